Context: an optimization exercise on an open-source flow, tuned for small area. The choices shown serve that exercise and are no tape-out recipe.
At most, simulation tests tie the RTL to the original design; equivalence was not proved.
The runs stand in the order in which they began. Some may have run side by side, so a run need not build on the results above it, and the first need not be the original design.
The series may have gaps, and a smaller design here may also do less where the tests do not look.
For runs 14, 24 and 29, only the layout was checked, not whether the RTL still works.
Power is estimated from default activity; no workload was simulated. No driver is modelled on the clock port, so clocking that relies on it looks cheaper here than on a real chip.

==> design.v <==
package dmem_pkg;
    typedef enum logic [1:0] {
        ST_IDLE = 2'd0,
        ST_WAIT = 2'd1,
        ST_RESP = 2'd2
    } dmem_state_t;
    localparam int DMEM_DEPTH       = 32;
    localparam int DMEM_WAIT_CYCLES = 1;
    localparam int DMEM_IDX_W       = 5;
    function automatic logic dmem_in_range(
        input logic [31:0] addr_hi
    );
        dmem_in_range = (addr_hi == 32'd0);
    endfunction
endpackage
module dmem_array
#(
    parameter int DATA_W = 32,
    parameter int DEPTH  = dmem_pkg::DMEM_DEPTH,
    parameter int IDX_W  = dmem_pkg::DMEM_IDX_W
) (
    input  logic              clk,
    input  logic              i_clr,
    input  logic              i_we,
    input  logic [IDX_W-1:0]  i_waddr,
    input  logic [DATA_W-1:0] i_wdata,
    input  logic [IDX_W-1:0]  i_raddr,
    output logic [DATA_W-1:0] o_rdata
);
    logic [DATA_W-1:0] r_mem [DEPTH];
    always_ff @(posedge clk) begin
        if (i_clr) begin
            for (int i = 0; i < DEPTH; i++) begin
                r_mem[i] <= '0;
            end
        end else if (i_we) begin
            r_mem[i_waddr] <= i_wdata;
        end
    end
    assign o_rdata = r_mem[i_raddr];
endmodule
module data_mem_responder
#(
    parameter int DATA_W      = 32,
    parameter int ADDR_W      = 10,
    parameter int DEPTH       = dmem_pkg::DMEM_DEPTH,
    parameter int WAIT_CYCLES = dmem_pkg::DMEM_WAIT_CYCLES
) (
    input  logic              clk,
    input  logic              reset,
    input  logic              req_valid,
    output logic              req_ready,
    input  logic              req_write,
    input  logic [ADDR_W-1:0] req_addr,
    input  logic [DATA_W-1:0] req_wdata,
    output logic              resp_valid,
    input  logic              resp_ready,
    output logic [DATA_W-1:0] resp_rdata,
    output logic              resp_err,
    output logic              resp_zero
);
    localparam logic [2:0] WC = 3'(WAIT_CYCLES);
    dmem_pkg::dmem_state_t r_state;
    dmem_pkg::dmem_state_t w_state_nxt;
    logic [2:0]  r_wait_cnt;
    logic [2:0]  w_wait_nxt;
    logic        w_enter_resp;
    logic        w_accept;
    logic        w_in_resp;
    logic              r_write;
    logic [ADDR_W-1:0] r_addr;
    logic [DATA_W-1:0] r_wdata;
    logic [DATA_W-1:0] r_rdata;
    logic              r_err;
    logic              w_op_write;
    logic [ADDR_W-1:0] w_op_addr;
    logic [DATA_W-1:0] w_op_wdata;
    logic              w_in_range;
    logic              w_mem_we;
    logic [DATA_W-1:0] w_mem_rdata;
    logic [31:0]       w_addr_hi;
    assign req_ready = (r_state == dmem_pkg::ST_IDLE);
    assign w_accept  = req_valid & req_ready;
    assign w_in_resp = (r_state == dmem_pkg::ST_RESP);
    assign w_op_write = req_ready ? req_write : r_write;
    assign w_op_addr  = req_ready ? req_addr  : r_addr;
    assign w_op_wdata = req_ready ? req_wdata : r_wdata;
    assign w_addr_hi  = 32'(w_op_addr >> dmem_pkg::DMEM_IDX_W);
    assign w_in_range = dmem_pkg::dmem_in_range(w_addr_hi);
    assign w_mem_we   = w_enter_resp & w_op_write & w_in_range;
    dmem_array #(
        .DATA_W (DATA_W),
        .DEPTH  (DEPTH),
        .IDX_W  (dmem_pkg::DMEM_IDX_W)
    ) u_array (
        .clk     (clk),
        .i_clr   (reset),
        .i_we    (w_mem_we),
        .i_waddr (w_op_addr[dmem_pkg::DMEM_IDX_W-1:0]),
        .i_wdata (w_op_wdata),
        .i_raddr (w_op_addr[dmem_pkg::DMEM_IDX_W-1:0]),
        .o_rdata (w_mem_rdata)
    );
    always_ff @(posedge clk) begin
        if (reset) begin
            r_state    <= dmem_pkg::ST_IDLE;
            r_wait_cnt <= 3'd0;
        end else begin
            r_state    <= w_state_nxt;
            r_wait_cnt <= w_wait_nxt;
        end
    end
    always_comb begin
        w_state_nxt  = r_state;
        w_wait_nxt   = r_wait_cnt;
        w_enter_resp = 1'b0;
        unique case (r_state)
            dmem_pkg::ST_IDLE: begin
                if (w_accept) begin
                    if (WC == 3'd0) begin
                        w_state_nxt  = dmem_pkg::ST_RESP;
                        w_enter_resp = 1'b1;
                    end else begin
                        w_state_nxt = dmem_pkg::ST_WAIT;
                        w_wait_nxt  = WC - 3'd1;
                    end
                end
            end
            dmem_pkg::ST_WAIT: begin
                if (r_wait_cnt == 3'd0) begin
                    w_state_nxt  = dmem_pkg::ST_RESP;
                    w_enter_resp = 1'b1;
                end else begin
                    w_wait_nxt = r_wait_cnt - 3'd1;
                end
            end
            dmem_pkg::ST_RESP: begin
                if (resp_ready) begin
                    w_state_nxt = dmem_pkg::ST_IDLE;
                end
            end
            default: begin
                w_state_nxt = dmem_pkg::ST_IDLE;
            end
        endcase
    end
    always_ff @(posedge clk) begin
        if (reset) begin
            r_write <= 1'b0;
            r_addr  <= '0;
            r_wdata <= '0;
        end else if (w_accept) begin
            r_write <= req_write;
            r_addr  <= req_addr;
            r_wdata <= req_wdata;
        end
    end
    always_ff @(posedge clk) begin
        if (reset) begin
            r_rdata <= '0;
            r_err   <= 1'b0;
        end else if (w_enter_resp) begin
            if (w_op_write || !w_in_range) begin
                r_rdata <= '0;
            end else begin
                r_rdata <= w_mem_rdata;
            end
            r_err <= !w_in_range;
        end
    end
    assign resp_valid = w_in_resp;
    assign resp_rdata = w_in_resp ? r_rdata : '0;
    assign resp_err   = w_in_resp & r_err;
    assign resp_zero  = w_in_resp & (r_rdata == '0);
endmodule
==> run.sh <==
#!/bin/bash
# synth_recipe.tcl (not shown) runs the flow's synth.tcl, then flattens the netlist and writes it again
# the make line also repeats each setting of config.mk as NAME=value (left out here)
make -C /OpenROAD-flow-scripts/flow DESIGN_CONFIG=/design/flow/config.mk WORK_HOME=/design/flow/orfs CLKGATE_MAP_FILE= SYNTH_SCRIPT=/design/flow/synth_recipe.tcl finish
==> config.mk <==
export PLATFORM = sky130hd
export DESIGN_NAME = data_mem_responder
export DESIGN_NICKNAME = data_mem_responder
export VERILOG_FILES = /design/flow/design.v
export SDC_FILE = /design/flow/constraint.sdc
export NUM_CORES = 4
export LEC_CHECK = 0
export CAP_MARGIN = 20
export CORE_MARGIN = 2
export CORE_UTILIZATION = 40
export SLEW_MARGIN = 20
==> constraint.sdc <==
create_clock -name core_clock -period 6.0 [get_ports {clk}]
set_input_delay 1.2000 -clock core_clock [delete_from_list [all_inputs] [get_ports {clk}]]
set_output_delay 1.2000 -clock core_clock [all_outputs]
set_load 0.01 [all_outputs]
==> flow_metrics.tcl, run 1 <==
set metrics [dict create \
    critical_path_peak_fanout 23 \
    holdPathStages 2 \
    r2r_start "r_state[1]$_SDFFE_PP0P_" \
    antenna_found_initial 11 \
    vias_per_cell 5.806 \
    rsz0062_at_grt "no" \
    cts_max_level 3 \
    period_share_pct 84.25 \
    fill_cells 10810 \
    worstHoldStart "r_addr[9]$_SDFFE_PP0P_" \
    period_minus_slack_ns 5.055 \
    cts_tree "done" \
    synth_edf_count 1024 \
    yosysSeqAreaShare_pct 66.91 \
    area_delta_synth_final_pct 14.74 \
    holdPathEnd "r_addr[9]$_SDFFE_PP0P_" \
    die_area_um2 123700 \
    initial_utilization_pct 40.32 \
    worstSetupEndpointType "primary output" \
    synth_mux_area_share_pct 4.086 \
    drv_slew 0 \
    ant_nets 0 \
    grt_util_all_layers_pct 25.53 \
    max_freq_ghz 0.1978 \
    syn_nets 4365 \
    dpl_worst_slack_ns 1.124 \
    ys_ff_latch 1105 \
    final_cell_mix "1052 x nor2_1, 1024 x edfxtp_1, 784 x nand2_1, 148 x buf_4, 134 x nand3_1" \
    worst_setup_path_start_kind "flip-flop" \
    syn_inst 4316 \
    rrSetupSlack_ns 1.49 \
    setup_viol 0 \
    num_vias 34910 \
    skew_ns 0.02232 \
    clk_pin_slew_ns 0.06 \
    synth_comb_area_leader "simple AND/OR/NAND/NOR gates" \
    cts_root_buf "clkbuf_16" \
    critPathSlowestCell "buf_4" \
    crit_path_frequent_cell "buf_4" \
    relSlewSlack_pct 15.52 \
    routed_wl_um 159300 \
    final_common_cell "nor2_1" \
    initialDrtViolationCount 4766 \
    die_x_um 351.8 \
    drc_errors 0 \
    grt_max_degree 113 \
    synth_top_flop_cell "edfxtp_1" \
    portBuffers 82 \
    cts_made_buffers 113 \
    die_h_um 351.8 \
    cp.arrival_ns 3.86 \
    vdd_drop_max_uv 244.6 \
    overflow 0 \
    yosys.cell_types.count 66 \
    tns_ns 0 \
    drv_cap 0 \
    reg2reg_depth 10 \
    tightest_slew_ns 1.259 \
    crit_type "reg -> out" \
    synthAdderAreaFrac_pct 0.05173 \
    core-area_um2 120000 \
    hp-class "reg -> reg" \
    synthXorXnorAreaFrac_pct 0 \
    r2r-end "r_rdata[6]$_SDFFE_PP0P_" \
    cts.sinks 1105 \
    yosysWarnings 2 \
    cts_buffer_depth 3 \
    gp_congestion 0.9061 \
    firstDrtPassIters 6 \
    ctsResizeCount 0 \
    hpwl_um 98830 \
    grt_pass1_vias 33290 \
    setup_slack_ns 0.9448 \
    syn_area_per_cell_um2 11.21 \
    slowest_delay_ns 0.72 \
    cts_hold_buf 0 \
    insertion_delay_ns 0.72 \
    worstPathRequired_ns 4.80 \
    post_cts_buffers 0 \
    fin_nets 4345 \
    yosys.area_share.simple_pct 18.89 \
    syn_area_um2 48380 \
    async_reset_ff_share_pct 0 \
    wire_per_inst_um 26.49 \
    leakage_nw 19.44 \
    powerDensity_nw_per_um2 328.9 \
    ios 83 \
    num_rows 127 \
    layout-drive-gt1-share_pct 10.53 \
    status "timing/DRC/antenna clean" \
    synth_compound_area_share_pct 6.280 \
    grt_pass1_wl_um 230400 \
    hold_viol 0 \
    crit_chain "or2_1 > inv_4 > buf_4 > buf_4 > clkdlybuf4s50_1" \
]
-- where the power goes --
part           internal (mW)  total, mW  leakage [nW]  switching [mW]
clock network           4.28       7.34          1.89            3.06
logic                  0.568       2.15          6.30            1.58
registers               8.65       8.77          11.3           0.123
total                   13.5       18.3          19.4            4.76
-- worst max-delay path: cells and delay by family (launching register included) --
family / cells / cell delay, ns
and+or+nand+nor: 1 / 0.60
DFF: 1 / 0.45
buffers and inverters: 4 / 2.05
-- cell type report --
type	count	area, µm²	share of cell area [%]
flip-flops and latches	1105	32370	58.32
clock inverters	50	575.6	1.037
inverters	6	25.02	0.04508
repair buffers	255	2460	4.432
multi-input cells	2815	14760	26.59
clock buffers	166	3292	5.930
diodes	4	10.01	0.01803
well taps	1612	2017	3.634
-- metal layers --
metal  GRT usage, %  vias up  share of wire [%]  wire length, µm
met5         0.8634        -               0.16              257
met4          9.079       20                3.4             5441
met3          7.278      300                 12            19410
met2          39.00     2015                 45            71130
met1          34.69    17410                 40            63060
li1               -    15170                  -                -
-- cell usage after synthesis, types with 9 or more instances --
master	instances	area, µm²
nand4_1	63	394.1
buf_4	22	165.2
edfxtp_1	1024	30750
o211ai_1	9	67.56
clkbuf_1	207	777.0
o22ai_1	17	106.4
o21ai_1	9	45.04
dfxtp_1	81	1622
a32oi_1	95	832.1
buf_6	10	112.6
nor2_1	1058	3971
o2111ai_1	16	140.1
a21oi_1	103	515.5
a22o_1	9	78.83
nand2b_1	36	225.2
and2_1	37	231.5
buf_1	12	45.04
and3_1	43	269.0
a21o_1	15	112.6
nor4_1	32	200.2
nand2_1	784	2943
a211oi_1	35	262.8
mux4_2	16	360.4
nand3_1	134	670.6
buf_2	137	685.7
mux2i_1	159	1592
a31oi_1	61	381.6
-- registers in the layout (all words and copies together), names as in the netlist --
signal	flops
u_array.r_mem	1024
r_rdata	32
r_wdata	32
r_addr	10
r_wait_cnt	3
r_state	2
r_err	1
r_write	1
-- worst max-delay path by stage --
stage | endpoint | slack, ns | start | cells after the start
3_5_place_dp | r_rdata[12]$_SDFFE_PP0P_ | 1.12 | req_addr[0] | 8
2_1_floorplan | u_array.r_mem[0][0]$_SDFFCE_PN0P_ | 2.16 | req_addr[0] | 8
6_report | req_ready | 0.94 | r_state[1]$_SDFFE_PP0P_ | 5
5_1_grt | req_ready | 0.83 | r_state[1]$_SDFFE_PP0P_ | 5
4_1_cts | req_ready | 0.91 | r_state[1]$_SDFFE_PP0P_ | 5
3_3_place_gp | r_rdata[12]$_SDFFE_PP0P_ | 1.12 | req_addr[0] | 8
-- per-stage QoR --
stage               cells  hold WS [ns]  power [mW]  cell area (µm²)  util [%]
floorplan            4316        0.4309       10.09            48380         -
global placement     5788        0.4395       10.99            51500     42.93
CTS                  6005        0.4505       18.24            55390     46.17
finish               6013        0.4487       18.26            55510     46.27
detailed placement   5789        0.4420       11.01            51520     42.95
global route         6009        0.4988       18.72            55500     46.26
-- logic make-up (layout without fill, tap and decap cells) --
logic type | Yosys count | in the layout
simple gates | 2216 | 2216
flops | 1105 | 1105
compound gates | 420 | 420
buf+inv | 396 | 477
mux | 177 | 177
fa+ha+maj | 2 | 2
other cells | 0 | 4
==> run 2, diff against run 1 <==
==> design.v (replaced) <==
package dmem_pkg;
    localparam int DMEM_DEPTH = 32;
    localparam int DMEM_IDX_W = 5;
endpackage
module dmem_array
#(
    parameter int DATA_W = 32,
    parameter int DEPTH  = dmem_pkg::DMEM_DEPTH,
    parameter int IDX_W  = dmem_pkg::DMEM_IDX_W
) (
    input  logic              clk,
    input  logic              i_clr,
    input  logic              i_we,
    input  logic [IDX_W-1:0]  i_waddr,
    input  logic [DATA_W-1:0] i_wdata,
    input  logic [IDX_W-1:0]  i_raddr,
    output logic [DATA_W-1:0] o_rdata
);
    logic              r_par;
    logic [DATA_W-1:0] r_bits [DEPTH];
    logic [DEPTH-1:0]  w_row_a;
    logic [DEPTH-1:0]  w_row_b;
    logic [DATA_W-1:0] w_col_d;
    logic [DATA_W-1:0] w_sel;
    always_ff @(posedge clk) begin
        r_par <= ~r_par & ~i_clr;
    end
    always_comb begin
        for (int i = 0; i < DEPTH; i++) begin
            w_row_a[i] = ~(i_we & ~i_clr & (i_waddr == IDX_W'(i)));
            w_row_b[i] = ~w_row_a[i] | i_clr;
        end
    end
    assign w_col_d = i_wdata ^ {DATA_W{r_par}};
    always_ff @(posedge clk) begin
        for (int i = 0; i < DEPTH; i++) begin
            for (int j = 0; j < DATA_W; j++) begin
                r_bits[i][j] <= ~((w_row_a[i] | w_col_d[j]) & (w_row_b[i] | r_bits[i][j]));
            end
        end
    end
    always_comb begin
        w_sel = '0;
        for (int i = 0; i < DEPTH; i++) begin
            w_sel = w_sel | (r_bits[i] & {DATA_W{i_raddr == IDX_W'(i)}});
        end
    end
    assign o_rdata = w_sel ^ {DATA_W{r_par}};
endmodule
module data_mem_responder
#(
    parameter int DATA_W = 32,
    parameter int ADDR_W = 10,
    parameter int DEPTH  = dmem_pkg::DMEM_DEPTH
) (
    input  logic              clk,
    input  logic              reset,
    input  logic              req_valid,
    output logic              req_ready,
    input  logic              req_write,
    input  logic [ADDR_W-1:0] req_addr,
    input  logic [DATA_W-1:0] req_wdata,
    output logic              resp_valid,
    input  logic              resp_ready,
    output logic [DATA_W-1:0] resp_rdata,
    output logic              resp_err,
    output logic              resp_zero
);
    localparam int IDX_W = dmem_pkg::DMEM_IDX_W;
    logic             r_wait;
    logic             r_resp;
    logic [IDX_W-1:0] r_idx;
    logic             r_load;
    logic             r_err;
    logic              w_idle;
    logic              w_accept;
    logic              w_in_range;
    logic              w_mem_we;
    logic [DATA_W-1:0] w_mem_rdata;
    logic              w_show;
    assign w_idle     = ~r_wait & ~r_resp;
    assign w_accept   = req_valid & w_idle;
    assign w_in_range = (req_addr[ADDR_W-1:IDX_W] == '0);
    assign w_mem_we   = w_accept & req_write & w_in_range;
    dmem_array #(
        .DATA_W (DATA_W),
        .DEPTH  (DEPTH),
        .IDX_W  (IDX_W)
    ) u_array (
        .clk     (clk),
        .i_clr   (reset),
        .i_we    (w_mem_we),
        .i_waddr (req_addr[IDX_W-1:0]),
        .i_wdata (req_wdata),
        .i_raddr (r_idx),
        .o_rdata (w_mem_rdata)
    );
    always_ff @(posedge clk) begin
        if (reset) begin
            r_wait <= 1'b0;
            r_resp <= 1'b0;
        end else begin
            r_wait <= w_accept;
            r_resp <= r_wait | (r_resp & ~resp_ready);
        end
    end
    always_ff @(posedge clk) begin
        if (w_idle) begin
            r_idx  <= req_addr[IDX_W-1:0];
            r_load <= ~req_write & w_in_range;
            r_err  <= ~w_in_range;
        end
    end
    assign w_show = r_resp & r_load;
    assign req_ready  = w_idle;
    assign resp_valid = r_resp;
    assign resp_rdata = w_show ? w_mem_rdata : '0;
    assign resp_err   = r_resp & r_err;
    assign resp_zero  = r_resp & (resp_rdata == '0);
endmodule
==> flow_metrics.tcl, run 2 <==
set metrics [dict create \
    syn_inst 4766 \
    final_common_cell "nand2_1" \
    drv_slew 0 \
    grtUsageMet2_pct 48.62 \
    max_freq_ghz 0.1657 \
    period_minus_slack_ns 6.035 \
    place_inst 5969 \
    initial_utilization_pct 40.47 \
    cts_hold_buf 0 \
    synth_edf_count 7 \
    hold_slack_ns 0.4415 \
    initialDrtViolationCount 7506 \
    power_frac_seq_pct 44.7 \
    worst_setup_path_start_kind "flip-flop" \
    async_reset_ff_share_pct 0 \
    overflow 0 \
    core-area_um2 105600 \
    leakage_nw 18.12 \
    use_met1_pct 49.10 \
    status "complete, but fails checks" \
    syn_nets 4813 \
    fin_cells 6223 \
    crit_buf_inv 5 \
    synth.largest_area_cell "dfxtp_1" \
    cp_top_family "simple AND/OR/NAND/NOR gates" \
    cp.arrival_ns 4.83 \
    ys_ff_latch 1034 \
    synth_top_flop_cell "dfxtp_1" \
    top_usage_layer "met1" \
    cts_tree "done" \
    skew_ns 0.03195 \
    clockPowerShare_pct 42.5 \
    yosysWarnings 3 \
    ios 83 \
    period_share_pct 100.6 \
    fill_cells 9680 \
    cts_max_level 3 \
    die_area_um2 109400 \
    tns_ns -0.03455 \
    yosysSeqAreaShare_pct 48.62 \
    yosys.cell_types.count 79 \
    finalPower_mw 17.23 \
    synth_top_area_share_pct 48.13 \
    portBuffers 82 \
    grt_max_degree 214 \
    synthXorXnorAreaFrac_pct 1.025 \
    crit_path_frequent_cell "buf_4" \
    cts.sinks 1034 \
    fin_nets 4787 \
    synth_most_common_cell "nand2_1" \
    critPathSlowestCell "or4_1" \
    vdd_drop_max_uv 299.6 \
    vias_per_cell 6.537 \
    synth_comb_area_leader "compound AO/OA/AOI/OAI gates" \
    swShare_pct 27.38 \
    cts_made_buffers 107 \
    top_regs "u_array.r_bits (1024), r_idx (5)" \
    crit_type "reg -> out" \
    switchingPower_mw 4.718 \
    top_register "u_array.r_bits" \
    cts_buffer_depth 3 \
    drv_cap 0 \
    antenna_found_initial 6 \
    rsz0062_at_grt "no" \
    failed_checks "setup timing" \
    die_x_um 330.8 \
    relSlewSlack_pct 15.86 \
    slowest_delay_ns 0.71 \
    grt_util_all_layers_pct 34.61 \
    synth.area.top_cells "dfxtp_1 48%, o31ai_1 18%, nand2_1 9.6%" \
    hpwl_um 118200 \
    powerDensity_nw_per_um2 338.0 \
    num_rows 119 \
    worstPathRequired_ns 4.80 \
    layout-drive-gt1-share_pct 14.56 \
    yosys.area_share.simple_pct 15.97 \
    setup_slack_ns -0.03455 \
    critical_path_peak_fanout 10 \
    hold_viol 0 \
    syn_area_per_cell_um2 8.963 \
    hp-class "reg -> reg" \
    worstSetupEndpointType "primary output" \
    p_int_mw 12.52 \
    largest_register_ff_count 1024 \
    routed_wl_um 194600 \
    use_met3_pct 8.875 \
    grt_pass1_wl_um 274100 \
    clk_pin_slew_ns 0.07 \
    crit_chain "buf_4 > buf_12 > buf_4 > mux2i_2 > nor3_1 > a31oi_1 > nand4_1 > or4_1 > and4_1 > nor3_1 > nor4_4 > buf_4 > dlygate4sd2_1" \
    synth_mux_area_share_pct 2.668 \
    wire_per_inst_um 31.27 \
    cts_root_buf "clkbuf_16" \
    setup_viol 1 \
    synth_compound_area_share_pct 26.24 \
    num_vias 40680 \
    synthAdderAreaFrac_pct 0 \
    die_h_um 330.8 \
    ant_nets 0 \
    firstDrtPassIters 8 \
    grt_pass1_vias 36180 \
    drc_errors 0 \
    area_delta_synth_final_pct 19.35 \
    tightest_slew_ns 1.262 \
    gp_congestion 0.9494 \
    insertion_delay_ns 0.71 \
    final_cell_mix "1085 x nand2_1, 1026 x dfxtp_1, 1024 x o31ai_1, 265 x buf_4, 221 x a22oi_1" \
    yosys-top-cells-count "1088 x nand2_1, 1027 x dfxtp_1, 1024 x o31ai_1" \
    syn_area_um2 42720 \
    pwr-share-comb_pct 12.8 \
]
-- run 2: layout make-up --
type / instances / area [µm²] / share of cell area (%)
clock inverters: 47 / 688.2 / 1.350
multi-input cells: 3188 / 20730 / 40.66
diodes: 3 / 7.507 / 0.01472
inverters: 5 / 18.77 / 0.03681
repair buffers: 404 / 3877 / 7.605
clock buffers: 151 / 3147 / 6.172
flip-flops and latches: 1034 / 20770 / 40.75
well taps: 1391 / 1740 / 3.414
-- run 2: cell families after synthesis --
group / after synthesis
compound gates: 1469
xor+xnor: 50
buf+inv: 545
flops: 1034
mux: 110
simple gates: 1558
-- run 2: final timing paths --
path | from | to | slack [ns] | depth (start not counted)
worst max-delay path | r_idx[2]$_DFFE_PP_ | resp_zero | -0.03 | 13
worst max register to register | r_resp$_SDFF_PP0_ | u_array.r_bits[24][19]$_DFF_P_ | 2.52 | 8
worst min-delay path | u_array.r_bits[2][22]$_DFF_P_ | u_array.r_bits[2][22]$_DFF_P_ | 0.44 | 1
worst min register to register | u_array.r_bits[2][22]$_DFF_P_ | u_array.r_bits[2][22]$_DFF_P_ | 0.44 | 1
-- run 2: repair_timing --
action,CTS,global route
pin swaps,30,0
endpoints found under the setup margin,4,1
cloned,3,0
setup buffers,49,0
resized for setup,119,1
-- run 2: per-layer routing --
layer	vias up	part of all wire (%)
met4	10	5.3
met1	19270	40
met2	3221	40
met5	-	0.030
li1	17630	-
met3	549	14
-- run 2: power groups by stage --
| stage | sequential [mW] | clock [mW] | combinational, mW |
|---|---|---|---|
| floorplan | 7.71 | 0 | 1.15 |
| global placement | 7.82 | 0 | 1.96 |
| detailed placement | 7.81 | 0 | 1.97 |
| CTS | 7.67 | 7.32 | 2.11 |
| global route | 7.73 | 7.60 | 2.25 |
| finish | 7.70 | 7.33 | 2.21 |
-- run 2: per-stage QoR --
| stage | util (%) | instance area (µm²) | worst slack, ns |
|---|---|---|---|
| after floorplan | - | 42720 | 1.892 |
| after global placement | 43.60 | 46030 | -0.6374 |
| after detailed placement | 43.60 | 46030 | -0.6532 |
| after CTS | 48.25 | 50940 | 0.1849 |
| after global routing | 48.29 | 50980 | 0.02227 |
| final | 48.30 | 50980 | -0.03455 |
==> run 3, diff against run 2 <==
--- a/design.v
+++ b/design.v
@@ -17,35 +17,88 @@
     output logic [DATA_W-1:0] o_rdata
 );
     logic              r_par;
-    logic [DATA_W-1:0] r_bits [DEPTH];
+    logic [DEPTH-1:0][DATA_W-1:0] r_bits;
+    logic [DEPTH-1:0][DATA_W-1:0] w_next;
     logic [DEPTH-1:0]  w_row_a;
     logic [DEPTH-1:0]  w_row_b;
+    logic [DEPTH-1:0]  w_rsel_n;
     logic [DATA_W-1:0] w_col_d;
-    logic [DATA_W-1:0] w_sel;
+    logic [DATA_W-1:0] w_col_z;
     always_ff @(posedge clk) begin
         r_par <= ~r_par & ~i_clr;
     end
     always_comb begin
         for (int i = 0; i < DEPTH; i++) begin
-            w_row_a[i] = ~(i_we & ~i_clr & (i_waddr == IDX_W'(i)));
-            w_row_b[i] = ~w_row_a[i] | i_clr;
+            w_row_a[i]  = ~(i_we & ~i_clr & (i_waddr == IDX_W'(i)));
+            w_row_b[i]  = ~w_row_a[i] | i_clr;
+            w_rsel_n[i] = ~(i_raddr == IDX_W'(i));
         end
     end
     assign w_col_d = i_wdata ^ {DATA_W{r_par}};
-    always_ff @(posedge clk) begin
-        for (int i = 0; i < DEPTH; i++) begin
-            for (int j = 0; j < DATA_W; j++) begin
-                r_bits[i][j] <= ~((w_row_a[i] | w_col_d[j]) & (w_row_b[i] | r_bits[i][j]));
-            end
+    for (genvar i = 0; i < DEPTH; i++) begin : g_row
+        for (genvar j = 0; j < DATA_W; j++) begin : g_bit
+            dmem_cell_nx u_nx (
+                .i_a (w_row_a[i]),
+                .i_b (w_row_b[i]),
+                .i_d (w_col_d[j]),
+                .i_s (r_bits[i][j]),
+                .o_y (w_next[i][j])
+            );
         end
     end
-    always_comb begin
-        w_sel = '0;
-        for (int i = 0; i < DEPTH; i++) begin
-            w_sel = w_sel | (r_bits[i] & {DATA_W{i_raddr == IDX_W'(i)}});
+    always_ff @(posedge clk) begin
+        r_bits <= w_next;
+    end
+    for (genvar j = 0; j < DATA_W; j++) begin : g_col
+        logic [DEPTH-1:0] w_col_s;
+        for (genvar i = 0; i < DEPTH; i++) begin : g_s
+            assign w_col_s[i] = r_bits[i][j];
         end
+        dmem_rd_col #(.DEPTH(DEPTH)) u_col (
+            .i_sel_n (w_rsel_n),
+            .i_s     (w_col_s),
+            .o_z     (w_col_z[j])
+        );
     end
-    assign o_rdata = w_sel ^ {DATA_W{r_par}};
+    assign o_rdata = ~(w_col_z ^ {DATA_W{r_par}});
+endmodule
+module dmem_cell_nx (
+    input  logic i_a,
+    input  logic i_b,
+    input  logic i_d,
+    input  logic i_s,
+    output logic o_y
+);
+    assign o_y = ~((i_a | i_d) & (i_b | i_s));
+endmodule
+module dmem_rd_col
+#(
+    parameter int DEPTH = dmem_pkg::DMEM_DEPTH
+) (
+    input  logic [DEPTH-1:0] i_sel_n,
+    input  logic [DEPTH-1:0] i_s,
+    output logic             o_z
+);
+    logic [DEPTH/2-1:0] w_pz;
+    for (genvar k = 0; k < DEPTH / 2; k++) begin : g_pair
+        dmem_rd_pair u_pair (
+            .i_sel_n0 (i_sel_n[2*k]),
+            .i_s0     (i_s[2*k]),
+            .i_sel_n1 (i_sel_n[2*k+1]),
+            .i_s1     (i_s[2*k+1]),
+            .o_z      (w_pz[k])
+        );
+    end
+    assign o_z = |w_pz;
+endmodule
+module dmem_rd_pair (
+    input  logic i_sel_n0,
+    input  logic i_s0,
+    input  logic i_sel_n1,
+    input  logic i_s1,
+    output logic o_z
+);
+    assign o_z = ~((i_sel_n0 | i_s0) & (i_sel_n1 | i_s1));
 endmodule
 module data_mem_responder
 #(
--- a/config.mk
+++ b/config.mk
@@ -5,7 +5,9 @@
 export SDC_FILE = /design/flow/constraint.sdc
 export NUM_CORES = 4
 export LEC_CHECK = 0
+export ABC_AREA = 1
 export CAP_MARGIN = 20
 export CORE_MARGIN = 2
 export CORE_UTILIZATION = 40
 export SLEW_MARGIN = 20
+export SYNTH_HIERARCHICAL = 1
==> flow_metrics.tcl, run 3 <==
set metrics [dict create \
    switchingPower_mw 5.502 \
    powerDensity_nw_per_um2 244.2 \
    cts_max_level 3 \
    async_reset_ff_share_pct 0 \
    clk_pin_slew_ns 0.07 \
    vias_per_cell 3.697 \
    num_rows 147 \
    drv_cap 0 \
    synth_top_area_share_pct 35.92 \
    finalPower_mw 18.11 \
    dpl-instance-area_um2 70150 \
    core-area_um2 160600 \
    insertion_delay_ns 0.74 \
    fill_cells 17210 \
    synth_top_flop_cell "dfxtp_1" \
    cts.sinks 1034 \
    syn_area_um2 64700 \
    cts_root_buf "clkbuf_16" \
    critical_path_peak_fanout 32 \
    synth_compound_area_share_pct 0.1257 \
    gp_congestion 0.8752 \
    cts_buffer_depth 3 \
    num_vias 56170 \
    power_frac_seq_pct 42.1 \
    final_cell_mix "6191 x inv_1, 4852 x nand2_1, 1026 x dfxtp_1, 368 x nor2_1, 131 x buf_4" \
    yosys-top-cells-count "6191 x inv_1, 4852 x nand2_1, 1027 x dfxtp_1" \
    wire_per_inst_um 12.70 \
    rsz0062_at_grt "yes" \
    fin_nets 12990 \
    fin_util_pct 46.18 \
    grt_util_all_layers_pct 23.58 \
    initialDrtViolationCount 4278 \
    vdd_drop_max_uv 257.8 \
    top_regs "u_array.r_bits (1024), r_idx (5)" \
    skew_ns 0.01943 \
    hp-class "reg -> reg" \
    antenna_found_initial 6 \
    synth_most_common_cell "inv_1" \
    p_int_mw 12.61 \
    synth.area.top_cells "inv_1 36%, dfxtp_1 32%, nand2_1 28%" \
    multi_input_area_um2 21240 \
    synthAdderAreaFrac_pct 0 \
    synth.largest_area_cell "inv_1" \
    drv_slew 0 \
    status "timing/DRC/antenna clean" \
    syn_inst 12600 \
    routed_wl_um 192900 \
    die_x_um 406.2 \
    cts_tree "done" \
    post_cts_buffers 0 \
    grt_pass1_wl_um 294500 \
    design_area_um2 74150 \
    tightest_slew_ns 1.152 \
    setup_viol 0 \
    max_freq_ghz 0.1692 \
    yosys.cell_types.count 24 \
    die_h_um 406.2 \
    die_area_um2 165000 \
    grt_max_degree 40 \
    final_common_cell "inv_1" \
    hold_viol 0 \
    yosysSeqAreaShare_pct 32.10 \
    swShare_pct 30.39 \
    ios 83 \
    ant_nets 0 \
    hpwl_um 123800 \
    period_minus_slack_ns 5.911 \
    seq_area_um2 20770 \
    yosysWarnings 8 \
    overflow 0 \
    portBuffers 82 \
    relSlewSlack_pct 23.20 \
    syn_nets 12650 \
    worstPathRequired_ns 4.80 \
    hold_slack_ns 0.4542 \
    tns_ns 0 \
    clockPowerShare_pct 41.2 \
    firstDrtPassIters 5 \
    worstSetupEndpointType "primary output" \
    grt_pass1_vias 49320 \
    yosys.area_share.simple_pct 30.76 \
    ys_ff_latch 1034 \
    cp.arrival_ns 4.71 \
    drc_errors 0 \
    cts_hold_buf 0 \
    layout-drive-gt1-share_pct 3.092 \
    crit_type "reg -> out" \
    pwr-share-comb_pct 16.7 \
    initial_utilization_pct 40.30 \
    synth_comb_area_leader "buffers and inverters" \
    synthXorXnorAreaFrac_pct 0.8663 \
    worst_setup_path_start_kind "flip-flop" \
    antenna_cells 0 \
    area_delta_synth_final_pct 14.60 \
    synth_mux_area_share_pct 0 \
    syn_area_per_cell_um2 5.134 \
    leakage_nw 66.14 \
    largest_register_ff_count 1024 \
    top_register "u_array.r_bits" \
    cts_made_buffers 119 \
    period_share_pct 98.51 \
    synth_edf_count 7 \
]
[run 3: final timing paths]
check | startpoint | end | slack, ns | depth (start not counted)
worst min-delay path | u_array.r_bits[110]$_DFF_P_ | u_array.r_bits[110]$_DFF_P_ | 0.45 | 3
worst min register to register | u_array.r_bits[110]$_DFF_P_ | u_array.r_bits[110]$_DFF_P_ | 0.45 | 3
worst max-delay path | r_idx[3]$_DFFE_PN_ | resp_zero | 0.09 | 18
worst max register to register | u_array.r_par$_DFF_P_ | u_array.r_bits[624]$_DFF_P_ | 1.98 | 7
[run 3: cell type report]
type                            instances  share of cell area [%]
Sequential cell                      1034                   28.02
Clock inverter                         31                  0.5231
Timing Repair Buffer                  239                   3.100
Inverter                             6192                   31.35
Multi-Input combinational cell       5357                   28.64
Clock buffer                          180                   4.732
Tap cell                             2160                   3.645
[run 3: stage by stage]
stage	cells	setup slack, ns
floorplan	12600	2.309
global placement	14980	0.2505
detailed placement	14980	0.2835
CTS	15190	0.03921
global route	15190	-0.04925
finish	15190	0.08947
[run 3: repair_timing]
action / in CTS / in global routing
resized for setup: 14 / 15
cloned: 0 / 0
setup endpoints to repair: 2 / 2
[run 3: metal layers]
layer	track usage [%]	share of wire (%)	vias to the layer above
met4	5.244	1.9	8
li1	-	-	32530
met5	0	0.024	-
met2	37.29	41	1045
met3	4.052	6.9	196
met1	33.33	50	22390
[run 3: cell families after synthesis]
kind of cell / Yosys count
buffers and inverters: 6211
flip-flops: 1034
XOR/XNOR: 64
AND/OR/NAND/NOR: 5278
AO/OA/AOI/OAI: 15
[run 3: per-module statistics from Yosys, one instance, submodules excluded, excerpt]
module / copies in the design / cells
data_mem_responder: 1 / 120
dmem_cell_nx: 1024 / 7
dmem_rd_pair: 512 / 7
[run 3: power groups by stage]
stage               Combinational [mW]  Clock [mW]  Sequential (mW)
global route                      3.43        7.88             7.68
finish                            3.03        7.46             7.62
detailed placement                2.98           0             7.77
CTS                               3.00        7.60             7.62
floorplan                         1.87           0             7.71
global placement                  2.97           0             7.76
[run 3: worst max-delay path, cell delays in order (launching register included)]
cell and delay [ns]:
edfxtp_1 0.45, nand2_1 0.13, inv_1 0.11, nand3_1 0.15, buf_12 0.23, inv_1 0.06, nand2_1 0.06, nand2_1 0.05
nor2_1 0.38, nand2_1 0.30, nor2_2 0.28, nand2_1 0.10, xnor2_1 0.15, o21ai_0 0.21, nand2_1 0.08, nor2_1 0.18
nand3_1 0.18, nor2_4 0.23, clkdlybuf4s50_1 0.58
==> run 4, diff against run 3 <==
--- a/design.v
+++ b/design.v
@@ -125,6 +125,7 @@
     logic [IDX_W-1:0] r_idx;
     logic             r_load;
     logic             r_err;
+    logic             r_zero;
     logic              w_idle;
     logic              w_accept;
     logic              w_in_range;
@@ -164,10 +165,13 @@
             r_err  <= ~w_in_range;
         end
     end
+    always_ff @(posedge clk) begin
+        r_zero <= ~(r_load & (|w_mem_rdata));
+    end
     assign w_show = r_resp & r_load;
     assign req_ready  = w_idle;
     assign resp_valid = r_resp;
     assign resp_rdata = w_show ? w_mem_rdata : '0;
     assign resp_err   = r_resp & r_err;
-    assign resp_zero  = r_resp & (resp_rdata == '0);
+    assign resp_zero  = r_resp & r_zero;
 endmodule
--- a/config.mk
+++ b/config.mk
@@ -5,7 +5,6 @@
 export SDC_FILE = /design/flow/constraint.sdc
 export NUM_CORES = 4
 export LEC_CHECK = 0
-export ABC_AREA = 1
 export CAP_MARGIN = 20
 export CORE_MARGIN = 2
 export CORE_UTILIZATION = 40
==> flow_metrics.tcl, run 4 <==
set metrics [dict create \
    synth.largest_area_cell "dfxtp_1" \
    synth_top_area_share_pct 61.78 \
    setup_viol 0 \
    grt_pass1_wl_um 207500 \
    worstSetupEndpointType "primary output" \
    cts.sinks 1035 \
    synth.area.top_cells "dfxtp_1 62%, o22ai_1 29%, nor4_1 2.5%" \
    slowest_delay_ns 0.73 \
    insertion_delay_ns 0.68 \
    grt_max_degree 42 \
    wire_per_inst_um 31.42 \
    synth_top_flop_cell "dfxtp_1" \
    core-area_um2 82240 \
    drv_cap 0 \
    relSlewSlack_pct 25.52 \
    overflow 0 \
    ant_nets 0 \
    fin_util_pct 50.94 \
    skew_ns 0.03047 \
    fill_cells 7170 \
    synth_most_common_cell "o22ai_1" \
    max_freq_ghz 0.1668 \
    drc_errors 0 \
    firstDrtPassIters 6 \
    ys_ff_latch 1035 \
    async_reset_ff_share_pct 0 \
    tns_ns 0 \
    antenna_found_initial 7 \
    yosys-top-cells-count "1536 x o22ai_1, 1028 x dfxtp_1, 132 x nor4_1" \
    die_x_um 292.6 \
    die_h_um 292.6 \
    cts_buffer_depth 3 \
    dpl-instance-area_um2 38090 \
    period_share_pct 99.95 \
    synth_edf_count 7 \
    ios 83 \
    grt_util_all_layers_pct 32.05 \
    leakage_nw 15.29 \
    cts_max_level 3 \
    syn_area_um2 33310 \
    hold_viol 0 \
    tightest_slew_ns 1.116 \
    cts_root_buf "clkbuf_16" \
    cts_made_buffers 103 \
    cp.arrival_ns 4.80 \
    powerDensity_nw_per_um2 394.0 \
    num_vias 32310 \
    clk_pin_slew_ns 0.06 \
    worst_setup_path_start_kind "flip-flop" \
    gp_congestion 0.9374 \
    crit_type "reg -> out" \
    initial_utilization_pct 40.51 \
    largest_register_ff_count 1024 \
    hp-class "reg -> reg" \
    cts_hold_buf 0 \
    die_area_um2 85610 \
    design_area_um2 41890 \
    critPathSlowestCell "nor4_2" \
    final_cell_mix "1536 x o22ai_1, 1027 x dfxtp_1, 222 x buf_4, 106 x clkbuf_16, 104 x nor4_1" \
    worstPathRequired_ns 4.80 \
    status "timing/DRC/antenna clean" \
    top_regs "u_array.r_bits (1024), r_idx (5)" \
    vdd_drop_max_uv 240.7 \
    critical_path_peak_fanout 12 \
    num_rows 105 \
    portBuffers 82 \
    ctsResizeCount 1 \
    fin_nets 3449 \
    layout-drive-gt1-share_pct 14.08 \
    area_delta_synth_final_pct 25.75 \
    multi_input_area_um2 13050 \
    routed_wl_um 143300 \
    hpwl_um 86970 \
    top_register "u_array.r_bits" \
    vias_per_cell 7.083 \
    cts_tree "done" \
    period_minus_slack_ns 5.997 \
    initialDrtViolationCount 4285 \
    yosys.cell_types.count 31 \
    yosysWarnings 8 \
    final_common_cell "o22ai_1" \
    syn_nets 3058 \
    seq_area_um2 20790 \
    drv_slew 0 \
    rsz0062_at_grt "no" \
    syn_area_per_cell_um2 11.06 \
    crit_buf_inv 2 \
    crit_chain "and3b_1 > nand2_1 > buf_4 > o22ai_1 > nor4_2 > nand4_1 > xnor2_1 > and3_1 > clkdlybuf4s50_1" \
    finalPower_mw 16.50 \
    cp_top_family "simple AND/OR/NAND/NOR gates" \
    yosysSeqAreaShare_pct 62.41 \
    grt_pass1_vias 30850 \
    post_cts_buffers 0 \
    syn_inst 3011 \
]
run 4: metrics by stage:
stage,instances,worst slack (ns),hold slack [ns]
floorplan,3011,2.582,0.4265
global placement,4351,0.2161,0.4364
detailed placement,4362,0.5189,0.4415
CTS,4553,0.007448,0.4497
global route,4558,0.06640,0.4570
finish,4561,0.003041,0.4467
run 4: layout make-up:
class / instances / area share, %
Sequential cell: 1035 / 49.64
Multi-Input combinational cell: 1934 / 31.15
Timing Repair Buffer: 327 / 7.324
Clock buffer: 149 / 7.267
Tap cell: 1070 / 3.196
Clock inverter: 42 / 1.398
Antenna cell: 3 / 0.01792
Inverter: 1 / 0.008961
run 4: worst paths after layout:
path	slack (ns)	depth (start not counted)	endpoint	start
worst max register to register	1.70	8	u_array.r_bits[530]$_DFF_P_	r_resp$_SDFF_PP0_
worst max-delay path	0.003	9	resp_rdata[24]	r_idx[3]$_DFFE_PN_
worst min-delay path	0.45	1	u_array.r_bits[42]$_DFF_P_	u_array.r_bits[42]$_DFF_P_
worst min register to register	0.45	1	u_array.r_bits[42]$_DFF_P_	u_array.r_bits[42]$_DFF_P_
run 4: where the power goes:
group          switching (mW)  leakage [nW]  internal [mW]
Combinational            1.31          4.81          0.661
Clock                    2.80          1.79           4.05
Sequential              0.295          8.69           7.38
run 4: logic make-up after synthesis:
group                     after synthesis  synth area share [%]
AOI/OAI and AO/OA                    1570                 29.77
xor gates and xnor gates               64                 1.683
buffers and inverters                  42                0.7662
DFF                                  1035                 62.41
and+or+nand+nor                       300                 5.378
run 4: per-module statistics from Yosys (local to each module, per instance), a selection:
module | cells inside | copies in the design | flops+latches | cell area, µm²
dmem_rd_pair | 1 | 512 | 0 | 6.256
data_mem_responder | 73 | 1 | 10 | 675.6
dmem_cell_nx | 1 | 1024 | 0 | 6.256
run 4: routing by layer:
layer / track usage [%] / vias up / part of all wire, %
met2: 47.77 / 2146 / 43
met1: 41.95 / 16060 / 40
met4: 18.97 / 12 / 6.3
met3: 8.165 / 476 / 11
li1: - / 13620 / -
met5: 0 / - / 0.056
==> run 5, diff against run 4 <==
--- a/config.mk
+++ b/config.mk
@@ -8,5 +8,6 @@
 export CAP_MARGIN = 20
 export CORE_MARGIN = 2
 export CORE_UTILIZATION = 40
+export GPL_TIMING_DRIVEN = 0
 export SLEW_MARGIN = 20
 export SYNTH_HIERARCHICAL = 1
==> flow_metrics.tcl, run 5 <==
set metrics [dict create \
    status "complete, but fails checks" \
    failed_checks "setup timing" \
    reg2reg_depth 11 \
    hold_viol 0 \
    holdPathStages 1 \
    synth.area.top_cells "dfxtp_1 62%, o22ai_1 29%, nor4_1 2.5%" \
    worstHoldStart "u_array.r_bits[389]$_DFF_P_" \
    syn_area_per_cell_um2 11.06 \
    drv_cap 0 \
    r2r-end "r_zero$_DFF_P_" \
    drv_slew 0 \
    period_share_pct 103.2 \
    yosys-top-cells-count "1536 x o22ai_1, 1028 x dfxtp_1, 132 x nor4_1" \
    cts_max_level 3 \
    syn_area_um2 33310 \
    grt_pass1_vias 29460 \
    grt_max_degree 33 \
    synth.largest_area_cell "dfxtp_1" \
    rrSetupSlack_ns 1.64 \
    dpl-instance-area_um2 39540 \
    cts_made_buffers 104 \
    worstPathRequired_ns 4.80 \
    vias_per_cell 6.911 \
    num_rows 105 \
    clk_pin_slew_ns 0.06 \
    area_delta_synth_final_pct 30.65 \
    routed_wl_um 137800 \
    largest_register_ff_count 1024 \
    critPathSlowestCell "nor4_1" \
    wire_per_inst_um 30.63 \
    powerDensity_nw_per_um2 387.4 \
    yosysSeqAreaShare_pct 62.41 \
    cts_buffer_depth 3 \
    antenna_found_initial 6 \
    portBuffers 82 \
    leakage_nw 15.96 \
    grt_util_all_layers_pct 30.91 \
    finalPower_mw 16.86 \
    die_area_um2 85610 \
    gp_congestion 0.9777 \
    ant_nets 0 \
    die_h_um 292.6 \
    vdd_drop_max_uv 238.0 \
    tightest_slew_ns 1.305 \
    cts_root_buf "clkbuf_16" \
    max_freq_ghz 0.1615 \
    initial_utilization_pct 40.51 \
    top_register "u_array.r_bits" \
    relSlewSlack_pct 12.21 \
    setup_slack_ns -0.1924 \
    grt_pass1_wl_um 199300 \
    slowest_delay_ns 1.11 \
    post_cts_buffers 0 \
    hpwl_um 90200 \
    ys_ff_latch 1035 \
    crit_chain "and2_1 > clkbuf_1 > nand2_4 > o22ai_1 > nor4_1 > nand4_1 > xnor2_1 > and3_1 > clkdlybuf4s50_1" \
    synth_top_flop_cell "dfxtp_1" \
    cts_hold_buf 0 \
    drc_errors 0 \
    fin_nets 3385 \
    final_common_cell "o22ai_1" \
    syn_inst 3011 \
    dpl_worst_slack_ns 0.5014 \
    syn_nets 3058 \
    layout-drive-gt1-share_pct 15.62 \
    hp-class "reg -> reg" \
    critical_path_peak_fanout 32 \
    final_cell_mix "1536 x o22ai_1, 1028 x dfxtp_1, 107 x clkbuf_16, 83 x buf_16, 82 x clkdlybuf4s50_1" \
    crit_type "reg -> out" \
    synth_most_common_cell "o22ai_1" \
    synth_edf_count 7 \
    async_reset_ff_share_pct 0 \
    cts.sinks 1035 \
    core-area_um2 82240 \
    setup_viol 6 \
    top_regs "u_array.r_bits (1024), r_idx (5)" \
    yosysWarnings 8 \
    initialDrtViolationCount 3692 \
    cts_tree "done" \
    cp.arrival_ns 4.99 \
    die_x_um 292.6 \
    synth_top_area_share_pct 61.78 \
    worstSetupEndpointType "primary output" \
    yosys.cell_types.count 31 \
    insertion_delay_ns 0.67 \
    num_vias 31090 \
    r2r_start "r_idx[0]$_DFFE_PN_" \
    design_area_um2 43520 \
    worst_setup_path_start_kind "flip-flop" \
    firstDrtPassIters 6 \
    ios 83 \
    skew_ns 0.02129 \
    holdPathEnd "u_array.r_bits[389]$_DFF_P_" \
    overflow 0 \
    period_minus_slack_ns 6.192 \
]
-- run 5: worst max-delay path by stage --
stage,start,endpoint,slack [ns],cells after the start
2_1_floorplan,r_idx[1]$_DFFE_PN_,resp_rdata[31],2.58,8
3_3_place_gp,r_idx[0]$_DFFE_PN_,resp_rdata[12],-0.39,9
3_5_place_dp,r_idx[1]$_DFFE_PN_,resp_rdata[15],0.50,9
4_1_cts,r_idx[4]$_DFFE_PN_,resp_rdata[15],0.04,8
5_1_grt,r_idx[0]$_DFFE_PN_,resp_rdata[4],-0.02,9
6_report,r_idx[0]$_DFFE_PN_,resp_rdata[21],-0.19,9
-- run 5: power breakdown --
part,internal [mW],leakage (nW),switching [mW],total (mW)
combinational,0.721,5.39,1.33,2.05
sequential,7.38,8.69,0.261,7.64
clock,4.36,1.88,2.80,7.16
total,12.5,16.0,4.40,16.9
-- run 5: kinds of logic (layout without fill, tap and decap cells) --
kind of cell	Yosys count	in the layout	share of synthesized area (%)
other	0	3	0
AO/OA/AOI/OAI	1570	1570	29.77
buffers and inverters	42	456	0.7662
XOR/XNOR	64	64	1.683
AND/OR/NAND/NOR	300	300	5.378
flip-flops	1035	1035	62.41
-- run 5: timing repair --
item,CTS,global route
endpoints found under the setup margin,6,18
cloned,0,0
resized for setup,12,15
-- run 5: modules after synthesis, one instance, submodules excluded, excerpt --
module,flip-flops and latches,cells
data_mem_responder,10,73
dmem_cell_nx,0,1
dmem_rd_pair,0,1
-- run 5: worst max-delay path, delay by kind of cell (launching register included) --
family | cells | cell delay [ns]
xor gates and xnor gates | 1 | 0.38
AOI/OAI and AO/OA | 1 | 0.14
DFF | 1 | 0.44
buffers and inverters | 2 | 0.91
and+or+nand+nor | 5 | 2.39
-- run 5: metal layers --
metal | routed length [µm] | track usage [%] | vias up
met5 | 178 | 0 | -
met3 | 15680 | 9.067 | 413
met1 | 53380 | 39.21 | 15190
li1 | - | - | 13520
met2 | 58850 | 45.81 | 1953
met4 | 9672 | 20.14 | 10
-- run 5: through the flow --
stage,instances,setup TNS (ns),hold slack (ns),util (%)
floorplan,3011,0,0.4265,-
global placement,4163,-2.557,0.4359,43.13
detailed placement,4302,0,0.4391,48.08
CTS,4495,0,0.4477,52.79
global route,4495,-0.01505,0.4546,52.91
finish,4498,-0.3244,0.4445,52.92
-- run 5: area by class of cell --
| type | count | area (µm²) |
|---|---|---|
| plain buffers | 41 | 251.5 |
| inverters | 1 | 3.754 |
| multi-input cells | 1934 | 13520 |
| clock inverters | 53 | 775.7 |
| flip-flops and latches | 1035 | 20790 |
| repair buffers | 221 | 3804 |
| clock buffers | 140 | 3032 |
| fillers | 6972 | 38720 |
| well taps | 1070 | 1339 |
| diodes | 3 | 7.507 |
==> run 6, diff against run 5 <==
--- a/design.v
+++ b/design.v
@@ -13,17 +13,22 @@
     input  logic              i_we,
     input  logic [IDX_W-1:0]  i_waddr,
     input  logic [DATA_W-1:0] i_wdata,
-    input  logic [IDX_W-1:0]  i_raddr,
-    output logic [DATA_W-1:0] o_rdata
-);
-    logic              r_par;
+    input  logic [3:0]        i_rlo,
+    input  logic [DEPTH/4-1:0] i_rhi,
+    input  logic              i_show,
+    output logic [DATA_W-1:0] o_rdata,
+    output logic              o_zero
+);
+    logic                         r_par;
     logic [DEPTH-1:0][DATA_W-1:0] r_bits;
     logic [DEPTH-1:0][DATA_W-1:0] w_next;
-    logic [DEPTH-1:0]  w_row_a;
-    logic [DEPTH-1:0]  w_row_b;
-    logic [DEPTH-1:0]  w_rsel_n;
-    logic [DATA_W-1:0] w_col_d;
-    logic [DATA_W-1:0] w_col_z;
+    logic [DEPTH-1:0]             w_row_a;
+    logic [DEPTH-1:0]             w_row_b;
+    logic [DEPTH-1:0]             w_rsel_n;
+    logic [DATA_W-1:0]            w_col_d;
+    logic [DATA_W-1:0]            w_col_z;
+    logic                         w_show0_n;
+    logic                         w_show1_n;
     always_ff @(posedge clk) begin
         r_par <= ~r_par & ~i_clr;
     end
@@ -31,7 +36,7 @@
         for (int i = 0; i < DEPTH; i++) begin
             w_row_a[i]  = ~(i_we & ~i_clr & (i_waddr == IDX_W'(i)));
             w_row_b[i]  = ~w_row_a[i] | i_clr;
-            w_rsel_n[i] = ~(i_raddr == IDX_W'(i));
+            w_rsel_n[i] = ~(i_rlo[i % 4] & i_rhi[i / 4]);
         end
     end
     assign w_col_d = i_wdata ^ {DATA_W{r_par}};
@@ -49,18 +54,23 @@
     always_ff @(posedge clk) begin
         r_bits <= w_next;
     end
+    assign w_show0_n = ~(i_show & ~r_par);
+    assign w_show1_n = ~(i_show & r_par);
     for (genvar j = 0; j < DATA_W; j++) begin : g_col
         logic [DEPTH-1:0] w_col_s;
         for (genvar i = 0; i < DEPTH; i++) begin : g_s
             assign w_col_s[i] = r_bits[i][j];
         end
         dmem_rd_col #(.DEPTH(DEPTH)) u_col (
-            .i_sel_n (w_rsel_n),
-            .i_s     (w_col_s),
-            .o_z     (w_col_z[j])
+            .i_sel_n   (w_rsel_n),
+            .i_s       (w_col_s),
+            .i_show0_n (w_show0_n),
+            .i_show1_n (w_show1_n),
+            .o_z       (w_col_z[j]),
+            .o_q       (o_rdata[j])
         );
     end
-    assign o_rdata = ~(w_col_z ^ {DATA_W{r_par}});
+    assign o_zero = r_par ? ~(|w_col_z) : (&w_col_z);
 endmodule
 module dmem_cell_nx (
     input  logic i_a,
@@ -77,7 +87,10 @@
 ) (
     input  logic [DEPTH-1:0] i_sel_n,
     input  logic [DEPTH-1:0] i_s,
-    output logic             o_z
+    input  logic             i_show0_n,
+    input  logic             i_show1_n,
+    output logic             o_z,
+    output logic             o_q
 );
     logic [DEPTH/2-1:0] w_pz;
     for (genvar k = 0; k < DEPTH / 2; k++) begin : g_pair
@@ -90,6 +103,12 @@
         );
     end
     assign o_z = |w_pz;
+    dmem_rd_out u_out (
+        .i_z       (o_z),
+        .i_show0_n (i_show0_n),
+        .i_show1_n (i_show1_n),
+        .o_q       (o_q)
+    );
 endmodule
 module dmem_rd_pair (
     input  logic i_sel_n0,
@@ -99,6 +118,14 @@
     output logic o_z
 );
     assign o_z = ~((i_sel_n0 | i_s0) & (i_sel_n1 | i_s1));
+endmodule
+module dmem_rd_out (
+    input  logic i_z,
+    input  logic i_show0_n,
+    input  logic i_show1_n,
+    output logic o_q
+);
+    assign o_q = ~(i_z ? i_show1_n : i_show0_n);
 endmodule
 module data_mem_responder
 #(
@@ -120,18 +147,18 @@
     output logic              resp_zero
 );
     localparam int IDX_W = dmem_pkg::DMEM_IDX_W;
-    logic             r_wait;
-    logic             r_resp;
-    logic [IDX_W-1:0] r_idx;
-    logic             r_load;
-    logic             r_err;
-    logic             r_zero;
-    logic              w_idle;
-    logic              w_accept;
-    logic              w_in_range;
-    logic              w_mem_we;
-    logic [DATA_W-1:0] w_mem_rdata;
-    logic              w_show;
+    logic               r_wait;
+    logic               r_resp;
+    logic [3:0]         r_rlo;
+    logic [DEPTH/4-1:0] r_rhi;
+    logic               r_load;
+    logic               r_err;
+    logic               r_zero;
+    logic               w_idle;
+    logic               w_accept;
+    logic               w_in_range;
+    logic               w_mem_we;
+    logic               w_mem_zero;
     assign w_idle     = ~r_wait & ~r_resp;
     assign w_accept   = req_valid & w_idle;
     assign w_in_range = (req_addr[ADDR_W-1:IDX_W] == '0);
@@ -146,8 +173,11 @@
         .i_we    (w_mem_we),
         .i_waddr (req_addr[IDX_W-1:0]),
         .i_wdata (req_wdata),
-        .i_raddr (r_idx),
-        .o_rdata (w_mem_rdata)
+        .i_rlo   (r_rlo),
+        .i_rhi   (r_rhi),
+        .i_show  (r_resp & r_load),
+        .o_rdata (resp_rdata),
+        .o_zero  (w_mem_zero)
     );
     always_ff @(posedge clk) begin
         if (reset) begin
@@ -160,18 +190,19 @@
     end
     always_ff @(posedge clk) begin
         if (w_idle) begin
-            r_idx  <= req_addr[IDX_W-1:0];
+            for (int k = 0; k < 4; k++)
+                r_rlo[k] <= (req_addr[1:0] == 2'(k));
+            for (int k = 0; k < DEPTH / 4; k++)
+                r_rhi[k] <= (req_addr[IDX_W-1:2] == (IDX_W-2)'(k));
             r_load <= ~req_write & w_in_range;
             r_err  <= ~w_in_range;
         end
     end
     always_ff @(posedge clk) begin
-        r_zero <= ~(r_load & (|w_mem_rdata));
-    end
-    assign w_show = r_resp & r_load;
+        r_zero <= ~r_load | w_mem_zero;
+    end
     assign req_ready  = w_idle;
     assign resp_valid = r_resp;
-    assign resp_rdata = w_show ? w_mem_rdata : '0;
     assign resp_err   = r_resp & r_err;
     assign resp_zero  = r_resp & r_zero;
 endmodule
--- a/config.mk
+++ b/config.mk
@@ -8,6 +8,5 @@
 export CAP_MARGIN = 20
 export CORE_MARGIN = 2
 export CORE_UTILIZATION = 40
-export GPL_TIMING_DRIVEN = 0
 export SLEW_MARGIN = 20
 export SYNTH_HIERARCHICAL = 1
==> flow_metrics.tcl, run 6 <==
set metrics [dict create \
    vdd_drop_max_uv 240.3 \
    core-area_um2 82110 \
    design_area_um2 41330 \
    worst_setup_path_start_kind "flip-flop" \
    hpwl_um 85460 \
    yosys-top-cells-count "1536 x o22ai_1, 1028 x dfxtp_1, 135 x nor4_1" \
    max_freq_ghz 0.1648 \
    tightest_slew_ns 1.259 \
    finalPower_mw 16.63 \
    skew_ns 0.02007 \
    layout-drive-gt1-share_pct 13.07 \
    grt_pass1_wl_um 203000 \
    cts_made_buffers 103 \
    die_h_um 291.9 \
    relSlewSlack_pct 15.34 \
    area_delta_synth_final_pct 24.65 \
    syn_area_per_cell_um2 11.12 \
    power_frac_seq_pct 46.5 \
    wire_per_inst_um 30.94 \
    syn_inst 2982 \
    rsz0062_at_grt "no" \
    crit_end "resp_rdata[28]" \
    r2r_start "r_rlo[2]$_DFFE_PP_" \
    setup_viol 1 \
    hold_viol 0 \
    post_cts_buffers 0 \
    cts_max_level 3 \
    p_int_mw 12.00 \
    initial_utilization_pct 40.38 \
    cp.arrival_ns 4.87 \
    overflow 0 \
    ios 83 \
    syn_nets 3029 \
    synth.area.top_cells "dfxtp_1 62%, o22ai_1 29%, nor4_1 2.5%" \
    fin_cells 4537 \
    routed_wl_um 140400 \
    hp-class "reg -> reg" \
    synth.largest_area_cell "dfxtp_1" \
    die_area_um2 85210 \
    critical_path_peak_fanout 14 \
    setup_slack_ns -0.06892 \
    tns_ns -0.06892 \
    async_reset_ff_share_pct 0 \
    vias_per_cell 6.985 \
    r2r-end "r_zero$_DFF_P_" \
    yosysSeqAreaShare_pct 63.34 \
    cts_hold_buf 0 \
    cp-startpoint "r_rlo[2]$_DFFE_PP_" \
    swShare_pct 27.88 \
    powerDensity_nw_per_um2 402.5 \
    initialDrtViolationCount 4587 \
    dpl_worst_slack_ns 0.7636 \
    clk_pin_slew_ns 0.06 \
    synth_top_flop_cell "dfxtp_1" \
    portBuffers 82 \
    grt_max_degree 33 \
    firstDrtPassIters 6 \
    leakage_nw 15.10 \
    cts_root_buf "clkbuf_16" \
    die_x_um 291.9 \
    cts_buffer_depth 3 \
    period_minus_slack_ns 6.069 \
    top_register "u_array.r_bits" \
    antenna_found_initial 11 \
    cts_tree "done" \
    gp_congestion 0.9621 \
    yosysWarnings 8 \
    clockPowerShare_pct 39.4 \
    final_cell_mix "1536 x o22ai_1, 1027 x dfxtp_1, 210 x buf_4, 114 x nor4_1, 106 x clkbuf_16" \
    synth_edf_count 14 \
    switchingPower_mw 4.637 \
    syn_area_um2 33150 \
    worstSetupEndpointType "primary output" \
    grt_pass1_vias 30280 \
    failed_checks "setup timing" \
    grt_util_all_layers_pct 31.58 \
    place_inst 4341 \
    insertion_delay_ns 0.66 \
    reg2reg_depth 11 \
    num_rows 105 \
    status "complete, but fails checks" \
    drv_cap 0 \
    yosys.cell_types.count 31 \
    largest_register_ff_count 1024 \
    num_vias 31690 \
    period_share_pct 101.1 \
    rrSetupSlack_ns 0.91 \
    crit_type "reg -> out" \
    ant_nets 0 \
    top_regs "u_array.r_bits (1024), r_rhi (8), r_rlo (4)" \
    drv_slew 0 \
    cts.sinks 1042 \
    pwr-share-comb_pct 14.1 \
    synth_top_area_share_pct 62.07 \
    drc_errors 0 \
    fin_nets 3425 \
    synth_most_common_cell "o22ai_1" \
    dpl-instance-area_um2 37790 \
    final_common_cell "o22ai_1" \
    ys_ff_latch 1042 \
    worstPathRequired_ns 4.80 \
]
-- run 6: changes by cell type in the layout (fill, tap and decap cells not counted), moves of 28 or more --
cell,before,now
buf_4,18,210
buf_16,83,4
nand2_1,2,68
nor4_1,74,114
nor4_2,60,20
nand2b_1,0,37
mux2i_1,0,32
and3_1,33,2
xnor2_1,31,0
buf_6,28,0
-- run 6: cell families after synthesis --
logic type	share of synthesized area, %
AO/OA/AOI/OAI	29.05
flip-flops	63.34
AND/OR/NAND/NOR	5.616
XOR/XNOR	0.8454
multiplexers	0.9661
buffers and inverters	0.1849
-- run 6: power groups by stage --
stage	registers, mW	clock network, mW	logic, mW
after floorplan	7.79	0	1.00
after global placement	7.85	0	2.16
after detailed placement	7.86	0	2.22
after CTS	7.72	6.60	2.22
after global routing	7.78	6.90	2.38
final	7.74	6.56	2.34
-- run 6: layout make-up --
type,count,area (µm²)
fillers,7154,40780
well taps,1070,1339
flip-flops and latches,1042,21000
clock inverters,39,365.4
inverters,1,3.754
repair buffers,305,2688
clock buffers,153,3089
multi-input cells,1925,12830
diodes,2,5.005
-- run 6: layer usage --
layer | track usage, % | part of all wire [%] | up-vias
met4 | 19.20 | 6.4 | 10
met5 | 0 | 0.041 | -
li1 | - | - | 13470
met1 | 41.82 | 40 | 15620
met3 | 10.21 | 12 | 403
met2 | 44.61 | 41 | 2190
-- run 6: worst min path at each step --
stage	slack, ns	cells after the start	to	from
global route	0.46	1	u_array.r_bits[114]$_DFF_P_	u_array.r_bits[114]$_DFF_P_
detailed placement	0.44	1	u_array.r_bits[263]$_DFF_P_	u_array.r_bits[263]$_DFF_P_
global placement	0.44	1	u_array.r_bits[194]$_DFF_P_	u_array.r_bits[194]$_DFF_P_
CTS	0.45	1	u_array.r_bits[159]$_DFF_P_	u_array.r_bits[159]$_DFF_P_
finish	0.44	1	u_array.r_bits[546]$_DFF_P_	u_array.r_bits[546]$_DFF_P_
floorplan	0.41	1	r_zero$_DFF_P_	r_load$_DFFE_PP_
-- run 6: critical path: stages, from the launching register on --
cell             delay, ns
edfxtp_1              0.60
nand2_1               0.69
buf_4                 0.34
buf_4                 0.24
o22ai_1               0.13
nor4_1                0.95
nand4_1               0.42
mux2i_1               0.27
clkdlybuf4s50_1       0.56
-- run 6: what timing repair did --
item	in CTS	in global routing
endpoints found under the setup margin	0	1
gates resized for setup	0	1
hold endpoints to repair	0	0
-- run 6: per-module statistics from Yosys (local to each module, per instance), a selection --
module | flops+latches | cells inside
data_mem_responder | 17 | 44
dmem_cell_nx | 0 | 1
dmem_rd_out | 0 | 1
dmem_rd_pair | 0 | 1
-- run 6: stage by stage --
step / util (%) / hold slack, ns
6_report: 50.33 / 0.4442
2_1_floorplan: - / 0.4119
3_5_place_dp: 46.03 / 0.4414
5_1_grt: 50.33 / 0.4558
4_1_cts: 50.23 / 0.4496
3_3_place_gp: 45.95 / 0.4361
==> run 7, diff against run 6 <==
==> flow/run.sh (new file) <==
#!/bin/bash
# Standard ORFS layout (standard.sh) with three knobs changed:
#  - port buffers use the small sky130_fd_sc_hd__buf_1 (repair may upsize);
#  - CTS inserts no dummy loads;
#  - CTS leaf clustering set below.
# Everything else, synthesis included, is the standard flow.
set -euo pipefail
export BUFFER_PORTS_ARGS="-buffer_cell sky130_fd_sc_hd__buf_1"
export CTS_ARGS="-sink_clustering_enable -repair_clock_nets -dont_use_dummy_load"
bash standard.sh > standard_flow.log 2>&1
==> standard.sh (new file) <==
#!/bin/bash
# synth_recipe.tcl (not shown) runs the flow's synth.tcl, then flattens the netlist and writes it again
# the make line also repeats each setting of config.mk as NAME=value (left out here)
make -C /OpenROAD-flow-scripts/flow DESIGN_CONFIG=/design/flow/config.mk WORK_HOME=/design/flow/orfs CLKGATE_MAP_FILE= SYNTH_SCRIPT=/design/flow/synth_recipe.tcl "${@:-finish}"
removed: run.sh
==> flow_metrics.tcl, run 7 <==
set metrics [dict create \
    ios 83 \
    powerDensity_nw_per_um2 390.4 \
    tns_ns 0 \
    synth.largest_area_cell "dfxtp_1" \
    drv_cap 0 \
    p_int_mw 11.13 \
    seq_area_um2 21000 \
    post_cts_buffers 0 \
    cts.sinks 1042 \
    cp.arrival_ns 4.45 \
    core-area_um2 82110 \
    skew_ns 0.07660 \
    insertion_delay_ns 0.68 \
    fin_nets 3394 \
    gp_congestion 0.9532 \
    grt_util_all_layers_pct 30.55 \
    yosys-top-cells-count "1536 x o22ai_1, 1028 x dfxtp_1, 135 x nor4_1" \
    final_common_cell "o22ai_1" \
    syn_area_um2 33150 \
    top_regs "u_array.r_bits (1024), r_rhi (8), r_rlo (4)" \
    swShare_pct 28.13 \
    period_share_pct 94.18 \
    async_reset_ff_share_pct 0 \
    grt_max_degree 38 \
    largest_register_ff_count 1024 \
    switchingPower_mw 4.355 \
    cts_max_level 3 \
    worstPathRequired_ns 4.80 \
    critical_path_peak_fanout 19 \
    final_cell_mix "1536 x o22ai_1, 1027 x dfxtp_1, 182 x buf_4, 119 x nor4_1, 104 x clkbuf_16" \
    clockPowerShare_pct 35.7 \
    syn_inst 2982 \
    syn_area_per_cell_um2 11.12 \
    cp-startpoint "r_rlo[1]$_DFFE_PP_" \
    dpl_worst_slack_ns 1.226 \
    layout-drive-gt1-share_pct 10.46 \
    num_vias 30690 \
    status "timing/DRC/antenna clean" \
    grt_pass1_vias 28900 \
    clk_pin_slew_ns 0.06 \
    portBuffers 82 \
    setup_viol 0 \
    cts_tree "done" \
    crit_type "reg -> out" \
    yosys.cell_types.count 31 \
    cts_buffer_depth 3 \
    yosysSeqAreaShare_pct 63.34 \
    overflow 0 \
    die_x_um 291.9 \
    period_minus_slack_ns 5.651 \
    initial_utilization_pct 40.38 \
    ys_ff_latch 1042 \
    vdd_drop_max_uv 231.8 \
    r2r_start "r_rlo[1]$_DFFE_PP_" \
    num_rows 105 \
    grt_pass1_wl_um 196800 \
    setup_slack_ns 0.3490 \
    cts_hold_buf 0 \
    cts_made_buffers 104 \
    vias_per_cell 6.950 \
    hold_viol 0 \
    hold_slack_ns 0.4442 \
    die_h_um 291.9 \
    synth_edf_count 14 \
    top_register "u_array.r_bits" \
    drc_errors 0 \
    multi_input_area_um2 12830 \
    hpwl_um 82930 \
    rsz0062_at_grt "no" \
    fin_util_pct 48.31 \
    synth_most_common_cell "o22ai_1" \
    fill_cells 7460 \
    relSlewSlack_pct 16.35 \
    area_delta_synth_final_pct 19.64 \
    leakage_nw 14.28 \
    wire_per_inst_um 30.52 \
    power_frac_seq_pct 49.9 \
    drv_slew 0 \
    max_freq_ghz 0.1770 \
    initialDrtViolationCount 4387 \
    ant_nets 0 \
    synth.area.top_cells "dfxtp_1 62%, o22ai_1 29%, nor4_1 2.5%" \
    synth_top_area_share_pct 62.07 \
    worstHoldStart "u_array.r_bits[34]$_DFF_P_" \
    hp-class "reg -> reg" \
    firstDrtPassIters 7 \
    syn_nets 3029 \
    antenna_found_initial 12 \
    synth_top_flop_cell "dfxtp_1" \
    die_area_um2 85210 \
    routed_wl_um 134800 \
    finalPower_mw 15.49 \
    ctsResizeCount 0 \
    pwr-share-comb_pct 14.4 \
    cts_root_buf "clkbuf_16" \
    tightest_slew_ns 1.243 \
    worst_setup_path_start_kind "flip-flop" \
    yosysWarnings 8 \
    worstSetupEndpointType "primary output" \
]
run 7: cell counts after synthesis:
Identical to the previous run, type by type.
run 7: per-module statistics from Yosys, one instance, submodules excluded, excerpt:
| module | area, µm² | times used | cells | flops+latches |
|---|---|---|---|---|
| dmem_cell_nx | 6.256 | 1024 | 1 | 0 |
| dmem_rd_out | 10.01 | 32 | 1 | 0 |
| dmem_rd_pair | 6.256 | 512 | 1 | 0 |
| data_mem_responder | 653.1 | 1 | 44 | 17 |
run 7: cell families (layout without fill, tap and decap cells):
kind of cell | count (synthesis) | count (layout) | synth area share, %
other cells | 0 | 1 | 0
compound gates | 1538 | 1538 | 29.05
simple gates | 323 | 323 | 5.616
buf+inv | 15 | 378 | 0.1849
xor+xnor | 32 | 32 | 0.8454
mux | 32 | 32 | 0.9661
flops | 1042 | 1042 | 63.34
run 7: critical path: stages, from the launching register on:
cell,delay [ns]
edfxtp_1,0.64
nand2_1,0.69
buf_4,0.41
o22ai_1,0.13
nor4_1,1.04
nand4_1,0.42
mux2i_1,0.25
buf_1,0.17
run 7: routing by layer:
layer	routed length, µm	part of all wire (%)	GRT usage [%]
met1	55480	41	42.13
met2	55470	41	43.10
met3	16910	13	9.522
met4	6608	4.9	14.94
met5	319	0.24	0
run 7: power groups by stage:
stage / clock network (mW) / registers [mW] / logic, mW
finish: 5.52 / 7.73 / 2.23
global route: 5.80 / 7.78 / 2.28
CTS: 5.55 / 7.72 / 2.12
detailed placement: 0 / 7.85 / 2.12
global placement: 0 / 7.86 / 2.08
floorplan: 0 / 7.79 / 1.00
run 7: path summary, 6_finish.rpt:
kind,end,slack [ns],cells after the start
hold reg to reg,u_array.r_bits[34]$_DFF_P_,0.44,1
hold / removal,u_array.r_bits[34]$_DFF_P_,0.44,1
setup / recovery,resp_rdata[31],0.35,7
setup reg to reg,r_zero$_DFF_P_,1.09,10
run 7: through the flow:
step                      std cells  instance area [µm²]
after global routing           4415                39660
after CTS                      4414                39590
after global placement         4307                36890
after floorplan                2982                33150
final                          4416                39670
after detailed placement       4310                36990
run 7: layout make-up:
type                       instances  share of cell area (%)
multi-input combinational       1925                   32.35
timing repair buffer             273                   4.750
antenna                            1                0.006309
sequential                      1042                   52.95
clock buffer                     104                   6.561
inverter                           1                0.009463
tap                             1070                   3.375
==> run 8, diff against run 7 <==
--- a/flow/run.sh
+++ b/flow/run.sh
@@ -6,5 +6,5 @@
 # Everything else, synthesis included, is the standard flow.
 set -euo pipefail
 export BUFFER_PORTS_ARGS="-buffer_cell sky130_fd_sc_hd__buf_1"
-export CTS_ARGS="-sink_clustering_enable -repair_clock_nets -dont_use_dummy_load"
+export CTS_ARGS="-sink_clustering_enable -repair_clock_nets -dont_use_dummy_load -buf_list sky130_fd_sc_hd__clkbuf_4 -root_buf sky130_fd_sc_hd__clkbuf_16"
 bash standard.sh > standard_flow.log 2>&1
==> flow_metrics.tcl, run 8 <==
set metrics [dict create \
    status "timing/DRC/antenna clean" \
    fill_cells 7568 \
    core-area_um2 82110 \
    powerDensity_nw_per_um2 389.9 \
    initial_utilization_pct 40.38 \
    yosys-top-cells-count "1536 x o22ai_1, 1028 x dfxtp_1, 135 x nor4_1" \
    worstPathRequired_ns 4.80 \
    cts_tree "done" \
    r2r_start "r_rlo[1]$_DFFE_PP_" \
    holdPathStages 1 \
    worstHoldStart "u_array.r_bits[122]$_DFF_P_" \
    clockPowerShare_pct 35.7 \
    top_regs "u_array.r_bits (1024), r_rhi (8), r_rlo (4)" \
    firstDrtPassIters 8 \
    wire_per_inst_um 29.72 \
    clk_pin_slew_ns 0.06 \
    grt_util_all_layers_pct 31.03 \
    period_minus_slack_ns 5.717 \
    final_cell_mix "1536 x o22ai_1, 1027 x dfxtp_1, 249 x clkbuf_4, 182 x buf_4, 120 x nor4_1" \
    crit_type "reg -> out" \
    max_freq_ghz 0.1749 \
    ctsResizeCount 0 \
    die_x_um 291.9 \
    portBuffers 82 \
    ant_nets 0 \
    setup_viol 0 \
    tns_ns 0 \
    seq_area_um2 21000 \
    num_rows 105 \
    die_area_um2 85210 \
    drv_cap 0 \
    hold_slack_ns 0.4446 \
    use_met1_pct 42.45 \
    cp.arrival_ns 4.52 \
    reg2reg_depth 10 \
    rsz0062_at_grt "no" \
    vias_per_cell 6.905 \
    cts_buffer_depth 4 \
    hp-class "reg -> reg" \
    syn_area_um2 33150 \
    die_h_um 291.9 \
    yosysWarnings 8 \
    synthXorXnorAreaFrac_pct 0.8453 \
    worstSetupEndpointType "primary output" \
    routed_wl_um 136700 \
    leakage_nw 14.55 \
    synth_comb_area_leader "compound AO/OA/AOI/OAI gates" \
    ys_ff_latch 1042 \
    synth_compound_area_share_pct 29.05 \
    relSlewSlack_pct 11.86 \
    cts_made_buffers 282 \
    synth_edf_count 14 \
    fin_cells 4600 \
    top_usage_layer "met2" \
    fin_nets 3572 \
    largest_register_ff_count 1024 \
    period_share_pct 95.29 \
    grt_max_degree 38 \
    drv_slew 0 \
    pwr-share-comb_pct 14.4 \
    post_cts_buffers 0 \
    antenna_found_initial 11 \
    swShare_pct 29.15 \
    worst_setup_path_start_kind "flip-flop" \
    synth_most_common_cell "o22ai_1" \
    critical_path_peak_fanout 19 \
    top_register "u_array.r_bits" \
    cts_max_level 5 \
    switchingPower_mw 4.518 \
    use_met3_pct 10.18 \
    vdd_drop_max_uv 201.5 \
    async_reset_ff_share_pct 0 \
    layout-drive-gt1-share_pct 14.96 \
    cts_hold_buf 0 \
    p_int_mw 10.98 \
    synth_top_flop_cell "dfxtp_1" \
    grt_pass1_vias 30110 \
    syn_nets 3029 \
    yosysSeqAreaShare_pct 63.34 \
    final_common_cell "o22ai_1" \
    synth.largest_area_cell "dfxtp_1" \
    ios 83 \
    initialDrtViolationCount 4672 \
    cp-startpoint "r_rlo[1]$_DFFE_PP_" \
    skew_ns 0.02955 \
    gp_congestion 0.9532 \
    hpwl_um 82930 \
    tightest_slew_ns 1.310 \
    cts.sinks 1042 \
    cts_root_buf "clkbuf_16" \
    hold_viol 0 \
    multi_input_area_um2 12820 \
    yosys.area_share.simple_pct 5.616 \
    grtUsageMet2_pct 43.51 \
    drc_errors 0 \
    insertion_delay_ns 0.74 \
    synthAdderAreaFrac_pct 0 \
    synth.area.top_cells "dfxtp_1 62%, o22ai_1 29%, nor4_1 2.5%" \
    syn_inst 2982 \
    synth_mux_area_share_pct 0.9661 \
    syn_area_per_cell_um2 11.12 \
    power_frac_seq_pct 49.9 \
    num_vias 31770 \
    area_delta_synth_final_pct 19.92 \
    overflow 0 \
    synth_top_area_share_pct 62.07 \
    yosys.cell_types.count 31 \
    place_inst 4310 \
    grt_pass1_wl_um 199700 \
]
-- run 8: Yosys stat by module (local to each module, per instance), a selection --
| module | cells inside | area (µm²) |
|---|---|---|
| dmem_rd_pair | 1 | 6.256 |
| dmem_cell_nx | 1 | 6.256 |
| dmem_rd_out | 1 | 10.01 |
| data_mem_responder | 44 | 653.1 |
-- run 8: cells by family after synthesis --
kind of cell,count (synthesis)
xor gates and xnor gates,32
and+or+nand+nor,323
AOI/OAI and AO/OA,1538
buffers and inverters,15
muxes,32
DFF,1042
-- run 8: final timing paths --
kind | end | slack, ns
max | resp_rdata[31] | 0.28
min | u_array.r_bits[122]$_DFF_P_ | 0.44
min reg2reg | u_array.r_bits[122]$_DFF_P_ | 0.44
max reg2reg | r_zero$_DFF_P_ | 1.08
-- run 8: through the flow --
| stage | utilization, % | power [mW] | instance area (µm²) | setup slack [ns] |
|---|---|---|---|---|
| after floorplan | - | 8.788 | 33150 | 1.934 |
| after global placement | 44.93 | 9.934 | 36890 | 1.219 |
| after detailed placement | 45.05 | 9.974 | 36990 | 1.226 |
| after CTS | 48.33 | 15.43 | 39690 | 0.4436 |
| after global routing | 48.41 | 15.99 | 39750 | 0.2657 |
| final | 48.42 | 15.50 | 39760 | 0.2826 |
-- run 8: final cells by class --
class | count | share of cell area, %
Antenna cell | 7 | 0.04406
Clock buffer | 282 | 6.778
Inverter | 1 | 0.009441
Multi-Input combinational cell | 1925 | 32.23
Sequential cell | 1042 | 52.83
Tap cell | 1070 | 3.367
Timing Repair Buffer | 273 | 4.739
-- run 8: worst max-delay path: stages, from the launching register on --
cell and delay [ns]:
edfxtp_1 0.65, nand2_1 0.65, buf_4 0.40, o22ai_1 0.13, nor4_1 1.04, nand4_1 0.45
mux2i_1 0.26, buf_1 0.17
-- run 8: power by group through the flow --
stage | logic (mW) | clock network [mW] | registers (mW)
finish | 2.24 | 5.53 | 7.73
global route | 2.27 | 5.95 | 7.77
CTS | 2.12 | 5.60 | 7.72
detailed placement | 2.12 | 0 | 7.85
global placement | 2.08 | 0 | 7.86
floorplan | 1.00 | 0 | 7.79
-- run 8: layer usage --
metal	share of wire [%]	vias to the layer above
met1	41	15400
li1	-	13780
met5	0.15	-
met3	13	347
met2	41	2229
met4	4.6	16
==> run 9, diff against run 8 <==
--- a/flow/run.sh
+++ b/flow/run.sh
@@ -6,5 +6,5 @@
 # Everything else, synthesis included, is the standard flow.
 set -euo pipefail
 export BUFFER_PORTS_ARGS="-buffer_cell sky130_fd_sc_hd__buf_1"
-export CTS_ARGS="-sink_clustering_enable -repair_clock_nets -dont_use_dummy_load -buf_list sky130_fd_sc_hd__clkbuf_4 -root_buf sky130_fd_sc_hd__clkbuf_16"
+export CTS_ARGS="-sink_clustering_enable -repair_clock_nets -dont_use_dummy_load -buf_list sky130_fd_sc_hd__clkbuf_8 -root_buf sky130_fd_sc_hd__clkbuf_16"
 bash standard.sh > standard_flow.log 2>&1
==> flow_metrics.tcl, run 9 <==
set metrics [dict create \
    top_register "u_array.r_bits" \
    fin_nets 3456 \
    portBuffers 82 \
    critPathSlowestCell "nor4_1" \
    swShare_pct 29.25 \
    clockPowerShare_pct 33.2 \
    syn_nets 3029 \
    async_reset_ff_share_pct 0 \
    rsz0062_at_grt "no" \
    cp.arrival_ns 4.51 \
    num_rows 105 \
    design_area_um2 39350 \
    initial_utilization_pct 40.38 \
    skew_ns 0.07713 \
    period_minus_slack_ns 5.711 \
    drv_cap 0 \
    core-area_um2 82110 \
    leakage_nw 14.20 \
    ctsResizeCount 0 \
    firstDrtPassIters 6 \
    ys_ff_latch 1042 \
    cts_tree "done" \
    drc_errors 0 \
    hp-class "reg -> reg" \
    die_area_um2 85210 \
    ant_nets 0 \
    area_delta_synth_final_pct 18.69 \
    relSlewSlack_pct 12.65 \
    top_regs "u_array.r_bits (1024), r_rhi (8), r_rlo (4)" \
    antenna_cells 0 \
    reg2reg_depth 10 \
    overflow 0 \
    drv_slew 0 \
    layout-drive-gt1-share_pct 12.06 \
    syn_inst 2982 \
    cts_hold_buf 0 \
    gp_congestion 0.9532 \
    grt_pass1_wl_um 197200 \
    hpwl_um 82930 \
    synth_top_area_share_pct 62.07 \
    grt_util_all_layers_pct 30.72 \
    yosys-top-cells-count "1536 x o22ai_1, 1028 x dfxtp_1, 135 x nor4_1" \
    initialDrtViolationCount 4417 \
    vdd_drop_max_uv 241.5 \
    r2r_start "r_rlo[1]$_DFFE_PP_" \
    yosysSeqAreaShare_pct 63.34 \
    max_freq_ghz 0.1751 \
    setup_viol 0 \
    r2r-end "r_zero$_DFF_P_" \
    tightest_slew_ns 1.298 \
    post_cts_buffers 0 \
    worstPathRequired_ns 4.80 \
    routed_wl_um 135400 \
    synth_top_flop_cell "dfxtp_1" \
    crit_type "reg -> out" \
    crit_chain "nand2_1 > buf_4 > o22ai_1 > nor4_1 > nand4_1 > mux2i_1 > buf_1" \
    cts_buffer_depth 3 \
    yosys.cell_types.count 31 \
    synth.largest_area_cell "dfxtp_1" \
    slowest_delay_ns 1.08 \
    die_x_um 291.9 \
    synth_most_common_cell "o22ai_1" \
    grt_max_degree 38 \
    tns_ns 0 \
    syn_area_per_cell_um2 11.12 \
    power_frac_seq_pct 51.8 \
    critical_path_peak_fanout 19 \
    final_common_cell "o22ai_1" \
    cts.sinks 1042 \
    insertion_delay_ns 0.72 \
    pwr-share-comb_pct 15.0 \
    hold_viol 0 \
    wire_per_inst_um 30.25 \
    dpl-instance-area_um2 36990 \
    ios 83 \
    antenna_found_initial 12 \
    powerDensity_nw_per_um2 379.4 \
    p_int_mw 10.56 \
    die_h_um 291.9 \
    cts_made_buffers 166 \
    worstSetupEndpointType "primary output" \
    yosysWarnings 8 \
    vias_per_cell 6.907 \
    synth.area.top_cells "dfxtp_1 62%, o22ai_1 29%, nor4_1 2.5%" \
    rrSetupSlack_ns 0.97 \
    period_share_pct 95.19 \
    status "timing/DRC/antenna clean" \
    synth_edf_count 14 \
    cp-startpoint "r_rlo[1]$_DFFE_PP_" \
    clk_pin_slew_ns 0.06 \
    largest_register_ff_count 1024 \
    switchingPower_mw 4.366 \
    cts_root_buf "clkbuf_16" \
    fin_util_pct 47.93 \
    final_cell_mix "1536 x o22ai_1, 1027 x dfxtp_1, 182 x buf_4, 165 x clkbuf_8, 120 x nor4_1" \
    worst_setup_path_start_kind "flip-flop" \
    num_vias 30920 \
    crit_end "resp_rdata[29]" \
    grt_pass1_vias 29140 \
    syn_area_um2 33150 \
    cts_max_level 4 \
]
## run 9: cell families after synthesis
logic type                after synthesis  synth area share, %
buffers and inverters                  15               0.1849
muxes                                  32               0.9661
xor gates and xnor gates               32               0.8454
and+or+nand+nor                       323                5.616
AOI/OAI and AO/OA                    1538                29.05
DFF                                  1042                63.34
## run 9: critical path: cells and delay by family (launching register included)
| kind | cells | cell delay [ns] |
|---|---|---|
| DFF | 1 | 0.62 |
| muxes | 1 | 0.27 |
| AOI/OAI and AO/OA | 1 | 0.13 |
| and+or+nand+nor | 3 | 2.19 |
| buffers and inverters | 2 | 0.58 |
## run 9: worst min path at each step
stage	start	to	slack, ns	cells past startpoint
final	u_array.r_bits[284]$_DFF_P_	u_array.r_bits[284]$_DFF_P_	0.44	1
after global routing	u_array.r_bits[925]$_DFF_P_	u_array.r_bits[925]$_DFF_P_	0.46	1
after CTS	u_array.r_bits[284]$_DFF_P_	u_array.r_bits[284]$_DFF_P_	0.45	1
after detailed placement	u_array.r_bits[13]$_DFF_P_	u_array.r_bits[13]$_DFF_P_	0.44	1
after global placement	u_array.r_bits[594]$_DFF_P_	u_array.r_bits[594]$_DFF_P_	0.44	1
after floorplan	r_load$_DFFE_PP_	r_zero$_DFF_P_	0.41	1
## run 9: power by group through the flow
stage          combinational (mW)  clock (mW)  sequential [mW]
2_1_floorplan                1.00           0             7.79
3_3_place_gp                 2.08           0             7.86
3_5_place_dp                 2.12           0             7.85
4_1_cts                      2.12        4.98             7.72
5_1_grt                      2.27        5.26             7.78
6_report                     2.23        4.96             7.73
## run 9: final cells by class
| class | count | area [µm²] |
|---|---|---|
| inverters | 1 | 3.754 |
| fillers | 7517 | 42760 |
| repair buffers | 273 | 1884 |
| clock buffers | 166 | 2296 |
| well taps | 1070 | 1339 |
| multi-input cells | 1925 | 12820 |
| flip-flops and latches | 1042 | 21000 |
## run 9: metrics by stage
| stage | total power [mW] | hold slack (ns) | instances | worst slack [ns] |
|---|---|---|---|---|
| after floorplan | 8.788 | 0.4119 | 2982 | 1.934 |
| after global placement | 9.934 | 0.4361 | 4307 | 1.219 |
| after detailed placement | 9.974 | 0.4415 | 4310 | 1.226 |
| after CTS | 14.82 | 0.4479 | 4476 | 0.4952 |
| after global routing | 15.31 | 0.4561 | 4477 | 0.4176 |
| final | 14.93 | 0.4426 | 4477 | 0.2887 |
## run 9: metal layers
metal	wire length, µm	up-vias	track usage, %
met5	112	-	0
met4	6608	20	15.51
met3	16420	355	9.591
met2	55540	1929	43.03
met1	56750	15150	42.45
li1	-	13470	-
## run 9: per-module statistics from Yosys, one instance, submodules excluded, excerpt
module              cells  flip-flops and latches
data_mem_responder     44                      17
dmem_cell_nx            1                       0
dmem_rd_out             1                       0
dmem_rd_pair            1                       0
==> run 10, diff against run 9 <==
--- a/flow/run.sh
+++ b/flow/run.sh
@@ -6,5 +6,5 @@
 # Everything else, synthesis included, is the standard flow.
 set -euo pipefail
 export BUFFER_PORTS_ARGS="-buffer_cell sky130_fd_sc_hd__buf_1"
-export CTS_ARGS="-sink_clustering_enable -repair_clock_nets -dont_use_dummy_load -buf_list sky130_fd_sc_hd__clkbuf_8 -root_buf sky130_fd_sc_hd__clkbuf_16"
+export CTS_ARGS="-sink_clustering_enable -repair_clock_nets -dont_use_dummy_load -buf_list sky130_fd_sc_hd__clkbuf_16 -root_buf sky130_fd_sc_hd__clkbuf_16 -sink_clustering_size 25 -sink_clustering_max_diameter 100"
 bash standard.sh > standard_flow.log 2>&1
==> flow_metrics.tcl, run 10 <==
set metrics [dict create \
    status "timing/DRC/antenna clean" \
    cts_root_buf "clkbuf_16" \
    core-area_um2 82110 \
    die_x_um 291.9 \
    yosys.cell_types.count 31 \
    dpl-instance-area_um2 36990 \
    drv_cap 0 \
    overflow 0 \
    grt_max_degree 38 \
    max_freq_ghz 0.1785 \
    ant_nets 0 \
    powerDensity_nw_per_um2 353.3 \
    cts_max_level 2 \
    antenna_found_initial 9 \
    wire_per_inst_um 30.56 \
    crit_buf_inv 2 \
    drv_slew 0 \
    crit_cells 7 \
    synth.area.top_cells "dfxtp_1 62%, o22ai_1 29%, nor4_1 2.5%" \
    hold_viol 0 \
    cts_hold_buf 0 \
    grt_pass1_wl_um 194300 \
    syn_area_um2 33150 \
    leakage_nw 13.57 \
    design_area_um2 38220 \
    slowest_delay_ns 1.00 \
    worstSetupEndpointType "primary output" \
    cts_made_buffers 47 \
    critPathSlowestCell "nor4_1" \
    async_reset_ff_share_pct 0 \
    worst_setup_path_start_kind "flip-flop" \
    grt_pass1_vias 28070 \
    hpwl_um 82930 \
    synth_top_area_share_pct 62.07 \
    cts_buffer_depth 3 \
    top_register "u_array.r_bits" \
    area_delta_synth_final_pct 15.28 \
    drc_errors 0 \
    die_h_um 291.9 \
    final_cell_mix "1536 x o22ai_1, 1027 x dfxtp_1, 182 x buf_4, 119 x nor4_1, 82 x buf_1" \
    setup_viol 0 \
    syn_nets 3029 \
    yosys-top-cells-count "1536 x o22ai_1, 1028 x dfxtp_1, 135 x nor4_1" \
    ctsResizeCount 0 \
    largest_register_ff_count 1024 \
    period_share_pct 93.35 \
    layout-drive-gt1-share_pct 8.911 \
    firstDrtPassIters 6 \
    place_inst 4310 \
    hold_slack_ns 0.4504 \
    portBuffers 82 \
    syn_area_per_cell_um2 11.12 \
    clk_pin_slew_ns 0.10 \
    ios 83 \
    vdd_drop_max_uv 217.5 \
    top_regs "u_array.r_bits (1024), r_rhi (8), r_rlo (4)" \
    routed_wl_um 133300 \
    fin_nets 3337 \
    ys_ff_latch 1042 \
    worstPathRequired_ns 4.80 \
    crit_type "reg -> out" \
    reg2reg_depth 10 \
    yosysWarnings 8 \
    synth.largest_area_cell "dfxtp_1" \
    initialDrtViolationCount 4306 \
    gp_congestion 0.9532 \
    post_cts_buffers 0 \
    cts_tree "done" \
    fill_cells 7598 \
    rsz0062_at_grt "no" \
    cp_top_family "simple AND/OR/NAND/NOR gates" \
    skew_ns 0.06416 \
    die_area_um2 85210 \
    finalPower_mw 13.50 \
    initial_utilization_pct 40.38 \
    vias_per_cell 7.003 \
    fin_cells 4361 \
    holdPathStages 1 \
    relSlewSlack_pct 11.56 \
    num_rows 105 \
    dpl_worst_slack_ns 1.226 \
    synth_top_flop_cell "dfxtp_1" \
    num_vias 30540 \
    setup_slack_ns 0.3988 \
    cts.sinks 1042 \
    synth_most_common_cell "o22ai_1" \
    grt_util_all_layers_pct 30.08 \
    critical_path_peak_fanout 19 \
    cp.arrival_ns 4.40 \
    synth_edf_count 14 \
    tightest_slew_ns 1.316 \
    yosysSeqAreaShare_pct 63.34 \
    fin_util_pct 46.55 \
    tns_ns 0 \
    hp-class "reg -> reg" \
    crit_chain "nand2_1 > buf_4 > o22ai_1 > nor4_1 > nand4_1 > mux2i_1 > buf_1" \
    insertion_delay_ns 0.66 \
    final_common_cell "o22ai_1" \
    syn_inst 2982 \
    period_minus_slack_ns 5.601 \
]
-- run 10: cell counts after synthesis --
No cell type changed its count.
-- run 10: final cells by class --
| cell class | instances | area, µm² | area share (%) |
|---|---|---|---|
| inverters | 1 | 3.754 | 0.009821 |
| diodes | 3 | 7.507 | 0.01964 |
| clock buffers | 47 | 1176 | 3.077 |
| well taps | 1070 | 1339 | 3.503 |
| flip-flops and latches | 1042 | 21000 | 54.96 |
| multi-input cells | 1925 | 12800 | 33.50 |
| repair buffers | 273 | 1884 | 4.930 |
-- run 10: worst paths after layout --
kind / startpoint / end / slack [ns]
min: u_array.r_bits[284]$_DFF_P_ / u_array.r_bits[284]$_DFF_P_ / 0.45
min reg2reg: u_array.r_bits[284]$_DFF_P_ / u_array.r_bits[284]$_DFF_P_ / 0.45
max reg2reg: r_rlo[0]$_DFFE_PP_ / r_zero$_DFF_P_ / 1.07
max: r_rlo[0]$_DFFE_PP_ / resp_rdata[29] / 0.40
-- run 10: worst reg2reg max path, cell delays in order (launching register included) --
cell	delay (ns)
edfxtp_1	0.65
nand2_1	0.66
buf_4	0.43
o22ai_1	0.14
nor4_1	1.00
nand4_1	0.44
nor4_1	0.36
and4_1	0.38
nand4_1	0.14
o41ai_2	0.28
nand2b_1	0.33
-- run 10: cell families after synthesis --
kind of cell	after synthesis	share of synthesized area, %
AOI/OAI and AO/OA	1538	29.05
xor gates and xnor gates	32	0.8454
muxes	32	0.9661
buffers and inverters	15	0.1849
and+or+nand+nor	323	5.616
DFF	1042	63.34
-- run 10: per-module statistics from Yosys, one instance, submodules excluded, excerpt --
module	flops+latches	times used
dmem_rd_out	0	32
dmem_cell_nx	0	1024
dmem_rd_pair	0	512
data_mem_responder	17	1
-- run 10: power by group --
group          leakage, nW  total (mW)  switching (mW)  internal, mW
registers             8.77        7.72           0.281          7.44
clock network        0.579        3.56            2.15          1.41
logic                 4.22        2.23            1.57         0.659
total                 13.6        13.5            4.00          9.50
-- run 10: per-layer routing --
layer	wire length, µm	global-route usage [%]
met1	56540	43.01
met2	55200	43.05
met3	15560	7.398
met4	5904	12.67
met5	69	0
==> run 11, diff against run 10 <==
--- a/flow/run.sh
+++ b/flow/run.sh
@@ -7,4 +7,5 @@
 set -euo pipefail
 export BUFFER_PORTS_ARGS="-buffer_cell sky130_fd_sc_hd__buf_1"
 export CTS_ARGS="-sink_clustering_enable -repair_clock_nets -dont_use_dummy_load -buf_list sky130_fd_sc_hd__clkbuf_16 -root_buf sky130_fd_sc_hd__clkbuf_16 -sink_clustering_size 25 -sink_clustering_max_diameter 100"
+export RECOVER_POWER=100
 bash standard.sh > standard_flow.log 2>&1
==> flow_metrics.tcl, run 11 <==
set metrics [dict create \
    tns_ns 0 \
    synth_comb_area_leader "compound AO/OA/AOI/OAI gates" \
    synth.area.top_cells "dfxtp_1 62%, o22ai_1 29%, nor4_1 2.5%" \
    drv_cap 28 \
    max_freq_ghz 0.1719 \
    powerDensity_nw_per_um2 355.8 \
    failed_checks "capacitance limit, slew limit" \
    synthXorXnorAreaFrac_pct 0.8453 \
    dpl-instance-area_um2 36990 \
    tightest_slew_ns 2.467 \
    grt_pass1_vias 28070 \
    async_reset_ff_share_pct 0 \
    yosys.area_share.simple_pct 5.616 \
    rsz0062_at_grt "no" \
    syn_area_um2 33150 \
    cts_tree "done" \
    top_register "u_array.r_bits" \
    synth_mux_area_share_pct 0.9661 \
    setup_viol 0 \
    period_share_pct 96.98 \
    yosysSeqAreaShare_pct 63.34 \
    layout-drive-gt1-share_pct 7.360 \
    top_regs "u_array.r_bits (1024), r_rhi (8), r_rlo (4)" \
    synth_edf_count 14 \
    synth_most_common_cell "o22ai_1" \
    cts_buffer_depth 3 \
    ant_nets 0 \
    hpwl_um 82930 \
    leakage_nw 13.38 \
    num_vias 30400 \
    core-area_um2 82110 \
    grt_util_all_layers_pct 30.08 \
    relSlewSlack_pct -64.50 \
    yosys.cell_types.count 31 \
    gp_congestion 0.9532 \
    worst_setup_path_start_kind "flip-flop" \
    portBuffers 82 \
    hp-class "reg -> reg" \
    crit_type "reg -> out" \
    cts_root_buf "clkbuf_16" \
    cts.sinks 1042 \
    initialDrtViolationCount 4244 \
    fin_nets 3337 \
    hold_viol 0 \
    critical_path_peak_fanout 17 \
    synth_top_flop_cell "dfxtp_1" \
    worstSetupEndpointType "primary output" \
    area_delta_synth_final_pct 14.39 \
    ctsResizeCount 0 \
    drc_errors 0 \
    fill_cells 7650 \
    drv_slew 839 \
    seq_area_um2 21000 \
    die_x_um 291.9 \
    skew_ns 0.06826 \
    routed_wl_um 133300 \
    worstPathRequired_ns 4.80 \
    die_area_um2 85210 \
    ios 83 \
    vdd_drop_max_uv 219.8 \
    status "complete, but fails checks" \
    ys_ff_latch 1042 \
    final_common_cell "o22ai_1" \
    cts_made_buffers 47 \
    synthAdderAreaFrac_pct 0 \
    cp.arrival_ns 4.62 \
    largest_register_ff_count 1024 \
    antenna_found_initial 9 \
    initial_utilization_pct 40.38 \
    vias_per_cell 6.969 \
    clk_pin_slew_ns 0.11 \
    insertion_delay_ns 0.66 \
    yosysWarnings 8 \
    grt_max_degree 38 \
    final_cell_mix "1536 x o22ai_1, 1027 x dfxtp_1, 132 x buf_4, 124 x nor4_1, 76 x buf_1" \
    yosys-top-cells-count "1536 x o22ai_1, 1028 x dfxtp_1, 135 x nor4_1" \
    synth.largest_area_cell "dfxtp_1" \
    grt_pass1_wl_um 194300 \
    syn_nets 3029 \
    num_rows 105 \
    design_area_um2 37930 \
    wire_per_inst_um 30.56 \
    firstDrtPassIters 5 \
    cts_hold_buf 0 \
    cts_max_level 2 \
    syn_area_per_cell_um2 11.12 \
    die_h_um 291.9 \
    period_minus_slack_ns 5.819 \
    post_cts_buffers 0 \
    synth_top_area_share_pct 62.07 \
    syn_inst 2982 \
    synth_compound_area_share_pct 29.05 \
    multi_input_area_um2 12760 \
    overflow 0 \
]
run 11: cell types whose count changed in the layout (fill, tap and decap cells not counted), sizes merged:
| cell | change |
|---|---|
| buf | -61 |
| clkbuf | +61 |
| diode | +1 |
run 11: layout make-up:
type	instances	share of cell area (%)
Tap cell	1070	3.530
Clock buffer	47	3.101
Inverter	1	0.009897
Antenna cell	4	0.02639
Sequential cell	1042	55.38
Timing Repair Buffer	273	4.295
Multi-Input combinational cell	1925	33.66
run 11: stage by stage:
stage               utilization, %  power (mW)  std cells  setup slack (ns)  hold WS, ns
floorplan                        -       8.788       2982             1.934       0.4119
detailed placement           45.05       9.974       4310             1.226       0.4415
global route                 46.18       13.82       4358            0.2399       0.4622
finish                       46.19       13.50       4362            0.1811       0.4515
CTS                          46.48       13.40       4357            0.5472       0.4531
global placement             44.93       9.934       4307             1.219       0.4361
run 11: modules after synthesis, one instance, submodules excluded, a selection:
module	area [µm²]	copies in the design	cells inside
dmem_cell_nx	6.256	1024	1
dmem_rd_pair	6.256	512	1
data_mem_responder	653.1	1	44
dmem_rd_out	10.01	32	1
run 11: worst paths after layout:
kind	slack, ns	endpoint	cells after the start	start
min reg2reg	0.45	u_array.r_bits[13]$_DFF_P_	1	u_array.r_bits[13]$_DFF_P_
max	0.18	resp_rdata[3]	7	r_rlo[2]$_DFFE_PP_
min	0.45	u_array.r_bits[13]$_DFF_P_	1	u_array.r_bits[13]$_DFF_P_
max reg2reg	0.82	r_zero$_DFF_P_	10	r_rlo[2]$_DFFE_PP_
run 11: cells by family (layout without fill, tap and decap cells):
kind of cell,Yosys count,in the layout
AO/OA/AOI/OAI,1538,1538
other,0,4
AND/OR/NAND/NOR,323,323
flip-flops,1042,1042
buffers and inverters,15,321
multiplexers,32,32
XOR/XNOR,32,32
run 11: worst max-delay path, stage by stage (launching register included):
cell      delay, ns
edfxtp_1       0.62
nand2_1        0.75
buf_4          0.34
o22ai_1        0.11
nor4_1         1.24
nand4_1        0.44
mux2i_1        0.26
buf_1          0.17
run 11: report_power, final:
part | leakage, nW | internal (mW) | switching [mW] | total, mW
registers | 8.77 | 7.44 | 0.280 | 7.72
clock network | 0.579 | 1.41 | 2.16 | 3.57
logic | 4.03 | 0.647 | 1.57 | 2.21
run 11: metal layers:
metal  global-route usage (%)  up-vias  share of wire (%)
met5                        0        -              0.047
li1                         -    13240                  -
met3                    7.398      269                 11
met4                    12.67       10                4.5
met2                    43.05     1924                 41
met1                    43.01    14960                 43
==> run 12, diff against run 11 <==
==> flow/run.sh (replaced) <==
#!/bin/bash
# Standard ORFS layout (standard.sh, synthesis included) with these
# knobs changed:
#  - before floorplan, combinational cells are put back to drive 1
#    (flow/downsize.tcl); repair sizes up where needed;
#  - port buffers use the small sky130_fd_sc_hd__buf_1 (repair may upsize);
#  - CTS inserts no dummy loads, and clusters up to 25 sinks per
#    clkbuf_16 leaf buffer.
set -euo pipefail
export PRE_FLOORPLAN_TCL="$PWD/flow/downsize.tcl"
export BUFFER_PORTS_ARGS="-buffer_cell sky130_fd_sc_hd__buf_1"
export CTS_ARGS="-sink_clustering_enable -repair_clock_nets -dont_use_dummy_load -buf_list sky130_fd_sc_hd__clkbuf_16 -root_buf sky130_fd_sc_hd__clkbuf_16 -sink_clustering_size 25 -sink_clustering_max_diameter 100"
bash standard.sh > standard_flow.log 2>&1
==> flow/downsize.tcl (new file) <==
# Before floorplan: put every combinational cell that synthesis sized up
# back to its drive-1 variant (same function); the later repair steps size
# up again only where slew, capacitance or timing need it.
set db [ord::get_db]
set block [ord::get_db_block]
set n 0
foreach inst [$block getInsts] {
  set name [[$inst getMaster] getName]
  if { ![regexp {^(sky130_fd_sc_hd__[a-z0-9]+)_([0-9]+)$} $name -> base drive] } {
    continue
  }
  if { $drive <= 1 } {
    continue
  }
  if { [regexp {df|dl|buf|inv|conb|tap|fill|decap} $base] } {
    continue
  }
  set m1 [$db findMaster ${base}_1]
  if { $m1 ne "NULL" && $m1 ne "" } {
    $inst swapMaster $m1
    incr n
  }
}
puts "downsize.tcl: $n instances set to drive 1"
==> flow_metrics.tcl, run 12 <==
set metrics [dict create \
    antenna_found_initial 10 \
    insertion_delay_ns 0.63 \
    worstHoldStart "u_array.r_bits[372]$_DFF_P_" \
    hpwl_um 80350 \
    drv_cap 0 \
    period_minus_slack_ns 5.536 \
    dpl_worst_slack_ns 1.239 \
    yosys.cell_types.count 31 \
    syn_inst 2982 \
    firstDrtPassIters 7 \
    seq_area_um2 21000 \
    yosysWarnings 8 \
    cts_made_buffers 47 \
    gp_congestion 0.9053 \
    die_area_um2 85140 \
    grt_util_all_layers_pct 28.82 \
    worstSetupEndpointType "primary output" \
    rsz0062_at_grt "no" \
    top_regs "u_array.r_bits (1024), r_rhi (8), r_rlo (4)" \
    layout-drive-gt1-share_pct 8.908 \
    ctsResizeCount 0 \
    wire_per_inst_um 29.39 \
    multi_input_area_um2 12800 \
    async_reset_ff_share_pct 0 \
    relSlewSlack_pct 14.19 \
    yosys-top-cells-count "1536 x o22ai_1, 1028 x dfxtp_1, 135 x nor4_1" \
    synth_edf_count 14 \
    skew_ns 0.04307 \
    syn_nets 3029 \
    critPathSlowestCell "nor4_1" \
    hold_slack_ns 0.4505 \
    final_common_cell "o22ai_1" \
    place_inst 4309 \
    status "timing/DRC/antenna clean" \
    grt_max_degree 34 \
    fin_cells 4362 \
    grt_pass1_vias 27520 \
    overflow 0 \
    ys_ff_latch 1042 \
    post_cts_buffers 0 \
    area_delta_synth_final_pct 15.58 \
    powerDensity_nw_per_um2 351.6 \
    max_freq_ghz 0.1806 \
    cp_top_family "simple AND/OR/NAND/NOR gates" \
    slowest_delay_ns 0.98 \
    ios 83 \
    largest_register_ff_count 1024 \
    critical_path_peak_fanout 19 \
    period_share_pct 92.27 \
    synth_most_common_cell "o22ai_1" \
    worstPathRequired_ns 4.80 \
    hold_viol 0 \
    drc_errors 0 \
    fin_nets 3338 \
    initial_utilization_pct 40.41 \
    r2r_start "r_rlo[1]$_DFFE_PP_" \
    worst_setup_path_start_kind "flip-flop" \
    ant_nets 0 \
    cts_hold_buf 0 \
    synth.largest_area_cell "dfxtp_1" \
    fill_cells 7648 \
    drv_slew 0 \
    top_register "u_array.r_bits" \
    synth_top_flop_cell "dfxtp_1" \
    cts_tree "done" \
    grt_pass1_wl_um 187200 \
    syn_area_per_cell_um2 11.11 \
    setup_viol 0 \
    portBuffers 82 \
    cts_root_buf "clkbuf_16" \
    vdd_drop_max_uv 192.5 \
    cp-startpoint "r_rlo[2]$_DFFE_PP_" \
    crit_type "reg -> out" \
    vias_per_cell 6.871 \
    tightest_slew_ns 1.275 \
    yosysSeqAreaShare_pct 63.34 \
    leakage_nw 13.59 \
    final_cell_mix "1536 x o22ai_1, 1027 x dfxtp_1, 179 x buf_4, 115 x nor4_1, 82 x buf_1" \
    die_h_um 291.8 \
    syn_area_um2 33130 \
    clk_pin_slew_ns 0.10 \
    cts_buffer_depth 3 \
    crit_chain "nand2_1 > buf_4 > o22ai_1 > nor4_1 > nand4_1 > mux2i_1 > buf_1" \
    tns_ns 0 \
    synth_top_area_share_pct 62.07 \
    setup_slack_ns 0.4639 \
    num_rows 105 \
    synth.area.top_cells "dfxtp_1 62%, o22ai_1 29%, nor4_1 2.5%" \
    hp-class "reg -> reg" \
    cts.sinks 1042 \
    num_vias 29970 \
    routed_wl_um 128200 \
    cts_max_level 2 \
    initialDrtViolationCount 3625 \
    die_x_um 291.8 \
    crit_buf_inv 2 \
    cp.arrival_ns 4.34 \
    core-area_um2 81980 \
]
## run 12: cell counts after synthesis
No cell type changed its count.
## run 12: per-module statistics from Yosys, one instance, submodules excluded, excerpt
module,cell area [µm²],flops+latches
data_mem_responder,653.1,17
dmem_cell_nx,6.256,0
dmem_rd_out,10.01,0
dmem_rd_pair,6.256,0
## run 12: cells by family (layout without fill, tap and decap cells)
| group | Yosys count | in the layout | synth area share (%) |
|---|---|---|---|
| AOI/OAI and AO/OA | 1538 | 1538 | 29.05 |
| xor gates and xnor gates | 32 | 32 | 0.8454 |
| buffers and inverters | 15 | 322 | 0.1849 |
| DFF | 1042 | 1042 | 63.34 |
| muxes | 32 | 32 | 0.9661 |
| other | 0 | 3 | 0 |
| and+or+nand+nor | 323 | 323 | 5.616 |
## run 12: worst reg2reg max path, stage by stage, from the launching register on
cell and delay [ns]:
edfxtp_1 0.61, nand2_1 0.63, buf_4 0.40, o22ai_1 0.13
nor4_1 0.98, nand4_1 0.39, nor4_1 0.81, nand4_1 0.17
o41ai_1 0.33, buf_4 0.21, nand2b_1 0.11
## run 12: worst paths after layout
kind,depth (start not counted),to,slack [ns]
max,7,resp_rdata[15],0.46
min,1,u_array.r_bits[372]$_DFF_P_,0.45
max reg2reg,10,r_zero$_DFF_P_,1.18
min reg2reg,1,u_array.r_bits[372]$_DFF_P_,0.45
## run 12: through the flow
step | area, µm² | power, mW | util (%)
2_1_floorplan | 33130 | 8.786 | -
3_3_place_gp | 36910 | 9.919 | 45.03
3_5_place_dp | 37020 | 9.961 | 45.16
4_1_cts | 38200 | 13.38 | 46.60
5_1_grt | 38280 | 13.83 | 46.70
6_report | 38290 | 13.46 | 46.71
## run 12: cell type report
type	instances	area share (%)
Sequential cell	1042	54.85
Inverter	1	0.009803
Tap cell	1070	3.496
Clock buffer	47	3.072
Antenna cell	3	0.01961
Timing Repair Buffer	274	5.130
Multi-Input combinational cell	1925	33.42
## run 12: routing by layer
layer,track usage (%),up-vias,wire length (µm)
li1,-,13260,-
met5,0,-,57
met1,41.15,14670,55320
met2,41.90,1743,53950
met4,11.67,10,5598
met3,6.645,283,13250
## run 12: power breakdown
part           switching (mW)  total [mW]  internal [mW]
clock                    2.13        3.54           1.41
combinational            1.52        2.20          0.679
sequential              0.283        7.72           7.44
==> run 13, diff against run 12 <==
--- a/design.v
+++ b/design.v
@@ -10,9 +10,10 @@
 ) (
     input  logic              clk,
     input  logic              i_clr,
-    input  logic              i_we,
-    input  logic [IDX_W-1:0]  i_waddr,
-    input  logic [DATA_W-1:0] i_wdata,
+    input  logic              i_kill,
+    input  logic [IDX_W-1:0]  i_kaddr,
+    input  logic              i_set,
+    input  logic [DATA_W-1:0] i_sdata,
     input  logic [3:0]        i_rlo,
     input  logic [DEPTH/4-1:0] i_rhi,
     input  logic              i_show,
@@ -22,8 +23,7 @@
     logic                         r_par;
     logic [DEPTH-1:0][DATA_W-1:0] r_bits;
     logic [DEPTH-1:0][DATA_W-1:0] w_next;
-    logic [DEPTH-1:0]             w_row_a;
-    logic [DEPTH-1:0]             w_row_b;
+    logic [DEPTH-1:0]             w_row_r;
     logic [DEPTH-1:0]             w_rsel_n;
     logic [DATA_W-1:0]            w_col_d;
     logic [DATA_W-1:0]            w_col_z;
@@ -34,18 +34,17 @@
     end
     always_comb begin
         for (int i = 0; i < DEPTH; i++) begin
-            w_row_a[i]  = ~(i_we & ~i_clr & (i_waddr == IDX_W'(i)));
-            w_row_b[i]  = ~w_row_a[i] | i_clr;
             w_rsel_n[i] = ~(i_rlo[i % 4] & i_rhi[i / 4]);
-        end
-    end
-    assign w_col_d = i_wdata ^ {DATA_W{r_par}};
+            w_row_r[i]  = i_clr | (i_kill & (i_kaddr == IDX_W'(i))) |
+                          (i_set & ~w_rsel_n[i]);
+        end
+    end
+    assign w_col_d = {DATA_W{i_clr | i_kill}} | (i_sdata ^ {DATA_W{r_par}});
     for (genvar i = 0; i < DEPTH; i++) begin : g_row
         for (genvar j = 0; j < DATA_W; j++) begin : g_bit
             dmem_cell_nx u_nx (
-                .i_a (w_row_a[i]),
-                .i_b (w_row_b[i]),
-                .i_d (w_col_d[j]),
+                .i_r (w_row_r[i]),
+                .i_c (w_col_d[j]),
                 .i_s (r_bits[i][j]),
                 .o_y (w_next[i][j])
             );
@@ -73,13 +72,12 @@
     assign o_zero = r_par ? ~(|w_col_z) : (&w_col_z);
 endmodule
 module dmem_cell_nx (
-    input  logic i_a,
-    input  logic i_b,
-    input  logic i_d,
+    input  logic i_r,
+    input  logic i_c,
     input  logic i_s,
     output logic o_y
 );
-    assign o_y = ~((i_a | i_d) & (i_b | i_s));
+    assign o_y = ~((i_r & i_c) | i_s);
 endmodule
 module dmem_rd_col
 #(
@@ -154,6 +152,7 @@
     logic               r_load;
     logic               r_err;
     logic               r_zero;
+    logic [DATA_W-1:0]  r_wdata;
     logic               w_idle;
     logic               w_accept;
     logic               w_in_range;
@@ -170,9 +169,10 @@
     ) u_array (
         .clk     (clk),
         .i_clr   (reset),
-        .i_we    (w_mem_we),
-        .i_waddr (req_addr[IDX_W-1:0]),
-        .i_wdata (req_wdata),
+        .i_kill  (w_mem_we),
+        .i_kaddr (req_addr[IDX_W-1:0]),
+        .i_set   (r_wait & ~r_load & ~r_err),
+        .i_sdata (r_wdata),
         .i_rlo   (r_rlo),
         .i_rhi   (r_rhi),
         .i_show  (r_resp & r_load),
@@ -199,6 +199,9 @@
         end
     end
     always_ff @(posedge clk) begin
+        r_wdata <= req_wdata;
+    end
+    always_ff @(posedge clk) begin
         r_zero <= ~r_load | w_mem_zero;
     end
     assign req_ready  = w_idle;
==> flow_metrics.tcl, run 13 <==
set metrics [dict create \
    status "timing/DRC/antenna clean" \
    multi_input_area_um2 11050 \
    max_freq_ghz 0.1805 \
    num_vias 26490 \
    skew_ns 0.04000 \
    slowest_delay_ns 1.00 \
    cts_root_buf "clkbuf_16" \
    design_area_um2 36470 \
    cts_max_level 2 \
    cp.arrival_ns 4.34 \
    grt_util_all_layers_pct 24.72 \
    worst_setup_path_start_kind "flip-flop" \
    finalPower_mw 14.31 \
    crit_buf_inv 1 \
    largest_register_ff_count 1024 \
    initialDrtViolationCount 2895 \
    hp-class "reg -> reg" \
    p_int_mw 10.25 \
    die_h_um 290.0 \
    fin_nets 3317 \
    relSlewSlack_pct 13.97 \
    drv_cap 0 \
    core-area_um2 80810 \
    fill_cells 7647 \
    ios 83 \
    vias_per_cell 6.120 \
    top_usage_layer "met1" \
    cts.sinks 1074 \
    cts_made_buffers 48 \
    yosysWarnings 8 \
    syn_nets 3094 \
    tightest_slew_ns 1.279 \
    layout-drive-gt1-share_pct 5.630 \
    grtUsageMet2_pct 35.67 \
    rsz0062_at_grt "no" \
    grt_max_degree 38 \
    drc_errors 0 \
    pwr-share-comb_pct 14.4 \
    cts_hold_buf 0 \
    swShare_pct 28.39 \
    top_regs "u_array.r_bits (1024), r_wdata (32), r_rhi (8)" \
    crit_chain "nand2_2 > o22ai_1 > nor4_1 > nand4_1 > mux2i_1 > buf_1" \
    tns_ns 0 \
    overflow 0 \
    antenna_found_initial 2 \
    use_met1_pct 36.88 \
    switchingPower_mw 4.064 \
    grt_pass1_vias 24640 \
    top_register "u_array.r_bits" \
    grt_pass1_wl_um 160200 \
    gp_congestion 0.9018 \
    setup_viol 0 \
    die_x_um 290.0 \
    clockPowerShare_pct 25.2 \
    worstPathRequired_ns 4.80 \
    clk_pin_slew_ns 0.10 \
    worstSetupEndpointType "primary output" \
    drv_slew 0 \
    vdd_drop_max_uv 224.3 \
    dpl-instance-area_um2 35270 \
    cts_buffer_depth 3 \
    portBuffers 82 \
    crit_type "reg -> out" \
    routed_wl_um 108400 \
    powerDensity_nw_per_um2 392.4 \
    seq_area_um2 21640 \
    cts_tree "done" \
    final_cell_mix "1059 x dfxtp_1, 1032 x a21oi_1, 512 x o22ai_1, 134 x nor4_1, 117 x buf_4" \
    num_rows 104 \
    die_area_um2 84130 \
    leakage_nw 13.60 \
    syn_inst 3047 \
    power_frac_seq_pct 60.4 \
    period_minus_slack_ns 5.539 \
    critPathSlowestCell "nor4_1" \
    fin_util_pct 45.13 \
    period_share_pct 92.32 \
    wire_per_inst_um 25.06 \
    hold_viol 0 \
    ant_nets 0 \
    antenna_cells 0 \
    cp_top_family "simple AND/OR/NAND/NOR gates" \
    hpwl_um 67380 \
    final_common_cell "dfxtp_1" \
    initial_utilization_pct 40.50 \
    post_cts_buffers 0 \
    ctsResizeCount 0 \
    insertion_delay_ns 0.64 \
    firstDrtPassIters 5 \
    use_met3_pct 5.070 \
    critical_path_peak_fanout 24 \
]
## run 13: final cells by class
class,count,share of cell area [%]
clock buffer,48,3.294
timing repair buffer,202,3.404
inverter,1,0.01029
sequential,1074,59.35
multi-input combinational,1943,30.31
tap,1060,3.637
## run 13: final timing paths
path                                    start                     endpoint  slack [ns]  depth (start not counted)
hold reg to reg   u_array.r_bits[699]$_DFF_P_  u_array.r_bits[699]$_DFF_P_        0.41                          1
setup / recovery           r_rlo[2]$_DFFE_PP_               resp_rdata[31]        0.46                          6
setup reg to reg           r_rlo[2]$_DFFE_PP_               r_zero$_DFF_P_        1.09                          9
hold / removal    u_array.r_bits[699]$_DFF_P_  u_array.r_bits[699]$_DFF_P_        0.41                          1
## run 13: power groups by stage
| stage | clock network, mW | logic (mW) | registers [mW] |
|---|---|---|---|
| 5_1_grt | 3.91 | 2.18 | 8.76 |
| 3_3_place_gp | 0 | 1.94 | 8.79 |
| 3_5_place_dp | 0 | 2.00 | 8.77 |
| 6_report | 3.61 | 2.06 | 8.64 |
| 4_1_cts | 3.66 | 1.99 | 8.62 |
| 2_1_floorplan | 0 | 1.17 | 8.65 |
## run 13: per-layer routing
metal | vias to the layer above | share of wire [%]
li1 | 12280 | -
met1 | 12800 | 47
met2 | 1246 | 41
met3 | 152 | 9.5
met4 | 4 | 2.9
met5 | - | 0.029
## run 13: through the flow
step                std cells  hold slack (ns)  worst slack (ns)
CTS                      4328           0.4128            0.6646
detailed placement       4280           0.3991             1.261
floorplan                3047           0.3891             1.545
global route             4328           0.4183            0.5093
global placement         4279           0.3967             1.194
finish                   4328           0.4107            0.4611
==> run 14, diff against run 13 <==
--- a/design.v
+++ b/design.v
@@ -15,7 +15,7 @@
     input  logic              i_set,
     input  logic [DATA_W-1:0] i_sdata,
     input  logic [3:0]        i_rlo,
-    input  logic [DEPTH/4-1:0] i_rhi,
+    input  logic [IDX_W-3:0]  i_rhi,
     input  logic              i_show,
     output logic [DATA_W-1:0] o_rdata,
     output logic              o_zero
@@ -34,7 +34,7 @@
     end
     always_comb begin
         for (int i = 0; i < DEPTH; i++) begin
-            w_rsel_n[i] = ~(i_rlo[i % 4] & i_rhi[i / 4]);
+            w_rsel_n[i] = ~(i_rlo[i % 4] & (i_rhi == (IDX_W-2)'(i / 4)));
             w_row_r[i]  = i_clr | (i_kill & (i_kaddr == IDX_W'(i))) |
                           (i_set & ~w_rsel_n[i]);
         end
@@ -148,7 +148,7 @@
     logic               r_wait;
     logic               r_resp;
     logic [3:0]         r_rlo;
-    logic [DEPTH/4-1:0] r_rhi;
+    logic [IDX_W-3:0]   r_rhi;
     logic               r_load;
     logic               r_err;
     logic               r_zero;
@@ -192,8 +192,7 @@
         if (w_idle) begin
             for (int k = 0; k < 4; k++)
                 r_rlo[k] <= (req_addr[1:0] == 2'(k));
-            for (int k = 0; k < DEPTH / 4; k++)
-                r_rhi[k] <= (req_addr[IDX_W-1:2] == (IDX_W-2)'(k));
+            r_rhi <= req_addr[IDX_W-1:2];
             r_load <= ~req_write & w_in_range;
             r_err  <= ~w_in_range;
         end
==> flow_metrics.tcl, run 14 <==
set metrics [dict create \
    status "timing/DRC/antenna clean" \
    num_vias 27130 \
    post_cts_buffers 0 \
    die_h_um 289.3 \
    cp-startpoint "r_rhi[2]$_DFFE_PP_" \
    max_freq_ghz 0.1719 \
    reg2reg_depth 11 \
    top_usage_layer "met2" \
    num_rows 104 \
    grt_pass1_vias 25270 \
    crit_type "reg -> out" \
    cts_tree "done" \
    final_common_cell "dfxtp_1" \
    r2r-end "r_zero$_DFF_P_" \
    use_met1_pct 37.61 \
    cts_root_buf "clkbuf_16" \
    powerDensity_nw_per_um2 380.6 \
    period_minus_slack_ns 5.819 \
    yosysWarnings 8 \
    worstSetupEndpointType "primary output" \
    worstHoldStart "u_array.r_bits[98]$_DFF_P_" \
    drv_cap 0 \
    layout-drive-gt1-share_pct 6.796 \
    hold_viol 0 \
    worstPathRequired_ns 4.80 \
    largest_register_ff_count 1024 \
    initial_utilization_pct 40.42 \
    vias_per_cell 6.224 \
    cts_buffer_depth 3 \
    hpwl_um 74860 \
    worst_setup_path_start_kind "flip-flop" \
    place_inst 4305 \
    setup_viol 0 \
    leakage_nw 13.64 \
    cts_hold_buf 0 \
    ios 83 \
    die_area_um2 83690 \
    skew_ns 0.09613 \
    portBuffers 82 \
    top_regs "u_array.r_bits (1024), r_wdata (32), r_rlo (4)" \
    use_met3_pct 4.150 \
    drc_errors 0 \
    cts.sinks 1069 \
    holdPathEnd "u_array.r_bits[98]$_DFF_P_" \
    fin_nets 3345 \
    gp_congestion 0.9246 \
    tns_ns 0 \
    insertion_delay_ns 0.67 \
    core-area_um2 80550 \
    hp-class "reg -> reg" \
    grt_pass1_wl_um 171200 \
    period_share_pct 96.98 \
    top_register "u_array.r_bits" \
    overflow 0 \
    cp.arrival_ns 4.62 \
    relSlewSlack_pct 19.47 \
    cts_made_buffers 49 \
    rsz0062_at_grt "no" \
    wire_per_inst_um 26.96 \
    cts_max_level 2 \
    die_x_um 289.3 \
    critical_path_peak_fanout 13 \
    vdd_drop_max_uv 283.4 \
    fin_cells 4359 \
    syn_nets 3093 \
    rrSetupSlack_ns 0.79 \
    clk_pin_slew_ns 0.09 \
    grtUsageMet2_pct 41.68 \
    ctsResizeCount 0 \
    initialDrtViolationCount 3056 \
    grt_max_degree 33 \
    holdPathStages 1 \
    routed_wl_um 117500 \
    grt_util_all_layers_pct 27.42 \
    drv_slew 0 \
    ant_nets 0 \
    firstDrtPassIters 6 \
    final_cell_mix "1059 x dfxtp_1, 1025 x a21oi_1, 512 x o22ai_1, 134 x nor4_1, 130 x buf_4" \
    r2r_start "r_rhi[2]$_DFFE_PP_" \
    antenna_found_initial 3 \
    syn_inst 3046 \
    tightest_slew_ns 1.208 \
]
-- run 14: changes by cell type in the layout (fill, tap and decap cells not counted), moves of 7 or more --
cell      delta
a21oi_1      -7
a221o_1     -18
a31oi_1     +11
buf_4       +13
nand3_1      +7
o21ai_4      +8
o221ai_4    +15
-- run 14: metrics by stage --
stage / utilization, % / hold slack, ns / total power, mW / instance area [µm²] / worst slack, ns
2_1_floorplan: - / 0.3891 / 9.667 / 32560 / 1.384
3_3_place_gp: 44.23 / 0.3971 / 10.49 / 35630 / 0.8213
3_5_place_dp: 44.31 / 0.3991 / 10.54 / 35690 / 0.8847
4_1_cts: 45.83 / 0.4064 / 14.05 / 36920 / 0.3024
5_1_grt: 45.91 / 0.4187 / 14.60 / 36980 / 0.03691
6_report: 45.92 / 0.4068 / 14.08 / 36990 / 0.1815
-- run 14: metal layers --
layer / vias up / share of wire (%)
met1: 13130 / 43
met5: - / 0.022
met4: 4 / 5.7
met3: 264 / 8.4
li1: 12400 / -
met2: 1329 / 43
-- run 14: where the power goes --
part           internal (mW)  total [mW]  switching (mW)
Combinational          0.620        1.85            1.23
Sequential              8.09        8.60           0.506
Clock                   1.46        3.63            2.17
Total                   10.2        14.1            3.90
-- run 14: final cells by class --
class	count	area [µm²]
timing repair buffer	224	1554
sequential	1069	21490
multi-input combinational	1952	11370
antenna	3	7.507
inverter	2	7.507
clock buffer	49	1226
fill	7434	43560
tap	1060	1326
-- run 14: worst max path at each step --
stage	endpoint	slack (ns)	cells past startpoint
2_1_floorplan	u_array.r_bits[384]$_DFF_P_	1.38	6
3_3_place_gp	r_zero$_DFF_P_	0.82	11
3_5_place_dp	r_zero$_DFF_P_	0.88	11
4_1_cts	resp_rdata[1]	0.30	7
5_1_grt	resp_rdata[1]	0.04	7
6_report	resp_rdata[1]	0.18	7
-- run 14: worst max-delay path, cell delays in order, from the launching register on --
cell	delay, ns
edfxtp_1	0.57
nor3b_1	0.83
nand2_1	0.94
o22ai_1	0.44
nor4_1	0.11
nand4_1	0.30
mux2i_1	0.57
buf_1	0.22
==> run 15, diff against run 14 <==
--- a/design.v
+++ b/design.v
@@ -15,7 +15,7 @@
     input  logic              i_set,
     input  logic [DATA_W-1:0] i_sdata,
     input  logic [3:0]        i_rlo,
-    input  logic [IDX_W-3:0]  i_rhi,
+    input  logic [DEPTH/4-1:0] i_rhi,
     input  logic              i_show,
     output logic [DATA_W-1:0] o_rdata,
     output logic              o_zero
@@ -34,7 +34,7 @@
     end
     always_comb begin
         for (int i = 0; i < DEPTH; i++) begin
-            w_rsel_n[i] = ~(i_rlo[i % 4] & (i_rhi == (IDX_W-2)'(i / 4)));
+            w_rsel_n[i] = ~(i_rlo[i % 4] & i_rhi[i / 4]);
             w_row_r[i]  = i_clr | (i_kill & (i_kaddr == IDX_W'(i))) |
                           (i_set & ~w_rsel_n[i]);
         end
@@ -148,7 +148,7 @@
     logic               r_wait;
     logic               r_resp;
     logic [3:0]         r_rlo;
-    logic [IDX_W-3:0]   r_rhi;
+    logic [DEPTH/4-1:0] r_rhi;
     logic               r_load;
     logic               r_err;
     logic               r_zero;
@@ -192,7 +192,8 @@
         if (w_idle) begin
             for (int k = 0; k < 4; k++)
                 r_rlo[k] <= (req_addr[1:0] == 2'(k));
-            r_rhi <= req_addr[IDX_W-1:2];
+            for (int k = 0; k < DEPTH / 4; k++)
+                r_rhi[k] <= (req_addr[IDX_W-1:2] == (IDX_W-2)'(k));
             r_load <= ~req_write & w_in_range;
             r_err  <= ~w_in_range;
         end
==> flow/run.sh (replaced) <==
#!/bin/bash
# Standard ORFS layout (standard.sh, synthesis included) with these
# knobs changed:
#  - before floorplan, combinational cells are put back to drive 1
#    (flow/downsize.tcl); repair sizes up where needed;
#  - port buffers use the small sky130_fd_sc_hd__buf_1 (repair may upsize);
#  - CTS inserts no dummy loads, and clusters up to 28 sinks per
#    clkbuf_16 leaf buffer.
set -euo pipefail
export PRE_FLOORPLAN_TCL="$PWD/flow/downsize.tcl"
export BUFFER_PORTS_ARGS="-buffer_cell sky130_fd_sc_hd__buf_1"
export CTS_ARGS="-sink_clustering_enable -repair_clock_nets -dont_use_dummy_load -buf_list sky130_fd_sc_hd__clkbuf_16 -root_buf sky130_fd_sc_hd__clkbuf_16 -sink_clustering_size 28 -sink_clustering_max_diameter 120"
bash standard.sh > standard_flow.log 2>&1
--- a/config.mk
+++ b/config.mk
@@ -8,5 +8,6 @@
 export CAP_MARGIN = 20
 export CORE_MARGIN = 2
 export CORE_UTILIZATION = 40
+export GPL_TIMING_DRIVEN = 0
 export SLEW_MARGIN = 20
 export SYNTH_HIERARCHICAL = 1
==> flow_metrics.tcl, run 15 <==
set metrics [dict create \
    status "timing/DRC/antenna clean" \
    hpwl_um 70110 \
    crit_chain "clkbuf_1 > nand2_2 > buf_16 > o22ai_1 > nor4_1 > nand4_1 > mux2i_1 > buf_1" \
    die_x_um 290.0 \
    grt_util_all_layers_pct 24.86 \
    drv_slew 0 \
    fin_util_pct 46.31 \
    clockPowerShare_pct 24.3 \
    p_int_mw 10.20 \
    grt_max_degree 33 \
    max_freq_ghz 0.1864 \
    seq_area_um2 21640 \
    pwr-share-comb_pct 15.4 \
    cp.arrival_ns 4.17 \
    largest_register_ff_count 1024 \
    clk_pin_slew_ns 0.11 \
    rsz0062_at_grt "no" \
    cp_top_family "simple AND/OR/NAND/NOR gates" \
    die_h_um 290.0 \
    relSlewSlack_pct 6.932 \
    drc_errors 0 \
    hp-class "reg -> reg" \
    crit_cells 8 \
    tightest_slew_ns 1.383 \
    cts_max_level 2 \
    syn_nets 3094 \
    r2r-end "r_zero$_DFF_P_" \
    hold_viol 0 \
    setup_slack_ns 0.6349 \
    dpl_worst_slack_ns 0.9962 \
    crit_type "reg -> out" \
    critPathSlowestCell "nor4_1" \
    cts_root_buf "clkbuf_16" \
    fill_cells 7490 \
    num_rows 104 \
    slowest_delay_ns 0.95 \
    setup_viol 0 \
    overflow 0 \
    cts_tree "done" \
    final_common_cell "dfxtp_1" \
    period_minus_slack_ns 5.365 \
    holdPathStages 1 \
    die_area_um2 84130 \
    layout-drive-gt1-share_pct 7.121 \
    swShare_pct 28.47 \
    firstDrtPassIters 5 \
    hold_slack_ns 0.4073 \
    core-area_um2 80810 \
    initial_utilization_pct 40.50 \
    cp-startpoint "r_rlo[2]$_DFFE_PP_" \
    vias_per_cell 6.190 \
    grt_pass1_wl_um 161000 \
    top_register "u_array.r_bits" \
    worstSetupEndpointType "primary output" \
    post_cts_buffers 0 \
    crit_buf_inv 3 \
    multi_input_area_um2 11290 \
    syn_inst 3047 \
    fin_cells 4305 \
    cts_buffer_depth 3 \
    skew_ns 0.08285 \
    grt_pass1_vias 24720 \
    powerDensity_nw_per_um2 380.8 \
    initialDrtViolationCount 3086 \
    gp_congestion 0.8237 \
    cts_made_buffers 44 \
    top_regs "u_array.r_bits (1024), r_wdata (32), r_rhi (8)" \
    reg2reg_depth 10 \
    ctsResizeCount 0 \
    ant_nets 0 \
    insertion_delay_ns 0.64 \
    antenna_found_initial 4 \
    drv_cap 0 \
    leakage_nw 13.89 \
    r2r_start "r_rlo[2]$_DFFE_PP_" \
    worstPathRequired_ns 4.80 \
    vdd_drop_max_uv 233.1 \
    routed_wl_um 109100 \
    worst_setup_path_start_kind "flip-flop" \
    power_frac_seq_pct 60.4 \
    fin_nets 3293 \
    crit_end "resp_rdata[19]" \
    cts_hold_buf 0 \
    yosysWarnings 8 \
    portBuffers 82 \
    critical_path_peak_fanout 20 \
    place_inst 4260 \
    cts.sinks 1074 \
    switchingPower_mw 4.057 \
    rrSetupSlack_ns 1.10 \
    num_vias 26650 \
    ios 83 \
    final_cell_mix "1060 x dfxtp_1, 1032 x a21oi_1, 512 x o22ai_1, 124 x nor4_1, 90 x buf_1" \
    wire_per_inst_um 25.35 \
    period_share_pct 89.42 \
]
run 15: worst min path at each step:
stage / from / endpoint / slack, ns
after floorplan: u_array.r_bits[0]$_DFF_P_ / u_array.r_bits[0]$_DFF_P_ / 0.39
after global placement: u_array.r_bits[400]$_DFF_P_ / u_array.r_bits[400]$_DFF_P_ / 0.40
after detailed placement: u_array.r_bits[473]$_DFF_P_ / u_array.r_bits[473]$_DFF_P_ / 0.40
after CTS: u_array.r_bits[276]$_DFF_P_ / u_array.r_bits[276]$_DFF_P_ / 0.41
after global routing: u_array.r_bits[274]$_DFF_P_ / u_array.r_bits[274]$_DFF_P_ / 0.42
final: u_array.r_bits[306]$_DFF_P_ / u_array.r_bits[306]$_DFF_P_ / 0.41
run 15: area by class of cell:
type                    instances  share of cell area [%]
plain buffers                  29                  0.3109
flip-flops and latches       1074                   57.83
inverters                       1                 0.01003
well taps                    1060                   3.544
repair buffers                153                   5.182
multi-input cells            1943                   30.18
clock buffers                  44                   2.942
diodes                          1                0.006687
run 15: worst register-to-register path: stages (launching register included):
cell and delay, ns:
edfxtp_1 0.38, clkbuf_1 0.36, nand2_2 0.49, o22ai_1 0.14, nor4_1 1.15, nand4_1 0.56, or4_1 0.67, nor3_1 0.36
nand4_1 0.21, o41ai_1 0.41, nand2b_1 0.16
run 15: per-stage QoR:
| step | area [µm²] | TNS (ns) | total power, mW |
|---|---|---|---|
| after floorplan | 32730 | 0 | 9.827 |
| after global placement | 34360 | -252.82 | 10.64 |
| after detailed placement | 36280 | 0 | 10.86 |
| after CTS | 37380 | 0 | 14.22 |
| after global routing | 37420 | 0 | 14.79 |
| final | 37420 | 0 | 14.25 |
run 15: power groups by stage:
stage / Combinational, mW / Clock, mW / Sequential, mW
after floorplan: 1.17 / 0 / 8.65
after global placement: 1.90 / 0 / 8.74
after detailed placement: 2.11 / 0 / 8.74
after CTS: 2.10 / 3.52 / 8.59
after global routing: 2.30 / 3.77 / 8.72
final: 2.19 / 3.46 / 8.61
run 15: metal layers:
metal | global-route usage (%) | wire (µm) | up-vias
li1 | - | - | 12270
met1 | 37.41 | 49650 | 12940
met2 | 36.44 | 45530 | 1270
met3 | 4.496 | 11220 | 162
met4 | 6.504 | 2703 | 6
met5 | 0 | 35 | -
==> run 16, diff against run 15 <==
--- a/config.mk
+++ b/config.mk
@@ -8,6 +8,5 @@
 export CAP_MARGIN = 20
 export CORE_MARGIN = 2
 export CORE_UTILIZATION = 40
-export GPL_TIMING_DRIVEN = 0
 export SLEW_MARGIN = 20
 export SYNTH_HIERARCHICAL = 1
==> flow_metrics.tcl, run 16 <==
set metrics [dict create \
    portBuffers 82 \
    ant_nets 0 \
    largest_register_ff_count 1024 \
    period_share_pct 92.24 \
    dpl_worst_slack_ns 1.261 \
    antenna_cells 0 \
    slowest_delay_ns 1.00 \
    critical_path_peak_fanout 24 \
    rsz0062_at_grt "no" \
    overflow 0 \
    relSlewSlack_pct 9.285 \
    clockPowerShare_pct 24.5 \
    cp_top_family "simple AND/OR/NAND/NOR gates" \
    antenna_found_initial 2 \
    power_frac_seq_pct 61.0 \
    initialDrtViolationCount 2889 \
    cts_root_buf "clkbuf_16" \
    setup_viol 0 \
    grt_util_all_layers_pct 24.69 \
    crit_chain "nand2_2 > o22ai_1 > nor4_1 > nand4_1 > mux2i_1 > buf_1" \
    crit_type "reg -> out" \
    p_int_mw 10.14 \
    ctsResizeCount 0 \
    pwr-share-comb_pct 14.5 \
    max_freq_ghz 0.1807 \
    grt_max_degree 38 \
    post_cts_buffers 0 \
    seq_area_um2 21640 \
    vdd_drop_max_uv 267.2 \
    cts_made_buffers 44 \
    swShare_pct 28.46 \
    top_register "u_array.r_bits" \
    cp.arrival_ns 4.33 \
    yosysWarnings 8 \
    worst_setup_path_start_kind "flip-flop" \
    status "timing/DRC/antenna clean" \
    die_h_um 290.0 \
    drv_cap 0 \
    drc_errors 0 \
    setup_slack_ns 0.4658 \
    vias_per_cell 6.117 \
    fin_nets 3313 \
    routed_wl_um 108100 \
    tns_ns 0 \
    initial_utilization_pct 40.50 \
    top_regs "u_array.r_bits (1024), r_wdata (32), r_rhi (8)" \
    skew_ns 0.05975 \
    firstDrtPassIters 5 \
    core-area_um2 80810 \
    ios 83 \
    fin_cells 4324 \
    hpwl_um 67380 \
    tightest_slew_ns 1.348 \
    hp-class "reg -> reg" \
    num_rows 104 \
    die_area_um2 84130 \
    cts_tree "done" \
    cts_buffer_depth 3 \
    critPathSlowestCell "nor4_1" \
    gp_congestion 0.9018 \
    cts_max_level 2 \
    worstPathRequired_ns 4.80 \
    worstSetupEndpointType "primary output" \
    cts_hold_buf 0 \
    cts.sinks 1074 \
    period_minus_slack_ns 5.534 \
    leakage_nw 13.55 \
    wire_per_inst_um 25.01 \
    final_common_cell "dfxtp_1" \
    hold_viol 0 \
    layout-drive-gt1-share_pct 5.515 \
    switchingPower_mw 4.032 \
    r2r_start "r_rlo[2]$_DFFE_PP_" \
    die_x_um 290.0 \
    drv_slew 0 \
    multi_input_area_um2 11050 \
    worstHoldStart "u_array.r_bits[699]$_DFF_P_" \
    grt_pass1_vias 24470 \
    place_inst 4280 \
    insertion_delay_ns 0.64 \
    final_cell_mix "1059 x dfxtp_1, 1032 x a21oi_1, 512 x o22ai_1, 134 x nor4_1, 117 x buf_4" \
    clk_pin_slew_ns 0.11 \
    syn_inst 3047 \
    syn_nets 3094 \
    fill_cells 7655 \
    powerDensity_nw_per_um2 389.6 \
    crit_buf_inv 1 \
    cp-startpoint "r_rlo[2]$_DFFE_PP_" \
    num_vias 26450 \
    fin_util_pct 45.01 \
    grt_pass1_wl_um 160100 \
]
==> run 16: metrics by stage <==
step / area [µm²] / hold WS [ns] / power (mW)
floorplan: 32730 / 0.3891 / 9.827
CTS: 36370 / 0.4139 / 14.13
global placement: 35230 / 0.3967 / 10.73
detailed placement: 35270 / 0.3991 / 10.77
global route: 36370 / 0.4201 / 14.70
finish: 36370 / 0.4129 / 14.17
==> run 16: area by class of cell <==
type                       count  share of cell area (%)
tap                         1060                   3.647
clock buffer                  44                   3.028
inverter                       1                 0.01032
multi-input combinational   1943                   30.39
timing repair buffer         202                   3.413
sequential                  1074                   59.51
==> run 16: worst paths after layout <==
check,end,slack [ns],cells past startpoint
min,u_array.r_bits[699]$_DFF_P_,0.41,1
max reg2reg,r_zero$_DFF_P_,0.98,9
min reg2reg,u_array.r_bits[699]$_DFF_P_,0.41,1
max,resp_rdata[31],0.47,6
==> run 16: worst reg2reg max path: stages (launching register included) <==
cell,delay [ns]
edfxtp_1,0.62
nand2_2,0.72
o22ai_1,0.17
nor4_1,1.00
nand4_1,0.56
nor4_1,1.05
and4_1,0.34
nand4_1,0.10
o41ai_1,0.29
nand2b_1,0.14
==> run 16: metal layers <==
| metal | part of all wire, % | up-vias | track usage [%] |
|---|---|---|---|
| met5 | 0.029 | - | 0 |
| met1 | 47 | 12820 | 37.05 |
| li1 | - | 12280 | - |
| met2 | 41 | 1168 | 35.58 |
| met3 | 9.1 | 183 | 4.542 |
| met4 | 3.2 | 4 | 7.927 |
==> run 16: power by group through the flow <==
stage	Combinational (mW)	Sequential, mW	Clock [mW]
detailed placement	2.00	8.77	0
CTS	1.99	8.62	3.52
global route	2.18	8.76	3.76
floorplan	1.17	8.65	0
finish	2.06	8.64	3.47
global placement	1.94	8.79	0
==> run 17, diff against run 16 <==
==> flow/run.sh (replaced) <==
#!/bin/bash
# Standard ORFS layout (standard.sh, synthesis included) with these
# knobs changed:
#  - before floorplan, combinational cells are put back to drive 1
#    (flow/downsize.tcl); repair sizes up where needed;
#  - port buffers use the small sky130_fd_sc_hd__buf_1 (repair may upsize);
#  - CTS inserts no dummy loads, and clusters up to 32 sinks per
#    clkbuf_16 leaf buffer.
set -euo pipefail
export PRE_FLOORPLAN_TCL="$PWD/flow/downsize.tcl"
export BUFFER_PORTS_ARGS="-buffer_cell sky130_fd_sc_hd__buf_1"
export CTS_ARGS="-sink_clustering_enable -repair_clock_nets -dont_use_dummy_load -buf_list sky130_fd_sc_hd__clkbuf_16 -root_buf sky130_fd_sc_hd__clkbuf_16 -sink_clustering_size 32 -sink_clustering_max_diameter 120"
bash standard.sh > standard_flow.log 2>&1
==> flow_metrics.tcl, run 17 <==
set metrics [dict create \
    antenna_cells 0 \
    ctsResizeCount 0 \
    dpl-instance-area_um2 35270 \
    cts_root_buf "clkbuf_16" \
    initial_utilization_pct 40.50 \
    pwr-share-comb_pct 14.7 \
    die_area_um2 84130 \
    fill_cells 7677 \
    power_frac_seq_pct 61.8 \
    worst_setup_path_start_kind "flip-flop" \
    skew_ns 0.05499 \
    routed_wl_um 108100 \
    worstPathRequired_ns 4.80 \
    yosysWarnings 8 \
    drv_slew 0 \
    fin_nets 3308 \
    cp_top_family "simple AND/OR/NAND/NOR gates" \
    grt_pass1_vias 24450 \
    overflow 0 \
    grt_pass1_wl_um 160000 \
    rsz0062_at_grt "no" \
    crit_chain "nand2_2 > o22ai_1 > nor4_1 > nand4_1 > mux2i_1 > buf_1" \
    final_common_cell "dfxtp_1" \
    critPathSlowestCell "nor4_1" \
    die_h_um 290.0 \
    clockPowerShare_pct 23.5 \
    powerDensity_nw_per_um2 386.0 \
    design_area_um2 36240 \
    num_rows 104 \
    initialDrtViolationCount 2849 \
    ant_nets 0 \
    hold_viol 0 \
    die_x_um 290.0 \
    crit_type "reg -> out" \
    cp.arrival_ns 4.38 \
    syn_inst 3047 \
    layout-drive-gt1-share_pct 5.370 \
    cts_hold_buf 0 \
    grt_max_degree 38 \
    tns_ns 0 \
    post_cts_buffers 0 \
    place_inst 4280 \
    p_int_mw 9.999 \
    critical_path_peak_fanout 24 \
    vdd_drop_max_uv 227.4 \
    insertion_delay_ns 0.63 \
    firstDrtPassIters 5 \
    hpwl_um 67380 \
    cts_made_buffers 39 \
    swShare_pct 28.53 \
    top_regs "u_array.r_bits (1024), r_wdata (32), r_rhi (8)" \
    syn_nets 3094 \
    antenna_found_initial 2 \
    cts.sinks 1074 \
    cts_max_level 2 \
    portBuffers 82 \
    drv_cap 0 \
    switchingPower_mw 3.991 \
    fin_cells 4319 \
    cts_tree "done" \
    crit_buf_inv 1 \
    final_cell_mix "1059 x dfxtp_1, 1032 x a21oi_1, 512 x o22ai_1, 134 x nor4_1, 117 x buf_4" \
    largest_register_ff_count 1024 \
    period_share_pct 93.05 \
    drc_errors 0 \
    core-area_um2 80810 \
    gp_congestion 0.9018 \
    leakage_nw 13.49 \
    period_minus_slack_ns 5.583 \
    top_register "u_array.r_bits" \
    wire_per_inst_um 25.03 \
    grt_util_all_layers_pct 24.70 \
    num_vias 26410 \
    max_freq_ghz 0.1791 \
    cts_buffer_depth 3 \
    slowest_delay_ns 1.00 \
    ios 83 \
    relSlewSlack_pct 13.13 \
    hp-class "reg -> reg" \
    tightest_slew_ns 1.291 \
    status "timing/DRC/antenna clean" \
    vias_per_cell 6.115 \
    worstSetupEndpointType "primary output" \
    clk_pin_slew_ns 0.12 \
    setup_viol 0 \
]
-- run 17: layout make-up --
| type | instances | area [µm²] | share of cell area [%] |
|---|---|---|---|
| multi-input combinational | 1943 | 11050 | 30.50 |
| timing repair buffer | 202 | 1241 | 3.425 |
| clock buffer | 39 | 975.9 | 2.693 |
| inverter | 1 | 3.754 | 0.01036 |
| sequential | 1074 | 21640 | 59.71 |
| tap | 1060 | 1326 | 3.659 |
-- run 17: per-layer routing --
metal | track usage (%) | up-vias | share of wire, %
li1 | - | 12280 | -
met1 | 36.93 | 12750 | 47
met2 | 35.52 | 1205 | 41
met3 | 4.688 | 171 | 8.7
met4 | 8.232 | 4 | 3.3
met5 | 0 | - | 0.029
-- run 17: final timing paths --
path | from | to | slack (ns) | depth (start not counted)
worst max-delay path | r_rlo[2]$_DFFE_PP_ | resp_rdata[31] | 0.42 | 6
worst min-delay path | u_array.r_bits[699]$_DFF_P_ | u_array.r_bits[699]$_DFF_P_ | 0.41 | 1
worst max register to register | r_rlo[2]$_DFFE_PP_ | r_zero$_DFF_P_ | 0.89 | 9
worst min register to register | u_array.r_bits[699]$_DFF_P_ | u_array.r_bits[699]$_DFF_P_ | 0.41 | 1
-- run 17: power by group through the flow --
stage	combinational [mW]	clock, mW	sequential (mW)
global placement	1.94	0	8.79
global route	2.18	3.58	8.76
CTS	1.99	3.35	8.62
detailed placement	2.00	0	8.77
finish	2.06	3.29	8.64
floorplan	1.17	0	8.65
-- run 17: per-stage QoR --
stage          util [%]  setup WS (ns)  total power [mW]  hold slack, ns
4_1_cts           44.85         0.6518             13.96          0.4156
6_report          44.85         0.4170             13.99          0.4136
5_1_grt           44.85         0.4504             14.52          0.4217
3_3_place_gp      43.60          1.194             10.73          0.3967
3_5_place_dp      43.64          1.261             10.77          0.3991
2_1_floorplan         -          1.545             9.827          0.3891
==> run 18, diff against run 17 <==
==> flow/run.sh (replaced) <==
#!/bin/bash
# Standard ORFS layout (standard.sh, synthesis included) with these
# knobs changed:
#  - before floorplan, combinational cells are put back to drive 1
#    (flow/downsize.tcl); repair sizes up where needed;
#  - port buffers use the small sky130_fd_sc_hd__buf_1 (repair may upsize);
#  - CTS inserts no dummy loads, and clusters up to 28 sinks per
#    clkbuf_16 leaf buffer.
set -euo pipefail
export PRE_FLOORPLAN_TCL="$PWD/flow/downsize.tcl"
export BUFFER_PORTS_ARGS="-buffer_cell sky130_fd_sc_hd__buf_1"
export CTS_ARGS="-sink_clustering_enable -repair_clock_nets -dont_use_dummy_load -buf_list sky130_fd_sc_hd__clkbuf_16 -root_buf sky130_fd_sc_hd__clkbuf_16 -sink_clustering_size 28 -sink_clustering_max_diameter 120"
bash standard.sh > standard_flow.log 2>&1
--- a/config.mk
+++ b/config.mk
@@ -8,5 +8,6 @@
 export CAP_MARGIN = 20
 export CORE_MARGIN = 2
 export CORE_UTILIZATION = 40
+export PLACE_DENSITY = 0.75
 export SLEW_MARGIN = 20
 export SYNTH_HIERARCHICAL = 1
==> flow_metrics.tcl, run 18 <==
set metrics [dict create \
    status "timing/DRC/antenna clean" \
    ant_nets 0 \
    routed_wl_um 103700 \
    hpwl_um 64500 \
    post_cts_buffers 0 \
    crit_chain "nand2_1 > buf_4 > o22ai_1 > nor4_1 > nand4_1 > mux2i_1 > buf_1" \
    clockPowerShare_pct 24.3 \
    crit_end "resp_rdata[27]" \
    drv_cap 0 \
    ios 83 \
    final_common_cell "dfxtp_1" \
    crit_type "reg -> out" \
    relSlewSlack_pct 15.06 \
    top_register "u_array.r_bits" \
    tightest_slew_ns 1.262 \
    r2r-end "r_zero$_DFF_P_" \
    die_x_um 290.0 \
    die_h_um 290.0 \
    tns_ns 0 \
    dpl-instance-area_um2 35100 \
    antenna_found_initial 7 \
    grt_pass1_vias 25100 \
    switchingPower_mw 3.972 \
    ctsResizeCount 0 \
    drc_errors 0 \
    max_freq_ghz 0.1825 \
    worstPathRequired_ns 4.80 \
    setup_viol 0 \
    num_vias 27230 \
    worstSetupEndpointType "primary output" \
    p_int_mw 10.11 \
    seq_area_um2 21640 \
    grt_max_degree 37 \
    multi_input_area_um2 11040 \
    cts_buffer_depth 3 \
    syn_inst 3047 \
    vdd_drop_max_uv 298.2 \
    grt_util_all_layers_pct 23.29 \
    layout-drive-gt1-share_pct 4.923 \
    pwr-share-comb_pct 14.3 \
    cp.arrival_ns 4.28 \
    reg2reg_depth 10 \
    initialDrtViolationCount 3769 \
    drv_slew 0 \
    period_share_pct 91.35 \
    powerDensity_nw_per_um2 388.8 \
    hp-class "reg -> reg" \
    grt_pass1_wl_um 154300 \
    worst_setup_path_start_kind "flip-flop" \
    fin_util_pct 44.83 \
    num_rows 104 \
    setup_slack_ns 0.5193 \
    cts_root_buf "clkbuf_16" \
    portBuffers 82 \
    skew_ns 0.06362 \
    cp_top_family "simple AND/OR/NAND/NOR gates" \
    fin_nets 3299 \
    cts_tree "done" \
    gp_congestion 0.9127 \
    largest_register_ff_count 1024 \
    top_regs "u_array.r_bits (1024), r_wdata (32), r_rhi (8)" \
    critPathSlowestCell "nor4_1" \
    final_cell_mix "1059 x dfxtp_1, 1032 x a21oi_1, 512 x o22ai_1, 132 x nor4_1, 105 x buf_4" \
    crit_buf_inv 2 \
    initial_utilization_pct 40.50 \
    cts_made_buffers 44 \
    yosysWarnings 8 \
    cp-startpoint "r_rlo[0]$_DFFE_PP_" \
    die_area_um2 84130 \
    slowest_delay_ns 1.09 \
    hold_slack_ns 0.4095 \
    rrSetupSlack_ns 1.11 \
    overflow 0 \
    syn_nets 3094 \
    crit_cells 7 \
    wire_per_inst_um 24.05 \
    insertion_delay_ns 0.63 \
    core-area_um2 80810 \
    firstDrtPassIters 6 \
    hold_viol 0 \
    finalPower_mw 14.09 \
    fin_cells 4311 \
    leakage_nw 13.47 \
    cts_hold_buf 0 \
    design_area_um2 36230 \
    fill_cells 7473 \
    vias_per_cell 6.317 \
    cts.sinks 1074 \
    clk_pin_slew_ns 0.11 \
    power_frac_seq_pct 61.4 \
    dpl_worst_slack_ns 1.346 \
    period_minus_slack_ns 5.481 \
    place_inst 4266 \
    swShare_pct 28.20 \
    rsz0062_at_grt "no" \
    critical_path_peak_fanout 22 \
    r2r_start "r_rlo[1]$_DFFE_PP_" \
    cts_max_level 2 \
]
-- run 18: worst register-to-register path, stage by stage (launching register included) --
cell and delay (ns):
edfxtp_1 0.57, nand2_1 0.74, buf_4 0.46, o22ai_1 0.13, nor4_1 0.81, nand4_1 0.30
nor4b_1 0.77, and4_1 0.34, nand4_1 0.11, o41ai_1 0.43, nand2b_1 0.16
-- run 18: worst min-delay path by stage --
stage | slack, ns | depth (start not counted) | startpoint | endpoint
2_1_floorplan | 0.39 | 1 | u_array.r_bits[0]$_DFF_P_ | u_array.r_bits[0]$_DFF_P_
3_3_place_gp | 0.40 | 1 | u_array.r_bits[115]$_DFF_P_ | u_array.r_bits[115]$_DFF_P_
3_5_place_dp | 0.40 | 1 | u_array.r_bits[645]$_DFF_P_ | u_array.r_bits[645]$_DFF_P_
4_1_cts | 0.41 | 1 | u_array.r_bits[266]$_DFF_P_ | u_array.r_bits[266]$_DFF_P_
5_1_grt | 0.42 | 1 | u_array.r_bits[471]$_DFF_P_ | u_array.r_bits[471]$_DFF_P_
6_report | 0.41 | 1 | u_array.r_bits[301]$_DFF_P_ | u_array.r_bits[301]$_DFF_P_
-- run 18: area by class of cell --
class	instances	area share (%)
flip-flops and latches	1074	59.74
multi-input cells	1943	30.48
well taps	1060	3.661
repair buffers	188	3.067
clock buffers	44	3.039
inverters	1	0.01036
diodes	1	0.006907
-- run 18: layer usage --
metal  wire (µm)  vias to the layer above  global-route usage [%]
li1            -                    12250                       -
met1       43500                    13100                   32.87
met2       43150                     1655                   33.97
met3       13040                      229                   6.166
met4        3975                        6                   8.918
met5          40                        -                       0
-- run 18: power groups by stage --
stage               registers, mW  clock network (mW)  logic, mW
floorplan                    8.65                   0       1.17
global placement             8.76                   0       1.85
detailed placement           8.78                   0       1.92
CTS                          8.63                3.43       1.92
global route                 8.76                3.69       2.11
finish                       8.65                3.42       2.02
==> run 19, diff against run 18 <==
--- a/flow/run.sh
+++ b/flow/run.sh
@@ -3,11 +3,14 @@
 # knobs changed:
 #  - before floorplan, combinational cells are put back to drive 1
 #    (flow/downsize.tcl); repair sizes up where needed;
+#  - after placement repair, buffers go back to buf_1 and repair_design
+#    runs again (flow/shrink_buffers.tcl);
 #  - port buffers use the small sky130_fd_sc_hd__buf_1 (repair may upsize);
 #  - CTS inserts no dummy loads, and clusters up to 28 sinks per
 #    clkbuf_16 leaf buffer.
 set -euo pipefail
 export PRE_FLOORPLAN_TCL="$PWD/flow/downsize.tcl"
+export POST_RESIZE_TCL="$PWD/flow/shrink_buffers.tcl"
 export BUFFER_PORTS_ARGS="-buffer_cell sky130_fd_sc_hd__buf_1"
 export CTS_ARGS="-sink_clustering_enable -repair_clock_nets -dont_use_dummy_load -buf_list sky130_fd_sc_hd__clkbuf_16 -root_buf sky130_fd_sc_hd__clkbuf_16 -sink_clustering_size 28 -sink_clustering_max_diameter 120"
 bash standard.sh > standard_flow.log 2>&1
==> flow/shrink_buffers.tcl (new file) <==
# After placement repair: set the buffers that repair inserted back to
# sky130_fd_sc_hd__buf_1, then let repair_design size up or buffer again
# only where slew, capacitance or fanout need it.
set db [ord::get_db]
set block [ord::get_db_block]
set buf1 [$db findMaster sky130_fd_sc_hd__buf_1]
set n 0
foreach inst [$block getInsts] {
  set name [[$inst getMaster] getName]
  if { [regexp {^sky130_fd_sc_hd__buf_([0-9]+)$} $name -> drive] && $drive > 1 } {
    $inst swapMaster $buf1
    incr n
  }
}
puts "shrink_buffers.tcl: $n buffers set to buf_1"
estimate_parasitics -placement
repair_design -slew_margin 20 -cap_margin 20 -verbose
==> flow_metrics.tcl, run 19 <==
set metrics [dict create \
    syn_nets 3094 \
    maxUsedRoutingLayer "met5" \
    hp-class "reg -> reg" \
    ios 83 \
    wl_met1_um 43810 \
    post_cts_buffers 0 \
    syn_inst 3047 \
    failed_checks "setup timing" \
    wl_met2_um 44200 \
    skew_ns 0.05075 \
    routed_wl_um 104700 \
    layout-drive-gt1-share_pct 5.579 \
    crit_type "reg -> out" \
    cts.sinks 1074 \
    critical_path_peak_fanout 13 \
    num_rows 104 \
    drv_cap 0 \
    tightest_slew_ns 1.309 \
    period_share_pct 100.3 \
    period_minus_slack_ns 6.018 \
    initial_utilization_pct 40.50 \
    dr_wl_met3_um 12380 \
    hpwl_um 69600 \
    vdd_drop_max_uv 183.4 \
    max_freq_ghz 0.1662 \
    insertion_delay_ns 0.62 \
    top_regs "u_array.r_bits (1024), r_wdata (32), r_rhi (8)" \
    cts_made_buffers 44 \
    setup_viol 1 \
    ctsResizeCount 0 \
    fill_cells 7399 \
    status "complete, but fails checks" \
    r2r-end "r_zero$_DFF_P_" \
    design_area_um2 37030 \
    die_h_um 290.0 \
    worst_setup_path_start_kind "flip-flop" \
    finalPower_mw 14.17 \
    cts_tree "done" \
    grt_max_degree 37 \
    portBuffers 82 \
    grt_pass1_vias 25580 \
    cts_root_buf "clkbuf_16" \
    ant_nets 0 \
    worstPathRequired_ns 4.80 \
    rrSetupSlack_ns 0.61 \
    largest_register_ff_count 1024 \
    reg2reg_depth 11 \
    crit_path_frequent_cell "buf_1" \
    cts_buffer_depth 3 \
    drv_slew 0 \
    holdPathStages 1 \
    cts_max_level 2 \
    cp.arrival_ns 4.82 \
    vias_per_cell 6.287 \
    seq_area_um2 21640 \
    initialDrtViolationCount 3842 \
    final_cell_mix "1059 x dfxtp_1, 1032 x a21oi_1, 512 x o22ai_1, 133 x nor4_1, 105 x buf_1" \
    multi_input_area_um2 11040 \
    antenna_found_initial 5 \
    fin_nets 3347 \
    drc_errors 0 \
    overflow 0 \
    hold_viol 0 \
    die_x_um 290.0 \
    powerDensity_nw_per_um2 382.6 \
    final_common_cell "dfxtp_1" \
    yosysWarnings 8 \
    top_register "u_array.r_bits" \
    crit_chain "nand2_1 > buf_1 > buf_1 > o22ai_1 > nor4_1 > nand4_1 > mux2i_1 > buf_1" \
    gp_congestion 0.9127 \
    cts_hold_buf 0 \
    cp-startpoint "r_rlo[3]$_DFFE_PP_" \
    worstSetupEndpointType "primary output" \
    num_vias 27420 \
    holdPathEnd "u_array.r_bits[305]$_DFF_P_" \
    r2r_start "r_rlo[2]$_DFFE_PP_" \
    wire_per_inst_um 24.00 \
    relSlewSlack_pct 11.95 \
    slowest_delay_ns 0.79 \
    core-area_um2 80810 \
    clk_pin_slew_ns 0.11 \
    leakage_nw 13.88 \
    worstHoldStart "u_array.r_bits[305]$_DFF_P_" \
    grt_util_all_layers_pct 23.67 \
    rsz0062_at_grt "no" \
    die_area_um2 84130 \
    grt_pass1_wl_um 156800 \
    setup_slack_ns -0.01758 \
    dpl-instance-area_um2 35900 \
    critPathSlowestCell "nor4_1" \
    firstDrtPassIters 6 \
]
run 19: through the flow:
step	TNS, ns	std cells	setup WS, ns	utilization [%]	hold WS, ns
detailed placement	0	4314	0.8359	44.42	0.3991
floorplan	0	3047	1.545	-	0.3891
CTS	0	4358	0.1781	45.79	0.4070
finish	-0.01758	4361	-0.01758	45.83	0.4094
global route	0	4358	0.0006479	45.82	0.4099
global placement	0	4265	1.204	43.42	0.3965
run 19: where the power goes:
group / switching [mW] / leakage, nW / internal, mW
clock network: 2.10 / 0.542 / 1.33
logic: 1.38 / 4.27 / 0.715
registers: 0.527 / 9.07 / 8.13
run 19: metal layers:
metal | up-vias | GRT usage (%)
met5 | - | 0
met4 | 8 | 9.159
met3 | 261 | 5.691
met2 | 1576 | 35.17
met1 | 13210 | 33.18
li1 | 12360 | -
run 19: worst max-delay path: cells and delay by family, from the launching register on:
| kind | cells | cell delay (ns) |
|---|---|---|
| flip-flops | 1 | 0.57 |
| AO/OA/AOI/OAI | 1 | 0.16 |
| multiplexers | 1 | 0.29 |
| AND/OR/NAND/NOR | 3 | 1.84 |
| buffers and inverters | 3 | 1.33 |
run 19: final cells by class:
| type | instances | area share [%] |
|---|---|---|
| sequential | 1074 | 58.44 |
| multi-input combinational | 1943 | 29.80 |
| timing repair buffer | 236 | 5.176 |
| tap | 1060 | 3.581 |
| clock buffer | 44 | 2.973 |
| antenna | 3 | 0.02027 |
| inverter | 1 | 0.01014 |
run 19: worst max-delay path by stage:
stage	to	slack, ns	cells after the start
after detailed placement	u_array.r_bits[68]$_DFF_P_	0.84	8
after global placement	r_zero$_DFF_P_	1.20	10
after floorplan	u_array.r_bits[896]$_DFF_P_	1.55	5
after global routing	resp_rdata[3]	0.0006	8
after CTS	resp_rdata[22]	0.18	7
final	resp_rdata[3]	-0.02	8
==> run 20, diff against run 19 <==
==> flow/run.sh (replaced) <==
#!/bin/bash
# Standard ORFS layout (standard.sh, synthesis included) with these
# knobs changed:
#  - before floorplan, combinational cells are put back to drive 1
#    (flow/downsize.tcl); repair sizes up where needed;
#  - port buffers use the small sky130_fd_sc_hd__buf_1 (repair may upsize);
#  - CTS inserts no dummy loads, and clusters up to 30 sinks per
#    clkbuf_16 leaf buffer.
set -euo pipefail
export PRE_FLOORPLAN_TCL="$PWD/flow/downsize.tcl"
export BUFFER_PORTS_ARGS="-buffer_cell sky130_fd_sc_hd__buf_1"
export CTS_ARGS="-sink_clustering_enable -repair_clock_nets -dont_use_dummy_load -buf_list sky130_fd_sc_hd__clkbuf_16 -root_buf sky130_fd_sc_hd__clkbuf_16 -sink_clustering_size 30 -sink_clustering_max_diameter 120"
bash standard.sh > standard_flow.log 2>&1
removed: flow/shrink_buffers.tcl
==> flow_metrics.tcl, run 20 <==
set metrics [dict create \
    tightest_slew_ns 1.308 \
    post_cts_buffers 0 \
    vdd_drop_max_uv 222.0 \
    firstDrtPassIters 5 \
    worstPathRequired_ns 4.80 \
    num_rows 104 \
    cts_hold_buf 0 \
    critical_path_peak_fanout 18 \
    leakage_nw 13.44 \
    relSlewSlack_pct 12.02 \
    cp.arrival_ns 4.36 \
    portBuffers 82 \
    worst_setup_path_start_kind "flip-flop" \
    finalPower_mw 13.98 \
    crit_buf_inv 2 \
    top_register "u_array.r_bits" \
    hp-class "reg -> reg" \
    yosysWarnings 8 \
    layout-drive-gt1-share_pct 4.866 \
    cts.sinks 1074 \
    ctsResizeCount 0 \
    grt_util_all_layers_pct 23.25 \
    antenna_found_initial 7 \
    syn_inst 3047 \
    routed_wl_um 103300 \
    wire_per_inst_um 23.97 \
    slowest_delay_ns 0.98 \
    top_regs "u_array.r_bits (1024), r_wdata (32), r_rhi (8)" \
    drv_cap 0 \
    ant_nets 0 \
    status "timing/DRC/antenna clean" \
    grt_max_degree 37 \
    largest_register_ff_count 1024 \
    period_share_pct 92.64 \
    critPathSlowestCell "nor4_1" \
    skew_ns 0.04004 \
    overflow 0 \
    initialDrtViolationCount 3849 \
    fin_cells 4310 \
    drc_errors 0 \
    rsz0062_at_grt "no" \
    tns_ns 0 \
    cts_max_level 2 \
    cts_tree "done" \
    worstSetupEndpointType "primary output" \
    drv_slew 0 \
    core-area_um2 80810 \
    grt_pass1_wl_um 153800 \
    fill_cells 7486 \
    vias_per_cell 6.315 \
    clk_pin_slew_ns 0.12 \
    final_common_cell "dfxtp_1" \
    ios 83 \
    hold_viol 0 \
    die_x_um 290.0 \
    cts_root_buf "clkbuf_16" \
    reg2reg_depth 10 \
    place_inst 4266 \
    cts_made_buffers 41 \
    setup_viol 0 \
    initial_utilization_pct 40.50 \
    max_freq_ghz 0.1799 \
    fin_nets 3296 \
    seq_area_um2 21640 \
    crit_type "reg -> out" \
    gp_congestion 0.9127 \
    cts_buffer_depth 3 \
    crit_cells 7 \
    grt_pass1_vias 24920 \
    insertion_delay_ns 0.63 \
    period_minus_slack_ns 5.558 \
    powerDensity_nw_per_um2 386.7 \
    die_h_um 290.0 \
    holdPathStages 1 \
    crit_chain "nand2_1 > buf_4 > o22ai_1 > nor4_1 > nand4_1 > mux2i_1 > buf_1" \
    num_vias 27220 \
    final_cell_mix "1059 x dfxtp_1, 1032 x a21oi_1, 512 x o22ai_1, 131 x nor4_1, 105 x buf_4" \
    syn_nets 3094 \
    cp_top_family "simple AND/OR/NAND/NOR gates" \
    multi_input_area_um2 11050 \
    die_area_um2 84130 \
    hpwl_um 64500 \
]
==> run 20: power breakdown <==
group	switching, mW	internal (mW)	total [mW]	leakage, nW
Sequential	0.522	8.13	8.65	9.07
Combinational	1.35	0.661	2.02	3.86
Clock	2.07	1.24	3.32	0.505
Total	3.95	10.0	14.0	13.4
==> run 20: worst paths after layout <==
| check | startpoint | endpoint | slack [ns] |
|---|---|---|---|
| min reg2reg | u_array.r_bits[463]$_DFF_P_ | u_array.r_bits[463]$_DFF_P_ | 0.41 |
| min | u_array.r_bits[463]$_DFF_P_ | u_array.r_bits[463]$_DFF_P_ | 0.41 |
| max | r_rlo[1]$_DFFE_PP_ | resp_rdata[2] | 0.44 |
| max reg2reg | r_rlo[1]$_DFFE_PP_ | r_zero$_DFF_P_ | 1.07 |
==> run 20: area by class of cell <==
| class | count | share of cell area, % |
|---|---|---|
| clock buffers | 41 | 2.837 |
| well taps | 1060 | 3.667 |
| inverters | 1 | 0.01038 |
| multi-input cells | 1943 | 30.55 |
| diodes | 3 | 0.02076 |
| flip-flops and latches | 1074 | 59.84 |
| repair buffers | 188 | 3.072 |
==> run 20: per-stage QoR <==
| step | worst slack, ns | util, % | instance area, µm² | hold slack (ns) |
|---|---|---|---|---|
| 4_1_cts | 0.6685 | 44.71 | 36130 | 0.4147 |
| 6_report | 0.4415 | 44.75 | 36160 | 0.4126 |
| 3_3_place_gp | 1.204 | 43.42 | 35090 | 0.3965 |
| 3_5_place_dp | 1.346 | 43.44 | 35100 | 0.3991 |
| 2_1_floorplan | 1.545 | - | 32730 | 0.3891 |
| 5_1_grt | 0.5407 | 44.74 | 36160 | 0.4196 |
==> run 20: metal layers <==
| layer | global-route usage (%) | part of all wire [%] |
|---|---|---|
| met4 | 9.210 | 3.9 |
| met2 | 33.68 | 41 |
| met3 | 6.097 | 12 |
| met5 | 0 | 0.038 |
| met1 | 32.92 | 43 |
==> run 21, diff against run 20 <==
--- a/config.mk
+++ b/config.mk
@@ -8,6 +8,6 @@
 export CAP_MARGIN = 20
 export CORE_MARGIN = 2
 export CORE_UTILIZATION = 40
-export PLACE_DENSITY = 0.75
+export PLACE_DENSITY = 0.8
 export SLEW_MARGIN = 20
 export SYNTH_HIERARCHICAL = 1
==> flow_metrics.tcl, run 21 <==
set metrics [dict create \
    status "timing/DRC/antenna clean" \
    insertion_delay_ns 0.63 \
    slowest_delay_ns 0.80 \
    max_freq_ghz 0.1897 \
    cp.arrival_ns 4.07 \
    drv_slew 0 \
    cts_tree "done" \
    switchingPower_mw 4.038 \
    syn_inst 3047 \
    grt_util_all_layers_pct 23.96 \
    num_rows 104 \
    drc_errors 0 \
    critPathSlowestCell "nor4_1" \
    rrSetupSlack_ns 1.47 \
    setup_viol 0 \
    crit_buf_inv 2 \
    reg2reg_depth 10 \
    top_regs "u_array.r_bits (1024), r_wdata (32), r_rhi (8)" \
    holdPathEnd "u_array.r_bits[945]$_DFF_P_" \
    critical_path_peak_fanout 18 \
    ant_nets 0 \
    initial_utilization_pct 40.50 \
    period_minus_slack_ns 5.270 \
    clockPowerShare_pct 23.6 \
    ios 83 \
    crit_type "reg -> out" \
    worstSetupEndpointType "primary output" \
    fin_util_pct 45.06 \
    die_h_um 290.0 \
    power_frac_seq_pct 61.5 \
    die_x_um 290.0 \
    relSlewSlack_pct 15.19 \
    vdd_drop_max_uv 232.0 \
    portBuffers 82 \
    tns_ns 0 \
    hold_viol 0 \
    finalPower_mw 14.10 \
    layout-drive-gt1-share_pct 5.902 \
    p_int_mw 10.07 \
    num_vias 27970 \
    grt_pass1_wl_um 158300 \
    gp_congestion 0.9392 \
    clk_pin_slew_ns 0.11 \
    cts_made_buffers 41 \
    grt_pass1_vias 25960 \
    antenna_found_initial 4 \
    yosysWarnings 8 \
    crit_chain "nand2_1 > buf_4 > o22ai_1 > nor4_1 > nand4_1 > mux2i_1 > buf_1" \
    cts_buffer_depth 3 \
    worst_setup_path_start_kind "flip-flop" \
    vias_per_cell 6.459 \
    r2r_start "r_rlo[0]$_DFFE_PP_" \
    cts.sinks 1074 \
    cts_root_buf "clkbuf_16" \
    swShare_pct 28.63 \
    hp-class "reg -> reg" \
    drv_cap 0 \
    routed_wl_um 107400 \
    final_cell_mix "1059 x dfxtp_1, 1032 x a21oi_1, 512 x o22ai_1, 125 x buf_4, 123 x nor4_1" \
    post_cts_buffers 0 \
    firstDrtPassIters 8 \
    ctsResizeCount 0 \
    period_share_pct 87.84 \
    fin_nets 3319 \
    syn_nets 3094 \
    worstPathRequired_ns 4.80 \
    final_common_cell "dfxtp_1" \
    worstHoldStart "u_array.r_bits[945]$_DFF_P_" \
    cts_max_level 2 \
    die_area_um2 84130 \
    cp_top_family "simple AND/OR/NAND/NOR gates" \
    rsz0062_at_grt "no" \
    powerDensity_nw_per_um2 387.4 \
    initialDrtViolationCount 4191 \
    leakage_nw 13.57 \
    r2r-end "r_zero$_DFF_P_" \
    largest_register_ff_count 1024 \
    grt_max_degree 37 \
    overflow 0 \
    cts_hold_buf 0 \
    holdPathStages 1 \
    wire_per_inst_um 24.79 \
    tightest_slew_ns 1.260 \
    core-area_um2 80810 \
    top_register "u_array.r_bits" \
    pwr-share-comb_pct 14.9 \
    hpwl_um 68210 \
    skew_ns 0.06643 \
]
==> run 21: worst reg2reg max path, stage by stage, from the launching register on <==
cell and delay (ns):
edfxtp_1 0.59, nand2_1 0.75, buf_4 0.34, o22ai_1 0.11
nor4_1 0.68, nand4_1 0.31, nor4_1 0.89, and4_1 0.32
nand4_1 0.08, o41ai_1 0.26, nand2b_1 0.14
==> run 21: final cells by class <==
type                       count  area (µm²)
sequential                  1074       21640
fill                        7420       44400
timing repair buffer         211        1321
antenna                        1       2.502
inverter                       1       3.754
tap                         1060        1326
clock buffer                  41        1026
multi-input combinational   1943       11090
==> run 21: routing by layer <==
layer	track usage (%)	up-vias	part of all wire (%)
met5	0	-	0.020
met1	33.54	13460	41
li1	-	12280	-
met4	10.49	4	4.6
met2	33.52	1948	40
met3	7.843	283	15
==> run 21: worst max path at each step <==
stage / startpoint / end / slack (ns) / cells past startpoint
2_1_floorplan: req_addr[6] / u_array.r_bits[896]$_DFF_P_ / 1.55 / 5
3_3_place_gp: r_rlo[1]$_DFFE_PP_ / resp_rdata[13] / 1.61 / 6
3_5_place_dp: r_rlo[0]$_DFFE_PP_ / resp_rdata[13] / 1.60 / 6
4_1_cts: r_rlo[0]$_DFFE_PP_ / resp_rdata[13] / 0.90 / 6
5_1_grt: r_rlo[2]$_DFFE_PP_ / resp_rdata[25] / 0.75 / 7
6_report: r_rlo[2]$_DFFE_PP_ / resp_rdata[25] / 0.73 / 7
==> run 21: power by group through the flow <==
stage	Sequential, mW	Combinational (mW)	Clock (mW)
global placement	8.78	1.91	0
floorplan	8.65	1.17	0
detailed placement	8.79	1.98	0
CTS	8.65	1.97	3.32
global route	8.77	2.18	3.58
finish	8.67	2.10	3.33
==> run 21: metrics by stage <==
step / hold WS, ns / setup WS, ns / instance area, µm² / instances
global placement: 0.3969 / 1.606 / 35280 / 4288
floorplan: 0.3891 / 1.545 / 32730 / 3047
global route: 0.4222 / 0.7466 / 36410 / 4330
finish: 0.4132 / 0.7299 / 36410 / 4331
CTS: 0.4145 / 0.9028 / 36340 / 4330
detailed placement: 0.3991 / 1.601 / 35320 / 4289
==> run 22, diff against run 21 <==
--- a/config.mk
+++ b/config.mk
@@ -8,6 +8,6 @@
 export CAP_MARGIN = 20
 export CORE_MARGIN = 2
 export CORE_UTILIZATION = 40
-export PLACE_DENSITY = 0.8
+export PLACE_DENSITY = 0.7
 export SLEW_MARGIN = 20
 export SYNTH_HIERARCHICAL = 1
==> flow_metrics.tcl, run 22 <==
set metrics [dict create \
    crit_type "reg -> out" \
    cts_buffer_depth 3 \
    cts_root_buf "clkbuf_16" \
    powerDensity_nw_per_um2 385.6 \
    dpl-instance-area_um2 35060 \
    routed_wl_um 101900 \
    largest_register_ff_count 1024 \
    final_cell_mix "1059 x dfxtp_1, 1032 x a21oi_1, 512 x o22ai_1, 134 x nor4_1, 101 x buf_4" \
    drv_slew 0 \
    tightest_slew_ns 1.179 \
    cts_hold_buf 0 \
    critical_path_peak_fanout 22 \
    syn_inst 3047 \
    tns_ns 0 \
    num_vias 26920 \
    die_x_um 290.0 \
    firstDrtPassIters 6 \
    initialDrtViolationCount 3430 \
    fin_nets 3294 \
    ctsResizeCount 0 \
    die_area_um2 84130 \
    grt_pass1_vias 24890 \
    portBuffers 82 \
    vias_per_cell 6.251 \
    num_rows 104 \
    grt_pass1_wl_um 152900 \
    skew_ns 0.03446 \
    design_area_um2 36180 \
    vdd_drop_max_uv 275.1 \
    top_regs "u_array.r_bits (1024), r_wdata (32), r_rhi (8)" \
    syn_nets 3094 \
    hp-class "reg -> reg" \
    post_cts_buffers 0 \
    max_freq_ghz 0.1830 \
    cts.sinks 1074 \
    setup_viol 0 \
    period_share_pct 91.06 \
    core-area_um2 80810 \
    period_minus_slack_ns 5.464 \
    grt_util_all_layers_pct 23.08 \
    cp.arrival_ns 4.26 \
    worst_setup_path_start_kind "flip-flop" \
    cts_tree "done" \
    grt_max_degree 38 \
    gp_congestion 0.8857 \
    antenna_found_initial 4 \
    leakage_nw 13.45 \
    clk_pin_slew_ns 0.12 \
    wire_per_inst_um 23.67 \
    drv_cap 0 \
    insertion_delay_ns 0.62 \
    cts_made_buffers 41 \
    hold_viol 0 \
    ios 83 \
    holdPathStages 1 \
    overflow 0 \
    worstPathRequired_ns 4.80 \
    top_register "u_array.r_bits" \
    slowest_delay_ns 0.88 \
    layout-drive-gt1-share_pct 4.807 \
    die_h_um 290.0 \
    drc_errors 0 \
    initial_utilization_pct 40.50 \
    critPathSlowestCell "nor4_1" \
    status "timing/DRC/antenna clean" \
    reg2reg_depth 11 \
    worstSetupEndpointType "primary output" \
    final_common_cell "dfxtp_1" \
    relSlewSlack_pct 21.23 \
    yosysWarnings 8 \
    hpwl_um 63270 \
    rsz0062_at_grt "no" \
    cts_max_level 2 \
    ant_nets 0 \
    crit_chain "nand2_1 > buf_4 > o22ai_1 > nor4_1 > nand4_1 > mux2i_1 > buf_1" \
]
[run 22: changes by cell type in the layout (fill, tap and decap cells not counted), moves of 2 or more]
cell / previous run / this run
nor4_1: 123 / 134
a221o_2: 2 / 0
o21ai_2: 2 / 0
buf_16: 0 / 2
a221o_1: 23 / 25
buf_4: 125 / 101
buf_12: 3 / 0
o21ai_4: 1 / 3
nor4_2: 12 / 1
[run 22: worst max-delay path, delay by kind of cell (launching register included)]
family | cells | cell delay [ns]
AOI/OAI and AO/OA | 1 | 0.09
buffers and inverters | 2 | 0.50
DFF | 1 | 0.56
muxes | 1 | 0.28
and+or+nand+nor | 3 | 2.19
[run 22: stage by stage]
step	worst slack, ns	instances	hold slack, ns	utilization [%]	power, mW
after floorplan	1.545	3047	0.3891	-	9.827
after global placement	1.341	4261	0.3973	43.38	10.62
after detailed placement	1.253	4261	0.3991	43.39	10.68
after CTS	0.7892	4302	0.4141	44.66	13.87
after global routing	0.4412	4305	0.4224	44.77	14.46
final	0.5363	4307	0.4140	44.77	13.95
[run 22: layer usage]
metal	routed length, µm	vias to the layer above	global-route usage, %
met5	30	-	0
met4	3482	4	8.600
met3	11200	240	5.369
met2	42450	1452	33.64
met1	44770	12980	33.15
li1	-	12250	-
[run 22: path summary, 6_finish.rpt]
| check | from | endpoint | slack (ns) |
|---|---|---|---|
| max | r_rlo[0]$_DFFE_PP_ | resp_rdata[0] | 0.54 |
| min | u_array.r_bits[398]$_DFF_P_ | u_array.r_bits[398]$_DFF_P_ | 0.41 |
| max reg2reg | r_rlo[0]$_DFFE_PP_ | r_zero$_DFF_P_ | 0.73 |
| min reg2reg | u_array.r_bits[398]$_DFF_P_ | u_array.r_bits[398]$_DFF_P_ | 0.41 |
[run 22: power breakdown]
part | switching (mW) | leakage [nW] | internal (mW) | total [mW]
sequential | 0.527 | 9.07 | 8.13 | 8.66
clock | 2.08 | 0.505 | 1.24 | 3.32
combinational | 1.31 | 3.87 | 0.665 | 1.98
total | 3.92 | 13.4 | 10.0 | 14.0
[run 22: cell type report]
class / instances / area (µm²)
antenna: 2 / 5.005
clock buffer: 41 / 1026
fill: 7515 / 44630
inverter: 1 / 3.754
multi-input combinational: 1943 / 11040
sequential: 1074 / 21640
tap: 1060 / 1326
timing repair buffer: 186 / 1136
==> run 23, diff against run 22 <==
==> design.v (replaced) <==
package dmem_pkg;
    localparam int DMEM_DEPTH = 32;
    localparam int DMEM_IDX_W = 5;
endpackage
module dmem_array
#(
    parameter int DATA_W = 32,
    parameter int DEPTH  = dmem_pkg::DMEM_DEPTH,
    parameter int IDX_W  = dmem_pkg::DMEM_IDX_W
) (
    input  logic              clk,
    input  logic              i_clr,
    input  logic              i_cap,
    input  logic              i_store,
    input  logic [IDX_W-1:0]  i_addr,
    input  logic [DATA_W-1:0] i_wdata,
    input  logic              i_show,
    output logic [DATA_W-1:0] o_rdata,
    output logic              o_zero
);
    localparam int NPAIR = DEPTH / 2;
    logic [1:0]                   r_cnt;
    logic                         r_post;
    logic [3:0]                   r_plo;
    logic [NPAIR/4-1:0]           r_phi;
    logic                         r_lsb;
    logic [DATA_W-1:0]            r_wdata;
    logic                         r_wpend;
    logic [NPAIR-1:0][DATA_W-1:0] r_row_a;
    logic [NPAIR-1:0][DATA_W-1:0] r_row_b;
    logic [NPAIR-1:0][DATA_W-1:0] w_next_a;
    logic                         w_inb;
    logic                         w_fire;
    logic                         w_x;
    logic [NPAIR-1:0]             w_psel;
    logic [NPAIR-1:0]             w_pair_a;
    logic [NPAIR-1:0]             w_pair_b;
    logic [NPAIR-1:0]             w_sel_a_n;
    logic [NPAIR-1:0]             w_sel_b_n;
    logic [DATA_W-1:0]            w_col_d;
    logic [DATA_W-1:0]            w_col_z;
    logic                         w_show0_n;
    logic                         w_show1_n;
    always_ff @(posedge clk) begin
        if (i_clr) begin
            r_cnt <= 2'd0;
        end else begin
            r_cnt <= r_cnt + 2'd1;
        end
        r_post <= i_clr;
    end
    always_ff @(posedge clk) begin
        if (i_cap) begin
            for (int k = 0; k < 4; k++)
                r_plo[k] <= (i_addr[2:1] == 2'(k));
            for (int k = 0; k < NPAIR / 4; k++)
                r_phi[k] <= (i_addr[IDX_W-1:3] == (IDX_W-3)'(k));
            r_lsb   <= i_addr[0];
            r_wdata <= i_wdata;
        end
    end
    assign w_inb  = r_cnt[0] ^ r_lsb;
    assign w_fire = r_wpend & w_inb & ~i_clr;
    always_ff @(posedge clk) begin
        if (i_clr) begin
            r_wpend <= 1'b0;
        end else if (i_store) begin
            r_wpend <= 1'b1;
        end else if (w_fire) begin
            r_wpend <= 1'b0;
        end
    end
    always_comb begin
        for (int p = 0; p < NPAIR; p++) begin
            w_psel[p]    = r_plo[p % 4] & r_phi[p / 4];
            w_pair_a[p]  = ~(w_fire & w_psel[p]);
            w_pair_b[p]  = ~w_pair_a[p] | i_clr | r_post;
            w_sel_a_n[p] = ~(w_psel[p] & ~w_inb);
            w_sel_b_n[p] = ~(w_psel[p] & w_inb);
        end
    end
    assign w_col_d = r_wdata ^ {DATA_W{r_cnt[1] ^ r_lsb}};
    for (genvar p = 0; p < NPAIR; p++) begin : g_pair
        for (genvar j = 0; j < DATA_W; j++) begin : g_bit
            dmem_cell_nx u_nx (
                .i_a (w_pair_a[p]),
                .i_b (w_pair_b[p]),
                .i_d (w_col_d[j]),
                .i_s (r_row_b[p][j]),
                .o_y (w_next_a[p][j])
            );
        end
    end
    always_ff @(posedge clk) begin
        r_row_a <= w_next_a;
        r_row_b <= r_row_a;
    end
    assign w_x = r_lsb ? ~(r_cnt[1] ^ r_cnt[0]) : r_cnt[1];
    assign w_show0_n = ~(i_show & ~w_x);
    assign w_show1_n = ~(i_show & w_x);
    for (genvar j = 0; j < DATA_W; j++) begin : g_col
        logic [NPAIR-1:0] w_col_a;
        logic [NPAIR-1:0] w_col_b;
        for (genvar p = 0; p < NPAIR; p++) begin : g_s
            assign w_col_a[p] = r_row_a[p][j];
            assign w_col_b[p] = r_row_b[p][j];
        end
        dmem_rd_col #(.NPAIR(NPAIR)) u_col (
            .i_sel_a_n (w_sel_a_n),
            .i_a       (w_col_a),
            .i_sel_b_n (w_sel_b_n),
            .i_b       (w_col_b),
            .i_show0_n (w_show0_n),
            .i_show1_n (w_show1_n),
            .o_z       (w_col_z[j]),
            .o_q       (o_rdata[j])
        );
    end
    assign o_zero = w_x ? ~(|w_col_z) : (&w_col_z);
endmodule
module dmem_cell_nx (
    input  logic i_a,
    input  logic i_b,
    input  logic i_d,
    input  logic i_s,
    output logic o_y
);
    assign o_y = ~((i_a | i_d) & (i_b | i_s));
endmodule
module dmem_rd_col
#(
    parameter int NPAIR = dmem_pkg::DMEM_DEPTH / 2
) (
    input  logic [NPAIR-1:0] i_sel_a_n,
    input  logic [NPAIR-1:0] i_a,
    input  logic [NPAIR-1:0] i_sel_b_n,
    input  logic [NPAIR-1:0] i_b,
    input  logic             i_show0_n,
    input  logic             i_show1_n,
    output logic             o_z,
    output logic             o_q
);
    logic [NPAIR-1:0] w_pz;
    for (genvar k = 0; k < NPAIR; k++) begin : g_pair
        dmem_rd_pair u_pair (
            .i_sel_n0 (i_sel_a_n[k]),
            .i_s0     (i_a[k]),
            .i_sel_n1 (i_sel_b_n[k]),
            .i_s1     (i_b[k]),
            .o_z      (w_pz[k])
        );
    end
    assign o_z = |w_pz;
    dmem_rd_out u_out (
        .i_z       (o_z),
        .i_show0_n (i_show0_n),
        .i_show1_n (i_show1_n),
        .o_q       (o_q)
    );
endmodule
module dmem_rd_pair (
    input  logic i_sel_n0,
    input  logic i_s0,
    input  logic i_sel_n1,
    input  logic i_s1,
    output logic o_z
);
    assign o_z = ~((i_sel_n0 | i_s0) & (i_sel_n1 | i_s1));
endmodule
module dmem_rd_out (
    input  logic i_z,
    input  logic i_show0_n,
    input  logic i_show1_n,
    output logic o_q
);
    assign o_q = ~(i_z ? i_show1_n : i_show0_n);
endmodule
module data_mem_responder
#(
    parameter int DATA_W = 32,
    parameter int ADDR_W = 10,
    parameter int DEPTH  = dmem_pkg::DMEM_DEPTH
) (
    input  logic              clk,
    input  logic              reset,
    input  logic              req_valid,
    output logic              req_ready,
    input  logic              req_write,
    input  logic [ADDR_W-1:0] req_addr,
    input  logic [DATA_W-1:0] req_wdata,
    output logic              resp_valid,
    input  logic              resp_ready,
    output logic [DATA_W-1:0] resp_rdata,
    output logic              resp_err,
    output logic              resp_zero
);
    localparam int IDX_W = dmem_pkg::DMEM_IDX_W;
    logic r_wait;
    logic r_resp;
    logic r_load;
    logic r_err;
    logic r_zero;
    logic w_idle;
    logic w_accept;
    logic w_in_range;
    logic w_mem_zero;
    assign w_idle     = ~r_wait & ~r_resp;
    assign w_accept   = req_valid & w_idle;
    assign w_in_range = (req_addr[ADDR_W-1:IDX_W] == '0);
    dmem_array #(
        .DATA_W (DATA_W),
        .DEPTH  (DEPTH),
        .IDX_W  (IDX_W)
    ) u_array (
        .clk     (clk),
        .i_clr   (reset),
        .i_cap   (w_idle),
        .i_store (w_accept & req_write & w_in_range),
        .i_addr  (req_addr[IDX_W-1:0]),
        .i_wdata (req_wdata),
        .i_show  (r_resp & r_load),
        .o_rdata (resp_rdata),
        .o_zero  (w_mem_zero)
    );
    always_ff @(posedge clk) begin
        if (reset) begin
            r_wait <= 1'b0;
            r_resp <= 1'b0;
        end else begin
            r_wait <= w_accept;
            r_resp <= r_wait | (r_resp & ~resp_ready);
        end
    end
    always_ff @(posedge clk) begin
        if (w_idle) begin
            r_load <= ~req_write & w_in_range;
            r_err  <= ~w_in_range;
        end
    end
    always_ff @(posedge clk) begin
        r_zero <= ~r_load | w_mem_zero;
    end
    assign req_ready  = w_idle;
    assign resp_valid = r_resp;
    assign resp_err   = r_resp & r_err;
    assign resp_zero  = r_resp & r_zero;
endmodule
--- a/config.mk
+++ b/config.mk
@@ -8,6 +8,6 @@
 export CAP_MARGIN = 20
 export CORE_MARGIN = 2
 export CORE_UTILIZATION = 40
-export PLACE_DENSITY = 0.7
+export PLACE_DENSITY = 0.75
 export SLEW_MARGIN = 20
 export SYNTH_HIERARCHICAL = 1
==> flow_metrics.tcl, run 23 <==
set metrics [dict create \
    status "timing/DRC/antenna clean" \
    antenna_found_initial 1 \
    grt_pass1_vias 23180 \
    cts_hold_buf 0 \
    core-area_um2 75950 \
    cts.sinks 1074 \
    async_reset_ff_share_pct 0 \
    grt_util_all_layers_pct 23.91 \
    vias_per_cell 6.493 \
    grt_pass1_wl_um 144700 \
    die_area_um2 78890 \
    setup_viol 0 \
    power_frac_seq_pct 59.8 \
    synth_compound_area_share_pct 20.94 \
    cp.arrival_ns 4.69 \
    ys_ff_latch 1074 \
    final_common_cell "dfxtp_1" \
    insertion_delay_ns 0.63 \
    hold_slack_ns 0.3257 \
    hpwl_um 61970 \
    worstSetupEndpointType "primary output" \
    overflow 0 \
    synth_mux_area_share_pct 1.044 \
    vdd_drop_max_uv 191.2 \
    drc_errors 0 \
    syn_area_um2 30670 \
    skew_ns 0.05432 \
    clockPowerShare_pct 25.2 \
    drv_slew 0 \
    gp_congestion 0.8837 \
    synthXorXnorAreaFrac_pct 1.028 \
    relSlewSlack_pct 20.63 \
    dpl_worst_slack_ns 0.7793 \
    final_cell_mix "1031 x dfxtp_1, 1024 x o22ai_1, 153 x buf_4, 138 x nor4_1, 82 x buf_1" \
    firstDrtPassIters 7 \
    switchingPower_mw 3.705 \
    wire_per_inst_um 26.00 \
    critical_path_peak_fanout 15 \
    syn_area_per_cell_um2 12.45 \
    routed_wl_um 97900 \
    yosys-top-cells-count "1031 x dfxtp_1, 1024 x o22ai_1, 138 x nor4_1" \
    syn_nets 2510 \
    layout-drive-gt1-share_pct 7.422 \
    hold_viol 0 \
    period_minus_slack_ns 5.885 \
    die_h_um 280.9 \
    crit_type "reg -> out" \
    ant_nets 0 \
    area_delta_synth_final_pct 12.58 \
    max_freq_ghz 0.1699 \
    initialDrtViolationCount 3184 \
    cts_max_level 2 \
    synth.area.top_cells "dfxtp_1 67%, o22ai_1 21%, edfxtp_1 4.2%" \
    setup_slack_ns 0.1146 \
    synthAdderAreaFrac_pct 0 \
    portBuffers 82 \
    p_int_mw 9.426 \
    clk_pin_slew_ns 0.11 \
    grt_max_degree 45 \
    rsz0062_at_grt "no" \
    tns_ns 0 \
    die_x_um 280.9 \
    tightest_slew_ns 1.180 \
    synth_comb_area_leader "compound AO/OA/AOI/OAI gates" \
    synth_most_common_cell "dfxtp_1" \
    syn_inst 2463 \
    yosysWarnings 8 \
    worstPathRequired_ns 4.80 \
    slowest_delay_ns 0.76 \
    cts_buffer_depth 3 \
    pwr-share-comb_pct 15.0 \
    leakage_nw 12.70 \
    yosys.cell_types.count 24 \
    hp-class "reg -> reg" \
    num_vias 24450 \
    period_share_pct 98.09 \
    synth_top_area_share_pct 67.30 \
    yosys.area_share.simple_pct 5.316 \
    cts_made_buffers 41 \
    cts_tree "done" \
    fin_nets 2784 \
    drv_cap 0 \
    ios 83 \
    antenna_cells 0 \
    crit_chain "xnor2_2 > nor2b_1 > nand2_1 > buf_4 > o22ai_1 > nor4_1 > nand4_1 > mux2i_1 > buf_1" \
    cts_root_buf "clkbuf_16" \
    top_regs "u_array.r_row_a (512), u_array.r_row_b (512), u_array.r_wdata (32)" \
    initial_utilization_pct 40.38 \
    powerDensity_nw_per_um2 380.3 \
    swShare_pct 28.22 \
    synth_top_flop_cell "dfxtp_1" \
    synth_edf_count 43 \
    worst_setup_path_start_kind "flip-flop" \
    yosysSeqAreaShare_pct 71.51 \
    num_rows 101 \
    critPathSlowestCell "nand2_1" \
    synth.largest_area_cell "dfxtp_1" \
]
run 23: cells by family (layout without fill, tap and decap cells):
kind of cell / Yosys count / count (layout)
AOI/OAI and AO/OA: 1027 / 1027
xor gates and xnor gates: 36 / 36
buffers and inverters: 10 / 282
DFF: 1074 / 1074
muxes: 32 / 32
and+or+nand+nor: 284 / 284
run 23: final cells by class:
| class | instances | area, µm² |
|---|---|---|
| Fill cell | 6781 | 41420 |
| Clock buffer | 41 | 1026 |
| Sequential cell | 1074 | 21930 |
| Inverter | 1 | 3.754 |
| Timing Repair Buffer | 240 | 1564 |
| Tap cell | 1030 | 1289 |
| Multi-Input combinational cell | 1379 | 8711 |
run 23: worst paths after layout:
kind	startpoint	endpoint	slack [ns]	depth (start not counted)
min	u_array.r_row_a[14]$_DFF_P_	u_array.r_row_b[14]$_DFF_P_	0.33	0
min reg2reg	u_array.r_row_a[14]$_DFF_P_	u_array.r_row_b[14]$_DFF_P_	0.33	0
max	u_array.r_lsb$_DFFE_PP_	resp_rdata[8]	0.11	9
max reg2reg	u_array.r_lsb$_DFFE_PP_	r_zero$_DFF_P_	0.90	12
run 23: critical path: cells and delay by family, from the launching register on:
| kind | cells | cell delay, ns |
|---|---|---|
| compound gates | 1 | 0.07 |
| xor+xnor | 1 | 0.51 |
| buf+inv | 2 | 0.49 |
| flops | 1 | 0.49 |
| mux | 1 | 0.47 |
| simple gates | 4 | 2.04 |
run 23: layer usage:
layer,routed length (µm),vias to the layer above,GRT usage (%)
met5,0,-,0
met4,3826,0,8.364
met2,40870,1695,35.16
li1,-,10560,-
met3,13450,283,7.723
met1,39750,11910,32.92
run 23: power by group through the flow:
stage                     clock, mW  combinational, mW  sequential [mW]
final                          3.31               1.97             7.85
after global routing           3.55               2.00             7.89
after CTS                      3.30               1.85             7.83
after detailed placement          0               1.84             7.99
after global placement            0               1.83             7.98
after floorplan                   0              0.910             7.92
run 23: Yosys stat by module (local to each module, per instance), excerpt:
| module | cell area, µm² | flops+latches |
|---|---|---|
| data_mem_responder | 211.5 | 5 |
| dmem_rd_out | 10.01 | 0 |
| dmem_cell_nx | 6.256 | 0 |
| dmem_rd_pair | 6.256 | 0 |
run 23: stage by stage:
step	std cells	utilization [%]	cell area [µm²]	power, mW
after floorplan	2463	-	30670	8.827
after global placement	3722	44.03	33440	9.801
after detailed placement	3723	44.07	33470	9.833
after CTS	3764	45.42	34490	12.99
after global routing	3765	45.46	34520	13.44
final	3765	45.46	34520	13.13
run 23: what timing repair did:
item / CTS / global route
endpoints found under the setup margin: 0 / 13
gates resized for setup: 0 / 1
setup buffers: 0 / 0
==> run 24, diff against run 23 <==
--- a/design.v
+++ b/design.v
@@ -24,12 +24,12 @@
     logic [3:0]                   r_plo;
     logic [NPAIR/4-1:0]           r_phi;
     logic                         r_lsb;
+    logic                         r_inb;
     logic [DATA_W-1:0]            r_wdata;
     logic                         r_wpend;
     logic [NPAIR-1:0][DATA_W-1:0] r_row_a;
     logic [NPAIR-1:0][DATA_W-1:0] r_row_b;
     logic [NPAIR-1:0][DATA_W-1:0] w_next_a;
-    logic                         w_inb;
     logic                         w_fire;
     logic                         w_x;
     logic [NPAIR-1:0]             w_psel;
@@ -59,8 +59,10 @@
             r_wdata <= i_wdata;
         end
     end
-    assign w_inb  = r_cnt[0] ^ r_lsb;
-    assign w_fire = r_wpend & w_inb & ~i_clr;
+    always_ff @(posedge clk) begin
+        r_inb <= (~r_cnt[0] & ~i_clr) ^ (i_cap ? i_addr[0] : r_lsb);
+    end
+    assign w_fire = r_wpend & r_inb & ~i_clr;
     always_ff @(posedge clk) begin
         if (i_clr) begin
             r_wpend <= 1'b0;
@@ -75,8 +77,8 @@
             w_psel[p]    = r_plo[p % 4] & r_phi[p / 4];
             w_pair_a[p]  = ~(w_fire & w_psel[p]);
             w_pair_b[p]  = ~w_pair_a[p] | i_clr | r_post;
-            w_sel_a_n[p] = ~(w_psel[p] & ~w_inb);
-            w_sel_b_n[p] = ~(w_psel[p] & w_inb);
+            w_sel_a_n[p] = ~(w_psel[p] & ~r_inb);
+            w_sel_b_n[p] = ~(w_psel[p] & r_inb);
         end
     end
     assign w_col_d = r_wdata ^ {DATA_W{r_cnt[1] ^ r_lsb}};
==> flow_metrics.tcl, run 24 <==
set metrics [dict create \
    cts_hold_buf 0 \
    synth_edf_count 42 \
    syn_inst 2465 \
    vias_per_cell 6.601 \
    crit_type "reg -> out" \
    reg2reg_depth 10 \
    period_minus_slack_ns 5.787 \
    overflow 0 \
    cts_root_buf "clkbuf_16" \
    setup_viol 0 \
    critical_path_peak_fanout 23 \
    drc_errors 0 \
    core-area_um2 75950 \
    finalPower_mw 13.31 \
    ys_area_um2 30970 \
    max_freq_ghz 0.1728 \
    rrSetupSlack_ns 1.00 \
    drv_slew 0 \
    cts_max_level 2 \
    holdPathEnd "u_array.r_row_b[490]$_DFF_P_" \
    synth.largest_area_cell "dfxtp_1" \
    holdPathStages 0 \
    antenna_found_initial 10 \
    r2r_start "u_array.r_inb$_DFF_P_" \
    r2r-end "r_zero$_DFF_P_" \
    worstSetupEndpointType "primary output" \
    final_common_cell "dfxtp_1" \
    syn_nets 2512 \
    grt_max_degree 44 \
    routed_wl_um 100800 \
    layout-drive-gt1-share_pct 7.406 \
    vdd_drop_max_uv 266.1 \
    yosys-top-cells-count "1033 x dfxtp_1, 1024 x o22ai_1, 138 x nor4_1" \
    synth_top_flop_cell "dfxtp_1" \
    cts_buffer_depth 3 \
    tightest_slew_ns 1.253 \
    num_rows 101 \
    ctsResizeCount 0 \
    die_x_um 281.1 \
    skew_ns 0.04168 \
    cts_tree "done" \
    top_regs "u_array.r_row_a (512), u_array.r_row_b (512), u_array.r_wdata (32)" \
    synth.area.top_cells "dfxtp_1 67%, o22ai_1 21%, edfxtp_1 4.1%" \
    ant_nets 0 \
    yosysSeqAreaShare_pct 70.85 \
    grt_util_all_layers_pct 24.60 \
    status "timing/DRC/antenna clean" \
    wire_per_inst_um 26.90 \
    cts_made_buffers 41 \
    insertion_delay_ns 0.64 \
    hp-class "reg -> reg" \
    fin_nets 2763 \
    relSlewSlack_pct 15.68 \
    async_reset_ff_share_pct 0 \
    yosysWarnings 8 \
    grt_pass1_vias 23440 \
    fill_cells 6802 \
    hold_viol 0 \
    period_share_pct 96.45 \
    hpwl_um 64010 \
    die_area_um2 79030 \
    worstPathRequired_ns 4.80 \
    grt_pass1_wl_um 147900 \
    powerDensity_nw_per_um2 385.2 \
    die_h_um 281.1 \
    tns_ns 0 \
    yosys.cell_types.count 30 \
    initialDrtViolationCount 3818 \
    leakage_nw 12.70 \
    ys_ff_latch 1075 \
    post_cts_buffers 0 \
    worst_setup_path_start_kind "flip-flop" \
    rsz0062_at_grt "no" \
    synth_top_area_share_pct 66.78 \
    clk_pin_slew_ns 0.12 \
    worstHoldStart "u_array.r_row_a[490]$_DFF_P_" \
    synth_most_common_cell "dfxtp_1" \
    firstDrtPassIters 6 \
    initial_utilization_pct 40.45 \
    cp.arrival_ns 4.59 \
    portBuffers 82 \
    drv_cap 0 \
    cts.sinks 1075 \
    num_vias 24740 \
    final_cell_mix "1033 x dfxtp_1, 1024 x o22ai_1, 138 x nor4_1, 134 x buf_4, 82 x buf_1" \
    gp_congestion 0.9193 \
    ios 83 \
]
run 24: cell type report:
class                           count  area, µm²  share of cell area [%]
Antenna cell                        4      10.01                 0.02897
Tap cell                         1030       1289                   3.729
Sequential cell                  1075      21940                   63.49
Inverter                            2      7.507                 0.02172
Clock buffer                       41       1026                   2.969
Timing Repair Buffer              218       1354                   3.918
Multi-Input combinational cell   1378       8929                   25.84
run 24: critical path: stages, from the launching register on:
cell and delay, ns:
dfxtp_1 0.79, nor2b_1 0.23, nand2_1 0.63, buf_4 0.37
o22ai_1 0.11, nor4_1 0.77, nand4_1 0.49, mux2i_1 0.35
buf_1 0.18
run 24: worst max path at each step:
stage               slack (ns)  cells after the start             end             startpoint
floorplan                 2.46                      1       req_ready      r_resp$_SDFF_PP0_
global placement          1.17                      8  resp_rdata[14]  u_array.r_inb$_DFF_P_
detailed placement        1.18                      8  resp_rdata[14]  u_array.r_inb$_DFF_P_
CTS                       0.52                      8  resp_rdata[14]  u_array.r_inb$_DFF_P_
global route              0.18                      8   resp_rdata[7]  u_array.r_inb$_DFF_P_
finish                    0.21                      8   resp_rdata[7]  u_array.r_inb$_DFF_P_
run 24: kinds of logic after synthesis:
kind of cell / synth area share [%]
AO/OA/AOI/OAI: 20.74
XOR/XNOR: 1.806
buffers and inverters: 0.3111
flip-flops: 70.85
multiplexers: 1.071
AND/OR/NAND/NOR: 5.220
run 24: layer usage:
layer | vias to the layer above | GRT usage, % | share of wire, %
li1 | 10540 | - | -
met3 | 286 | 9.602 | 14
met1 | 12080 | 33.27 | 40
met4 | 10 | 9.434 | 4.0
met5 | - | 0 | 0.061
met2 | 1827 | 35.19 | 42
run 24: metrics by stage:
step	hold WS [ns]	cells	area (µm²)	util, %	setup WS [ns]
after floorplan	0.3311	2465	30720	-	2.464
after global placement	0.3317	3703	33450	44.05	1.175
after detailed placement	0.3350	3703	33460	44.06	1.177
after CTS	0.3295	3744	34490	45.41	0.5176
after global routing	0.3374	3747	34550	45.50	0.1783
final	0.3315	3748	34560	45.50	0.2133
run 24: modules after synthesis, one instance, submodules excluded, excerpt:
module | times used | cells | area, µm²
dmem_rd_pair | 512 | 1 | 6.256
data_mem_responder | 1 | 19 | 211.5
dmem_rd_out | 32 | 1 | 10.01
dmem_cell_nx | 512 | 1 | 6.256
run 24: report_power, final:
| part | switching, mW | internal (mW) | leakage (nW) |
|---|---|---|---|
| clock | 2.08 | 1.24 | 0.505 |
| sequential | 0.256 | 7.61 | 9.00 |
| combinational | 1.53 | 0.593 | 3.20 |
==> run 25, diff against run 24 <==
==> design.v (replaced) <==
package dmem_pkg;
    localparam int DMEM_DEPTH = 32;
    localparam int DMEM_IDX_W = 5;
endpackage
module dmem_array
#(
    parameter int DATA_W = 32,
    parameter int DEPTH  = dmem_pkg::DMEM_DEPTH,
    parameter int IDX_W  = dmem_pkg::DMEM_IDX_W
) (
    input  logic              clk,
    input  logic              i_clr,
    input  logic              i_cap,
    input  logic              i_store,
    input  logic [IDX_W-1:0]  i_addr,
    input  logic [DATA_W-1:0] i_wdata,
    input  logic              i_show,
    output logic [DATA_W-1:0] o_rdata,
    output logic              o_zero
);
    localparam int NRING = 11;    
    logic [2:0]              r_t6;
    logic [1:0]              r_t4;
    logic                    r_post1;
    logic                    r_post2;
    logic [NRING-1:0]        r_ring;
    logic [2:0]              r_q6;
    logic [1:0]              r_q4;
    logic [DATA_W-1:0]       r_wdata;
    logic                    r_wpend;
    logic [DEPTH-1:0][DATA_W-1:0] r_row;
    logic [DEPTH-1:0][DATA_W-1:0] w_row_next;
    logic [2:0]              w_t6_next;
    logic [1:0]              w_t4_next;
    logic [3:0]              w_ring_bin;
    logic [1:0]              w_place;
    logic [2:0]              w_q6_cap;
    logic [1:0]              w_q4_cap;
    logic                    w_two;
    logic [2:0]              w_row3;
    logic [1:0]              w_row2;
    logic                    w_x;
    logic                    w_fire;
    logic                    w_enc;
    logic [NRING-1:0]        w_ring_a;
    logic [NRING-1:0]        w_ring_b;
    logic [DEPTH-1:0]        w_sel_n;
    logic [DATA_W-1:0]       w_col_d;
    logic [DATA_W-1:0]       w_col_z;
    logic                    w_show0_n;
    logic                    w_show1_n;
    logic                    w_dirty;
    assign w_t6_next = i_clr ? 3'd0 : (r_t6 == 3'd5) ? 3'd0 : r_t6 + 3'd1;
    assign w_t4_next = i_clr ? 2'd0 : r_t4 + 2'd1;
    always_ff @(posedge clk) begin
        r_t6    <= w_t6_next;
        r_t4    <= w_t4_next;
        r_post1 <= i_clr;
        r_post2 <= r_post1;
    end
    always_comb begin
        if (i_addr[1:0] != 2'd3) begin
            w_ring_bin = {1'b0, i_addr[4:2]};
            w_place    = i_addr[1:0];
        end else if (i_addr[4:2] < 3'd3) begin
            w_ring_bin = 4'd8;
            w_place    = i_addr[3:2];
        end else if (i_addr[4:2] < 3'd6) begin
            w_ring_bin = 4'd9;
            w_place    = 2'(i_addr[4:2] - 3'd3);
        end else begin
            w_ring_bin = 4'd10;
            w_place    = {1'b0, i_addr[2]};
        end
        case (w_place)
            2'd1:    w_q6_cap = (w_t6_next >= 3'd2) ? w_t6_next - 3'd2 : w_t6_next + 3'd4;
            2'd2:    w_q6_cap = (w_t6_next >= 3'd1) ? w_t6_next - 3'd1 : 3'd5;
            default: w_q6_cap = w_t6_next;
        endcase
        w_q4_cap = w_t4_next - w_place;
    end
    always_ff @(posedge clk) begin
        if (i_cap) begin
            for (int k = 0; k < NRING; k++)
                r_ring[k] <= (w_ring_bin == 4'(k));
            r_q6    <= w_q6_cap;
            r_q4    <= w_q4_cap;
            r_wdata <= i_wdata;
        end else begin
            r_q6    <= (r_q6 == 3'd5) ? 3'd0 : r_q6 + 3'd1;
            r_q4    <= r_q4 + 2'd1;
        end
    end
    assign w_two   = r_ring[NRING-1];
    assign w_row3  = {r_q6 == 3'd2 || r_q6 == 3'd5,
                      r_q6 == 3'd1 || r_q6 == 3'd4,
                      r_q6 == 3'd0 || r_q6 == 3'd3};
    assign w_row2  = {r_q4[0], ~r_q4[0]};
    assign w_x     = w_two ? r_q4[1] : (r_q6 >= 3'd3);
    assign w_fire  = r_wpend & ~i_clr & (w_two ? w_row2[1] : w_row3[2]);
    always_ff @(posedge clk) begin
        if (i_clr) begin
            r_wpend <= 1'b0;
        end else if (i_store) begin
            r_wpend <= 1'b1;
        end else if (w_fire) begin
            r_wpend <= 1'b0;
        end
    end
    assign w_enc   = w_two ? r_q4[1] : (r_q6 == 3'd5);
    assign w_col_d = r_wdata ^ {DATA_W{w_enc}};
    always_comb begin
        for (int k = 0; k < NRING; k++) begin
            w_ring_a[k] = ~(w_fire & r_ring[k]);
            w_ring_b[k] = ~w_ring_a[k] | i_clr | r_post1 |
                          ((k < NRING - 1) ? r_post2 : 1'b0);
        end
        for (int k = 0; k < NRING - 1; k++)
            for (int r = 0; r < 3; r++)
                w_sel_n[3*k+r] = ~(r_ring[k] & w_row3[r]);
        for (int r = 0; r < 2; r++)
            w_sel_n[3*(NRING-1)+r] = ~(w_two & w_row2[r]);
    end
    for (genvar k = 0; k < NRING; k++) begin : g_ring
        localparam int RA = 3 * k;
        localparam int RL = (k < NRING - 1) ? RA + 2 : RA + 1;
        for (genvar j = 0; j < DATA_W; j++) begin : g_bit
            dmem_cell_nx u_nx (
                .i_a (w_ring_a[k]),
                .i_b (w_ring_b[k]),
                .i_d (w_col_d[j]),
                .i_s (r_row[RL][j]),
                .o_y (w_row_next[RA][j])
            );
        end
        for (genvar r = RA + 1; r <= RL; r++) begin : g_move
            assign w_row_next[r] = r_row[r-1];
        end
    end
    always_ff @(posedge clk) begin
        r_row <= w_row_next;
    end
    assign w_show0_n = ~(i_show & ~w_x);
    assign w_show1_n = ~(i_show & w_x);
    for (genvar j = 0; j < DATA_W; j++) begin : g_col
        logic [DEPTH-1:0] w_col_s;
        for (genvar r = 0; r < DEPTH; r++) begin : g_s
            assign w_col_s[r] = r_row[r][j];
        end
        dmem_rd_col #(.DEPTH(DEPTH)) u_col (
            .i_sel_n   (w_sel_n),
            .i_s       (w_col_s),
            .i_show0_n (w_show0_n),
            .i_show1_n (w_show1_n),
            .o_z       (w_col_z[j]),
            .o_q       (o_rdata[j])
        );
    end
    assign w_dirty = r_post2 & ~w_two & w_row3[2];
    assign o_zero = w_dirty | (w_x ? ~(|w_col_z) : (&w_col_z));
endmodule
module dmem_cell_nx (
    input  logic i_a,
    input  logic i_b,
    input  logic i_d,
    input  logic i_s,
    output logic o_y
);
    assign o_y = ~((i_a | i_d) & (i_b | i_s));
endmodule
module dmem_rd_col
#(
    parameter int DEPTH = dmem_pkg::DMEM_DEPTH
) (
    input  logic [DEPTH-1:0] i_sel_n,
    input  logic [DEPTH-1:0] i_s,
    input  logic             i_show0_n,
    input  logic             i_show1_n,
    output logic             o_z,
    output logic             o_q
);
    logic [DEPTH/2-1:0] w_pz;
    for (genvar k = 0; k < DEPTH / 2; k++) begin : g_pair
        dmem_rd_pair u_pair (
            .i_sel_n0 (i_sel_n[2*k]),
            .i_s0     (i_s[2*k]),
            .i_sel_n1 (i_sel_n[2*k+1]),
            .i_s1     (i_s[2*k+1]),
            .o_z      (w_pz[k])
        );
    end
    assign o_z = |w_pz;
    dmem_rd_out u_out (
        .i_z       (o_z),
        .i_show0_n (i_show0_n),
        .i_show1_n (i_show1_n),
        .o_q       (o_q)
    );
endmodule
module dmem_rd_pair (
    input  logic i_sel_n0,
    input  logic i_s0,
    input  logic i_sel_n1,
    input  logic i_s1,
    output logic o_z
);
    assign o_z = ~((i_sel_n0 | i_s0) & (i_sel_n1 | i_s1));
endmodule
module dmem_rd_out (
    input  logic i_z,
    input  logic i_show0_n,
    input  logic i_show1_n,
    output logic o_q
);
    assign o_q = ~(i_z ? i_show1_n : i_show0_n);
endmodule
module data_mem_responder
#(
    parameter int DATA_W = 32,
    parameter int ADDR_W = 10,
    parameter int DEPTH  = dmem_pkg::DMEM_DEPTH
) (
    input  logic              clk,
    input  logic              reset,
    input  logic              req_valid,
    output logic              req_ready,
    input  logic              req_write,
    input  logic [ADDR_W-1:0] req_addr,
    input  logic [DATA_W-1:0] req_wdata,
    output logic              resp_valid,
    input  logic              resp_ready,
    output logic [DATA_W-1:0] resp_rdata,
    output logic              resp_err,
    output logic              resp_zero
);
    localparam int IDX_W = dmem_pkg::DMEM_IDX_W;
    logic r_wait;
    logic r_resp;
    logic r_load;
    logic r_err;
    logic r_zero;
    logic w_idle;
    logic w_accept;
    logic w_in_range;
    logic w_mem_zero;
    assign w_idle     = ~r_wait & ~r_resp;
    assign w_accept   = req_valid & w_idle;
    assign w_in_range = (req_addr[ADDR_W-1:IDX_W] == '0);
    dmem_array #(
        .DATA_W (DATA_W),
        .DEPTH  (DEPTH),
        .IDX_W  (IDX_W)
    ) u_array (
        .clk     (clk),
        .i_clr   (reset),
        .i_cap   (w_idle),
        .i_store (w_accept & req_write & w_in_range),
        .i_addr  (req_addr[IDX_W-1:0]),
        .i_wdata (req_wdata),
        .i_show  (r_resp & r_load),
        .o_rdata (resp_rdata),
        .o_zero  (w_mem_zero)
    );
    always_ff @(posedge clk) begin
        if (reset) begin
            r_wait <= 1'b0;
            r_resp <= 1'b0;
        end else begin
            r_wait <= w_accept;
            r_resp <= r_wait | (r_resp & ~resp_ready);
        end
    end
    always_ff @(posedge clk) begin
        if (w_idle) begin
            r_load <= ~req_write & w_in_range;
            r_err  <= ~w_in_range;
        end
    end
    always_ff @(posedge clk) begin
        r_zero <= ~r_load | w_mem_zero;
    end
    assign req_ready  = w_idle;
    assign resp_valid = r_resp;
    assign resp_err   = r_resp & r_err;
    assign resp_zero  = r_resp & r_zero;
endmodule
==> flow_metrics.tcl, run 25 <==
set metrics [dict create \
    grt_pass1_vias 22680 \
    firstDrtPassIters 5 \
    syn_nets 2441 \
    yosys-top-cells-count "1040 x dfxtp_1, 865 x o22ai_1, 138 x nor4_1" \
    relSlewSlack_pct 18.29 \
    portBuffers 82 \
    syn_area_per_cell_um2 12.75 \
    use_met1_pct 34.27 \
    setup_slack_ns 0.4019 \
    worst_setup_path_start_kind "flip-flop" \
    crit_chain "and3b_1 > or2_1 > nand2_2 > buf_4 > o22ai_1 > nor4_1 > nand4_1 > mux2i_1 > buf_1" \
    routed_wl_um 101000 \
    ant_nets 0 \
    synth_top_area_share_pct 68.36 \
    cp.arrival_ns 4.40 \
    cts_hold_buf 0 \
    r2r-end "r_zero$_DFF_P_" \
    num_vias 23390 \
    drc_errors 0 \
    hold_slack_ns 0.3118 \
    r2r_start "u_array.r_q6[1]$_DFF_P_" \
    skew_ns 0.05803 \
    final_common_cell "dfxtp_1" \
    grt_max_degree 43 \
    grt_pass1_wl_um 145300 \
    clk_pin_slew_ns 0.11 \
    worstSetupEndpointType "primary output" \
    seq_area_um2 22170 \
    die_area_um2 78230 \
    yosysWarnings 8 \
    antenna_cells 0 \
    ys_ff_latch 1085 \
    core-area_um2 75570 \
    cts.sinks 1085 \
    reg2reg_depth 12 \
    critical_path_peak_fanout 18 \
    ctsResizeCount 0 \
    status "timing/DRC/antenna clean" \
    holdPathEnd "u_array.r_row[478]$_DFF_P_" \
    overflow 0 \
    crit_type "reg -> out" \
    cp_top_family "simple AND/OR/NAND/NOR gates" \
    top_regs "u_array.r_row (1024), u_array.r_wdata (32), u_array.r_ring (11)" \
    multi_input_area_um2 8399 \
    worstHoldStart "u_array.r_row[446]$_DFF_P_" \
    cts_made_buffers 42 \
    holdPathStages 0 \
    crit_buf_inv 2 \
    cts_root_buf "clkbuf_16" \
    grt_util_all_layers_pct 24.79 \
    yosys.cell_types.count 54 \
    hpwl_um 58580 \
    slowest_delay_ns 0.64 \
    initialDrtViolationCount 3286 \
    insertion_delay_ns 0.63 \
    cts_max_level 2 \
    drv_cap 0 \
    num_rows 101 \
    synth_most_common_cell "dfxtp_1" \
    period_share_pct 93.30 \
    final_cell_mix "1040 x dfxtp_1, 865 x o22ai_1, 138 x nor4_1, 82 x buf_1, 75 x buf_4" \
    syn_inst 2385 \
    die_x_um 279.7 \
    initial_utilization_pct 40.23 \
    use_met3_pct 8.532 \
    setup_viol 0 \
    cts_tree "done" \
    dpl_worst_slack_ns 1.238 \
    top_usage_layer "met2" \
    post_cts_buffers 0 \
    wire_per_inst_um 28.42 \
    period_minus_slack_ns 5.598 \
    top_register "u_array.r_row" \
    grtUsageMet2_pct 35.13 \
    critPathSlowestCell "nand2_2" \
    antenna_found_initial 0 \
    yosysSeqAreaShare_pct 72.79 \
    layout-drive-gt1-share_pct 7.340 \
    area_delta_synth_final_pct 11.13 \
    rrSetupSlack_ns 1.04 \
    hold_viol 0 \
    fin_nets 2633 \
    rsz0062_at_grt "no" \
    tns_ns 0 \
    cp-startpoint "u_array.r_q6[1]$_DFF_P_" \
    syn_area_um2 30400 \
    synth.largest_area_cell "dfxtp_1" \
    place_inst 3511 \
    fin_cells 3553 \
    vdd_drop_max_uv 196.4 \
    synth_edf_count 45 \
    synth.area.top_cells "dfxtp_1 68%, o22ai_1 18%, edfxtp_1 4.4%" \
    async_reset_ff_share_pct 0 \
    largest_register_ff_count 1024 \
    cts_buffer_depth 3 \
    max_freq_ghz 0.1786 \
    ys_area_um2 30460 \
    die_h_um 279.7 \
    gp_congestion 0.8818 \
    drv_slew 0 \
    worstPathRequired_ns 4.80 \
    powerDensity_nw_per_um2 401.9 \
    ios 83 \
    hp-class "reg -> reg" \
    vias_per_cell 6.582 \
    tightest_slew_ns 1.221 \
    synth_top_flop_cell "dfxtp_1" \
    leakage_nw 12.55 \
    fill_cells 6784 \
]
==> run 25: cell count changes after synthesis, moves of 9 or more <==
cell     previous run  this run
ha_1                0         9
inv_1               2        12
nand2_1            49        59
nand3_1            17         4
o22ai_1          1024       865
xnor2_1             4        34
xnor2_2            30         0
==> run 25: worst max path at each step <==
| stage | to | slack [ns] | cells after the start |
|---|---|---|---|
| 6_report | resp_rdata[0] | 0.40 | 9 |
| 5_1_grt | resp_rdata[0] | 0.30 | 11 |
| 4_1_cts | resp_rdata[0] | 0.56 | 9 |
| 3_5_place_dp | resp_rdata[0] | 1.24 | 9 |
| 3_3_place_gp | resp_rdata[0] | 1.28 | 9 |
| 2_1_floorplan | resp_rdata[0] | 2.24 | 10 |
==> run 25: stage by stage <==
stage	power, mW	area, µm²	utilization (%)
after floorplan	9.229	30400	-
after detailed placement	10.21	32660	43.22
after CTS	13.44	33710	44.61
after global routing	13.92	33790	44.71
final	13.58	33790	44.71
after global placement	10.18	32610	43.16
==> run 25: cell type report <==
class	instances	area share, %
clock buffers	42	3.111
inverters	12	0.1333
multi-input cells	1278	24.86
flip-flops and latches	1085	65.62
well taps	978	3.622
repair buffers	158	2.659
==> run 25: layer usage <==
metal	vias up	part of all wire, %
li1	9895	-
met1	11310	40
met2	1829	41
met3	350	15
met4	0	4.6
met5	-	0
==> run 25: cell families (layout without fill, tap and decap cells) <==
family	Yosys count	after routing	share of synthesized area [%]
AOI/OAI and AO/OA	891	891	18.42
xor gates and xnor gates	36	36	1.080
DFF	1085	1085	72.79
muxes	35	35	1.191
and+or+nand+nor	307	307	5.825
adders and majority gates	9	9	0.3697
buffers and inverters	22	212	0.3163
==> run 25: modules after synthesis (local to each module, per instance), excerpt <==
module | flops+latches | cells | times used | cell area (µm²)
dmem_cell_nx | 0 | 1 | 352 | 6.256
dmem_rd_out | 0 | 1 | 32 | 10.01
data_mem_responder | 5 | 19 | 1 | 211.5
dmem_rd_pair | 0 | 1 | 512 | 6.256
==> run 25: worst register-to-register path: cells and delay by family (launching register included) <==
family / cells / cell delay [ns]
AND/OR/NAND/NOR: 10 / 3.98
flip-flops: 1 / 0.43
buffers and inverters: 1 / 0.42
AO/OA/AOI/OAI: 1 / 0.11
==> run 25: power breakdown <==
part / switching, mW / total, mW / internal (mW) / leakage [nW]
clock network: 2.10 / 3.37 / 1.27 / 0.518
registers: 0.210 / 7.80 / 7.59 / 9.00
logic: 1.66 / 2.41 / 0.748 / 3.03
==> run 26, diff against run 25 <==
==> flow/run.sh (replaced) <==
#!/bin/bash
# Standard ORFS layout (standard.sh, synthesis included) with these
# knobs changed:
#  - before floorplan, combinational cells are put back to drive 1
#    (flow/downsize.tcl); repair sizes up where needed;
#  - port buffers use the small sky130_fd_sc_hd__buf_1 (repair may upsize);
#  - CTS inserts no dummy loads, and clusters up to 32 sinks per
#    clkbuf_16 leaf buffer.
set -euo pipefail
export PRE_FLOORPLAN_TCL="$PWD/flow/downsize.tcl"
export BUFFER_PORTS_ARGS="-buffer_cell sky130_fd_sc_hd__buf_1"
export CTS_ARGS="-sink_clustering_enable -repair_clock_nets -dont_use_dummy_load -buf_list sky130_fd_sc_hd__clkbuf_16 -root_buf sky130_fd_sc_hd__clkbuf_16 -sink_clustering_size 32 -sink_clustering_max_diameter 120"
bash standard.sh > standard_flow.log 2>&1
==> flow_metrics.tcl, run 26 <==
set metrics [dict create \
    ant_nets 0 \
    wire_per_inst_um 28.35 \
    worstPathRequired_ns 4.80 \
    critPathSlowestCell "nand2_2" \
    top_register "u_array.r_row" \
    async_reset_ff_share_pct 0 \
    multi_input_area_um2 8389 \
    synth_top_flop_cell "dfxtp_1" \
    relSlewSlack_pct 13.71 \
    core-area_um2 75570 \
    synth_edf_count 45 \
    max_freq_ghz 0.1796 \
    die_x_um 279.7 \
    drv_cap 0 \
    period_minus_slack_ns 5.567 \
    vias_per_cell 6.586 \
    slowest_delay_ns 0.62 \
    synth_most_common_cell "dfxtp_1" \
    initial_utilization_pct 40.23 \
    grt_max_degree 43 \
    grt_pass1_wl_um 144900 \
    cts.sinks 1085 \
    seq_area_um2 22170 \
    yosys.cell_types.count 54 \
    area_delta_synth_final_pct 10.85 \
    worstSetupEndpointType "primary output" \
    worst_setup_path_start_kind "flip-flop" \
    post_cts_buffers 0 \
    critical_path_peak_fanout 18 \
    fill_cells 6784 \
    skew_ns 0.02456 \
    powerDensity_nw_per_um2 399.7 \
    hp-class "reg -> reg" \
    cts_root_buf "clkbuf_16" \
    setup_viol 0 \
    status "timing/DRC/antenna clean" \
    cts_made_buffers 39 \
    vdd_drop_max_uv 202.2 \
    syn_inst 2385 \
    cp_top_family "simple AND/OR/NAND/NOR gates" \
    hold_viol 0 \
    gp_congestion 0.8818 \
    crit_type "reg -> out" \
    ctsResizeCount 0 \
    die_area_um2 78230 \
    period_share_pct 92.78 \
    cts_buffer_depth 3 \
    insertion_delay_ns 0.62 \
    largest_register_ff_count 1024 \
    antenna_found_initial 0 \
    crit_buf_inv 3 \
    yosysWarnings 8 \
    grt_pass1_vias 22570 \
    crit_chain "and2_1 > ha_1 > o21bai_1 > buf_4 > nand2_2 > buf_4 > o22ai_1 > nor4_1 > nand4_1 > mux2i_1 > buf_1" \
    overflow 0 \
    hold_slack_ns 0.3397 \
    routed_wl_um 100700 \
    firstDrtPassIters 8 \
    rsz0062_at_grt "no" \
    drv_slew 0 \
    synth.area.top_cells "dfxtp_1 68%, o22ai_1 18%, edfxtp_1 4.4%" \
    cp.arrival_ns 4.37 \
    syn_nets 2441 \
    portBuffers 82 \
    num_vias 23380 \
    synth_top_area_share_pct 68.36 \
    final_common_cell "dfxtp_1" \
    initialDrtViolationCount 3580 \
    ys_ff_latch 1085 \
    syn_area_um2 30400 \
    layout-drive-gt1-share_pct 7.154 \
    cts_tree "done" \
    clk_pin_slew_ns 0.12 \
    final_cell_mix "1040 x dfxtp_1, 865 x o22ai_1, 138 x nor4_1, 82 x buf_1, 75 x buf_4" \
    antenna_cells 0 \
    tns_ns 0 \
    hpwl_um 58580 \
    ios 83 \
    drc_errors 0 \
    fin_nets 2630 \
    num_rows 101 \
    die_h_um 279.7 \
    cts_hold_buf 0 \
    yosysSeqAreaShare_pct 72.79 \
    tightest_slew_ns 1.290 \
    grt_util_all_layers_pct 24.72 \
    place_inst 3511 \
    crit_path_frequent_cell "buf_4" \
    synth.largest_area_cell "dfxtp_1" \
    cts_max_level 2 \
    yosys-top-cells-count "1040 x dfxtp_1, 865 x o22ai_1, 138 x nor4_1" \
    ys_area_um2 30460 \
    top_regs "u_array.r_row (1024), u_array.r_wdata (32), u_array.r_ring (11)" \
    leakage_nw 12.50 \
    fin_cells 3550 \
    syn_area_per_cell_um2 12.75 \
    finalPower_mw 13.47 \
]
run 26: per-layer routing:
layer  wire length [µm]  track usage (%)  vias to the layer above  share of wire (%)
met5                  0                0                        -                  0
li1                   -                -                     9889                  -
met4               4545            10.42                        0                4.5
met3              14150            7.473                      333                 14
met2              41330            35.18                     1793                 41
met1              40630            34.76                    11370                 40
run 26: cells by family after synthesis:
| logic type | synth area share (%) |
|---|---|
| XOR/XNOR | 1.080 |
| AO/OA/AOI/OAI | 18.42 |
| flip-flops | 72.79 |
| multiplexers | 1.191 |
| AND/OR/NAND/NOR | 5.825 |
| buffers and inverters | 0.3163 |
| adder cells (fa/ha/maj) | 0.3697 |
run 26: through the flow:
stage,instance area [µm²],setup WS [ns],utilization (%)
after floorplan,30400,2.237,-
after global placement,32610,1.280,43.16
after detailed placement,32660,1.238,43.22
after CTS,33640,0.5611,44.51
after global routing,33700,0.3242,44.60
final,33700,0.4331,44.60
run 26: worst paths after layout:
check	start	slack (ns)	depth (start not counted)	endpoint
setup / recovery	u_array.r_q6[0]$_DFF_P_	0.43	11	resp_rdata[0]
hold / removal	u_array.r_row[307]$_DFF_P_	0.34	0	u_array.r_row[339]$_DFF_P_
setup reg to reg	u_array.r_q6[0]$_DFF_P_	1.09	12	r_zero$_DFF_P_
hold reg to reg	u_array.r_row[307]$_DFF_P_	0.34	0	u_array.r_row[339]$_DFF_P_
run 26: where the power goes:
group          switching [mW]  total (mW)  internal (mW)  leakage, nW
Clock                    2.07        3.26           1.19        0.481
Combinational            1.66        2.41          0.747         3.02
Sequential              0.210        7.80           7.59         9.00
Total                    3.95        13.5           9.52         12.5
run 26: final cells by class:
class                           instances  area share, %
Clock buffer                           39          2.896
Tap cell                              978          3.631
Timing Repair Buffer                  158          2.665
Sequential cell                      1085          65.78
Multi-Input combinational cell       1278          24.89
Inverter                               12         0.1336
run 26: per-module statistics from Yosys (local to each module, per instance), excerpt:
module,cells inside,area (µm²),times used,flip-flops and latches
dmem_rd_out,1,10.01,32,0
data_mem_responder,19,211.5,1,5
dmem_cell_nx,1,6.256,352,0
dmem_rd_pair,1,6.256,512,0
==> run 27, diff against run 26 <==
==> flow/run.sh (replaced) <==
#!/bin/bash
# Standard ORFS layout (standard.sh, synthesis included) with these
# knobs changed:
#  - before floorplan, combinational cells are put back to drive 1
#    (flow/downsize.tcl); repair sizes up where needed;
#  - port buffers use the small sky130_fd_sc_hd__buf_1 (repair may upsize);
#  - CTS inserts no dummy loads, and clusters up to 30 sinks per
#    clkbuf_16 leaf buffer.
set -euo pipefail
export PRE_FLOORPLAN_TCL="$PWD/flow/downsize.tcl"
export BUFFER_PORTS_ARGS="-buffer_cell sky130_fd_sc_hd__buf_1"
export CTS_ARGS="-sink_clustering_enable -repair_clock_nets -dont_use_dummy_load -buf_list sky130_fd_sc_hd__clkbuf_16 -root_buf sky130_fd_sc_hd__clkbuf_16 -sink_clustering_size 30 -sink_clustering_max_diameter 120"
bash standard.sh > standard_flow.log 2>&1
--- a/config.mk
+++ b/config.mk
@@ -8,6 +8,6 @@
 export CAP_MARGIN = 20
 export CORE_MARGIN = 2
 export CORE_UTILIZATION = 40
-export PLACE_DENSITY = 0.75
+export PLACE_DENSITY = 0.8
 export SLEW_MARGIN = 20
 export SYNTH_HIERARCHICAL = 1
==> flow_metrics.tcl, run 27 <==
set metrics [dict create \
    status "timing/DRC/antenna clean" \
    worstPathRequired_ns 4.80 \
    hp-class "reg -> reg" \
    num_vias 23370 \
    layout-drive-gt1-share_pct 6.230 \
    swShare_pct 28.89 \
    r2r_start "u_array.r_q6[0]$_DFF_P_" \
    cp.arrival_ns 4.55 \
    synth_top_area_share_pct 68.36 \
    ios 83 \
    cts_buffer_depth 3 \
    ys_ff_latch 1085 \
    syn_inst 2385 \
    worstSetupEndpointType "primary output" \
    p_int_mw 9.578 \
    period_minus_slack_ns 5.753 \
    rsz0062_at_grt "no" \
    syn_nets 2441 \
    crit_chain "or2_1 > o21bai_1 > nand2_2 > o22ai_1 > nor4_1 > nand4_1 > mux2i_1 > buf_1" \
    wire_per_inst_um 27.63 \
    area_delta_synth_final_pct 10.47 \
    crit_type "reg -> out" \
    pwr-share-comb_pct 17.3 \
    drc_errors 0 \
    post_cts_buffers 0 \
    synth_edf_count 45 \
    core-area_um2 75570 \
    ctsResizeCount 0 \
    cts.sinks 1085 \
    critPathSlowestCell "nand2_2" \
    powerDensity_nw_per_um2 401.0 \
    insertion_delay_ns 0.60 \
    switchingPower_mw 3.892 \
    fill_cells 6750 \
    hold_viol 0 \
    num_rows 101 \
    period_share_pct 95.89 \
    cts_made_buffers 42 \
    drv_cap 0 \
    tns_ns 0 \
    initialDrtViolationCount 3492 \
    seq_area_um2 22170 \
    cts_tree "done" \
    synth_most_common_cell "dfxtp_1" \
    yosysWarnings 8 \
    cts_max_level 2 \
    wl_met2_um 40010 \
    syn_area_um2 30400 \
    yosysSeqAreaShare_pct 72.79 \
    worstHoldStart "u_array.r_row[30]$_DFF_P_" \
    critical_path_peak_fanout 32 \
    grt_max_degree 42 \
    top_register "u_array.r_row" \
    cp-startpoint "u_array.r_q6[1]$_DFF_P_" \
    dpl_worst_slack_ns 1.103 \
    drv_slew 0 \
    fin_nets 2610 \
    clockPowerShare_pct 24.8 \
    wl_met1_um 38180 \
    async_reset_ff_share_pct 0 \
    synth.largest_area_cell "dfxtp_1" \
    relSlewSlack_pct 15.55 \
    leakage_nw 12.42 \
    grt_pass1_vias 22860 \
    gp_congestion 0.8678 \
    initial_utilization_pct 40.23 \
    vias_per_cell 6.619 \
    die_x_um 279.7 \
    firstDrtPassIters 6 \
    grt_pass1_wl_um 142300 \
    synth.area.top_cells "dfxtp_1 68%, o22ai_1 18%, edfxtp_1 4.4%" \
    yosys-top-cells-count "1040 x dfxtp_1, 865 x o22ai_1, 138 x nor4_1" \
    clk_pin_slew_ns 0.11 \
    die_h_um 279.7 \
    setup_slack_ns 0.2466 \
    synth_top_flop_cell "dfxtp_1" \
    final_common_cell "dfxtp_1" \
    maxUsedRoutingLayer "met5" \
    portBuffers 82 \
    power_frac_seq_pct 57.8 \
    setup_viol 0 \
    multi_input_area_um2 8357 \
    skew_ns 0.06469 \
    die_area_um2 78230 \
    max_freq_ghz 0.1738 \
    syn_area_per_cell_um2 12.75 \
    overflow 0 \
    ant_nets 0 \
    hpwl_um 55500 \
    antenna_found_initial 0 \
    slowest_delay_ns 0.93 \
    tightest_slew_ns 1.262 \
    cts_hold_buf 0 \
    routed_wl_um 97580 \
    largest_register_ff_count 1024 \
    dr_wl_met3_um 13650 \
    hold_slack_ns 0.2692 \
    vdd_drop_max_uv 271.3 \
    top_regs "u_array.r_row (1024), u_array.r_wdata (32), u_array.r_ring (11)" \
    yosys.cell_types.count 54 \
    worst_setup_path_start_kind "flip-flop" \
    cts_root_buf "clkbuf_16" \
    final_cell_mix "1040 x dfxtp_1, 865 x o22ai_1, 138 x nor4_1, 82 x buf_1, 51 x buf_4" \
    ys_area_um2 30460 \
    grt_util_all_layers_pct 24.01 \
]
-- run 27: cell counts after synthesis --
Identical to the previous run, type by type.
-- run 27: cell families after synthesis --
| group | share of synthesized area [%] |
|---|---|
| xor gates and xnor gates | 1.080 |
| AOI/OAI and AO/OA | 18.42 |
| muxes | 1.191 |
| DFF | 72.79 |
| and+or+nand+nor | 5.825 |
| buffers and inverters | 0.3163 |
| adders and majority gates | 0.3697 |
-- run 27: critical path, delay by kind of cell (launching register included) --
kind            cells  cell delay [ns]
flops               1             0.36
mux                 1             0.53
simple gates        4             1.52
buf+inv             1             0.21
compound gates      2             1.34
-- run 27: final cells by class --
cell class,count,share of cell area [%]
sequential,1085,66.01
multi-input combinational,1278,24.88
tap,978,3.643
clock buffer,42,3.129
timing repair buffer,135,2.198
inverter,12,0.1341
antenna,1,0.007450
-- run 27: routing by layer --
metal	track usage, %	vias up
met2	34.39	1958
met1	32.73	11120
li1	-	9843
met4	11.55	3
met3	7.506	448
met5	1.313	-
-- run 27: final timing paths --
| check | slack, ns | depth (start not counted) | endpoint |
|---|---|---|---|
| max | 0.25 | 8 | resp_rdata[15] |
| min | 0.27 | 0 | u_array.r_row[62]$_DFF_P_ |
| max reg2reg | 0.83 | 12 | r_zero$_DFF_P_ |
| min reg2reg | 0.27 | 0 | u_array.r_row[62]$_DFF_P_ |
-- run 27: power groups by stage --
stage,Sequential [mW],Clock (mW),Combinational (mW)
6_report,7.79,3.35,2.33
5_1_grt,7.83,3.57,2.42
4_1_cts,7.78,3.34,2.22
3_5_place_dp,7.94,0,2.21
3_3_place_gp,7.93,0,2.19
2_1_floorplan,7.87,0,1.36
-- run 27: Yosys stat by module (local to each module, per instance), a selection --
module	cells inside	copies in the design	cell area, µm²
dmem_cell_nx	1	352	6.256
dmem_rd_pair	1	512	6.256
data_mem_responder	19	1	211.5
dmem_rd_out	1	32	10.01
-- run 27: metrics by stage --
stage / power (mW) / cell area [µm²] / std cells / util (%)
global placement: 10.12 / 32430 / 3486 / 42.92
finish: 13.47 / 33590 / 3531 / 44.45
global route: 13.82 / 33590 / 3530 / 44.44
detailed placement: 10.15 / 32470 / 3487 / 42.97
floorplan: 9.229 / 30400 / 2385 / -
CTS: 13.34 / 33530 / 3529 / 44.36
==> run 28, diff against run 27 <==
==> flow/run.sh (replaced) <==
#!/bin/bash
# Standard ORFS layout (standard.sh, synthesis included) with these
# knobs changed:
#  - before floorplan, combinational cells are put back to drive 1
#    (flow/downsize.tcl); repair sizes up where needed;
#  - port buffers use the small sky130_fd_sc_hd__buf_1 (repair may upsize);
#  - CTS inserts no dummy loads, and clusters up to 32 sinks per
#    clkbuf_16 leaf buffer.
set -euo pipefail
export PRE_FLOORPLAN_TCL="$PWD/flow/downsize.tcl"
export BUFFER_PORTS_ARGS="-buffer_cell sky130_fd_sc_hd__buf_1"
export CTS_ARGS="-sink_clustering_enable -repair_clock_nets -dont_use_dummy_load -buf_list sky130_fd_sc_hd__clkbuf_16 -root_buf sky130_fd_sc_hd__clkbuf_16 -sink_clustering_size 32 -sink_clustering_max_diameter 120"
bash standard.sh > standard_flow.log 2>&1
==> flow_metrics.tcl, run 28 <==
set metrics [dict create \
    status "timing/DRC/antenna clean" \
    fill_cells 6781 \
    cts_hold_buf 0 \
    rrSetupSlack_ns 0.77 \
    routed_wl_um 97640 \
    worst_setup_path_start_kind "flip-flop" \
    synth_edf_count 45 \
    design_area_um2 33520 \
    synth_top_area_share_pct 68.36 \
    ys_area_um2 30460 \
    leakage_nw 12.39 \
    portBuffers 82 \
    area_delta_synth_final_pct 10.25 \
    setup_slack_ns 0.2122 \
    syn_area_per_cell_um2 12.75 \
    syn_area_um2 30400 \
    cts_tree "done" \
    fin_nets 2607 \
    layout-drive-gt1-share_pct 6.159 \
    worstSetupEndpointType "primary output" \
    drc_errors 0 \
    cp-startpoint "u_array.r_q6[1]$_DFF_P_" \
    cts_root_buf "clkbuf_16" \
    rsz0062_at_grt "no" \
    overflow 0 \
    dpl-instance-area_um2 32470 \
    yosys.cell_types.count 54 \
    syn_inst 2385 \
    r2r-end "r_zero$_DFF_P_" \
    powerDensity_nw_per_um2 399.2 \
    num_vias 23450 \
    final_cell_mix "1040 x dfxtp_1, 865 x o22ai_1, 138 x nor4_1, 82 x buf_1, 51 x buf_4" \
    hpwl_um 55500 \
    skew_ns 0.04212 \
    crit_end "resp_rdata[15]" \
    grt_util_all_layers_pct 24.00 \
    ctsResizeCount 0 \
    max_freq_ghz 0.1728 \
    reg2reg_depth 12 \
    die_area_um2 78230 \
    dpl_worst_slack_ns 1.103 \
    syn_nets 2441 \
    cp.arrival_ns 4.59 \
    die_x_um 279.7 \
    cts.sinks 1085 \
    yosysSeqAreaShare_pct 72.79 \
    top_register "u_array.r_row" \
    post_cts_buffers 0 \
    vdd_drop_max_uv 252.3 \
    gp_congestion 0.8678 \
    worstHoldStart "u_array.r_row[308]$_DFF_P_" \
    drv_cap 0 \
    top_regs "u_array.r_row (1024), u_array.r_wdata (32), u_array.r_ring (11)" \
    grt_max_degree 42 \
    antenna_found_initial 2 \
    crit_type "reg -> out" \
    synth.largest_area_cell "dfxtp_1" \
    place_inst 3487 \
    slowest_delay_ns 0.94 \
    largest_register_ff_count 1024 \
    async_reset_ff_share_pct 0 \
    worstPathRequired_ns 4.80 \
    cts_made_buffers 39 \
    r2r_start "u_array.r_q6[0]$_DFF_P_" \
    critPathSlowestCell "nand2_2" \
    initialDrtViolationCount 3371 \
    ios 83 \
    critical_path_peak_fanout 32 \
    period_minus_slack_ns 5.788 \
    grt_pass1_wl_um 142200 \
    hp-class "reg -> reg" \
    crit_chain "or2_1 > o21bai_1 > nand2_2 > o22ai_1 > nor4_1 > nand4_1 > mux2i_1 > buf_1" \
    synth_top_flop_cell "dfxtp_1" \
    insertion_delay_ns 0.63 \
    fin_cells 3528 \
    die_h_um 279.7 \
    wire_per_inst_um 27.68 \
    cts_max_level 2 \
    grt_pass1_vias 22750 \
    hold_viol 0 \
    clk_pin_slew_ns 0.12 \
    num_rows 101 \
    yosysWarnings 8 \
    hold_slack_ns 0.3329 \
    initial_utilization_pct 40.23 \
    vias_per_cell 6.647 \
    ys_ff_latch 1085 \
    relSlewSlack_pct 15.64 \
    period_share_pct 96.46 \
    ant_nets 0 \
    drv_slew 0 \
    core-area_um2 75570 \
    yosys-top-cells-count "1040 x dfxtp_1, 865 x o22ai_1, 138 x nor4_1" \
    tightest_slew_ns 1.265 \
    firstDrtPassIters 8 \
    setup_viol 0 \
    tns_ns 0 \
    cts_buffer_depth 3 \
    multi_input_area_um2 8364 \
    seq_area_um2 22170 \
    fin_util_pct 44.36 \
    finalPower_mw 13.38 \
    final_common_cell "dfxtp_1" \
    synth_most_common_cell "dfxtp_1" \
    synth.area.top_cells "dfxtp_1 68%, o22ai_1 18%, edfxtp_1 4.4%" \
]
-- run 28: cell counts after synthesis --
Identical to the previous run, type by type.
-- run 28: Yosys stat by module, one instance, submodules excluded, excerpt --
module	cell area, µm²	flops+latches
data_mem_responder	211.5	5
dmem_rd_out	10.01	0
dmem_cell_nx	6.256	0
dmem_rd_pair	6.256	0
-- run 28: routing by layer --
layer  track usage, %  routed length, µm  up-vias
met5                0                 82        -
met1            33.10              38560    11260
met4            11.23               5241        4
met3            6.847              13420      428
met2            34.68              40340     1916
li1                 -                  -     9846
-- run 28: how the worst min path moves through the flow --
stage | slack [ns] | cells past startpoint | to
after global placement | 0.33 | 0 | u_array.r_row[830]$_DFF_P_
after global routing | 0.33 | 0 | u_array.r_row[340]$_DFF_P_
after floorplan | 0.33 | 0 | u_array.r_row[1000]$_DFF_P_
after detailed placement | 0.34 | 0 | u_array.r_row[952]$_DFF_P_
after CTS | 0.32 | 0 | u_array.r_row[340]$_DFF_P_
final | 0.33 | 0 | u_array.r_row[340]$_DFF_P_
-- run 28: cell families (layout without fill, tap and decap cells) --
logic type / after synthesis / count (layout) / share of synthesized area, %
muxes: 35 / 35 / 1.191
DFF: 1085 / 1085 / 72.79
adders and majority gates: 9 / 9 / 0.3697
other: 0 / 1 / 0
buffers and inverters: 22 / 186 / 0.3163
and+or+nand+nor: 307 / 307 / 5.825
AOI/OAI and AO/OA: 891 / 891 / 18.42
xor gates and xnor gates: 36 / 36 / 1.080
-- run 28: report_power, final --
part           switching, mW  internal [mW]
registers              0.204           7.59
clock network           2.06           1.19
logic                   1.62          0.721
total                   3.88           9.50
-- run 28: worst max-delay path: cells and delay by family, from the launching register on --
kind                   cells  cell delay (ns)
buffers and inverters      1             0.21
DFF                        1             0.37
and+or+nand+nor            4             1.52
AOI/OAI and AO/OA          2             1.33
muxes                      1             0.54
-- run 28: cell type report --
type                       instances  area share (%)
clock buffer                      39           2.911
multi-input combinational       1278           24.95
antenna                            1        0.007465
tap                              978           3.650
sequential                      1085           66.14
inverter                          12          0.1344
timing repair buffer             135           2.202
==> run 29, diff against run 28 <==
--- a/design.v
+++ b/design.v
@@ -23,7 +23,8 @@
     logic [1:0]              r_t4;
     logic                    r_post1;
     logic                    r_post2;
-    logic [NRING-1:0]        r_ring;
+    logic [3:0]              r_ringb;
+    logic [NRING-1:0]        w_ring;
     logic [2:0]              r_q6;
     logic [1:0]              r_q4;
     logic [DATA_W-1:0]       r_wdata;
@@ -81,8 +82,7 @@
     end
     always_ff @(posedge clk) begin
         if (i_cap) begin
-            for (int k = 0; k < NRING; k++)
-                r_ring[k] <= (w_ring_bin == 4'(k));
+            r_ringb <= w_ring_bin;
             r_q6    <= w_q6_cap;
             r_q4    <= w_q4_cap;
             r_wdata <= i_wdata;
@@ -91,7 +91,11 @@
             r_q4    <= r_q4 + 2'd1;
         end
     end
-    assign w_two   = r_ring[NRING-1];
+    always_comb begin
+        for (int k = 0; k < NRING; k++)
+            w_ring[k] = (r_ringb == 4'(k));
+    end
+    assign w_two   = w_ring[NRING-1];
     assign w_row3  = {r_q6 == 3'd2 || r_q6 == 3'd5,
                       r_q6 == 3'd1 || r_q6 == 3'd4,
                       r_q6 == 3'd0 || r_q6 == 3'd3};
@@ -111,13 +115,13 @@
     assign w_col_d = r_wdata ^ {DATA_W{w_enc}};
     always_comb begin
         for (int k = 0; k < NRING; k++) begin
-            w_ring_a[k] = ~(w_fire & r_ring[k]);
+            w_ring_a[k] = ~(w_fire & w_ring[k]);
             w_ring_b[k] = ~w_ring_a[k] | i_clr | r_post1 |
                           ((k < NRING - 1) ? r_post2 : 1'b0);
         end
         for (int k = 0; k < NRING - 1; k++)
             for (int r = 0; r < 3; r++)
-                w_sel_n[3*k+r] = ~(r_ring[k] & w_row3[r]);
+                w_sel_n[3*k+r] = ~(w_ring[k] & w_row3[r]);
         for (int r = 0; r < 2; r++)
             w_sel_n[3*(NRING-1)+r] = ~(w_two & w_row2[r]);
     end
==> flow_metrics.tcl, run 29 <==
set metrics [dict create \
    post_cts_buffers 0 \
    overflow 0 \
    worstPathRequired_ns 4.80 \
    die_h_um 278.9 \
    drv_slew 0 \
    cts_root_buf "clkbuf_16" \
    r2r_start "u_array.r_q6[0]$_DFF_P_" \
    fin_nets 2614 \
    relSlewSlack_pct 14.06 \
    vias_per_cell 6.649 \
    leakage_nw 12.42 \
    core-area_um2 74700 \
    rsz0062_at_grt "no" \
    num_vias 23450 \
    period_minus_slack_ns 5.591 \
    yosys.cell_types.count 52 \
    syn_nets 2438 \
    wire_per_inst_um 27.98 \
    synth_edf_count 38 \
    setup_viol 0 \
    vdd_drop_max_uv 239.5 \
    layout-drive-gt1-share_pct 6.648 \
    routed_wl_um 98690 \
    cts_max_level 2 \
    period_share_pct 93.18 \
    worstSetupEndpointType "primary output" \
    ios 83 \
    cts_tree "done" \
    cp-startpoint "u_array.r_ringb[2]$_SDFFCE_PN0P_" \
    hp-class "reg -> reg" \
    async_reset_ff_share_pct 0 \
    synth_top_flop_cell "dfxtp_1" \
    yosys-top-cells-count "1040 x dfxtp_1, 864 x o22ai_1, 139 x nor4_1" \
    yosysWarnings 8 \
    die_area_um2 77800 \
    final_cell_mix "1040 x dfxtp_1, 864 x o22ai_1, 139 x nor4_1, 82 x buf_1, 59 x buf_4" \
    r2r-end "r_zero$_DFF_P_" \
    skew_ns 0.07314 \
    critical_path_peak_fanout 22 \
    ys_ff_latch 1078 \
    grt_util_all_layers_pct 24.30 \
    drc_errors 0 \
    cts.sinks 1078 \
    cts_buffer_depth 3 \
    status "timing/DRC/antenna clean" \
    tightest_slew_ns 1.284 \
    clk_pin_slew_ns 0.12 \
    hpwl_um 57670 \
    num_rows 100 \
    grt_pass1_wl_um 142700 \
    portBuffers 82 \
    rrSetupSlack_ns 0.93 \
    grt_pass1_vias 22750 \
    initial_utilization_pct 40.47 \
    insertion_delay_ns 0.64 \
    antenna_found_initial 1 \
    max_freq_ghz 0.1789 \
    cp.arrival_ns 4.39 \
    syn_area_per_cell_um2 12.69 \
    firstDrtPassIters 7 \
    syn_area_um2 30230 \
    yosysSeqAreaShare_pct 72.54 \
    ys_area_um2 30270 \
    final_common_cell "dfxtp_1" \
    synth_top_area_share_pct 68.77 \
    multi_input_area_um2 8452 \
    synth.largest_area_cell "dfxtp_1" \
    cts_hold_buf 0 \
    powerDensity_nw_per_um2 377.6 \
    cts_made_buffers 39 \
    area_delta_synth_final_pct 10.91 \
    tns_ns 0 \
    synth_most_common_cell "dfxtp_1" \
    die_x_um 278.9 \
    ant_nets 0 \
    fill_cells 6509 \
    seq_area_um2 21960 \
    holdPathStages 0 \
    top_register "u_array.r_row" \
    worst_setup_path_start_kind "flip-flop" \
    ctsResizeCount 0 \
    worstHoldStart "u_array.r_row[412]$_DFF_P_" \
    reg2reg_depth 13 \
    crit_type "reg -> out" \
    gp_congestion 0.8925 \
    synth.area.top_cells "dfxtp_1 69%, o22ai_1 18%, edfxtp_1 3.8%" \
    fin_util_pct 44.89 \
    syn_inst 2383 \
    hold_viol 0 \
    drv_cap 0 \
    initialDrtViolationCount 3639 \
    grt_max_degree 50 \
    top_regs "u_array.r_row (1024), u_array.r_wdata (32), u_array.r_ringb (4)" \
    holdPathEnd "u_array.r_row[444]$_DFF_P_" \
    largest_register_ff_count 1024 \
]
[run 29: cell types whose count changed in the layout (fill, tap and decap cells not counted), sizes merged, moves of 7 or more]
cell,change
o21ai,+9
edfxtp,-7
inv,+7
buf,+11
nand2,-14
[run 29: power by group]
part	internal, mW	switching [mW]
Clock	1.19	2.04
Combinational	0.513	1.19
Sequential	7.53	0.194
Total	9.23	3.43
[run 29: worst max path at each step]
stage	to	slack, ns	cells after the start
6_report	resp_rdata[31]	0.41	9
5_1_grt	resp_rdata[31]	0.23	9
4_1_cts	resp_rdata[31]	0.51	9
3_5_place_dp	resp_rdata[15]	1.17	8
3_3_place_gp	resp_rdata[31]	1.31	8
2_1_floorplan	u_array.r_row[384]$_DFF_P_	1.29	5
[run 29: layout make-up]
class / instances / share of cell area [%]
Antenna cell: 1 / 0.007463
Clock buffer: 39 / 2.911
Inverter: 20 / 0.2239
Multi-Input combinational cell: 1273 / 25.21
Sequential cell: 1078 / 65.50
Tap cell: 969 / 3.616
Timing Repair Buffer: 147 / 2.537
[run 29: worst max-delay path: stages, from the launching register on]
cell and delay (ns):
edfxtp_1 0.51, nand2b_1 0.28, nor3_1 0.62, nand2_2 0.78
buf_4 0.44, o22ai_1 0.24, nor4_1 0.10, nand4_1 0.22
mux2i_1 0.42, buf_1 0.20
[run 29: metrics by stage]
| stage | cell area [µm²] | power (mW) | hold WS [ns] | setup slack [ns] | std cells |
|---|---|---|---|---|---|
| floorplan | 30230 | 8.793 | 0.3311 | 1.285 | 2383 |
| global placement | 32440 | 9.446 | 0.3315 | 1.314 | 3484 |
| detailed placement | 32500 | 9.488 | 0.3350 | 1.167 | 3485 |
| CTS | 33470 | 12.57 | 0.3072 | 0.5127 | 3524 |
| global route | 33530 | 12.97 | 0.3181 | 0.2268 | 3526 |
| finish | 33530 | 12.66 | 0.3029 | 0.4094 | 3527 |
[run 29: routing by layer]
metal  track usage, %  vias to the layer above  wire, µm
li1                 -                     9848         -
met1            32.28                    11170     37780
met2            35.93                     2008     41410
met3            6.727                      423     13770
met4            13.12                        0      5730
met5                0                        -         0
[run 29: cell families after synthesis]
group           share of synthesized area (%)
simple gates                            5.567
compound gates                          18.78
fa+ha+maj                              0.3306
mux                                     1.199
xor+xnor                                1.087
buf+inv                                0.4959
flops                                   72.54
[run 29: per-module statistics from Yosys (local to each module, per instance), a selection]
| module | area [µm²] | cells inside |
|---|---|---|
| dmem_rd_out | 10.01 | 1 |
| data_mem_responder | 211.5 | 19 |
| dmem_cell_nx | 6.256 | 1 |
| dmem_rd_pair | 6.256 | 1 |

re-timing with driven ports:
Ports are ideal in the flow. The routed layouts listed here were re-timed in OpenROAD. Step 1: set_driving_cell puts a clkbuf_16 on clk and a buf_2 on each other input, an assumption about the parent block. Step 2 moves the port delays by t, midway between the first and last clock arrival at a register: inputs arrive t later, outputs are due t later. That takes back most of the time a late clock gives input paths. Slacks: ideal ports / drivers / drivers and shift; pairs: ideal ports / drivers.
run	t (ns)	setup slack, ns	hold WS [ns]	worst setup path after step 2
run 1	0.780	0.945 / 0.873 / 1.000	0.449 / 0.449 / 0.449	input to register
run 2	0.782	-0.035 / -0.115 / 0.668	0.442 / 0.442 / 0.442	register to output
run 3	0.822	0.089 / 0.005 / 0.827	0.454 / 0.454 / 0.454	register to output
run 4	0.734	0.003 / -0.066 / 0.667	0.447 / 0.447 / 0.447	register to output
run 5	0.732	-0.192 / -0.262 / 0.470	0.444 / 0.444 / 0.444	register to output
run 6	0.716	-0.069 / -0.133 / 0.583	0.444 / 0.444 / 0.444	register to output
run 7	0.708	0.349 / 0.280 / 0.988	0.444 / 0.444 / 0.444	register to output
run 8	0.799	0.283 / 0.214 / 1.013	0.445 / 0.445 / 0.445	register to output
run 9	0.746	0.289 / 0.220 / 0.965	0.443 / 0.443 / 0.443	register to output
run 10	0.693	0.399 / 0.332 / 1.025	0.450 / 0.450 / 0.450	register to output
run 11	0.696	0.181 / 0.113 / -0.365	0.451 / 0.451 / 0.451	input to register
run 12	0.676	0.464 / 0.397 / 1.073	0.451 / 0.451 / 0.451	register to output
run 13	0.693	0.461 / 0.391 / 1.083	0.411 / 0.411 / 0.411	register to output
run 14	0.684	0.181 / 0.117 / 0.785	0.407 / 0.407 / 0.407	register to register
run 15	0.666	0.635 / 0.569 / 1.099	0.407 / 0.407 / 0.407	register to register
run 16	0.680	0.466 / 0.398 / 0.982	0.413 / 0.413 / 0.413	register to register
run 17	0.672	0.417 / 0.349 / 0.887	0.414 / 0.414 / 0.414	register to register
run 18	0.669	0.519 / 0.453 / 1.106	0.409 / 0.409 / 0.409	register to register
run 19	0.661	-0.018 / -0.080 / 0.581	0.409 / 0.409 / 0.409	register to output
run 20	0.664	0.442 / 0.378 / 1.042	0.413 / 0.413 / 0.413	register to output
run 21	0.660	0.730 / 0.672 / 1.332	0.413 / 0.413 / 0.413	register to output
run 22	0.665	0.536 / 0.475 / 0.728	0.414 / 0.414 / 0.414	register to register
run 23	0.663	0.115 / 0.055 / 0.718	0.326 / 0.326 / 0.326	register to output
run 24	0.674	0.213 / 0.154 / 0.828	0.332 / 0.332 / 0.332	register to output
run 25	0.662	0.402 / 0.339 / 1.002	0.312 / 0.312 / 0.312	register to output
run 26	0.669	0.433 / 0.371 / 1.040	0.340 / 0.340 / 0.340	register to output
run 27	0.645	0.247 / 0.183 / 0.828	0.269 / 0.269 / 0.269	register to output
run 28	0.668	0.212 / 0.150 / 0.766	0.333 / 0.333 / 0.333	register to register
run 29	0.662	0.409 / 0.345 / 0.932	0.303 / 0.303 / 0.303	register to register
For run 11, which loses most, drivers alone change the setup slack by -0.068 ns; drivers and shift together by -0.546 ns.
